Background: an optimization exercise with open tools, aiming at small area, a short achievable clock period and few clock cycles per item. Do not read the settings as production practice.
Where RTL was checked, it was by simulation tests only, not by an equivalence proof against the original.
Order is by start time. A run may have started before the one above it ended, and the first run may already hold edits.
The series may have gaps, and a smaller design here may also do less where the tests do not look.
Function not checked in runs 3, 4, 7, 8, 13, 14 and 23: the RTL went through the layout flow alone.
No activity file was given, so power comes from the tool's default toggle rates.

### flow/design.v
package wmms_pkg;
  localparam int SAMPLE_BITS = 12;
  localparam int NUM_CH      = 5;
  localparam int CH_W        = 3;
  localparam int SUM_W       = 28;
  localparam int CNT_W       = 16;
  localparam int CFG_IDX_W   = 2;
  localparam int CFG_DATA_W  = 16;
  localparam int PROD_W      = 2 * SAMPLE_BITS;
  localparam int BANK_DEPTH = 2;
  localparam logic [SUM_W-1:0]       SUM_MAX      = '1;
  localparam logic [SAMPLE_BITS-1:0] SAMPLE_MAX   = '1;
  localparam logic [CNT_W-1:0]       CNT_MAX      = '1;
  localparam logic [CNT_W-1:0]       WINDOW_RESET = CNT_W'(1008);
  localparam logic [PROD_W-1:0]      POWER_ROUND  = PROD_W'(9'h1FF);
  localparam logic [CFG_IDX_W-1:0] REG_WINDOW_SCANS  = CFG_IDX_W'(0);
  localparam logic [CFG_IDX_W-1:0] REG_SAMPLE_OFFSET = CFG_IDX_W'(1);
  localparam logic [CH_W-1:0] CH_CURRENT = CH_W'(0);
  localparam logic [CH_W-1:0] CH_POWER   = CH_W'(NUM_CH - 1);
  typedef logic [SAMPLE_BITS-1:0] sample_t;
  localparam int CHAN_W = SUM_W + 2 * SAMPLE_BITS;
  localparam int STAT_W = NUM_CH * CHAN_W;
  typedef logic [CHAN_W-1:0] chan_stat_t;
  typedef logic [STAT_W-1:0] stat_word_t;
  function automatic stat_word_t stat_clear();
    stat_word_t w;
    for (int c = 0; c < NUM_CH; c++) begin
      w[c*CHAN_W +: CHAN_W] = {{SUM_W{1'b0}}, {SAMPLE_BITS{1'b0}}, SAMPLE_MAX};
    end
    stat_clear = w;
  endfunction
  function automatic sample_t correct_sample(sample_t raw, sample_t offset);
    correct_sample = (raw > offset) ? sample_t'(raw - offset) : '0;
  endfunction
  function automatic chan_stat_t stat_update(chan_stat_t s, sample_t v);
    logic [SUM_W-1:0]       s_sum;
    logic [SAMPLE_BITS-1:0] s_max;
    logic [SAMPLE_BITS-1:0] s_min;
    logic [SUM_W-1:0]       r_sum;
    logic [SAMPLE_BITS-1:0] r_max;
    logic [SAMPLE_BITS-1:0] r_min;
    logic [SUM_W:0]         wide;
    s_sum = s[CHAN_W-1:2*SAMPLE_BITS];
    s_max = s[2*SAMPLE_BITS-1:SAMPLE_BITS];
    s_min = s[SAMPLE_BITS-1:0];
    wide  = {1'b0, s_sum} + {{(SUM_W+1-SAMPLE_BITS){1'b0}}, v};
    r_sum = (wide > {1'b0, SUM_MAX}) ? SUM_MAX : wide[SUM_W-1:0];
    r_max = (v > s_max) ? v : s_max;
    r_min = (v < s_min) ? v : s_min;
    stat_update = {r_sum, r_max, r_min};
  endfunction
endpackage
module wmms_ram #(
  parameter int WIDTH = 8,
  parameter int DEPTH = 2
) (
  input  logic                     clk,
  input  logic                     wr_en,
  input  logic [$clog2(DEPTH)-1:0] wr_addr,
  input  logic [WIDTH-1:0]         wr_data,
  input  logic                     rd_en_a,
  input  logic [$clog2(DEPTH)-1:0] rd_addr_a,
  output logic [WIDTH-1:0]         rd_data_a,
  input  logic                     rd_en_b,
  input  logic [$clog2(DEPTH)-1:0] rd_addr_b,
  output logic [WIDTH-1:0]         rd_data_b
);
  logic [WIDTH-1:0] mem [DEPTH];
  always_ff @(posedge clk) begin
    if (wr_en) begin
      mem[wr_addr] <= wr_data;
    end
  end
  always_ff @(posedge clk) begin
    if (rd_en_a) begin
      rd_data_a <= mem[rd_addr_a];
    end
    if (rd_en_b) begin
      rd_data_b <= mem[rd_addr_b];
    end
  end
endmodule
module multichannel_window_min_max_sum (
  input  logic                                  clk,
  input  logic                                  rst,
  input  logic                                  in_valid,
  output logic                                  in_stall,
  input  logic [wmms_pkg::SAMPLE_BITS-1:0]      current_sample,
  input  logic [wmms_pkg::SAMPLE_BITS-1:0]      voltage_sample,
  input  logic [wmms_pkg::SAMPLE_BITS-1:0]      reference_sample,
  input  logic [wmms_pkg::SAMPLE_BITS-1:0]      temperature_sample,
  output logic                                  out_valid,
  input  logic                                  out_stall,
  output logic [wmms_pkg::CH_W-1:0]             channel,
  output logic [wmms_pkg::SUM_W-1:0]            window_sum,
  output logic [wmms_pkg::SAMPLE_BITS-1:0]      window_max,
  output logic [wmms_pkg::SAMPLE_BITS-1:0]      window_min,
  output logic [wmms_pkg::CNT_W-1:0]            scan_total,
  output logic                                  last,
  input  logic                                  cfg_valid,
  output logic                                  cfg_ready,
  input  logic [wmms_pkg::CFG_IDX_W-1:0]        cfg_index,
  input  logic [wmms_pkg::CFG_DATA_W-1:0]       cfg_data
);
  logic [wmms_pkg::CNT_W-1:0] window_scans;
  wmms_pkg::sample_t          sample_offset;
  logic              s1_valid, s2_valid, s3_valid;
  logic              s1_ready, s2_ready, s3_ready;
  logic              s2_move, s3_fire;
  wmms_pkg::sample_t s1_val [4];
  wmms_pkg::sample_t s2_val [wmms_pkg::NUM_CH];
  wmms_pkg::sample_t s3_val [wmms_pkg::NUM_CH];
  logic [wmms_pkg::PROD_W-1:0] power_prod;
  logic                       bank;
  logic                       bank_rd;
  logic [1:0]                 bank_valid;
  logic [wmms_pkg::CNT_W-1:0] scan_count;
  logic [wmms_pkg::CNT_W-1:0] scan_count_next;
  logic                       fwd_hit;
  wmms_pkg::stat_word_t       fwd_data;
  wmms_pkg::stat_word_t       acc_rdata;
  wmms_pkg::stat_word_t       acc_base;
  wmms_pkg::stat_word_t       acc_next;
  logic                       close;
  logic                       em_rd;
  logic                       em_active;
  logic                       em_busy;
  logic                       em_bank;
  logic [wmms_pkg::CH_W-1:0]  em_ch;
  logic [wmms_pkg::CNT_W-1:0] em_total;
  wmms_pkg::stat_word_t       em_word;
  logic                       out_load;
  assign cfg_ready = 1'b1;
  always_ff @(posedge clk) begin
    if (rst) begin
      window_scans  <= wmms_pkg::WINDOW_RESET;
      sample_offset <= '0;
    end else if (cfg_valid && cfg_ready) begin
      case (cfg_index)
        wmms_pkg::REG_WINDOW_SCANS:  window_scans  <= cfg_data;
        wmms_pkg::REG_SAMPLE_OFFSET: sample_offset <= cfg_data[wmms_pkg::SAMPLE_BITS-1:0];
        default: ;
      endcase
    end
  end
  assign s3_ready = !s3_valid || s3_fire;
  assign s2_ready = !s2_valid || s3_ready;
  assign s1_ready = !s1_valid || s2_ready;
  assign s2_move  = s2_valid && s3_ready;
  assign in_stall = !s1_ready;
  always_ff @(posedge clk) begin
    if (rst) begin
      s1_valid <= 1'b0;
    end else if (s1_ready) begin
      s1_valid <= in_valid;
    end
  end
  always_ff @(posedge clk) begin
    if (s1_ready) begin
      s1_val[0] <= wmms_pkg::correct_sample(current_sample, sample_offset);
      s1_val[1] <= wmms_pkg::correct_sample(voltage_sample, sample_offset);
      s1_val[2] <= wmms_pkg::correct_sample(reference_sample, sample_offset);
      s1_val[3] <= wmms_pkg::correct_sample(temperature_sample, sample_offset);
    end
  end
  assign power_prod = wmms_pkg::PROD_W'(s1_val[0]) * wmms_pkg::PROD_W'(s1_val[1])
                    + wmms_pkg::POWER_ROUND;
  always_ff @(posedge clk) begin
    if (rst) begin
      s2_valid <= 1'b0;
    end else if (s2_ready) begin
      s2_valid <= s1_valid;
    end
  end
  always_ff @(posedge clk) begin
    if (s2_ready) begin
      for (int c = 0; c < 4; c++) begin
        s2_val[c] <= s1_val[c];
      end
      s2_val[wmms_pkg::NUM_CH-1] <=
        power_prod[wmms_pkg::PROD_W-1:wmms_pkg::SAMPLE_BITS];
    end
  end
  always_ff @(posedge clk) begin
    if (rst) begin
      s3_valid <= 1'b0;
    end else if (s3_ready) begin
      s3_valid <= s2_valid;
    end
  end
  always_ff @(posedge clk) begin
    if (s3_ready) begin
      for (int c = 0; c < wmms_pkg::NUM_CH; c++) begin
        s3_val[c] <= s2_val[c];
      end
    end
  end
  assign bank_rd = (s3_fire && close) ? ~bank : bank;
  wmms_ram #(
    .WIDTH (wmms_pkg::STAT_W),
    .DEPTH (wmms_pkg::BANK_DEPTH)
  ) u_acc_ram (
    .clk       (clk),
    .wr_en     (s3_fire),
    .wr_addr   (bank),
    .wr_data   (acc_next),
    .rd_en_a   (s2_move),
    .rd_addr_a (bank_rd),
    .rd_data_a (acc_rdata),
    .rd_en_b   (em_rd),
    .rd_addr_b (em_bank),
    .rd_data_b (em_word)
  );
  always_ff @(posedge clk) begin
    if (rst) begin
      fwd_hit <= 1'b0;
    end else if (s2_move) begin
      fwd_hit <= s3_fire && !close;
    end
  end
  always_ff @(posedge clk) begin
    if (s2_move) begin
      fwd_data <= acc_next;
    end
  end
  always_comb begin
    if (fwd_hit) begin
      acc_base = fwd_data;
    end else if (bank_valid[bank]) begin
      acc_base = acc_rdata;
    end else begin
      acc_base = wmms_pkg::stat_clear();
    end
    for (int c = 0; c < wmms_pkg::NUM_CH; c++) begin
      acc_next[c*wmms_pkg::CHAN_W +: wmms_pkg::CHAN_W] =
        wmms_pkg::stat_update(acc_base[c*wmms_pkg::CHAN_W +: wmms_pkg::CHAN_W], s3_val[c]);
    end
  end
  assign scan_count_next = (scan_count == wmms_pkg::CNT_MAX) ? scan_count
                                                             : scan_count + 1'b1;
  assign close   = scan_count_next >= window_scans;
  assign em_busy = em_rd || em_active;
  assign s3_fire = s3_valid && !(close && em_busy);
  always_ff @(posedge clk) begin
    if (rst) begin
      bank       <= 1'b0;
      bank_valid <= '0;
      scan_count <= '0;
    end else if (s3_fire) begin
      if (close) begin
        bank             <= ~bank;
        bank_valid[~bank] <= 1'b0;
        scan_count       <= '0;
      end else begin
        bank_valid[bank] <= 1'b1;
        scan_count       <= scan_count_next;
      end
    end
  end
  assign out_load = !out_valid || !out_stall;
  always_ff @(posedge clk) begin
    if (rst) begin
      em_rd     <= 1'b0;
      em_active <= 1'b0;
      em_ch     <= wmms_pkg::CH_CURRENT;
      out_valid <= 1'b0;
    end else begin
      em_rd <= s3_fire && close;
      if (em_rd) begin
        em_active <= 1'b1;
        em_ch     <= wmms_pkg::CH_CURRENT;
      end
      if (em_active && out_load) begin
        out_valid <= 1'b1;
        em_ch     <= em_ch + 1'b1;
        if (em_ch == wmms_pkg::CH_POWER) begin
          em_active <= 1'b0;
        end
      end else if (!out_stall) begin
        out_valid <= 1'b0;
      end
    end
  end
  always_ff @(posedge clk) begin
    if (s3_fire && close) begin
      em_bank  <= bank;
      em_total <= scan_count_next;
    end
  end
  always_ff @(posedge clk) begin
    if (em_active && out_load) begin
      channel    <= em_ch;
      window_sum <= em_word[em_ch*wmms_pkg::CHAN_W + 2*wmms_pkg::SAMPLE_BITS +: wmms_pkg::SUM_W];
      window_max <= em_word[em_ch*wmms_pkg::CHAN_W + wmms_pkg::SAMPLE_BITS +: wmms_pkg::SAMPLE_BITS];
      window_min <= em_word[em_ch*wmms_pkg::CHAN_W +: wmms_pkg::SAMPLE_BITS];
      scan_total <= em_total;
      last       <= (em_ch == wmms_pkg::CH_POWER);
    end
  end
endmodule
### flow/config.mk
export PLATFORM = sky130hd
export DESIGN_NAME = multichannel_window_min_max_sum
export DESIGN_NICKNAME = multichannel_window_min_max_sum
export VERILOG_FILES = /design/flow/design.v
export SDC_FILE = /design/flow/constraint.sdc
export NUM_CORES = 4
export LEC_CHECK = 0
export CAP_MARGIN = 20
export CORE_MARGIN = 2
export CORE_UTILIZATION = 40
export SLEW_MARGIN = 20
### flow/run.sh
#!/bin/bash
# synth_recipe.tcl (not shown) runs the flow's synth.tcl, then flattens the netlist and writes it again
# the make line also repeats each setting of config.mk as NAME=value (left out here)
make -C /OpenROAD-flow-scripts/flow DESIGN_CONFIG=/design/flow/config.mk WORK_HOME=/design/flow/orfs CLKGATE_MAP_FILE= SYNTH_SCRIPT=/design/flow/synth_recipe.tcl finish
### flow/constraint.sdc
create_clock -name core_clock -period 8.0 [get_ports {clk}]
set_input_delay 1.6000 -clock core_clock [delete_from_list [all_inputs] [get_ports {clk}]]
set_output_delay 1.6000 -clock core_clock [all_outputs]
set_load 0.01 [all_outputs]
==> results.toml, run 1 <==
[outcome]
status = "complete, no violations"

[min_path]
hp-start = "s2_val[3][10]"
min_path_type = "register to register"
min_path_cells = 0
hold_end = "s3_val[3][10]"

[routing]
via_per_inst = 5.93
vias = 60800
wl_um = 279000
first_iter_violations = 6999
drc_errors = 0
firstDrtPassIters = 6
antenna_left = 0
wire_per_inst_um = 27.2

[setup_path]
start_kind = "register"
arrival_ns = 5.25
r2r_end = "window_sum[24]"
crit_start = "scan_count[3]"
critPathKind = "register to output pin"
crit_required_ns = 6.40
r2r-start = "em_ch[0]"
crit_fanout = 7
end_kind = "output pin"
ff2ff_setup_slack_ns = 2.09
ff2ff_path_depth = 13

[layout]
area_delta_synth_final_pct = 11.3
utilization = 0.447
drive_gt1_frac = 0.160
final_area_um2 = 102000
nets = 7594
num-fill-cells = 20300
stdcell_count = 10300

[synth]
netlist-cell-type-count = 94
syn-instance-count = 7089
synth_flop_cell = "edfxtp_1"
ys_async_sr_fraction = 0
yosys_warnings = 5
ys_seq_area_frac = 0.525
synth_edf_count = 1557
syn_nets = 7592
synth_area_um2 = 91300
avgSynthCellArea_um2 = 12.9
ys_ff_latch = 1614

[timing]
max_freq_mhz = 146
finalSetupViolations = 0
fin_crit_ns = 6.85
slew_viol_final = 0
rsz0062_at_grt = "no"
hold_viol_final = 0
worst_pin_slew_ns = 1.13
fin_skew_ns = 0.0636
period_share = 0.856
slew_headroom = 0.247

[job]
max-cap-violations = 0

[clocking]
clk_pin_slew_ns = 0.06
h-tree-depth = 4
cts-root-buf = "clkbuf_16"
cts.sinks = 1614
cts_tree = "built"
cts_hold_buf = 0
cts_resized = 0
cts_buffer_depth = 3
clock_latency_ns = 0.85
cts_inserted_buffers = 175
cts_setup_buffers = 0

[global_routing]
grt_max_degree = 162
track_usage = 0.237
overflow = 0
antenna_found_initial = 22
grt_pass1_wl_um = 407000
grt_pass1_vias = 58900

[floorplanning]
ios = 146
die_h_um = 482
coreArea_um2 = 227000
dieArea_um2 = 232000
initial_core_util = 0.402
rows = 175
fp.dieW_um = 482

[power]
max-vdd-ir-drop_mv = 0.200
p_leak_nw = 36.1
power_density_nw_per_um2 = 231

[place]
dp_cells = 9923
postPlaceCellArea_um2 = 95700
port_buffers = 144
routabilityCongestion = 0.963
dp_hpwl_um = 197000
==> state kept, by name, indices dropped and copies added (netlist names), 2 cells and up <==
register,count
u_acc_ram.rd_data_a,260
sample_offset,12
s3_val,60
window_max,12
s1_val,48
window_min,12
scan_count,16
em_total,16
scan_total,16
bank_valid,2
window_scans,16
window_sum,28
fwd_data,260
em_ch,3
s2_val,60
u_acc_ram.mem,520
channel,3
u_acc_ram.rd_data_b,260
==> area by class of cell <==
type                            instances  area (um2)  share of cell area
Antenna cell                            5        12.5            0.000123
Clock buffer                          209        4590              0.0452
Inverter                              302        1140              0.0112
Timing Repair Buffer                  251        2570              0.0253
Clock inverter                        115        1260              0.0124
Multi-Input combinational cell       4747       40300               0.397
Tap cell                             3009        3760              0.0371
Sequential cell                      1614       47900               0.472
==> synthesized netlist by cell type, drive strengths merged (12+ instances only) <==
library cell / n / area, um2
a31oi: 40 / 250
inv: 299 / 1120
a21o: 59 / 443
mux2: 611 / 6880
nand3: 116 / 581
dfxtp: 57 / 1140
mux2i: 386 / 3860
xnor2: 71 / 629
a211oi: 98 / 736
mux4: 289 / 6510
a21boi: 13 / 97.6
nor2b: 63 / 394
nor3: 83 / 432
and3: 95 / 594
o211ai: 76 / 571
a21oi: 329 / 1660
edfxtp: 1557 / 46800
nand2b: 52 / 325
clkbuf: 168 / 632
or3: 71 / 444
ha: 316 / 3950
xor2: 58 / 531
nor3b: 12 / 90.1
or2: 21 / 131
fa: 116 / 2320
nand2: 732 / 2750
nor2: 304 / 1140
o21a: 32 / 240
a22o: 13 / 114
a311oi: 23 / 208
and2: 102 / 638
a22oi: 15 / 113
buf: 258 / 1580
nand4: 45 / 282
o21ai: 351 / 1760
==> cell usage in the layout, fill, tap and decap left out, types with 100 or more instances in the layout <==
cell type,netlist,final
a21oi_1,328,326
and2_1,101,100
clkbuf_16,0,179
clkdlybuf4s50_1,0,144
edfxtp_1,1557,1557
fa_1,116,116
ha_1,316,314
inv_1,299,297
mux2_1,192,192
mux2_2,418,418
mux2i_1,386,385
mux4_2,289,289
nand2_1,732,732
nand3_1,116,116
nor2_1,303,299
o21ai_0,337,336
==> routing by layer <==
| layer | GRT usage | vias to the layer above | part of all wire |
|---|---|---|---|
| met2 | 0.365 | 2595 | 0.45 |
| li1 | - | 26800 | - |
| met5 | 0 | - | 0.00012 |
| met1 | 0.340 | 31000 | 0.44 |
| met3 | 0.0413 | 443 | 0.078 |
| met4 | 0.0741 | 4 | 0.033 |
==> through the flow <==
stage	setup TNS, ns	setup slack, ns	total power, mW	hold WS, ns
5_1_grt	0	0.749	24.5	0.404
3_3_place_gp	0	2.12	15.3	0.402
3_5_place_dp	0	2.03	15.4	0.405
2_1_floorplan	-709.83	-2.73	13.9	0.400
4_1_cts	0	1.10	23.7	0.395
6_report	0	1.15	23.5	0.391
==> power by group <==
group	switching (mW)	internal [mW]
Clock	3.51	4.75
Sequential	0.480	10.2
Combinational	2.71	1.81
Total	6.70	16.8
==> worst max path at each step <==
stage | to
floorplan | u_acc_ram.mem[1][0]
global placement | window_sum[15]
detailed placement | window_sum[15]
CTS | in_stall
global route | in_stall
finish | in_stall
==> cells by family (layout without fill, tap and decap cells) <==
| group | after synthesis | count (layout) | synth area share |
|---|---|---|---|
| XOR/XNOR | 129 | 129 | 0.0127 |
| AO/OA/AOI/OAI | 1164 | 1164 | 0.0789 |
| other | 1 | 6 | 0.0000411 |
| adder cells (fa/ha/maj) | 432 | 432 | 0.0688 |
| buffers and inverters | 728 | 877 | 0.0367 |
| multiplexers | 1286 | 1286 | 0.189 |
| flip-flops | 1614 | 1614 | 0.525 |
| AND/OR/NAND/NOR | 1735 | 1735 | 0.0890 |
==> worst max-delay path, cell delays in order, from the launching register on <==
cell and delay (ns):
dfxtp_1 0.40, and3_1 0.25, nand3_1 0.22, nor2_1 0.38, and3_1 0.23, nand3_1 0.08, o21a_1 0.15, ha_1 0.19
a21o_1 0.18, a21o_1 0.17, a21oi_1 0.35, and2_1 0.28, a21boi_0 0.64, nand4b_1 0.30, inv_1 0.08, clkdlybuf4s50_1 0.49
Testbench counts, summed over its fixed seeds: cycles 50,061, scans 49,741.
==> inputs of run 2 (changes only) <==
==> flow/design.v (replaced) <==
package wmms_pkg;
  localparam int SAMPLE_BITS = 12;
  localparam int NUM_CH      = 5;
  localparam int CH_W        = 3;
  localparam int SUM_W       = 28;
  localparam int CNT_W       = 16;
  localparam int CFG_IDX_W   = 2;
  localparam int CFG_DATA_W  = 16;
endpackage
module multichannel_window_min_max_sum (
  input  logic                                  clk,
  input  logic                                  rst,
  input  logic                                  in_valid,
  output logic                                  in_stall,
  input  logic [wmms_pkg::SAMPLE_BITS-1:0]      current_sample,
  input  logic [wmms_pkg::SAMPLE_BITS-1:0]      voltage_sample,
  input  logic [wmms_pkg::SAMPLE_BITS-1:0]      reference_sample,
  input  logic [wmms_pkg::SAMPLE_BITS-1:0]      temperature_sample,
  output logic                                  out_valid,
  input  logic                                  out_stall,
  output logic [wmms_pkg::CH_W-1:0]             channel,
  output logic [wmms_pkg::SUM_W-1:0]            window_sum,
  output logic [wmms_pkg::SAMPLE_BITS-1:0]      window_max,
  output logic [wmms_pkg::SAMPLE_BITS-1:0]      window_min,
  output logic [wmms_pkg::CNT_W-1:0]            scan_total,
  output logic                                  last,
  input  logic                                  cfg_valid,
  output logic                                  cfg_ready,
  input  logic [wmms_pkg::CFG_IDX_W-1:0]        cfg_index,
  input  logic [wmms_pkg::CFG_DATA_W-1:0]       cfg_data
);
  logic [15:0] win_len;
  logic [11:0] offset;
  assign cfg_ready  = 1'b1;
  assign scan_total = win_len;
  always_ff @(posedge clk) begin
    if (rst) begin
      win_len <= 16'd1008;
      offset  <= 12'd0;
    end else if (cfg_valid) begin
      if (cfg_index == 2'd0) win_len <= (cfg_data == 16'd0) ? 16'd1 : cfg_data;
      if (cfg_index == 2'd1) offset  <= cfg_data[11:0];
    end
  end
  logic        adv;
  logic [11:0] in_corr [4];
  logic [11:0] raw     [4];
  logic [15:0] rem;           
  logic        in_first;      
  logic        in_close;
  logic        accept;
  logic        sk_v, sk_close, sk_first;
  logic [11:0] sk_d [4];
  logic        src_v, src_close, src_first, enter;
  logic [11:0] src_d [4];
  logic [2:0]  gap;           
  assign adv = !(out_valid && out_stall);
  assign raw[0] = current_sample;
  assign raw[1] = voltage_sample;
  assign raw[2] = reference_sample;
  assign raw[3] = temperature_sample;
  always_comb begin
    for (int k = 0; k < 4; k++) begin
      logic [12:0] d;
      d = {1'b0, raw[k]} - {1'b0, offset};
      in_corr[k] = d[12] ? 12'd0 : d[11:0];
    end
  end
  assign in_stall = sk_v;
  assign accept   = in_valid && !sk_v;
  assign in_close = (rem == 16'd1);
  assign src_v     = sk_v || accept;
  assign src_close = sk_v ? sk_close : in_close;
  assign src_first = sk_v ? sk_first : in_first;
  always_comb begin
    for (int k = 0; k < 4; k++) src_d[k] = sk_v ? sk_d[k] : in_corr[k];
  end
  assign enter = adv && src_v && (!src_close || gap[2]);
  always_ff @(posedge clk) begin
    if (rst) begin
      rem      <= 16'd1008;
      in_first <= 1'b1;
      sk_v     <= 1'b0;
      gap      <= 3'd4;
    end else begin
      if (cfg_valid && cfg_index == 2'd0) begin
        rem <= (cfg_data == 16'd0) ? 16'd1 : cfg_data;
      end else if (accept) begin
        rem <= in_close ? win_len : rem - 16'd1;
      end
      if (accept) in_first <= in_close;
      if (sk_v) begin
        if (enter) sk_v <= 1'b0;
      end else if (accept && !enter) begin
        sk_v <= 1'b1;
      end
      if (adv) begin
        if (enter && src_close) gap <= 3'd0;
        else if (!gap[2])       gap <= gap + 3'd1;
      end
    end
  end
  always_ff @(posedge clk) begin
    if (!sk_v) begin
      sk_close <= in_close;
      sk_first <= in_first;
      for (int k = 0; k < 4; k++) sk_d[k] <= in_corr[k];
    end
  end
  logic [5:0]  p_v;
  logic [5:0]  p_cl;
  logic [4:0]  p_fi;
  logic [11:0] p0_d [4];      
  logic [11:0] p1_d [3];      
  logic [11:0] p2_d [2];      
  logic [11:0] p3_d;          
  logic [17:0] p1_ph;         
  logic [11:0] p1_pl;         
  logic        p1_pc;         
  logic [11:0] p2_pw, p3_pw, p4_pw;
  logic [17:0] pl_full;
  logic [17:0] pw_sum;
  assign pl_full = p0_d[0] * p0_d[1][5:0];
  assign pw_sum  = p1_ph + {6'd0, p1_pl} + 18'd7 + {17'd0, p1_pc};
  always_ff @(posedge clk) begin
    if (rst) begin
      p_v <= '0;
    end else if (adv) begin
      p_v <= {p_v[4:0], enter};
    end
  end
  always_ff @(posedge clk) begin
    if (adv) begin
      p_cl  <= {p_cl[4:0], src_close};
      p_fi  <= {p_fi[3:0], src_first};
      for (int k = 0; k < 4; k++) p0_d[k] <= src_d[k];
      for (int k = 0; k < 3; k++) p1_d[k] <= p0_d[k+1];
      for (int k = 0; k < 2; k++) p2_d[k] <= p1_d[k+1];
      p3_d  <= p2_d[1];
      p1_ph <= p0_d[0] * p0_d[1][11:6];
      p1_pl <= pl_full[17:6];
      p1_pc <= (pl_full[5:0] != 6'd0);
      p2_pw <= pw_sum[17:6];
      p3_pw <= p2_pw;
      p4_pw <= p3_pw;
    end
  end
  logic [11:0] acc_in [5];
  logic [27:0] a_sum [5];
  logic [11:0] a_max [5];
  logic [11:0] a_min [5];
  assign acc_in[0] = p0_d[0];
  assign acc_in[1] = p1_d[0];
  assign acc_in[2] = p2_d[0];
  assign acc_in[3] = p3_d;
  assign acc_in[4] = p4_pw;
  always_ff @(posedge clk) begin
    for (int c = 0; c < 5; c++) begin
      if (adv && p_v[c]) begin
        if (p_fi[c]) begin
          a_sum[c] <= {16'd0, acc_in[c]};
          a_max[c] <= acc_in[c];
          a_min[c] <= acc_in[c];
        end else begin
          a_sum[c] <= a_sum[c] + {16'd0, acc_in[c]};
          if (acc_in[c] > a_max[c]) a_max[c] <= acc_in[c];
          if (acc_in[c] < a_min[c]) a_min[c] <= acc_in[c];
        end
      end
    end
  end
  logic [4:0] sel;
  always_comb begin
    for (int c = 0; c < 5; c++) sel[c] = p_v[c+1] && p_cl[c+1];
  end
  always_ff @(posedge clk) begin
    if (rst) begin
      out_valid <= 1'b0;
    end else if (adv) begin
      out_valid <= |sel;
    end
  end
  always_ff @(posedge clk) begin
    if (adv) begin
      channel    <= {sel[4], sel[2] | sel[3], sel[1] | sel[3]};
      last       <= sel[4];
      window_sum <= '0;
      window_max <= '0;
      window_min <= '0;
      for (int c = 0; c < 5; c++) begin
        if (sel[c]) begin
          window_sum <= a_sum[c];
          window_max <= a_max[c];
          window_min <= a_min[c];
        end
      end
    end
  end
endmodule
==> run 2 against run 1 <==
Against the previous run: power shrank 55%; critical path depth shrank 1; register-to-register slack better by 1.0 ns; clock skew fell by 0.038 ns; worst hold slack improved by 0.019 ns; first-iteration DRC count decreased by 78%; largest power group unchanged; highest routed layer is now met4.
==> results.toml, run 2 <==
[routing]
drc_errors = 0
via_per_inst = 5.35
wl_um = 87900
wire_per_inst_um = 18.7
first_iter_violations = 1571
vias = 25200
firstDrtPassIters = 5
antenna_left = 0

[layout]
final_area_um2 = 41400
largest_reg_flops = 140
nets = 3938
largest_register = "a_sum"
stdcell_count = 4708
n_antenna_cell = 0
drive_gt1_frac = 0.0527
final_cell_mix = "513 x edfxtp_1, 323 x inv_1, 302 x ha_1"
final_common_cell = "edfxtp_1"
reg_top3 = "a_sum: 140 flops, a_max: 60 flops, a_min: 60 flops"
utilization = 0.461
area_delta_synth_final_pct = 14.2

[place]
dp_cells = 4576
port_buffers = 144
postPlaceCellArea_um2 = 38900
dp_hpwl_um = 63300
routabilityCongestion = 0.848

[synth]
ys_async_sr_fraction = 0
avgSynthCellArea_um2 = 10.8
yosys.area.top_type_share = 0.425
synth_top_area_cell = "edfxtp_1"
syn-instance-count = 3355
synth_common_cells = "513 x edfxtp_1, 323 x inv_1, 302 x ha_1"
synth_edf_count = 513
syn_nets = 3819
synth_area_um2 = 36200
ys_seq_area_frac = 0.484
ys_ff_latch = 619
ys_top_cells_by_area = "edfxtp_1 43%, ha_1 10%, dfxtp_1 5.9%"
yosys_warnings = 12
synth_flop_cell = "edfxtp_1"
yosysMostFrequentCell = "edfxtp_1"
netlist-cell-type-count = 73

[floorplanning]
fp.dieW_um = 305
rows = 110
ios = 146
dieArea_um2 = 93000
die_h_um = 305
initial_core_util = 0.403
coreArea_um2 = 89900

[power]
p_leak_nw = 16.8
intPower_mw = 7.25
max-vdd-ir-drop_mv = 0.161
p_sw_mw = 3.32
power_frac_comb = 0.260
clock_power_share = 0.323
seq_power_share = 0.418
switching_share = 0.314
power_density_nw_per_um2 = 255

[setup_path]
arrival_ns = 5.24
crit_fanout = 18
start_kind = "register"
end_kind = "register"
crit_required_ns = 8.36
critPathKind = "register to register"

[clocking]
cts_hold_buf = 0
clock_latency_ns = 0.62
cts_inserted_buffers = 71
cts_buffer_depth = 3
cts_resized = 0
cts_setup_buffers = 0
cts_tree = "built"
cts-root-buf = "clkbuf_16"
h-tree-depth = 3
clk_pin_slew_ns = 0.07
cts.sinks = 619

[timing]
fin_crit_ns = 4.88
finalSetupViolations = 0
slew_viol_final = 0
finalSetupTns_ns = 0
fin_skew_ns = 0.0253
slew_headroom = 0.269
hold_viol_final = 0
period_share = 0.611
rsz0062_at_grt = "no"
worst_pin_slew_ns = 1.10
holdWs_ns = 0.411
max_freq_mhz = 205

[global_routing]
antenna_found_initial = 1
grt_max_degree = 166
track_usage = 0.187
grt_pass1_vias = 24600
grt_pass1_wl_um = 138000
overflow = 0

[outcome]
status = "complete, no violations"

[min_path]
min_path_type = "register to register"

[job]
max-cap-violations = 0
run 2: cell count changes after synthesis, sizes merged, moves of 56 or more:
| cell | previous run | this run |
|---|---|---|
| buf | 258 | 9 |
| o21ai | 351 | 189 |
| mux2 | 611 | 12 |
| mux2i | 386 | 17 |
| and3 | 95 | 22 |
| nand3 | 116 | 27 |
| a21oi | 329 | 236 |
| mux4 | 289 | 0 |
| o211ai | 76 | 20 |
| nor2 | 304 | 205 |
| nand2 | 732 | 240 |
| edfxtp | 1557 | 513 |
run 2: area by class of cell:
cell class / instances / area (um2)
timing repair buffer: 173 / 1680
clock buffer: 86 / 1920
sequential: 619 / 17500
fill: 8381 / 48500
clock inverter: 45 / 547
multi-input combinational: 2285 / 17000
inverter: 324 / 1220
tap: 1176 / 1470
run 2: kinds of logic (layout without fill, tap and decap cells):
logic type	count (synthesis)	after routing	share of synthesized area
simple gates	863	863	0.117
compound gates	834	834	0.149
other cells	1	1	0.000103
flops	619	619	0.484
mux	29	29	0.00842
xor+xnor	165	165	0.0399
buf+inv	451	628	0.0470
fa+ha+maj	393	393	0.155
run 2: power by group through the flow:
| stage | sequential [mW] | combinational, mW | clock (mW) |
|---|---|---|---|
| 6_report | 4.41 | 2.74 | 3.41 |
| 5_1_grt | 4.47 | 3.14 | 3.60 |
| 4_1_cts | 4.42 | 2.78 | 3.49 |
| 3_5_place_dp | 4.48 | 2.75 | 0 |
| 3_3_place_gp | 4.48 | 2.72 | 0 |
| 2_1_floorplan | 4.26 | 2.06 | 0 |
run 2: critical path, cell delays in order, from the launching register on:
cell and delay [ns]:
edfxtp_1 0.67, and2_1 0.31, fa_1 0.54, inv_1 0.06
fa_1 0.49, fa_1 0.49, inv_1 0.04, ha_1 0.32
a21o_1 0.19, a21oi_1 0.27, o21ai_0 0.20, a311oi_1 0.61
o21ai_0 0.15, a21oi_1 0.20, xnor2_1 0.09
run 2: per-layer routing:
| metal | track usage | wire (um) | share of wire |
|---|---|---|---|
| met3 | 0.0224 | 2930 | 0.033 |
| met4 | 0.0569 | 2490 | 0.028 |
| met2 | 0.315 | 42500 | 0.48 |
| met5 | 0 | 0 | 0 |
| met1 | 0.253 | 40000 | 0.45 |
run 2: worst paths after layout:
| check | start | endpoint | slack (ns) | cells after the start |
|---|---|---|---|---|
| min reg2reg | p0_d[2][10] | p1_d[1][10] | 0.41 | 0 |
| max reg2reg | p0_d[0][5] | p1_pl[11] | 3.12 | 14 |
| min | p0_d[2][10] | p1_d[1][10] | 0.41 | 0 |
| max | p0_d[0][5] | p1_pl[11] | 3.12 | 14 |
run 2: stage by stage:
stage	total power, mW	setup WS, ns
floorplan	6.33	1.45
global placement	7.20	3.17
detailed placement	7.23	3.06
CTS	10.7	3.15
global route	11.2	2.84
finish	10.6	3.12
Testbench counts for the RTL of run 2, summed over its fixed seeds: cycles 49,965, scans 49,741.
==> inputs of run 3 (changes only) <==
--- a/flow/design.v
+++ b/flow/design.v
@@ -115,12 +115,16 @@
   logic [11:0] p2_d [2];      
   logic [11:0] p3_d;          
-  logic [17:0] p1_ph;         
-  logic [11:0] p1_pl;         
-  logic        p1_pc;         
-  logic [11:0] p2_pw, p3_pw, p4_pw;
-  logic [17:0] pl_full;
-  logic [17:0] pw_sum;
-  assign pl_full = p0_d[0] * p0_d[1][5:0];
-  assign pw_sum  = p1_ph + {6'd0, p1_pl} + 18'd7 + {17'd0, p1_pc};
+  logic [11:0] p1_t, p2_t, p3_t;
+  logic        p1_s, p2_s, p3_s;
+  logic [11:0] p1_c0, p2_c0, p3_c0;
+  logic [5:0]  p2_v1;         
+  logic [2:0]  p3_v1;         
+  logic [11:0] p4_pw;
+  logic [14:0] m1, m2, m3;
+  logic [15:0] m4;
+  assign m1 = p0_d[0] * p0_d[1][2:0];
+  assign m2 = {3'd0, p1_t} + p1_c0 * p1_d[0][5:3];
+  assign m3 = {3'd0, p2_t} + p2_c0 * p2_v1[2:0];
+  assign m4 = {4'd0, p3_t} + p3_c0 * p3_v1 + {15'd0, p3_s};
   always_ff @(posedge clk) begin
     if (rst) begin
@@ -138,10 +142,16 @@
       for (int k = 0; k < 2; k++) p2_d[k] <= p1_d[k+1];
       p3_d  <= p2_d[1];
-      p1_ph <= p0_d[0] * p0_d[1][11:6];
-      p1_pl <= pl_full[17:6];
-      p1_pc <= (pl_full[5:0] != 6'd0);
-      p2_pw <= pw_sum[17:6];
-      p3_pw <= p2_pw;
-      p4_pw <= p3_pw;
+      p1_t  <= m1[14:3];
+      p1_s  <= (m1[2:0] != 3'd0);
+      p1_c0 <= p0_d[0];
+      p2_t  <= m2[14:3];
+      p2_s  <= p1_s || (m2[2:0] != 3'd0);
+      p2_c0 <= p1_c0;
+      p2_v1 <= p1_d[0][11:6];
+      p3_t  <= m3[14:3];
+      p3_s  <= p2_s || (m3[2:0] != 3'd0);
+      p3_c0 <= p2_c0;
+      p3_v1 <= p2_v1[5:3];
+      p4_pw <= m4[14:3];
     end
   end
--- a/flow/config.mk
+++ b/flow/config.mk
@@ -9,3 +9,4 @@
 export CORE_MARGIN = 2
 export CORE_UTILIZATION = 40
+export SETUP_SLACK_MARGIN = 5
 export SLEW_MARGIN = 20
==> run 3 against run 2 <==
Against the previous run: fmax up 36%; combinational power up 22%; highest routed layer unchanged; still clean on timing, DRC and antenna; register-to-register slack better by 1.3 ns; largest cell class is now multi-input combinational cells; sequential power up 3%; power up 8.7%; routed wire length up 10%; area after synthesis up 3.6%; critical path depth down 1.
==> results.toml, run 3 <==
[timing]
max_freq_mhz = 278
slew_viol_final = 0
finalSetupTns_ns = 0
rsz0062_at_grt = "yes"
period_share = 0.449
slew_headroom = 0.305
hold_viol_final = 0
fin_crit_ns = 3.59
finalSetupViolations = 0
fin_skew_ns = 0.0428
worst_pin_slew_ns = 1.02

[setup_path]
crit_required_ns = 8.35
ff2ff_setup_slack_ns = 4.41
ff2ff_path_depth = 13
arrival_ns = 3.94
path_cells = "and2_4 -> fa_1 -> inv_1 -> fa_1 -> inv_2 -> ha_4 -> a21o_1 -> a21oi_2 -> nor4b_4 -> or3_4 -> a21oi_4 -> or3_1 -> xor2_1"
cp_slowest_cell = "fa_1"
critPathKind = "register to register"
r2r-start = "p3_v1[0]"
r2r_end = "p4_pw[10]"
end_kind = "register"
crit_fanout = 4
slowest_delay_ns = 0.52
cpMostUsedCell = "fa_1"
start_kind = "register"

[layout]
final_cell_mix = "542 x edfxtp_1, 355 x inv_1, 246 x ha_1"
num-fill-cells = 8343
n_antenna_cell = 0
reg_top3 = "a_sum: 140 flops, a_max: 60 flops, a_min: 60 flops"
final_area_um2 = 46100
area_delta_synth_final_pct = 22.8
largest_register = "a_sum"
final_common_cell = "edfxtp_1"
nets = 4202
largest_reg_flops = 140
drive_gt1_frac = 0.164

[synth]
yosys_warnings = 12
synth_top_area_cell = "edfxtp_1"
synth_edf_count = 542
ys_top_cells_by_area = "edfxtp_1 43%, ha_1 9.9%, dfxtp_1 5.7%"
ys_seq_area_frac = 0.490
syn-instance-count = 3463
yosys.area.top_type_share = 0.433
syn_nets = 3912
ys_ff_latch = 648
synth_common_cells = "542 x edfxtp_1, 376 x inv_1, 296 x ha_1"
netlist-cell-type-count = 87
yosysMostFrequentCell = "edfxtp_1"
avgSynthCellArea_um2 = 10.8
ys_async_sr_fraction = 0
synth_flop_cell = "edfxtp_1"
synth_area_um2 = 37600

[global_routing]
grt_max_degree = 99
grt_pass1_vias = 25600
grt_pass1_wl_um = 147000
overflow = 0
antenna_found_initial = 1
track_usage = 0.196

[routing]
drc_errors = 0
wl_um = 96700
first_iter_violations = 1986
antenna_left = 0
firstDrtPassIters = 5
via_per_inst = 5.31
wire_per_inst_um = 19.1
vias = 26900

[power]
p_sw_mw = 3.53
intPower_mw = 7.96
p_leak_nw = 19.0
power_frac_comb = 0.290
clock_power_share = 0.313
power_density_nw_per_um2 = 249
switching_share = 0.307
max-vdd-ir-drop_mv = 0.166
seq_power_share = 0.397

[clocking]
cts_hold_buf = 0
cts_tree = "built"
h-tree-depth = 3
cts-root-buf = "clkbuf_16"
cts_inserted_buffers = 73
clk_pin_slew_ns = 0.07
cts_buffer_depth = 3
cts.sinks = 648
clock_latency_ns = 0.63

[min_path]
hold_end = "p1_d[0][7]"
hp-start = "p0_d[1][7]"
min_path_type = "register to register"
min_path_cells = 0

[floorplanning]
die_h_um = 310
initial_core_util = 0.403
dieArea_um2 = 96300
rows = 112
fp.dieW_um = 310
ios = 146
coreArea_um2 = 93200

[place]
port_buffers = 144
postPlaceCellArea_um2 = 40700
dp_hpwl_um = 64900
routabilityCongestion = 0.848

[outcome]
status = "complete, no violations"

[job]
max-cap-violations = 0
[run 3: cells by family after synthesis]
kind of cell,synth area share
xor gates and xnor gates,0.0355
DFF,0.490
AOI/OAI and AO/OA,0.154
and+or+nand+nor,0.116
adders and majority gates,0.142
buffers and inverters,0.0512
muxes,0.0109
other,0.0000999
[run 3: timing repair]
| action | 4_1_cts | 5_1_grt |
|---|---|---|
| gates cloned | 13 | 4 |
| setup endpoints to repair | 659 | 248 |
| pin swaps | 89 | 106 |
| resized for setup | 277 | 155 |
| setup buffers | 88 | 68 |
[run 3: metal layers]
layer | share of wire | wire, um | GRT usage
met5 | 0 | 0 | 0
met4 | 0.023 | 2240 | 0.0470
met3 | 0.051 | 4960 | 0.0253
met2 | 0.46 | 44100 | 0.311
met1 | 0.47 | 45400 | 0.285
[run 3: metrics by stage]
| step | hold slack, ns | setup WS, ns | cells | utilization | power [mW] |
|---|---|---|---|---|---|
| after global placement | 0.401 | 3.04 | 4757 | 0.436 | 7.27 |
| final | 0.416 | 4.41 | 5066 | 0.495 | 11.5 |
| after CTS | 0.415 | 4.41 | 4992 | 0.480 | 11.2 |
| after detailed placement | 0.405 | 3.02 | 4757 | 0.436 | 7.32 |
| after floorplan | 0.400 | 4.02 | 3463 | - | 6.60 |
| after global routing | 0.422 | 4.29 | 5066 | 0.495 | 12.1 |
[run 3: critical path, delay by kind of cell, from the launching register on]
kind                       cells  cell delay (ns)
AOI/OAI and AO/OA              3             0.39
xor gates and xnor gates       1             0.16
adders and majority gates      3             1.22
buffers and inverters          2             0.10
DFF                            1             0.49
and+or+nand+nor                4             0.97
[run 3: power by group through the flow]
stage / Combinational, mW / Clock, mW / Sequential, mW
floorplan: 2.16 / 0 / 4.43
global placement: 2.59 / 0 / 4.68
detailed placement: 2.64 / 0 / 4.68
CTS: 3.00 / 3.67 / 4.58
global route: 3.75 / 3.79 / 4.60
finish: 3.33 / 3.60 / 4.56
[run 3: how the worst max path moves through the flow]
stage,depth (start not counted),endpoint,startpoint,slack [ns]
floorplan,7,a_min[1][0],out_stall,4.02
global placement,5,p3_t[1],out_stall,3.04
detailed placement,5,p3_t[1],out_stall,3.02
CTS,13,p4_pw[10],p3_v1[0],4.41
global route,13,p4_pw[10],p3_v1[0],4.29
finish,13,p4_pw[10],p3_v1[0],4.41
[run 3: final cells by class]
class,instances,area [um2],share of cell area
well taps,1254,1570,0.0340
clock buffers,90,1980,0.0430
clock inverters,44,586,0.0127
inverters,377,1500,0.0324
multi-input cells,2323,19000,0.411
repair inverters,4,51.3,0.00111
flip-flops and latches,648,18400,0.399
repair buffers,326,3070,0.0666
==> inputs of run 4 (changes only) <==
--- a/flow/config.mk
+++ b/flow/config.mk
@@ -9,4 +9,4 @@
 export CORE_MARGIN = 2
 export CORE_UTILIZATION = 40
-export SETUP_SLACK_MARGIN = 5
+export SETUP_SLACK_MARGIN = 4.6
 export SLEW_MARGIN = 20
==> run 4 against run 3 <==
Against the previous run: via count shrank 1.7%; area after synthesis is the same; final cell count shrank 1.8%; non-clock buffer count shrank 87; largest power group unchanged; synthesized cell count is the same; clock skew shrank 0.011 ns; critical endpoint unchanged; sequential power is essentially flat; still clean; global-route usage shrank 0.51 points; fmax grew 1.2%; power shrank 4.0%; utilization shrank 2.0 points; sequential share of layout area grew 1.7 points.
==> results.toml, run 4 <==
[routing]
via_per_inst = 5.31
vias = 26400
antenna_left = 0
wire_per_inst_um = 18.6
firstDrtPassIters = 5
drc_errors = 0
wl_um = 92500
first_iter_violations = 2169

[synth]
ys_async_sr_fraction = 0
ys_ff_latch = 648
avgSynthCellArea_um2 = 10.8
ys_top_cells_by_area = "edfxtp_1 43%, ha_1 9.9%, dfxtp_1 5.7%"
synth_top_area_cell = "edfxtp_1"
synth_edf_count = 542
yosysMostFrequentCell = "edfxtp_1"
syn_nets = 3912
yosys.area.top_type_share = 0.433
synth_common_cells = "542 x edfxtp_1, 376 x inv_1, 296 x ha_1"
syn-instance-count = 3463
yosys_warnings = 12
netlist-cell-type-count = 87
ys_seq_area_frac = 0.490
synth_flop_cell = "edfxtp_1"
synth_area_um2 = 37600

[setup_path]
path_cells = "buf_4 -> nand2_1 -> fa_1 -> fa_1 -> inv_1 -> ha_1 -> a21o_1 -> a21oi_2 -> nor4b_4 -> or3_4 -> a21oi_4 -> or3_1 -> xor2_1"
slowest_delay_ns = 0.51
crit_fanout = 4
crit_required_ns = 8.36
start_kind = "register"
end_kind = "register"
cp_slowest_cell = "fa_1"
critPathTopFamily = "adder cells"
cpMostUsedCell = "fa_1"
critPathKind = "register to register"
path_buf_inv = 2
arrival_ns = 3.91

[timing]
rsz0062_at_grt = "yes"
max_freq_mhz = 282
finalSetupViolations = 0
holdWs_ns = 0.407
hold_viol_final = 0
period_share = 0.444
fin_crit_ns = 3.55
worst_pin_slew_ns = 1.03
finalSetupTns_ns = 0
slew_headroom = 0.315
fin_skew_ns = 0.0314
layout_setup_ws_ns = 4.45
slew_viol_final = 0

[place]
dp_slack_ns = 3.12
dp_cells = 4759
port_buffers = 144
routabilityCongestion = 0.832
dp_hpwl_um = 64900
postPlaceCellArea_um2 = 40700

[floorplanning]
initial_core_util = 0.403
die_h_um = 310
ios = 146
coreArea_um2 = 93200
rows = 112
fp.dieW_um = 310
dieArea_um2 = 96300

[clocking]
cts_inserted_buffers = 74
cts-root-buf = "clkbuf_16"
cts.sinks = 648
h-tree-depth = 3
clk_pin_slew_ns = 0.06
cts_tree = "built"
clock_latency_ns = 0.64
cts_buffer_depth = 3

[global_routing]
track_usage = 0.191
antenna_found_initial = 0
overflow = 0
grt_pass1_wl_um = 143000
grt_pass1_vias = 25300
grt_max_degree = 90

[layout]
final_common_cell = "edfxtp_1"
final_cell_mix = "542 x edfxtp_1, 360 x inv_1, 271 x ha_1"
final_area_um2 = 44300
nets = 4108
largest_reg_flops = 140
stdcell_count = 4973
area_delta_synth_final_pct = 17.9
reg_top3 = "a_sum: 140 flops, a_max: 60 flops, a_min: 60 flops"
drive_gt1_frac = 0.111
n_antenna_cell = 0
largest_register = "a_sum"
utilization = 0.475

[power]
intPower_mw = 7.60
max-vdd-ir-drop_mv = 0.160
clock_power_share = 0.299
p_leak_nw = 17.9
switching_share = 0.311
power_density_nw_per_um2 = 249
seq_power_share = 0.414
power_frac_comb = 0.287
total_power_mw = 11.0
p_sw_mw = 3.43

[job]
max-cap-violations = 0

[min_path]
min_path_type = "register to register"

[outcome]
status = "complete, no violations"
[run 4: cell counts after synthesis]
Identical to the previous run, type by type.
[run 4: power by group through the flow]
stage / Clock [mW] / Combinational [mW] / Sequential [mW]
5_1_grt: 3.49 / 3.58 / 4.60
3_5_place_dp: 0 / 2.67 / 4.66
2_1_floorplan: 0 / 2.16 / 4.43
4_1_cts: 3.38 / 2.99 / 4.56
3_3_place_gp: 0 / 2.63 / 4.66
6_report: 3.30 / 3.17 / 4.56
[run 4: worst reg2reg max path, delay by kind of cell (launching register included)]
kind,cells,cell delay [ns]
fa+ha+maj,3,1.16
simple gates,4,0.83
flops,1,0.49
compound gates,3,0.41
buf+inv,2,0.24
xor+xnor,1,0.16
[run 4: area by class of cell]
class                   count  area (um2)
clock inverters            38         315
inverters                 377        1500
repair inverters            2        23.8
multi-input cells        2317       18100
flip-flops and latches    648       18400
clock buffers              98        2040
repair buffers            239        2290
fillers                  8605       48900
well taps                1254        1570
[run 4: final timing paths]
path | from | slack, ns | to | cells past startpoint
hold / removal | p0_d[1][3] | 0.41 | p1_d[0][3] | 0
setup reg to reg | p3_v1[1] | 4.45 | p4_pw[10] | 13
hold reg to reg | p0_d[1][3] | 0.41 | p1_d[0][3] | 0
setup / recovery | p3_v1[1] | 4.45 | p4_pw[10] | 13
[run 4: cell families (layout without fill, tap and decap cells)]
kind of cell / count (synthesis) / in the layout / share of synthesized area
AOI/OAI and AO/OA: 868 / 871 / 0.154
adders and majority gates: 378 / 378 / 0.142
and+or+nand+nor: 877 / 878 / 0.116
xor gates and xnor gates: 152 / 152 / 0.0355
muxes: 37 / 37 / 0.0109
other: 1 / 1 / 0.0000999
buffers and inverters: 502 / 754 / 0.0512
DFF: 648 / 648 / 0.490
[run 4: what timing repair did]
item,CTS,global route
gates resized for setup,70,75
hold buffers,0,0
pin swaps,39,45
setup buffers,59,12
gates cloned,4,3
endpoints found under the setup margin,416,145
[run 4: metal layers]
layer	vias up	track usage	wire, um
met5	-	0	0
met4	0	0.0484	1970
met3	123	0.0223	4700
met2	633	0.298	41400
met1	12700	0.282	44400
li1	13000	-	-
==> inputs of run 5 (changes only) <==
--- a/flow/design.v
+++ b/flow/design.v
@@ -55,4 +55,5 @@
   logic [11:0] src_d [4];
   logic [2:0]  gap;           
+  logic        gap_ok;
   assign adv = !(out_valid && out_stall);
   assign raw[0] = current_sample;
@@ -76,5 +77,6 @@
     for (int k = 0; k < 4; k++) src_d[k] = sk_v ? sk_d[k] : in_corr[k];
   end
-  assign enter = adv && src_v && (!src_close || gap[2]);
+  assign gap_ok = (gap == 3'd5);
+  assign enter = adv && src_v && (!src_close || gap_ok);
   always_ff @(posedge clk) begin
     if (rst) begin
@@ -82,5 +84,5 @@
       in_first <= 1'b1;
       sk_v     <= 1'b0;
-      gap      <= 3'd4;
+      gap      <= 3'd5;
     end else begin
       if (cfg_valid && cfg_index == 2'd0) begin
@@ -97,5 +99,5 @@
       if (adv) begin
         if (enter && src_close) gap <= 3'd0;
-        else if (!gap[2])       gap <= gap + 3'd1;
+        else if (!gap_ok)       gap <= gap + 3'd1;
       end
     end
@@ -108,50 +110,71 @@
     end
   end
-  logic [5:0]  p_v;
-  logic [5:0]  p_cl;
-  logic [4:0]  p_fi;
+  logic [6:0]  p_v;
+  logic [6:0]  p_cl;
+  logic [5:0]  p_fi;
   logic [11:0] p0_d [4];      
   logic [11:0] p1_d [3];      
   logic [11:0] p2_d [2];      
   logic [11:0] p3_d;          
-  logic [11:0] p1_t, p2_t, p3_t;
+  logic [11:0] p1_ms, p1_mc, p2_ms, p2_mc, p3_ms, p3_mc, p4_ms, p4_mc;
+  logic        p1_mk, p2_mk, p3_mk, p4_mk;
   logic        p1_s, p2_s, p3_s;
   logic [11:0] p1_c0, p2_c0, p3_c0;
   logic [5:0]  p2_v1;         
   logic [2:0]  p3_v1;         
-  logic [11:0] p4_pw;
-  logic [14:0] m1, m2, m3;
-  logic [15:0] m4;
-  assign m1 = p0_d[0] * p0_d[1][2:0];
-  assign m2 = {3'd0, p1_t} + p1_c0 * p1_d[0][5:3];
-  assign m3 = {3'd0, p2_t} + p2_c0 * p2_v1[2:0];
-  assign m4 = {4'd0, p3_t} + p3_c0 * p3_v1 + {15'd0, p3_s};
+  logic [11:0] p5_pw;
+  function automatic logic [25:0] mstep(logic [11:0] ms, logic [11:0] mc,
+                                        logic mk, logic cin2,
+                                        logic [11:0] x, logic [2:0] g);
+    logic [14:0] r0, r1, r2, r3, r4, r5;
+    logic [14:0] s1, c1, s2, c2, s3, c3;
+    logic [3:0]  lo;
+    r0 = {3'd0, ms};
+    r1 = {3'd0, mc};
+    r2 = {3'd0, x & {12{g[0]}}};
+    r3 = {2'd0, x & {12{g[1]}}, cin2};
+    r4 = {1'd0, x & {12{g[2]}}, 1'b0, mk};
+    s1 = r0 ^ r1 ^ r2;
+    c1 = {(r0 & r1) | (r0 & r2) | (r1 & r2), 1'b0};
+    s2 = s1 ^ c1 ^ r3;
+    c2 = {(s1 & c1) | (s1 & r3) | (c1 & r3), 1'b0};
+    s3 = s2 ^ c2 ^ r4;
+    c3 = {(s2 & c2) | (s2 & r4) | (c2 & r4), 1'b0};
+    lo = {1'b0, s3[2:0]} + {1'b0, c3[2:0]};
+    mstep = {s3[14:3], c3[14:3], lo[3], (lo[2:0] != 3'd0)};
+  endfunction
+  logic [25:0] ma, mb, mc, md;
+  assign ma = mstep(12'd0, 12'd0, 1'b0, 1'b0, p0_d[0], p0_d[1][2:0]);
+  assign mb = mstep(p1_ms, p1_mc, p1_mk, 1'b0, p1_c0, p1_d[0][5:3]);
+  assign mc = mstep(p2_ms, p2_mc, p2_mk, 1'b0, p2_c0, p2_v1[2:0]);
+  assign md = mstep(p3_ms, p3_mc, p3_mk, p3_s, p3_c0, p3_v1);
   always_ff @(posedge clk) begin
     if (rst) begin
       p_v <= '0;
     end else if (adv) begin
-      p_v <= {p_v[4:0], enter};
+      p_v <= {p_v[5:0], enter};
     end
   end
   always_ff @(posedge clk) begin
     if (adv) begin
-      p_cl  <= {p_cl[4:0], src_close};
-      p_fi  <= {p_fi[3:0], src_first};
+      p_cl  <= {p_cl[5:0], src_close};
+      p_fi  <= {p_fi[4:0], src_first};
       for (int k = 0; k < 4; k++) p0_d[k] <= src_d[k];
       for (int k = 0; k < 3; k++) p1_d[k] <= p0_d[k+1];
       for (int k = 0; k < 2; k++) p2_d[k] <= p1_d[k+1];
       p3_d  <= p2_d[1];
-      p1_t  <= m1[14:3];
-      p1_s  <= (m1[2:0] != 3'd0);
+      {p1_ms, p1_mc, p1_mk} <= ma[25:1];
+      p1_s  <= ma[0];
       p1_c0 <= p0_d[0];
-      p2_t  <= m2[14:3];
-      p2_s  <= p1_s || (m2[2:0] != 3'd0);
+      {p2_ms, p2_mc, p2_mk} <= mb[25:1];
+      p2_s  <= p1_s || mb[0];
       p2_c0 <= p1_c0;
       p2_v1 <= p1_d[0][11:6];
-      p3_t  <= m3[14:3];
-      p3_s  <= p2_s || (m3[2:0] != 3'd0);
+      {p3_ms, p3_mc, p3_mk} <= mc[25:1];
+      p3_s  <= p2_s || mc[0];
       p3_c0 <= p2_c0;
       p3_v1 <= p2_v1[5:3];
-      p4_pw <= m4[14:3];
+      {p4_ms, p4_mc, p4_mk} <= md[25:1];
+      p5_pw <= p4_ms + p4_mc + {11'd0, p4_mk};
     end
   end
@@ -164,9 +187,9 @@
   assign acc_in[2] = p2_d[0];
   assign acc_in[3] = p3_d;
-  assign acc_in[4] = p4_pw;
+  assign acc_in[4] = p5_pw;
   always_ff @(posedge clk) begin
     for (int c = 0; c < 5; c++) begin
-      if (adv && p_v[c]) begin
-        if (p_fi[c]) begin
+      if (adv && p_v[(c == 4) ? 5 : c]) begin
+        if (p_fi[(c == 4) ? 5 : c]) begin
           a_sum[c] <= {16'd0, acc_in[c]};
           a_max[c] <= acc_in[c];
@@ -182,5 +205,6 @@
   logic [4:0] sel;
   always_comb begin
-    for (int c = 0; c < 5; c++) sel[c] = p_v[c+1] && p_cl[c+1];
+    for (int c = 0; c < 4; c++) sel[c] = p_v[c+1] && p_cl[c+1];
+    sel[4] = p_v[6] && p_cl[6];
   end
   always_ff @(posedge clk) begin
--- a/flow/config.mk
+++ b/flow/config.mk
@@ -9,4 +9,4 @@
 export CORE_MARGIN = 2
 export CORE_UTILIZATION = 40
-export SETUP_SLACK_MARGIN = 4.6
+export SETUP_SLACK_MARGIN = 4.8
 export SLEW_MARGIN = 20
==> run 5 against run 4 <==
Against the previous run: critical endpoint is now p0_d[1][3]; clock skew increased by 0.0053 ns; critical path type is now input port to register; synthesized cell count decreased by 2.3%; die area increased by 3.0%; largest cell class unchanged; largest power group unchanged.
==> results.toml, run 5 <==
[layout]
final_cell_mix = "597 x edfxtp_1, 303 x inv_1, 269 x nand2_1"
largest_register = "a_sum"
n_antenna_cell = 0
num-fill-cells = 8766
final_common_cell = "edfxtp_1"
reg_top3 = "a_sum: 140 flops, a_max: 60 flops, a_min: 60 flops"
nets = 4020
largest_reg_flops = 140
final_area_um2 = 45600
drive_gt1_frac = 0.105
stdcell_count = 4921
area_delta_synth_final_pct = 17.9

[synth]
ys_top_cells_by_area = "edfxtp_1 46%, ha_1 8.0%, fa_1 6.3%"
synth_flop_cell = "edfxtp_1"
synth_top_area_cell = "edfxtp_1"
ys_async_sr_fraction = 0
netlist-cell-type-count = 85
yosys_warnings = 12
syn_nets = 3823
avgSynthCellArea_um2 = 11.4
ys_seq_area_frac = 0.519
yosysMostFrequentCell = "edfxtp_1"
synth_area_um2 = 38700
syn-instance-count = 3383
ys_ff_latch = 704
synth_edf_count = 597
synth_common_cells = "597 x edfxtp_1, 317 x inv_1, 273 x nand2_1"
yosys.area.top_type_share = 0.463

[setup_path]
cp_slowest_cell = "fa_2"
ff2ff_setup_slack_ns = 4.90
ff2ff_path_depth = 7
arrival_ns = 3.61
end_kind = "register"
r2r-start = "p_v[2]"
start_kind = "input port"
critPathTopFamily = "compound AO/OA/AOI/OAI gates"
r2r_end = "window_max[5]"
path_cells = "buf_8 -> inv_12 -> ha_4 -> inv_2 -> fa_2 -> a211oi_4 -> o21bai_2 -> o41ai_2 -> buf_4 -> o31a_1 -> buf_6 -> o41ai_4"
path_buf_inv = 5
crit_required_ns = 8.35
critPathKind = "input port to register"
slowest_delay_ns = 0.39
crit_fanout = 6

[timing]
worst_pin_slew_ns = 1.04
hold_viol_final = 0
slew_viol_final = 0
slew_headroom = 0.307
finalSetupTns_ns = 0
fin_skew_ns = 0.0368
fin_crit_ns = 3.26
max_freq_mhz = 307
finalSetupViolations = 0
layout_setup_ws_ns = 4.74
period_share = 0.407
rsz0062_at_grt = "yes"

[floorplanning]
ios = 146
coreArea_um2 = 96300
rows = 114
initial_core_util = 0.402
fp.dieW_um = 315
dieArea_um2 = 99200
die_h_um = 315

[place]
postPlaceCellArea_um2 = 42000
routabilityCongestion = 0.869
dp_cells = 4707
port_buffers = 144
dp_hpwl_um = 66000
dp_slack_ns = 3.18

[global_routing]
antenna_found_initial = 1
track_usage = 0.187
grt_pass1_wl_um = 145000
overflow = 0
grt_pass1_vias = 25200
grt_max_degree = 106

[routing]
drc_errors = 0
wire_per_inst_um = 19.1
first_iter_violations = 2002
via_per_inst = 5.36
vias = 26400
firstDrtPassIters = 5
antenna_left = 0
wl_um = 93800

[power]
power_density_nw_per_um2 = 246
max-vdd-ir-drop_mv = 0.160
total_power_mw = 11.2
p_leak_nw = 18.1

[clocking]
h-tree-depth = 3
cts_tree = "built"
clock_latency_ns = 0.65
cts_buffer_depth = 3
cts_hold_buf = 0
cts_inserted_buffers = 78
clk_pin_slew_ns = 0.06
cts-root-buf = "clkbuf_16"
cts.sinks = 704

[job]
max-cap-violations = 0

[outcome]
status = "complete, no violations"

[min_path]
min_path_cells = 0
hp-start = "p0_d[2][5]"
min_path_type = "register to register"
hold_end = "p1_d[1][5]"
==> run 5: final cells by class <==
class / count / area, um2 / area share
Sequential cell: 704 / 20100 / 0.440
Multi-Input combinational cell: 2237 / 17800 / 0.390
Timing Repair Buffer: 237 / 2190 / 0.0481
Clock buffer: 103 / 2140 / 0.0469
Tap cell: 1276 / 1600 / 0.0350
Inverter: 317 / 1270 / 0.0279
Clock inverter: 42 / 485 / 0.0106
Timing Repair inverter: 5 / 38.8 / 0.000851
==> run 5: routing by layer <==
| metal | up-vias | GRT usage | routed length, um |
|---|---|---|---|
| met5 | - | 0 | 0 |
| met4 | 0 | 0.0448 | 2020 |
| met3 | 130 | 0.0289 | 4960 |
| met2 | 635 | 0.285 | 41400 |
| met1 | 12800 | 0.280 | 45400 |
| li1 | 12800 | - | - |
==> run 5: how the worst max path moves through the flow <==
| stage | from | endpoint | slack (ns) | cells after the start |
|---|---|---|---|---|
| after floorplan | out_stall | a_min[2][0] | 4.13 | 7 |
| after global placement | out_stall | p1_s | 3.20 | 5 |
| after detailed placement | out_stall | p1_c0[0] | 3.18 | 5 |
| after CTS | out_stall | p1_c0[5] | 4.72 | 5 |
| after global routing | voltage_sample[0] | p0_d[1][10] | 4.69 | 12 |
| final | voltage_sample[0] | p0_d[1][3] | 4.74 | 12 |
==> run 5: power by group <==
part	internal (mW)	leakage, nW	switching, mW
clock network	2.16	1.28	1.51
logic	1.10	9.68	1.43
registers	4.62	7.17	0.413
total	7.87	18.1	3.35
==> run 5: cells by family (layout without fill, tap and decap cells) <==
| logic type | Yosys count | count (layout) | synth area share |
|---|---|---|---|
| other | 1 | 1 | 0.0000969 |
| and+or+nand+nor | 879 | 881 | 0.114 |
| DFF | 704 | 704 | 0.519 |
| AOI/OAI and AO/OA | 843 | 845 | 0.146 |
| xor gates and xnor gates | 97 | 97 | 0.0220 |
| buffers and inverters | 446 | 704 | 0.0439 |
| adders and majority gates | 369 | 369 | 0.143 |
| muxes | 44 | 44 | 0.0128 |
==> run 5: repair_timing <==
action | in CTS | in global routing
cloned | 5 | 4
endpoints found under the setup margin | 653 | 281
gates resized for setup | 82 | 60
pin swaps | 29 | 27
hold endpoints to repair | 0 | 0
setup buffers | 38 | 21
==> run 5: metrics by stage <==
step,utilization,hold slack [ns]
6_report,0.474,0.413
5_1_grt,0.474,0.419
4_1_cts,0.469,0.416
3_5_place_dp,0.436,0.405
3_3_place_gp,0.436,0.402
2_1_floorplan,-,0.400
==> run 5: worst reg2reg max path, delay by kind of cell (launching register included) <==
| kind | cells | cell delay, ns |
|---|---|---|
| AO/OA/AOI/OAI | 4 | 1.43 |
| flip-flops | 1 | 0.49 |
| buffers and inverters | 1 | 0.30 |
| AND/OR/NAND/NOR | 2 | 0.61 |
Testbench counts for the RTL of run 5, summed over its fixed seeds: cycles 49,997, scans 49,741.
==> inputs of run 6 (changes only) <==
--- a/flow/config.mk
+++ b/flow/config.mk
@@ -9,4 +9,4 @@
 export CORE_MARGIN = 2
 export CORE_UTILIZATION = 40
-export SETUP_SLACK_MARGIN = 4.8
+export SETUP_SLACK_MARGIN = 5.0
 export SLEW_MARGIN = 20
==> run 6 against run 5 <==
Against the previous run: sequential power is essentially flat; register-to-register slack improved by 0.04 ns; largest power group unchanged; still clean on timing, DRC and antenna; flip-flop and latch count unchanged; first-iteration DRC count is 17% higher; area after synthesis stayed put; utilization is 1.1 points higher; critical endpoint is now p0_d[0][9]; power up 1.8%.
==> results.toml, run 6 <==
[synth]
synth_comb_area_leader = "compound AO/OA/AOI/OAI gates"
avgSynthCellArea_um2 = 11.4
ys_async_sr_fraction = 0
yosys.area.top_type_share = 0.463
synth_flop_cell = "edfxtp_1"
synth_fa_ha_area_frac = 0.143
synth_edf_count = 597
synth_compound_area_frac = 0.146
ys_ff_latch = 704
synth-simple-area-share = 0.114
yosysMostFrequentCell = "edfxtp_1"
synth_area_um2 = 38700
ys_seq_area_frac = 0.519
synth_top_area_cell = "edfxtp_1"
synth_common_cells = "597 x edfxtp_1, 317 x inv_1, 273 x nand2_1"
netlist-cell-type-count = 85
yosys_warnings = 12
syn-instance-count = 3383
synthMuxAreaShare = 0.0128
syn_nets = 3823
synth-xor-area-share = 0.0220
ys_top_cells_by_area = "edfxtp_1 46%, ha_1 8.0%, fa_1 6.3%"

[layout]
n_antenna_cell = 0
final_area_um2 = 46700
final_common_cell = "edfxtp_1"
area_delta_synth_final_pct = 20.7
reg_top3 = "a_sum: 140 flops, a_max: 60 flops, a_min: 60 flops"
nets = 4057
stdcell_count = 4958
drive_gt1_frac = 0.127
final_cell_mix = "597 x edfxtp_1, 300 x inv_1, 268 x nand2_1"
largest_reg_flops = 140
num-fill-cells = 8657
largest_register = "a_sum"

[setup_path]
path_cells = "buf_8 -> inv_12 -> ha_4 -> inv_2 -> fa_2 -> a211oi_2 -> o21bai_2 -> o41ai_2 -> buf_4 -> o31a_1 -> buf_6 -> nor2_4 -> a22o_1"
crit_start = "current_sample[0]"
crit_fanout = 6
cp_slowest_cell = "fa_2"
r2r_end = "p0_d[0][9]"
arrival_ns = 3.64
start_kind = "input port"
critPathTopFamily = "compound AO/OA/AOI/OAI gates"
r2r-start = "offset[0]"
ff2ff_setup_slack_ns = 4.94
slowest_delay_ns = 0.35
path_buf_inv = 5
end_kind = "register"
ff2ff_path_depth = 11
crit_required_ns = 8.39
worst-path-stages = 13
cp-endpoint = "p0_d[0][9]"
critPathKind = "input port to register"

[clocking]
cts-root-buf = "clkbuf_16"
h-tree-depth = 3
cts_buffer_depth = 3
clk_pin_slew_ns = 0.06
cts_inserted_buffers = 81
cts_tree = "built"
clock_latency_ns = 0.64
cts.sinks = 704

[floorplanning]
fp.dieW_um = 315
coreArea_um2 = 96300
rows = 114
ios = 146
die_h_um = 315
initial_core_util = 0.402
dieArea_um2 = 99200

[global_routing]
grt_max_degree = 86
grt_pass1_wl_um = 152000
antenna_found_initial = 1
met1_usage = 0.285
grt_busiest_layer = "met2"
globalRouteMet3Util = 0.0241
grtUsageMet2 = 0.311
track_usage = 0.197
grt_pass1_vias = 26100
overflow = 0

[min_path]
min_path_type = "register to register"

[outcome]
status = "complete, no violations"

[timing]
slew_headroom = 0.343
slew_viol_final = 0
hold_viol_final = 0
finalSetupViolations = 0
rsz0062_at_grt = "yes"
fin_crit_ns = 3.24
max_freq_mhz = 308
worst_pin_slew_ns = 0.986
fin_skew_ns = 0.0330
finalSetupTns_ns = 0
holdWs_ns = 0.417
period_share = 0.405

[place]
routabilityCongestion = 0.840
postPlaceCellArea_um2 = 42100
port_buffers = 144
dp_hpwl_um = 66900
dp_cells = 4707

[power]
p_leak_nw = 18.8
power_density_nw_per_um2 = 245
max-vdd-ir-drop_mv = 0.182

[routing]
antenna_left = 0
first_iter_violations = 2333
wl_um = 98100
via_per_inst = 5.42
drc_errors = 0
wire_per_inst_um = 19.8
firstDrtPassIters = 6
vias = 26900

[job]
max-cap-violations = 0
-- run 6: worst min-delay path by stage --
stage                     depth (start not counted)          end        start  slack [ns]
after floorplan                                   0  p1_d[0][10]  p0_d[1][10]        0.40
after global placement                            0      p3_d[3]   p2_d[1][3]        0.40
after detailed placement                          0   p1_d[1][1]   p0_d[2][1]        0.40
after CTS                                         0   p1_d[1][1]   p0_d[2][1]        0.42
after global routing                              0      p_fi[5]      p_fi[4]        0.42
final                                             0   p1_d[1][1]   p0_d[2][1]        0.42
-- run 6: area by class of cell --
| cell class | instances | area [um2] | share of cell area |
|---|---|---|---|
| flip-flops and latches | 704 | 20100 | 0.430 |
| repair inverters | 7 | 53.8 | 0.00115 |
| repair buffers | 270 | 2620 | 0.0562 |
| inverters | 317 | 1270 | 0.0272 |
| clock inverters | 40 | 518 | 0.0111 |
| multi-input cells | 2236 | 18300 | 0.393 |
| clock buffers | 108 | 2200 | 0.0471 |
| well taps | 1276 | 1600 | 0.0342 |
-- run 6: through the flow --
step	total power, mW	util	worst slack (ns)
floorplan	6.76	-	4.13
global placement	7.50	0.437	3.21
detailed placement	7.58	0.437	3.17
CTS	11.5	0.481	4.80
global route	12.1	0.485	4.69
finish	11.4	0.485	4.76
-- run 6: where the power goes --
group / internal [mW] / switching [mW]
Sequential: 4.62 / 0.414
Combinational: 1.17 / 1.49
Clock: 2.18 / 1.55
-- run 6: logic make-up after synthesis --
logic type,Yosys count
mux,44
other cells,1
fa+ha+maj,369
flops,704
simple gates,879
compound gates,843
xor+xnor,97
buf+inv,446
-- run 6: per-layer routing --
metal / vias up / wire, um
met5: - / 0
li1: 12900 / -
met2: 729 / 44700
met4: 0 / 2570
met1: 13100 / 45900
met3: 157 / 4940
-- run 6: repair_timing --
item / 4_1_cts / 5_1_grt
setup buffers: 70 / 17
endpoints found under the setup margin: 704 / 163
pin swaps: 49 / 38
cloned: 15 / 1
gates resized for setup: 261 / 56
hold buffers: 0 / 0
==> inputs of run 7 (changes only) <==
--- a/flow/design.v
+++ b/flow/design.v
@@ -32,4 +32,6 @@
   logic [15:0] win_len;
   logic [11:0] offset;
+  logic [11:0] neg_off;       
+  logic        off_zero;
   assign cfg_ready  = 1'b1;
   assign scan_total = win_len;
@@ -38,11 +40,18 @@
       win_len <= 16'd1008;
       offset  <= 12'd0;
+      neg_off  <= 12'd0;
+      off_zero <= 1'b1;
     end else if (cfg_valid) begin
       if (cfg_index == 2'd0) win_len <= (cfg_data == 16'd0) ? 16'd1 : cfg_data;
-      if (cfg_index == 2'd1) offset  <= cfg_data[11:0];
+      if (cfg_index == 2'd1) begin
+        offset   <= cfg_data[11:0];
+        neg_off  <= 12'd0 - cfg_data[11:0];
+        off_zero <= (cfg_data[11:0] == 12'd0);
+      end
     end
   end
   logic        adv;
-  logic [11:0] in_corr [4];
+  logic [11:0] in_corr [4];    
+  logic [3:0]  in_ok;           
   logic [11:0] raw     [4];
   logic [15:0] rem;           
@@ -52,6 +61,8 @@
   logic        sk_v, sk_close, sk_first;
   logic [11:0] sk_d [4];
+  logic [3:0]  sk_ok;
   logic        src_v, src_close, src_first, enter;
   logic [11:0] src_d [4];
+  logic [3:0]  src_ok;
   logic [2:0]  gap;           
   logic        gap_ok;
@@ -64,6 +75,7 @@
     for (int k = 0; k < 4; k++) begin
       logic [12:0] d;
-      d = {1'b0, raw[k]} - {1'b0, offset};
-      in_corr[k] = d[12] ? 12'd0 : d[11:0];
+      d = {1'b0, raw[k]} + {1'b0, neg_off};
+      in_corr[k] = d[11:0];
+      in_ok[k]   = d[12] || off_zero;
     end
   end
@@ -76,4 +88,5 @@
   always_comb begin
     for (int k = 0; k < 4; k++) src_d[k] = sk_v ? sk_d[k] : in_corr[k];
+    src_ok = sk_v ? sk_ok : in_ok;
   end
   assign gap_ok = (gap == 3'd5);
@@ -107,4 +120,5 @@
       sk_close <= in_close;
       sk_first <= in_first;
+      sk_ok    <= in_ok;
       for (int k = 0; k < 4; k++) sk_d[k] <= in_corr[k];
     end
@@ -113,4 +127,6 @@
   logic [6:0]  p_cl;
   logic [5:0]  p_fi;
+  logic [11:0] p0_r [4];      
+  logic [3:0]  p0_ok;
   logic [11:0] p0_d [4];      
   logic [11:0] p1_d [3];      
@@ -144,4 +160,7 @@
     mstep = {s3[14:3], c3[14:3], lo[3], (lo[2:0] != 3'd0)};
   endfunction
+  always_comb begin
+    for (int k = 0; k < 4; k++) p0_d[k] = p0_r[k] & {12{p0_ok[k]}};
+  end
   logic [25:0] ma, mb, mc, md;
   assign ma = mstep(12'd0, 12'd0, 1'b0, 1'b0, p0_d[0], p0_d[1][2:0]);
@@ -160,5 +179,6 @@
       p_cl  <= {p_cl[5:0], src_close};
       p_fi  <= {p_fi[4:0], src_first};
-      for (int k = 0; k < 4; k++) p0_d[k] <= src_d[k];
+      for (int k = 0; k < 4; k++) p0_r[k] <= src_d[k];
+      p0_ok <= src_ok;
       for (int k = 0; k < 3; k++) p1_d[k] <= p0_d[k+1];
       for (int k = 0; k < 2; k++) p2_d[k] <= p1_d[k+1];
--- a/flow/config.mk
+++ b/flow/config.mk
@@ -9,4 +9,4 @@
 export CORE_MARGIN = 2
 export CORE_UTILIZATION = 40
-export SETUP_SLACK_MARGIN = 5.0
+export SETUP_SLACK_MARGIN = 4.85
 export SLEW_MARGIN = 20
==> run 7 against run 6 <==
Against the previous run: largest cell class unchanged; routed wire length down 3.2%; sequential share of layout area increased by 1.4 points; critical path type unchanged; critical path depth decreased by 1; utilization decreased by 0.98 points; via count down 2.5%; clock skew fell by 0.0011 ns; still clean; register-to-register slack hardly changed; clock-buffer cell count fell by 14; synthesized cell count rose by 1.7%; final cell count grew 0.50%; power fell by 1.1%.
==> results.toml, run 7 <==
[outcome]
status = "complete, no violations"

[floorplanning]
coreArea_um2 = 96300
initial_core_util = 0.401
fp.dieW_um = 315
die_h_um = 315
rows = 114
dieArea_um2 = 99100
ios = 146

[routing]
wire_per_inst_um = 19.1
wl_um = 95000
first_iter_violations = 1753
via_per_inst = 5.26
antenna_left = 0
drc_errors = 0
vias = 26200
firstDrtPassIters = 5

[min_path]
min_path_type = "register to register"

[global_routing]
grt_pass1_vias = 25400
antenna_found_initial = 3
overflow = 0
grt_max_degree = 107
track_usage = 0.191
grt_pass1_wl_um = 147000

[timing]
fin_skew_ns = 0.0319
hold_viol_final = 0
finalSetupTns_ns = 0
period_share = 0.392
holdWs_ns = 0.411
fin_crit_ns = 3.14
worst_pin_slew_ns = 0.960
max_freq_mhz = 319
slew_headroom = 0.359
finalSetupViolations = 0
slew_viol_final = 0
rsz0062_at_grt = "yes"

[synth]
yosys_warnings = 13
yosys.area.top_type_share = 0.467
synth_area_um2 = 38600
avgSynthCellArea_um2 = 11.2
yosysMostFrequentCell = "edfxtp_1"
ys_ff_latch = 713
syn_nets = 3864
netlist-cell-type-count = 81
synth_top_area_cell = "edfxtp_1"
synth_flop_cell = "edfxtp_1"
ys_seq_area_frac = 0.525
synth_common_cells = "601 x edfxtp_1, 296 x inv_1, 292 x nand2_1"
ys_async_sr_fraction = 0
synth_edf_count = 601
syn-instance-count = 3442
ys_top_cells_by_area = "edfxtp_1 47%, ha_1 7.5%, fa_1 6.2%"

[layout]
reg_top3 = "a_sum: 140 flops, a_max: 60 flops, a_min: 60 flops"
final_cell_mix = "601 x edfxtp_1, 288 x inv_1, 283 x nand2_1"
drive_gt1_frac = 0.112
area_delta_synth_final_pct = 18.4
final_common_cell = "edfxtp_1"
largest_reg_flops = 140
nets = 4063
largest_register = "a_sum"
num-fill-cells = 8696
n_antenna_cell = 0

[clocking]
cts.sinks = 713
cts_tree = "built"
cts_buffer_depth = 3
h-tree-depth = 3
clk_pin_slew_ns = 0.06
cts_inserted_buffers = 80
clock_latency_ns = 0.64
cts-root-buf = "clkbuf_16"

[setup_path]
end_kind = "register"
arrival_ns = 3.52
cp-endpoint = "p0_r[3][8]"
crit_fanout = 2
r2r_end = "a_sum[2][22]"
start_kind = "input port"
ff2ff_path_depth = 10
r2r-start = "p2_d[0][0]"
crit_start = "temperature_sample[0]"
ff2ff_setup_slack_ns = 4.95
crit_required_ns = 8.38
critPathKind = "input port to register"

[power]
p_leak_nw = 18.6
max-vdd-ir-drop_mv = 0.159
power_density_nw_per_um2 = 247

[place]
port_buffers = 144
dp_hpwl_um = 66500
routabilityCongestion = 0.867

[job]
max-cap-violations = 0
## run 7: cell types whose count changed after synthesis, moves of 32 or more
cell     change
o31ai_1     -46
o21ai_1     -51
o21a_1      -32
o21ai_0     +59
xor2_1      +59
nor2_1     +102
## run 7: timing repair
item                       4_1_cts  5_1_grt
setup endpoints to repair      585      283
setup buffers                   48       28
gates cloned                     6        2
hold buffers                     0        0
resized for setup               85       88
pin swaps                       42       63
## run 7: report_power, final
part / total, mW / leakage, nW / switching, mW / internal, mW
clock network: 3.80 / 1.31 / 1.58 / 2.22
logic: 2.44 / 10.2 / 1.37 / 1.07
registers: 5.07 / 7.16 / 0.408 / 4.66
total: 11.3 / 18.6 / 3.35 / 7.95
## run 7: layer usage
| layer | up-vias | global-route usage | share of wire |
|---|---|---|---|
| li1 | 12700 | - | - |
| met1 | 12700 | 0.271 | 0.46 |
| met2 | 678 | 0.303 | 0.45 |
| met3 | 144 | 0.0278 | 0.054 |
| met4 | 0 | 0.0535 | 0.029 |
| met5 | - | 0 | 0 |
## run 7: logic make-up after synthesis
logic type / Yosys count / share of synthesized area
flops: 713 / 0.525
mux: 34 / 0.00981
compound gates: 727 / 0.119
fa+ha+maj: 356 / 0.138
xor+xnor: 183 / 0.0415
simple gates: 995 / 0.124
other cells: 1 / 0.0000970
buf+inv: 433 / 0.0427
## run 7: worst max-delay path, stage by stage
cell,delay (ns)
buf_6,0.10
ha_4,0.16
fa_2,0.39
a21o_1,0.18
a21oi_2,0.16
o21bai_1,0.10
a21oi_2,0.18
buf_4,0.14
o21bai_1,0.06
a21oi_1,0.17
xor2_1,0.19
o21ai_2,0.09
## run 7: layout make-up
| class | instances | area [um2] | share of cell area |
|---|---|---|---|
| Clock inverter | 54 | 649 | 0.0142 |
| Inverter | 297 | 1150 | 0.0251 |
| Timing Repair inverter | 6 | 46.3 | 0.00101 |
| Clock buffer | 94 | 2090 | 0.0456 |
| Multi-Input combinational cell | 2297 | 17600 | 0.384 |
| Timing Repair Buffer | 246 | 2350 | 0.0513 |
| Tap cell | 1276 | 1600 | 0.0349 |
| Sequential cell | 713 | 20300 | 0.444 |
## run 7: worst min-delay path by stage
stage	from	to	slack, ns	depth (start not counted)
after floorplan	p1_d[1][0]	p2_d[0][0]	0.40	0
after global placement	p1_d[2][1]	p2_d[1][1]	0.40	0
after detailed placement	p1_d[1][4]	p2_d[0][4]	0.40	0
after CTS	p1_d[2][2]	p2_d[1][2]	0.41	0
after global routing	p1_d[2][2]	p2_d[1][2]	0.42	0
final	p1_d[2][2]	p2_d[1][2]	0.41	0
## run 7: stage by stage
stage / setup slack (ns) / power (mW) / area (um2) / utilization / std cells
3_5_place_dp: 3.66 / 7.51 / 41800 / 0.434 / 4750
2_1_floorplan: 4.01 / 6.74 / 39100 / - / 3442
6_report: 4.86 / 11.3 / 45700 / 0.475 / 4983
4_1_cts: 4.82 / 11.4 / 45100 / 0.469 / 4952
5_1_grt: 4.79 / 12.0 / 45700 / 0.475 / 4983
3_3_place_gp: 3.66 / 7.41 / 41800 / 0.434 / 4750
==> inputs of run 8 (changes only) <==
--- a/flow/config.mk
+++ b/flow/config.mk
@@ -9,4 +9,4 @@
 export CORE_MARGIN = 2
 export CORE_UTILIZATION = 40
-export SETUP_SLACK_MARGIN = 4.85
+export SETUP_SLACK_MARGIN = 5.0
 export SLEW_MARGIN = 20
==> run 8 against run 7 <==
Against the previous run: still clean; fmax up 2.0%; die area unchanged; register-to-register slack got worse by 0.03 ns; final cell count rose by 1.2%; global-route usage up 0.17 points; clock-buffer cell count increased by 8; critical path depth decreased by 2; utilization increased by 0.90 points; worst setup slack gained 0.060 ns; sequential share of layout area decreased by 0.82 points; via count rose by 1.1%; synthesized cell count stayed put; critical path type is now register to register; highest routed layer is now met5.
==> results.toml, run 8 <==
[layout]
nets = 4126
final_common_cell = "edfxtp_1"
area_delta_synth_final_pct = 20.6
stdcell_count = 5045
utilization = 0.484
largest_register = "a_sum"
reg_top3 = "a_sum: 140 flops, a_max: 60 flops, a_min: 60 flops"
drive_gt1_frac = 0.145
largest_reg_flops = 140
final_cell_mix = "601 x edfxtp_1, 279 x inv_1, 277 x nand2_1"
final_area_um2 = 46600

[synth]
avgSynthCellArea_um2 = 11.2
syn_nets = 3864
yosysMostFrequentCell = "edfxtp_1"
syn-instance-count = 3442
ys_seq_area_frac = 0.525
yosys.area.top_type_share = 0.467
netlist-cell-type-count = 81
synth_flop_cell = "edfxtp_1"
ys_ff_latch = 713
synth_common_cells = "601 x edfxtp_1, 296 x inv_1, 292 x nand2_1"
ys_async_sr_fraction = 0
yosys_warnings = 13
synth_top_area_cell = "edfxtp_1"
synth_edf_count = 601
synth_area_um2 = 38600
ys_top_cells_by_area = "edfxtp_1 47%, ha_1 7.5%, fa_1 6.2%"

[floorplanning]
fp.dieW_um = 315
initial_core_util = 0.401
rows = 114
die_h_um = 315
coreArea_um2 = 96300
ios = 146
dieArea_um2 = 99100

[job]
max-cap-violations = 0

[power]
total_power_mw = 11.2
clock_power_share = 0.324
power_density_nw_per_um2 = 241
seq_power_share = 0.449
intPower_mw = 7.92
p_sw_mw = 3.32
switching_share = 0.295
power_frac_comb = 0.227
max-vdd-ir-drop_mv = 0.143
p_leak_nw = 18.9

[setup_path]
r2r-start = "p1_d[0][0]"
crit_required_ns = 8.38
ff2ff_path_depth = 10
arrival_ns = 3.46
crit_fanout = 6
end_kind = "register"
r2r_end = "a_sum[1][26]"
start_kind = "register"
critPathKind = "register to register"
ff2ff_setup_slack_ns = 4.92

[clocking]
h-tree-depth = 3
cts_hold_buf = 0
cts-root-buf = "clkbuf_16"
cts.sinks = 713
cts_tree = "built"
clock_latency_ns = 0.64
cts_inserted_buffers = 78
cts_buffer_depth = 3
clk_pin_slew_ns = 0.06

[outcome]
status = "complete, no violations"

[timing]
slew_headroom = 0.369
hold_viol_final = 0
rsz0062_at_grt = "yes"
fin_skew_ns = 0.0265
slew_viol_final = 0
layout_setup_ws_ns = 4.92
period_share = 0.385
holdWs_ns = 0.407
finalSetupTns_ns = 0
max_freq_mhz = 325
finalSetupViolations = 0
worst_pin_slew_ns = 0.946
fin_crit_ns = 3.08

[routing]
drc_errors = 0
first_iter_violations = 1878
firstDrtPassIters = 6
wl_um = 95500
vias = 26500
wire_per_inst_um = 18.9
via_per_inst = 5.25
antenna_left = 0

[global_routing]
antenna_found_initial = 3
grt_max_degree = 107
track_usage = 0.192
overflow = 0
grt_pass1_wl_um = 148000
grt_pass1_vias = 25700

[place]
dp_hpwl_um = 66100
dp_cells = 4747
routabilityCongestion = 0.847
dp_slack_ns = 3.64
port_buffers = 144
postPlaceCellArea_um2 = 41800

[min_path]
min_path_cells = 0
min_path_type = "register to register"
hp-start = "p1_d[2][10]"
hold_end = "p2_d[1][10]"
[run 8: critical path, cell delays in order, from the launching register on]
cell and delay, ns:
edfxtp_1 0.50, ha_2 0.26, fa_2 0.36, a21o_1 0.20
a21oi_4 0.19, o21bai_4 0.11, a2111oi_4 0.38, buf_4 0.19
nor4_4 0.06, o211ai_1 0.22, mux2_2 0.36
[run 8: logic make-up (layout without fill, tap and decap cells)]
family,count (synthesis),in the layout,share of synthesized area
adders and majority gates,356,356,0.138
muxes,34,34,0.00981
AOI/OAI and AO/OA,727,727,0.119
buffers and inverters,433,757,0.0427
DFF,713,713,0.525
and+or+nand+nor,995,996,0.124
xor gates and xnor gates,183,183,0.0415
other,1,3,0.0000970
[run 8: layout make-up]
cell class                      instances  area, um2
Antenna cell                            2       5.00
Clock buffer                          102       2100
Clock inverter                         41        475
Fill cell                            8714      49700
Inverter                              297       1170
Multi-Input combinational cell       2297      18100
Sequential cell                       713      20300
Tap cell                             1276       1600
Timing Repair Buffer                  310       2840
Timing Repair inverter                  7       55.1
[run 8: worst max-delay path by stage]
stage	start	endpoint	slack [ns]	cells past startpoint
after CTS	voltage_sample[0]	p0_r[1][10]	4.94	11
after global routing	voltage_sample[0]	p0_r[1][8]	4.80	12
after floorplan	out_stall	a_min[1][0]	4.01	8
after detailed placement	out_stall	a_min[1][6]	3.64	7
final	p1_d[0][0]	a_sum[1][26]	4.92	10
after global placement	cfg_valid	rem[0]	3.67	7
[run 8: per-layer routing]
metal / GRT usage / up-vias / share of wire
met1: 0.274 / 12700 / 0.46
li1: - / 12800 / -
met3: 0.0300 / 151 / 0.057
met4: 0.0619 / 2 / 0.031
met5: 0 / - / 0.00013
met2: 0.300 / 779 / 0.45
[run 8: power by group through the flow]
stage	Sequential, mW	Clock [mW]	Combinational (mW)
after floorplan	4.94	0	1.81
after global placement	5.16	0	2.24
after detailed placement	5.17	0	2.31
after CTS	5.08	3.72	2.43
after global routing	5.11	3.86	2.97
final	5.05	3.64	2.55
[run 8: repair_timing]
| item | 4_1_cts | 5_1_grt |
|---|---|---|
| pin swaps | 74 | 90 |
| setup buffers | 81 | 60 |
| setup endpoints to repair | 708 | 231 |
| endpoints found under the hold margin | 0 | 0 |
| gates resized for setup | 203 | 132 |
| gates cloned | 9 | 2 |
==> inputs of run 9 (changes only) <==
--- a/flow/design.v
+++ b/flow/design.v
@@ -200,5 +200,7 @@
   end
   logic [11:0] acc_in [5];
-  logic [27:0] a_sum [5];
+  logic [11:0] a_lo [5];
+  logic        a_cy [5];
+  logic [15:0] a_hi [5];
   logic [11:0] a_max [5];
   logic [11:0] a_min [5];
@@ -212,9 +214,12 @@
       if (adv && p_v[(c == 4) ? 5 : c]) begin
         if (p_fi[(c == 4) ? 5 : c]) begin
-          a_sum[c] <= {16'd0, acc_in[c]};
+          a_lo[c]  <= acc_in[c];
+          a_cy[c]  <= 1'b0;
+          a_hi[c]  <= 16'd0;
           a_max[c] <= acc_in[c];
           a_min[c] <= acc_in[c];
         end else begin
-          a_sum[c] <= a_sum[c] + {16'd0, acc_in[c]};
+          {a_cy[c], a_lo[c]} <= {1'b0, a_lo[c]} + {1'b0, acc_in[c]};
+          a_hi[c]  <= a_hi[c] + {15'd0, a_cy[c]};
           if (acc_in[c] > a_max[c]) a_max[c] <= acc_in[c];
           if (acc_in[c] < a_min[c]) a_min[c] <= acc_in[c];
@@ -228,4 +233,23 @@
     sel[4] = p_v[6] && p_cl[6];
   end
+  logic [11:0] o_lo, o_max, o_min;
+  logic [15:0] o_hi;
+  logic        o_cy;
+  always_comb begin
+    o_lo  = '0;
+    o_cy  = 1'b0;
+    o_hi  = '0;
+    o_max = '0;
+    o_min = '0;
+    for (int c = 0; c < 5; c++) begin
+      if (sel[c]) begin
+        o_lo  = a_lo[c];
+        o_cy  = a_cy[c];
+        o_hi  = a_hi[c];
+        o_max = a_max[c];
+        o_min = a_min[c];
+      end
+    end
+  end
   always_ff @(posedge clk) begin
     if (rst) begin
@@ -239,14 +263,7 @@
       channel    <= {sel[4], sel[2] | sel[3], sel[1] | sel[3]};
       last       <= sel[4];
-      window_sum <= '0;
-      window_max <= '0;
-      window_min <= '0;
-      for (int c = 0; c < 5; c++) begin
-        if (sel[c]) begin
-          window_sum <= a_sum[c];
-          window_max <= a_max[c];
-          window_min <= a_min[c];
-        end
-      end
+      window_sum <= {o_hi + {15'd0, o_cy}, o_lo};
+      window_max <= o_max;
+      window_min <= o_min;
     end
   end
==> run 9 against run 8 <==
Against the previous run: still clean on timing, DRC and antenna; routed wire length is 3.8% higher; design area is 0.36% higher; die area hardly changed; area after synthesis hardly changed; largest cell class unchanged; highest routed layer unchanged.
==> results.toml, run 9 <==
[synth]
synth_flop_cell = "edfxtp_1"
ys_async_sr_fraction = 0
synth_common_cells = "606 x edfxtp_1, 304 x inv_1, 295 x nor2_1"
ys_seq_area_frac = 0.529
ys_top_cells_by_area = "edfxtp_1 47%, ha_1 8.1%, fa_1 6.2%"
synth_area_um2 = 38600
synth_edf_count = 606
netlist-cell-type-count = 79
avgSynthCellArea_um2 = 11.4
syn-instance-count = 3399
synth_top_area_cell = "edfxtp_1"
ys_ff_latch = 718
yosysMostFrequentCell = "edfxtp_1"
syn_nets = 3840
yosys_warnings = 15
yosys.area.top_type_share = 0.471

[setup_path]
crit_required_ns = 8.37
ff2ff_path_depth = 9
start_kind = "input port"
critPathKind = "input port to register"
crit_fanout = 3
arrival_ns = 3.55
ff2ff_setup_slack_ns = 5.04
r2r-start = "p0_ok[0]"
end_kind = "register"
cp-endpoint = "p0_r[0][11]"
r2r_end = "a_max[0][2]"
crit_start = "current_sample[1]"

[layout]
nets = 4088
multi_input_area_um2 = 17900
final_cell_mix = "606 x edfxtp_1, 291 x nor2_1, 288 x inv_1"
largest_register = "a_hi"
area_delta_synth_final_pct = 21.1
num-fill-cells = 8498
final_common_cell = "edfxtp_1"
n_antenna_cell = 0
largest_reg_flops = 80
seqCellArea_um2 = 20500
drive_gt1_frac = 0.145

[floorplanning]
rows = 113
initial_core_util = 0.405
fp.dieW_um = 315
die_h_um = 315
ios = 146
coreArea_um2 = 95300
dieArea_um2 = 99100

[clocking]
cts_inserted_buffers = 82
cts_buffer_depth = 3
clock_latency_ns = 0.65
cts-root-buf = "clkbuf_16"
cts_hold_buf = 0
clk_pin_slew_ns = 0.06
h-tree-depth = 3
cts_tree = "built"
cts.sinks = 718

[routing]
firstDrtPassIters = 5
antenna_left = 0
first_iter_violations = 2031
drc_errors = 0
via_per_inst = 5.30
wire_per_inst_um = 19.9
wl_um = 99100
vias = 26400

[timing]
rsz0062_at_grt = "yes"
fin_skew_ns = 0.0406
hold_viol_final = 0
max_freq_mhz = 314
period_share = 0.398
worst_pin_slew_ns = 0.976
finalSetupViolations = 0
fin_crit_ns = 3.18
finalSetupTns_ns = 0
slew_viol_final = 0
slew_headroom = 0.349

[job]
max-cap-violations = 0

[place]
dp_hpwl_um = 68000
port_buffers = 144
routabilityCongestion = 0.858

[global_routing]
grt_pass1_vias = 25700
grt_pass1_wl_um = 151000
track_usage = 0.198
overflow = 0
grt_max_degree = 82
antenna_found_initial = 2

[min_path]
min_path_type = "register to register"

[power]
total_power_mw = 11.6
max-vdd-ir-drop_mv = 0.169
p_leak_nw = 19.0
power_density_nw_per_um2 = 247

[outcome]
status = "complete, no violations"
==> run 9: through the flow <==
step	hold WS, ns	setup WS (ns)	instance area (um2)	util	std cells
final	0.400	4.82	46800	0.491	4978
after global routing	0.401	4.71	46800	0.491	4978
after detailed placement	0.405	3.39	41900	0.440	4709
after CTS	0.398	4.72	46000	0.483	4933
after floorplan	0.400	3.89	39300	-	3399
after global placement	0.401	3.42	41900	0.440	4709
==> run 9: worst max-delay path, cell delays in order <==
cell and delay [ns]:
buf_8 0.10, ha_4 0.20, a21o_1 0.16, a21o_1 0.20, a211oi_4 0.29, o311ai_4 0.12
or4_1 0.40, a31oi_1 0.21, xor2_1 0.18, o21ai_1 0.09
==> run 9: kinds of logic (layout without fill, tap and decap cells) <==
logic type      Yosys count  after routing  synth area share
compound gates          710            711             0.117
flops                   718            718             0.529
fa+ha+maj               374            374             0.144
buf+inv                 430            742            0.0427
mux                      24             24           0.00693
simple gates            961            962             0.118
xor+xnor                181            181            0.0410
other cells               1              1         0.0000971
==> run 9: what timing repair did <==
item	4_1_cts	5_1_grt
endpoints found under the setup margin	625	189
resized for setup	263	103
gates cloned	10	3
pin swaps	79	60
setup buffers	64	42
==> run 9: how the worst min path moves through the flow <==
stage | start | cells after the start | endpoint
2_1_floorplan | p1_d[1][0] | 0 | p2_d[0][0]
3_3_place_gp | p2_d[1][0] | 0 | p3_d[0]
3_5_place_dp | p1_d[2][1] | 0 | p2_d[1][1]
4_1_cts | p1_d[1][3] | 0 | p2_d[0][3]
5_1_grt | p1_d[1][3] | 0 | p2_d[0][3]
6_report | p1_d[1][3] | 0 | p2_d[0][3]
==> run 9: cell type report <==
| cell class | instances | share of cell area |
|---|---|---|
| clock buffers | 96 | 0.0463 |
| multi-input cells | 2253 | 0.382 |
| inverters | 305 | 0.0266 |
| well taps | 1265 | 0.0338 |
| clock inverters | 54 | 0.0152 |
| repair buffers | 283 | 0.0577 |
| flip-flops and latches | 718 | 0.437 |
| repair inverters | 4 | 0.000696 |
==> run 9: where the power goes <==
part	internal (mW)	leakage, nW	switching [mW]
clock	2.43	1.38	1.58
sequential	4.69	7.21	0.415
combinational	1.08	10.4	1.38
==> run 9: layer usage <==
metal	share of wire	vias to the layer above	global-route usage
met1	0.46	12900	0.278
li1	-	12700	-
met4	0.034	4	0.0663
met2	0.46	654	0.316
met5	0.00026	-	0
met3	0.049	166	0.0281
Testbench counts for the RTL of run 9, summed over its fixed seeds: cycles 49,997, scans 49,741.
==> inputs of run 10 (changes only) <==
--- a/flow/config.mk
+++ b/flow/config.mk
@@ -8,5 +8,6 @@
 export CAP_MARGIN = 20
 export CORE_MARGIN = 2
-export CORE_UTILIZATION = 40
+export CORE_UTILIZATION = 55
+export CTS_BUF_LIST = sky130_fd_sc_hd__clkbuf_8
 export SETUP_SLACK_MARGIN = 5.0
 export SLEW_MARGIN = 20
==> run 10 against run 9 <==
Against the previous run: flip-flop and latch count unchanged; non-clock buffer count down 22; design area down 3.2%; power down 6.7%; synthesized cell count unchanged; critical path depth up 3; combinational power down 2%; worst setup slack better by 0.097 ns; critical endpoint is now p0_r[0][7]; largest cell class unchanged; largest power group unchanged; highest routed layer is now met4.
==> results.toml, run 10 <==
[outcome]
status = "complete, no violations"

[layout]
seqCellArea_um2 = 20500
final_area_um2 = 45300
nets = 4104
largest_register = "a_hi"
final_cell_mix = "606 x edfxtp_1, 320 x inv_1, 293 x nor2_1"
num-fill-cells = 5409
largest_reg_flops = 80
drive_gt1_frac = 0.163
final_common_cell = "edfxtp_1"
multi_input_area_um2 = 17700
area_delta_synth_final_pct = 17.3

[floorplanning]
fp.dieW_um = 269
die_h_um = 269
coreArea_um2 = 69800
dieArea_um2 = 72400
rows = 97
ios = 146
initial_core_util = 0.553

[routing]
drc_errors = 0
wl_um = 97600
antenna_left = 0
via_per_inst = 5.72
vias = 26900
firstDrtPassIters = 6
first_iter_violations = 2375
wire_per_inst_um = 20.8

[global_routing]
grt_pass1_vias = 26500
grt_max_degree = 184
grt_pass1_wl_um = 147000
track_usage = 0.266
antenna_found_initial = 1
overflow = 0

[synth]
ys_seq_area_frac = 0.529
yosys_warnings = 15
synth_edf_count = 606
ys_async_sr_fraction = 0
ys_top_cells_by_area = "edfxtp_1 47%, ha_1 8.1%, fa_1 6.2%"
synth_comb_area_leader = "adder cells"
synth_compound_area_frac = 0.117
synthMuxAreaShare = 0.00693
ys_ff_latch = 718
syn-instance-count = 3399
synth_area_um2 = 38600
synth_fa_ha_area_frac = 0.144
avgSynthCellArea_um2 = 11.4
synth-simple-area-share = 0.118
syn_nets = 3840
synth-xor-area-share = 0.0410
synth_top_area_cell = "edfxtp_1"
synth_common_cells = "606 x edfxtp_1, 304 x inv_1, 295 x nor2_1"
netlist-cell-type-count = 79
synth_flop_cell = "edfxtp_1"
yosysMostFrequentCell = "edfxtp_1"
yosys.area.top_type_share = 0.471

[clocking]
cts_inserted_buffers = 120
cts-root-buf = "clkbuf_8"
clock_latency_ns = 0.77
cts_hold_buf = 0
clk_pin_slew_ns = 0.06
cts.sinks = 718
h-tree-depth = 3
cts_tree = "built"
cts_buffer_depth = 3

[place]
routabilityCongestion = 0.890
dp_hpwl_um = 66400
port_buffers = 144
postPlaceCellArea_um2 = 41500

[power]
max-vdd-ir-drop_mv = 0.170
power_frac_comb = 0.223
clock_power_share = 0.306
p_leak_nw = 18.6
power_density_nw_per_um2 = 238
switching_share = 0.304
intPower_mw = 7.51
p_sw_mw = 3.28
seq_power_share = 0.470

[setup_path]
ff2ff_setup_slack_ns = 5.04
critPathKind = "input port to register"
end_kind = "register"
ff2ff_path_depth = 8
start_kind = "input port"
crit_fanout = 2
r2r_end = "p2_s"
arrival_ns = 3.54
crit_start = "current_sample[1]"
crit_required_ns = 8.46
r2r-start = "p1_d[0][3]"
cp-endpoint = "p0_r[0][7]"

[job]
max-cap-violations = 0

[timing]
rsz0062_at_grt = "yes"
slew_viol_final = 0
worst_pin_slew_ns = 1.00
max_freq_mhz = 324
fin_crit_ns = 3.09
hold_viol_final = 0
finalSetupTns_ns = 0
finalSetupViolations = 0
period_share = 0.386
fin_skew_ns = 0.0469
slew_headroom = 0.331

[min_path]
hp-start = "p2_v1[5]"
min_path_type = "register to register"
==> run 10: worst min-delay path by stage <==
stage	endpoint	slack (ns)	cells past startpoint
3_5_place_dp	p3_d[10]	0.40	0
4_1_cts	p3_v1[2]	0.39	0
5_1_grt	p3_v1[2]	0.40	0
2_1_floorplan	p2_d[0][0]	0.40	0
6_report	p3_v1[2]	0.39	0
3_3_place_gp	p3_d[9]	0.40	0
==> run 10: final cells by class <==
| type | count | area share |
|---|---|---|
| antenna | 1 | 0.0000552 |
| clock buffer | 133 | 0.0404 |
| clock inverter | 86 | 0.0136 |
| inverter | 305 | 0.0272 |
| multi-input combinational | 2253 | 0.390 |
| sequential | 718 | 0.452 |
| tap | 940 | 0.0260 |
| timing repair buffer | 261 | 0.0503 |
| timing repair inverter | 4 | 0.000773 |
==> run 10: power by group through the flow <==
stage | Combinational (mW) | Sequential (mW) | Clock (mW)
global route | 2.80 | 5.13 | 3.54
finish | 2.41 | 5.07 | 3.31
CTS | 2.37 | 5.08 | 3.38
global placement | 2.20 | 5.14 | 0
floorplan | 1.76 | 4.97 | 0
detailed placement | 2.31 | 5.16 | 0
==> run 10: logic make-up (layout without fill, tap and decap cells) <==
| kind of cell | Yosys count | after routing |
|---|---|---|
| adder cells (fa/ha/maj) | 374 | 374 |
| AO/OA/AOI/OAI | 710 | 711 |
| buffers and inverters | 430 | 789 |
| AND/OR/NAND/NOR | 961 | 962 |
| XOR/XNOR | 181 | 181 |
| other | 1 | 2 |
| multiplexers | 24 | 24 |
| flip-flops | 718 | 718 |
==> run 10: routing by layer <==
metal,vias to the layer above,share of wire,GRT usage
li1,12700,-,-
met1,13100,0.42,0.359
met2,873,0.47,0.431
met3,199,0.067,0.0504
met4,0,0.035,0.0998
met5,-,0,0
==> run 10: critical path, cell delays in order <==
cell and delay (ns):
buf_8 0.10, ha_4 0.20, a21o_1 0.18, a21o_1 0.20, a211oi_4 0.28, buf_4 0.16, buf_4 0.10, buf_4 0.10
buf_4 0.10, buf_4 0.09, o21bai_1 0.06, a211oi_1 0.24, o31ai_1 0.14
==> run 10: what timing repair did <==
item	CTS	global route
setup endpoints to repair	550	305
pin swaps	55	54
setup buffers	52	40
cloned	9	2
gates resized for setup	368	121
==> run 10: through the flow <==
| step | worst slack, ns | cells | total power, mW | utilization | hold slack [ns] |
|---|---|---|---|---|---|
| after floorplan | 3.89 | 3399 | 6.72 | - | 0.400 |
| after global placement | 3.70 | 4378 | 7.34 | 0.594 | 0.400 |
| after detailed placement | 3.61 | 4378 | 7.47 | 0.594 | 0.405 |
| after CTS | 4.86 | 4658 | 10.8 | 0.640 | 0.392 |
| after global routing | 4.87 | 4701 | 11.5 | 0.649 | 0.400 |
| final | 4.91 | 4701 | 10.8 | 0.649 | 0.393 |
==> inputs of run 11 (changes only) <==
--- a/flow/config.mk
+++ b/flow/config.mk
@@ -8,6 +8,6 @@
 export CAP_MARGIN = 20
 export CORE_MARGIN = 2
-export CORE_UTILIZATION = 55
-export CTS_BUF_LIST = sky130_fd_sc_hd__clkbuf_8
+export CORE_UTILIZATION = 40
+export CTS_BUF_LIST = sky130_fd_sc_hd__clkbuf_4
 export SETUP_SLACK_MARGIN = 5.0
 export SLEW_MARGIN = 20
==> run 11 against run 10 <==
Against the previous run: still clean; area after synthesis stayed put; die area is 37% higher; first-iteration DRC count is 15% lower; worst setup slack worse by 0.18 ns; sequential share of layout area is 0.14 points lower; via count hardly changed; critical path type is now register to output pin; critical endpoint is now window_sum[10]; largest power group unchanged.
==> results.toml, run 11 <==
[place]
dp_cells = 4709
port_buffers = 144
routabilityCongestion = 0.858
dp_hpwl_um = 68000

[floorplanning]
fp.dieW_um = 315
ios = 146
rows = 113
die_h_um = 315
dieArea_um2 = 99100
coreArea_um2 = 95300
initial_core_util = 0.405

[clocking]
cts-root-buf = "clkbuf_4"
cts.sinks = 718
clk_pin_slew_ns = 0.07
cts_inserted_buffers = 193
h-tree-depth = 4
cts_hold_buf = 0
clock_latency_ns = 1.10
cts_tree = "built"
cts_buffer_depth = 3

[layout]
nets = 4160
num-fill-cells = 8782
area_delta_synth_final_pct = 17.7
largest_register = "a_hi"
stdcell_count = 5152
largest_reg_flops = 80
final_cell_mix = "606 x edfxtp_1, 293 x nor2_1, 287 x inv_1"
drive_gt1_frac = 0.179
final_common_cell = "edfxtp_1"

[synth]
netlist-cell-type-count = 79
yosysMostFrequentCell = "edfxtp_1"
synth_flop_cell = "edfxtp_1"
synth_fa_ha_area_frac = 0.144
syn-instance-count = 3399
ys_ff_latch = 718
synthMuxAreaShare = 0.00693
synth_top_area_cell = "edfxtp_1"
syn_nets = 3840
synth_compound_area_frac = 0.117
avgSynthCellArea_um2 = 11.4
synth_edf_count = 606
synth_area_um2 = 38600
ys_async_sr_fraction = 0
ys_seq_area_frac = 0.529
synth_common_cells = "606 x edfxtp_1, 304 x inv_1, 295 x nor2_1"
yosys_warnings = 15
yosys.area.top_type_share = 0.471
synth_comb_area_leader = "adder cells"
synth-xor-area-share = 0.0410
ys_top_cells_by_area = "edfxtp_1 47%, ha_1 8.1%, fa_1 6.2%"
synth-simple-area-share = 0.118

[setup_path]
path_cells = "buf_2"
slowest_delay_ns = 0.42
crit_start = "window_sum[10]"
cp-endpoint = "window_sum[10]"
ff2ff_setup_slack_ns = 5.03
critPathTopFamily = "flip-flops"
path_buf_inv = 1
end_kind = "output pin"
r2r_end = "p2_s"
worst-path-stages = 1
ff2ff_path_depth = 8
r2r-start = "p1_d[0][3]"
crit_required_ns = 6.40
arrival_ns = 1.66
cp_slowest_cell = "edfxtp_1"
critPathKind = "register to output pin"
start_kind = "register"
crit_fanout = 1

[timing]
rsz0062_at_grt = "yes"
hold_viol_final = 0
fin_crit_ns = 3.26
period_share = 0.408
max_freq_mhz = 307
finalSetupTns_ns = 0
slew_viol_final = 0
fin_skew_ns = 0.0852
slew_headroom = 0.344
worst_pin_slew_ns = 0.984
finalSetupViolations = 0

[global_routing]
grt_pass1_vias = 26500
grt_pass1_wl_um = 152000
overflow = 0
grt_max_degree = 82
antenna_found_initial = 6
track_usage = 0.199

[min_path]
min_path_cells = 0
min_path_type = "register to register"

[routing]
first_iter_violations = 2019
antenna_left = 0
drc_errors = 0
firstDrtPassIters = 7
wl_um = 98100
vias = 26900
wire_per_inst_um = 19.0
via_per_inst = 5.22

[power]
p_leak_nw = 18.7
power_density_nw_per_um2 = 239
max-vdd-ir-drop_mv = 0.124

[job]
max-cap-violations = 0

[outcome]
status = "complete, no violations"
==> run 11: cell counts after synthesis <==
No cell type changed its count.
==> run 11: worst min-delay path by stage <==
stage / start / end / slack (ns)
5_1_grt: p2_d[1][9] / p3_d[9] / 0.42
3_5_place_dp: p1_d[2][1] / p2_d[1][1] / 0.40
3_3_place_gp: p2_d[1][0] / p3_d[0] / 0.40
2_1_floorplan: p1_d[1][0] / p2_d[0][0] / 0.40
6_report: p2_d[1][9] / p3_d[9] / 0.39
4_1_cts: p1_d[1][4] / p2_d[0][4] / 0.39
==> run 11: power by group <==
part | leakage (nW) | switching, mW | internal (mW) | total (mW)
clock network | 1.50 | 1.61 | 1.75 | 3.36
logic | 9.94 | 1.36 | 1.05 | 2.41
registers | 7.21 | 0.411 | 4.69 | 5.10
==> run 11: layer usage <==
metal	routed length (um)	part of all wire	up-vias	track usage
li1	-	-	13000	-
met1	44900	0.46	13000	0.275
met2	44800	0.46	767	0.310
met3	5570	0.057	180	0.0368
met4	2850	0.029	4	0.0758
met5	26	0.00027	-	0
==> run 11: final cells by class <==
| cell class | instances | area (um2) | area share |
|---|---|---|---|
| sequential | 718 | 20500 | 0.450 |
| clock inverter | 74 | 465 | 0.0102 |
| multi-input combinational | 2251 | 17300 | 0.381 |
| timing repair inverter | 3 | 21.3 | 0.000468 |
| tap | 1265 | 1580 | 0.0348 |
| inverter | 305 | 1230 | 0.0271 |
| clock buffer | 279 | 2090 | 0.0461 |
| antenna | 10 | 25.0 | 0.000550 |
| timing repair buffer | 247 | 2230 | 0.0491 |
==> run 11: cell families (layout without fill, tap and decap cells) <==
logic type      count (synthesis)  in the layout
simple gates                  961            961
flops                         718            718
compound gates                710            710
buf+inv                       430            908
fa+ha+maj                     374            374
xor+xnor                      181            181
mux                            24             24
other cells                     1             11
==> run 11: through the flow <==
stage	area [um2]	total power, mW	util	worst slack (ns)	hold slack, ns
2_1_floorplan	39300	6.72	-	3.89	0.400
3_5_place_dp	41900	7.53	0.440	3.39	0.405
4_1_cts	44900	11.0	0.471	4.63	0.385
5_1_grt	45500	11.6	0.477	4.64	0.417
6_report	45500	10.9	0.477	4.74	0.386
3_3_place_gp	41900	7.45	0.440	3.42	0.401
==> run 11: timing repair <==
item / in CTS / in global routing
setup buffers: 33 / 38
resized for setup: 395 / 64
gates cloned: 6 / 3
endpoints found under the setup margin: 244 / 186
endpoints found under the hold margin: 0 / 0
pin swaps: 18 / 35
==> inputs of run 12 (changes only) <==
--- a/flow/config.mk
+++ b/flow/config.mk
@@ -9,5 +9,5 @@
 export CORE_MARGIN = 2
 export CORE_UTILIZATION = 40
-export CTS_BUF_LIST = sky130_fd_sc_hd__clkbuf_4
+export CTS_BUF_LIST = sky130_fd_sc_hd__clkbuf_8
 export SETUP_SLACK_MARGIN = 5.0
 export SLEW_MARGIN = 20
==> run 12 against run 11 <==
Against the previous run: final cell count is 2.1% lower; clock power is 5% lower; first-iteration DRC count is 3.0% higher; global-route usage hardly changed; fmax is 7.1% higher; combinational power hardly changed; die area stayed put; still clean; synthesized cell count stayed put; flip-flop and latch count stayed put; utilization is 0.22 points higher; area after synthesis stayed put.
==> results.toml, run 12 <==
[place]
postPlaceCellArea_um2 = 41900
dp_slack_ns = 3.39
routabilityCongestion = 0.858
dp_hpwl_um = 68000
port_buffers = 144

[synth]
ys_async_sr_fraction = 0
synth_area_um2 = 38600
syn_nets = 3840
ys_seq_area_frac = 0.529
ys_ff_latch = 718
synth_top_area_cell = "edfxtp_1"
ys_top_cells_by_area = "edfxtp_1 47%, ha_1 8.1%, fa_1 6.2%"
yosys.area.top_type_share = 0.471
synth_common_cells = "606 x edfxtp_1, 304 x inv_1, 295 x nor2_1"
yosysMostFrequentCell = "edfxtp_1"
netlist-cell-type-count = 79
synth_edf_count = 606
yosys_warnings = 15
avgSynthCellArea_um2 = 11.4
synth_flop_cell = "edfxtp_1"
syn-instance-count = 3399

[layout]
drive_gt1_frac = 0.164
largest_reg_flops = 80
final_area_um2 = 45700
largest_register = "a_hi"
nets = 4113
multi_input_area_um2 = 17600
final_cell_mix = "606 x edfxtp_1, 328 x inv_1, 293 x nor2_1"
seqCellArea_um2 = 20500
area_delta_synth_final_pct = 18.2
final_common_cell = "edfxtp_1"
num-fill-cells = 8702

[global_routing]
grt_pass1_wl_um = 152000
grt_max_degree = 82
grt_pass1_vias = 26000
antenna_found_initial = 5
overflow = 0
track_usage = 0.198

[setup_path]
end_kind = "register"
ff2ff_path_depth = 8
arrival_ns = 3.53
critPathKind = "input port to register"
r2r-start = "p1_d[0][3]"
crit_start = "current_sample[5]"
r2r_end = "p2_s"
crit_required_ns = 8.49
crit_fanout = 3
start_kind = "input port"
ff2ff_setup_slack_ns = 5.05

[floorplanning]
ios = 146
initial_core_util = 0.405
rows = 113
dieArea_um2 = 99100
coreArea_um2 = 95300
die_h_um = 315
fp.dieW_um = 315

[job]
max-cap-violations = 0

[timing]
worst_pin_slew_ns = 1.02
slew_viol_final = 0
layout_setup_ws_ns = 4.95
hold_viol_final = 0
rsz0062_at_grt = "yes"
finalSetupViolations = 0
slew_headroom = 0.312
finalSetupTns_ns = 0
max_freq_mhz = 328
fin_crit_ns = 3.05
period_share = 0.381
fin_skew_ns = 0.0390

[routing]
via_per_inst = 5.25
firstDrtPassIters = 5
first_iter_violations = 2080
drc_errors = 0
wl_um = 98600
vias = 26500
wire_per_inst_um = 19.6
antenna_left = 0

[clocking]
cts_buffer_depth = 3
clk_pin_slew_ns = 0.06
cts-root-buf = "clkbuf_8"
cts.sinks = 718
cts_inserted_buffers = 119
clock_latency_ns = 0.76
h-tree-depth = 3
cts_tree = "built"

[power]
power_density_nw_per_um2 = 234
p_leak_nw = 18.7
max-vdd-ir-drop_mv = 0.157

[min_path]
min_path_cells = 0
hold_end = "p2_d[1][1]"
hp-start = "p1_d[2][1]"
min_path_type = "register to register"

[outcome]
status = "complete, no violations"
## run 12: stage by stage
stage                     instances  total power [mW]  utilization  hold WS [ns]
after floorplan                3399              6.72            -         0.400
after global placement         4709              7.45        0.440         0.401
after detailed placement       4709              7.53        0.440         0.405
after CTS                      5003              10.8        0.472         0.412
after global routing           5042              11.4        0.479         0.422
final                          5042              10.7        0.479         0.412
## run 12: worst max-delay path by stage
stage	slack (ns)	end	cells past startpoint
after floorplan	3.89	a_min[2][0]	8
after global placement	3.42	p3_d[3]	5
after detailed placement	3.39	p2_d[0][1]	5
after CTS	4.88	p0_r[0][11]	8
after global routing	4.89	p0_r[0][11]	10
final	4.95	p0_r[0][11]	8
## run 12: cells by family after synthesis
logic type	count (synthesis)	share of synthesized area
compound gates	710	0.117
buf+inv	430	0.0427
mux	24	0.00693
other cells	1	0.0000971
simple gates	961	0.118
xor+xnor	181	0.0410
flops	718	0.529
fa+ha+maj	374	0.144
## run 12: area by class of cell
cell class	count	share of cell area
antenna	3	0.000164
clock inverter	90	0.0109
timing repair inverter	3	0.000521
tap	1265	0.0347
multi-input combinational	2253	0.386
clock buffer	133	0.0401
sequential	718	0.448
timing repair buffer	272	0.0517
inverter	305	0.0273
## run 12: layer usage
layer  routed length, um  GRT usage
met5                  26          0
met4                3110     0.0635
met3                4940     0.0302
met2               45400      0.316
met1               45200      0.279
## run 12: critical path: stages
cell and delay [ns]:
clkdlybuf4s50_1 0.44, ha_1 0.39, o21ai_4 0.11, o311ai_4 0.12, or4_1 0.40, a31oi_1 0.21
xor2_1 0.17, o21ai_1 0.09
## run 12: timing repair
action | in CTS | in global routing
endpoints found under the setup margin | 525 | 239
gates cloned | 10 | 1
pin swaps | 70 | 44
hold buffers | 0 | 0
gates resized for setup | 435 | 102
setup buffers | 61 | 35
## run 12: power breakdown
| group | internal (mW) | leakage (nW) | switching, mW | total [mW] |
|---|---|---|---|---|
| clock | 1.65 | 1.37 | 1.52 | 3.18 |
| sequential | 4.69 | 7.21 | 0.411 | 5.10 |
| combinational | 1.06 | 10.1 | 1.37 | 2.43 |
| total | 7.41 | 18.7 | 3.30 | 10.7 |
==> inputs of run 13 (changes only) <==
--- a/flow/design.v
+++ b/flow/design.v
@@ -90,5 +90,5 @@
     src_ok = sk_v ? sk_ok : in_ok;
   end
-  assign gap_ok = (gap == 3'd5);
+  assign gap_ok = gap[2];
   assign enter = adv && src_v && (!src_close || gap_ok);
   always_ff @(posedge clk) begin
@@ -97,5 +97,5 @@
       in_first <= 1'b1;
       sk_v     <= 1'b0;
-      gap      <= 3'd5;
+      gap      <= 3'd4;
     end else begin
       if (cfg_valid && cfg_index == 2'd0) begin
@@ -124,7 +124,7 @@
     end
   end
-  logic [6:0]  p_v;
-  logic [6:0]  p_cl;
-  logic [5:0]  p_fi;
+  logic [5:0]  p_v;
+  logic [5:0]  p_cl;
+  logic [4:0]  p_fi;
   logic [11:0] p0_r [4];      
   logic [3:0]  p0_ok;
@@ -133,50 +133,57 @@
   logic [11:0] p2_d [2];      
   logic [11:0] p3_d;          
-  logic [11:0] p1_ms, p1_mc, p2_ms, p2_mc, p3_ms, p3_mc, p4_ms, p4_mc;
-  logic        p1_mk, p2_mk, p3_mk, p4_mk;
-  logic        p1_s, p2_s, p3_s;
-  logic [11:0] p1_c0, p2_c0, p3_c0;
-  logic [5:0]  p2_v1;         
-  logic [2:0]  p3_v1;         
-  logic [11:0] p5_pw;
-  function automatic logic [25:0] mstep(logic [11:0] ms, logic [11:0] mc,
-                                        logic mk, logic cin2,
-                                        logic [11:0] x, logic [2:0] g);
-    logic [14:0] r0, r1, r2, r3, r4, r5;
-    logic [14:0] s1, c1, s2, c2, s3, c3;
-    logic [3:0]  lo;
-    r0 = {3'd0, ms};
-    r1 = {3'd0, mc};
-    r2 = {3'd0, x & {12{g[0]}}};
-    r3 = {2'd0, x & {12{g[1]}}, cin2};
-    r4 = {1'd0, x & {12{g[2]}}, 1'b0, mk};
-    s1 = r0 ^ r1 ^ r2;
-    c1 = {(r0 & r1) | (r0 & r2) | (r1 & r2), 1'b0};
-    s2 = s1 ^ c1 ^ r3;
-    c2 = {(s1 & c1) | (s1 & r3) | (c1 & r3), 1'b0};
-    s3 = s2 ^ c2 ^ r4;
-    c3 = {(s2 & c2) | (s2 & r4) | (c2 & r4), 1'b0};
-    lo = {1'b0, s3[2:0]} + {1'b0, c3[2:0]};
-    mstep = {s3[14:3], c3[14:3], lo[3], (lo[2:0] != 3'd0)};
+  logic [11:0] p1_ms, p1_mc, p2_ms, p2_mc;
+  logic        p1_mk, p2_mk;
+  logic        p1_s, p2_s;
+  logic [15:0] p3_ms, p3_mc;
+  logic [11:0] p1_c0, p2_c0;
+  logic [3:0]  p2_v1;         
+  logic [11:0] p4_pw;
+  function automatic logic [31:0] csa(logic [15:0] a, logic [15:0] b, logic [15:0] c);
+    csa = {a ^ b ^ c, ((a & b) | (a & c) | (b & c)) << 1};
+  endfunction
+  function automatic logic [63:0] pprows(logic [11:0] x, logic [3:0] g);
+    for (int i = 0; i < 4; i++) pprows[16*i +: 16] = {4'd0, x & {12{g[i]}}} << i;
+  endfunction
+  function automatic logic [31:0] mstep(logic [11:0] ms, logic [11:0] mc,
+                                        logic b0, logic b1,
+                                        logic [11:0] x, logic [3:0] g);
+    logic [63:0] r;
+    logic [31:0] t0, t1, t2, t3;
+    r  = pprows(x, g);
+    t0 = csa({4'd0, ms}, {4'd0, mc}, r[15:0]);
+    t1 = csa(r[31:16], r[47:32], r[63:48]);
+    t0[0] = b0;               
+    t1[0] = b1;
+    t2 = csa(t0[31:16], t0[15:0], t1[31:16]);
+    t3 = csa(t2[31:16], t2[15:0], t1[15:0]);
+    mstep = t3;
+  endfunction
+  function automatic logic [25:0] mshift(logic [31:0] p);
+    logic [4:0] lo;
+    lo = {1'b0, p[19:16]} + {1'b0, p[3:0]};
+    mshift = {p[31:20], p[15:4], lo[4], (lo[3:0] != 4'd0)};
   endfunction
   always_comb begin
     for (int k = 0; k < 4; k++) p0_d[k] = p0_r[k] & {12{p0_ok[k]}};
   end
-  logic [25:0] ma, mb, mc, md;
-  assign ma = mstep(12'd0, 12'd0, 1'b0, 1'b0, p0_d[0], p0_d[1][2:0]);
-  assign mb = mstep(p1_ms, p1_mc, p1_mk, 1'b0, p1_c0, p1_d[0][5:3]);
-  assign mc = mstep(p2_ms, p2_mc, p2_mk, 1'b0, p2_c0, p2_v1[2:0]);
-  assign md = mstep(p3_ms, p3_mc, p3_mk, p3_s, p3_c0, p3_v1);
+  logic [31:0] ma, mb, mc;
+  logic [25:0] sa, sb;
+  assign ma = mstep(12'd0, 12'd0, 1'b0, 1'b0, p0_d[0], p0_d[1][3:0]);
+  assign mb = mstep(p1_ms, p1_mc, p1_mk, 1'b0, p1_c0, p1_d[0][7:4]);
+  assign mc = mstep(p2_ms, p2_mc, p2_mk, p2_s, p2_c0, p2_v1);
+  assign sa = mshift(ma);
+  assign sb = mshift(mb);
   always_ff @(posedge clk) begin
     if (rst) begin
       p_v <= '0;
     end else if (adv) begin
-      p_v <= {p_v[5:0], enter};
+      p_v <= {p_v[4:0], enter};
     end
   end
   always_ff @(posedge clk) begin
     if (adv) begin
-      p_cl  <= {p_cl[5:0], src_close};
-      p_fi  <= {p_fi[4:0], src_first};
+      p_cl  <= {p_cl[4:0], src_close};
+      p_fi  <= {p_fi[3:0], src_first};
       for (int k = 0; k < 4; k++) p0_r[k] <= src_d[k];
       p0_ok <= src_ok;
@@ -184,17 +191,12 @@
       for (int k = 0; k < 2; k++) p2_d[k] <= p1_d[k+1];
       p3_d  <= p2_d[1];
-      {p1_ms, p1_mc, p1_mk} <= ma[25:1];
-      p1_s  <= ma[0];
+      {p1_ms, p1_mc, p1_mk, p1_s} <= sa;
       p1_c0 <= p0_d[0];
-      {p2_ms, p2_mc, p2_mk} <= mb[25:1];
-      p2_s  <= p1_s || mb[0];
+      {p2_ms, p2_mc, p2_mk} <= sb[25:1];
+      p2_s  <= p1_s || sb[0];
       p2_c0 <= p1_c0;
-      p2_v1 <= p1_d[0][11:6];
-      {p3_ms, p3_mc, p3_mk} <= mc[25:1];
-      p3_s  <= p2_s || mc[0];
-      p3_c0 <= p2_c0;
-      p3_v1 <= p2_v1[5:3];
-      {p4_ms, p4_mc, p4_mk} <= md[25:1];
-      p5_pw <= p4_ms + p4_mc + {11'd0, p4_mk};
+      p2_v1 <= p1_d[0][11:8];
+      {p3_ms, p3_mc} <= mc;
+      p4_pw <= 12'((p3_ms + p3_mc + 16'd1) >> 4);
     end
   end
@@ -209,9 +211,9 @@
   assign acc_in[2] = p2_d[0];
   assign acc_in[3] = p3_d;
-  assign acc_in[4] = p5_pw;
+  assign acc_in[4] = p4_pw;
   always_ff @(posedge clk) begin
     for (int c = 0; c < 5; c++) begin
-      if (adv && p_v[(c == 4) ? 5 : c]) begin
-        if (p_fi[(c == 4) ? 5 : c]) begin
+      if (adv && p_v[c]) begin
+        if (p_fi[c]) begin
           a_lo[c]  <= acc_in[c];
           a_cy[c]  <= 1'b0;
@@ -230,6 +232,5 @@
   logic [4:0] sel;
   always_comb begin
-    for (int c = 0; c < 4; c++) sel[c] = p_v[c+1] && p_cl[c+1];
-    sel[4] = p_v[6] && p_cl[6];
+    for (int c = 0; c < 5; c++) sel[c] = p_v[c+1] && p_cl[c+1];
   end
   logic [11:0] o_lo, o_max, o_min;
==> run 13 against run 12 <==
Against the previous run: non-clock buffer count shrank 19; design area shrank 1.5%; flip-flop and latch count shrank 32; first-iteration DRC count grew 7.1%; combinational power shrank 2%; sequential share of layout area shrank 1.4 points; die area shrank 0.48%; critical path type is now register to register.
==> results.toml, run 13 <==
[setup_path]
arrival_ns = 3.65
path_cells = "buf_12 -> and2_4 -> fa_1 -> inv_2 -> fa_1 -> inv_1 -> fa_1 -> fa_1 -> nor3_2 -> nand2_1"
end_kind = "register"
slowest_delay_ns = 0.52
cpMostUsedCell = "fa_1"
cp_slowest_cell = "fa_1"
crit_fanout = 4
start_kind = "register"
crit_required_ns = 8.50
critPathKind = "register to register"

[synth]
ys_ff_latch = 686
synth_fa_ha_area_frac = 0.154
ys_top_cells_by_area = "edfxtp_1 45%, ha_1 9.4%, fa_1 6.0%"
synth_edf_count = 575
ys_seq_area_frac = 0.507
synth-xor-area-share = 0.0337
synthMuxAreaShare = 0.00726
avgSynthCellArea_um2 = 11.2
yosys_warnings = 15
synth_common_cells = "575 x edfxtp_1, 305 x nor2_1, 294 x inv_1"
synth_flop_cell = "edfxtp_1"
synth_comb_area_leader = "adder cells"
ys_async_sr_fraction = 0
yosysMostFrequentCell = "edfxtp_1"
yosys.area.top_type_share = 0.449
synth_top_area_cell = "edfxtp_1"
synth_area_um2 = 38400
synth_compound_area_frac = 0.122
synth-simple-area-share = 0.132
netlist-cell-type-count = 79
syn-instance-count = 3437
syn_nets = 3912

[timing]
slew_headroom = 0.354
hold_viol_final = 0
fin_skew_ns = 0.0510
finalSetupViolations = 0
slew_viol_final = 0
finalSetupTns_ns = 0
worst_pin_slew_ns = 0.966
max_freq_mhz = 318
period_share = 0.393
fin_crit_ns = 3.14
rsz0062_at_grt = "yes"

[floorplanning]
initial_core_util = 0.404
dieArea_um2 = 98600
ios = 146
die_h_um = 314
coreArea_um2 = 95200
rows = 113
fp.dieW_um = 314

[power]
switching_share = 0.306
max-vdd-ir-drop_mv = 0.127
clock_power_share = 0.304
intPower_mw = 7.21
p_sw_mw = 3.19
seq_power_share = 0.466
power_frac_comb = 0.230
total_power_mw = 10.4
power_density_nw_per_um2 = 231
p_leak_nw = 18.5

[job]
max-cap-violations = 0

[global_routing]
grt_pass1_wl_um = 150000
grt_max_degree = 93
antenna_found_initial = 1
grt_pass1_vias = 25800
track_usage = 0.197
overflow = 0

[routing]
top_layer_used = "met4"
wire_per_inst_um = 19.4
firstDrtPassIters = 5
met2WireLength_um = 44400
drt-met1-wl_um = 45300
drc_errors = 0
wl_um = 98300
antenna_left = 0
via_per_inst = 5.32
vias = 26900
dr_wl_met3_um = 5920
first_iter_violations = 2228

[layout]
area_delta_synth_final_pct = 17.0
num-fill-cells = 8758
largest_reg_flops = 80
nets = 4174
largest_register = "a_hi"
final_common_cell = "edfxtp_1"
final_cell_mix = "575 x edfxtp_1, 310 x inv_1, 303 x nor2_1"
drive_gt1_frac = 0.140

[place]
port_buffers = 144
routabilityCongestion = 0.865
dp_hpwl_um = 68000

[min_path]
min_path_type = "register to register"

[clocking]
cts_hold_buf = 0
cts-root-buf = "clkbuf_8"
cts_buffer_depth = 3
cts_inserted_buffers = 120
clock_latency_ns = 0.77
h-tree-depth = 3
clk_pin_slew_ns = 0.06
cts_tree = "built"
cts.sinks = 686

[outcome]
status = "complete, no violations"
-- run 13: worst paths after layout --
check	start	end	slack [ns]	depth (start not counted)
worst max-delay path	p1_d[0][4]	p2_s	4.86	10
worst min-delay path	p1_d[1][9]	p2_d[0][9]	0.39	0
worst max register to register	p1_d[0][4]	p2_s	4.86	10
worst min register to register	p1_d[1][9]	p2_d[0][9]	0.39	0
-- run 13: layout make-up --
type / instances / area [um2] / share of cell area
timing repair buffer: 253 / 2250 / 0.0501
timing repair inverter: 7 / 55.1 / 0.00122
clock buffer: 126 / 1730 / 0.0386
antenna: 1 / 2.50 / 0.0000557
multi-input combinational: 2337 / 18100 / 0.402
inverter: 294 / 1160 / 0.0258
tap: 1265 / 1580 / 0.0352
sequential: 686 / 19500 / 0.434
clock inverter: 94 / 591 / 0.0131
-- run 13: power groups by stage --
stage / registers [mW] / clock network, mW / logic [mW]
floorplan: 4.70 / 0 / 1.77
finish: 4.84 / 3.17 / 2.39
global route: 4.88 / 3.40 / 2.79
CTS: 4.84 / 3.25 / 2.38
global placement: 4.91 / 0 / 2.25
detailed placement: 4.91 / 0 / 2.32
-- run 13: logic make-up (layout without fill, tap and decap cells) --
kind of cell    after synthesis  count (layout)
fa+ha+maj                   404             404
simple gates               1038            1042
other cells                   1               2
buf+inv                     418             774
mux                          26              26
xor+xnor                    148             148
compound gates              716             716
flops                       686             686
-- run 13: per-stage QoR --
step / util / area, um2 / setup WS, ns / instances / hold slack [ns]
6_report: 0.473 / 45000 / 4.86 / 5063 / 0.385
5_1_grt: 0.473 / 45000 / 4.71 / 5063 / 0.408
3_3_place_gp: 0.435 / 41400 / 3.16 / 4743 / 0.401
2_1_floorplan: - / 38800 / 3.83 / 3437 / 0.400
3_5_place_dp: 0.435 / 41400 / 3.12 / 4743 / 0.405
4_1_cts: 0.467 / 44500 / 4.79 / 5031 / 0.407
-- run 13: timing repair --
action,4_1_cts,5_1_grt
cloned,13,3
setup buffers,55,28
resized for setup,380,69
pin swaps,44,53
setup endpoints to repair,556,121
-- run 13: layer usage --
metal,track usage,vias to the layer above
li1,-,13000
met1,0.282,13000
met2,0.308,768
met3,0.0338,173
met4,0.0534,0
met5,0,-
-- run 13: worst max-delay path: cells and delay by family, from the launching register on --
family | cells | cell delay, ns
adder cells (fa/ha/maj) | 4 | 1.94
AND/OR/NAND/NOR | 3 | 0.34
buffers and inverters | 3 | 0.24
flip-flops | 1 | 0.41
==> inputs of run 14 (changes only) <==
--- a/flow/design.v
+++ b/flow/design.v
@@ -133,46 +133,50 @@
   logic [11:0] p2_d [2];      
   logic [11:0] p3_d;          
-  logic [11:0] p1_ms, p1_mc, p2_ms, p2_mc;
-  logic        p1_mk, p2_mk;
-  logic        p1_s, p2_s;
-  logic [15:0] p3_ms, p3_mc;
-  logic [11:0] p1_c0, p2_c0;
-  logic [3:0]  p2_v1;         
-  logic [11:0] p4_pw;
-  function automatic logic [31:0] csa(logic [15:0] a, logic [15:0] b, logic [15:0] c);
+  logic [11:0] p1_ms, p1_mc;
+  logic        p1_mk, p1_s, p2_s;
+  logic [17:0] p2_ms, p2_mc;
+  logic [11:0] p1_c0;
+  logic [11:0] p3_pw, p4_pw;
+  function automatic logic [35:0] csa(logic [17:0] a, logic [17:0] b, logic [17:0] c);
     csa = {a ^ b ^ c, ((a & b) | (a & c) | (b & c)) << 1};
   endfunction
-  function automatic logic [63:0] pprows(logic [11:0] x, logic [3:0] g);
-    for (int i = 0; i < 4; i++) pprows[16*i +: 16] = {4'd0, x & {12{g[i]}}} << i;
-  endfunction
-  function automatic logic [31:0] mstep(logic [11:0] ms, logic [11:0] mc,
-                                        logic b0, logic b1,
-                                        logic [11:0] x, logic [3:0] g);
-    logic [63:0] r;
-    logic [31:0] t0, t1, t2, t3;
+  function automatic logic [107:0] pprows(logic [11:0] x, logic [5:0] g);
+    for (int i = 0; i < 6; i++) pprows[18*i +: 18] = {6'd0, x & {12{g[i]}}} << i;
+  endfunction
+  function automatic logic [25:0] mstep1(logic [11:0] x, logic [5:0] g);
+    logic [107:0] r;
+    logic [35:0]  ta, tb, tc, td;
+    logic [6:0]   lo;
     r  = pprows(x, g);
-    t0 = csa({4'd0, ms}, {4'd0, mc}, r[15:0]);
-    t1 = csa(r[31:16], r[47:32], r[63:48]);
-    t0[0] = b0;               
-    t1[0] = b1;
-    t2 = csa(t0[31:16], t0[15:0], t1[31:16]);
-    t3 = csa(t2[31:16], t2[15:0], t1[15:0]);
-    mstep = t3;
-  endfunction
-  function automatic logic [25:0] mshift(logic [31:0] p);
-    logic [4:0] lo;
-    lo = {1'b0, p[19:16]} + {1'b0, p[3:0]};
-    mshift = {p[31:20], p[15:4], lo[4], (lo[3:0] != 4'd0)};
+    ta = csa(r[17:0], r[35:18], r[53:36]);
+    tb = csa(r[71:54], r[89:72], r[107:90]);
+    tc = csa(ta[35:18], ta[17:0], tb[35:18]);
+    td = csa(tc[35:18], tc[17:0], tb[17:0]);
+    lo = {1'b0, td[23:18]} + {1'b0, td[5:0]};
+    mstep1 = {td[35:24], td[17:6], lo[6], (lo[5:0] != 6'd0)};
+  endfunction
+  function automatic logic [35:0] mstep2(logic [11:0] ms, logic [11:0] mc, logic mk,
+                                         logic [11:0] x, logic [5:0] g);
+    logic [107:0] r;
+    logic [35:0]  ta, tb, tc, td, te, tf;
+    r  = pprows(x, g);
+    ta = csa({6'd0, ms}, {6'd0, mc}, r[17:0]);
+    tb = csa(r[35:18], r[53:36], r[71:54]);
+    ta[0] = mk;               
+    tc = csa(ta[35:18], ta[17:0], tb[35:18]);
+    td = csa(tb[17:0], r[89:72], r[107:90]);
+    te = csa(tc[35:18], tc[17:0], td[35:18]);
+    tf = csa(te[35:18], te[17:0], td[17:0]);
+    mstep2 = tf;
   endfunction
   always_comb begin
     for (int k = 0; k < 4; k++) p0_d[k] = p0_r[k] & {12{p0_ok[k]}};
   end
-  logic [31:0] ma, mb, mc;
-  logic [25:0] sa, sb;
-  assign ma = mstep(12'd0, 12'd0, 1'b0, 1'b0, p0_d[0], p0_d[1][3:0]);
-  assign mb = mstep(p1_ms, p1_mc, p1_mk, 1'b0, p1_c0, p1_d[0][7:4]);
-  assign mc = mstep(p2_ms, p2_mc, p2_mk, p2_s, p2_c0, p2_v1);
-  assign sa = mshift(ma);
-  assign sb = mshift(mb);
+  logic [25:0] ma;
+  logic [35:0] mb;
+  logic [17:0] mr;
+  assign ma = mstep1(p0_d[0], p0_d[1][5:0]);
+  assign mb = mstep2(p1_ms, p1_mc, p1_mk, p1_c0, p1_d[0][11:6]);
+  assign mr = p2_ms + p2_mc + {14'd0, p2_s, !p2_s, !p2_s, !p2_s};
   always_ff @(posedge clk) begin
     if (rst) begin
@@ -191,12 +195,10 @@
       for (int k = 0; k < 2; k++) p2_d[k] <= p1_d[k+1];
       p3_d  <= p2_d[1];
-      {p1_ms, p1_mc, p1_mk, p1_s} <= sa;
+      {p1_ms, p1_mc, p1_mk, p1_s} <= ma;
       p1_c0 <= p0_d[0];
-      {p2_ms, p2_mc, p2_mk} <= sb[25:1];
-      p2_s  <= p1_s || sb[0];
-      p2_c0 <= p1_c0;
-      p2_v1 <= p1_d[0][11:8];
-      {p3_ms, p3_mc} <= mc;
-      p4_pw <= 12'((p3_ms + p3_mc + 16'd1) >> 4);
+      {p2_ms, p2_mc} <= mb;
+      p2_s  <= p1_s;
+      p3_pw <= mr[17:6];
+      p4_pw <= p3_pw;
     end
   end
==> run 14 against run 13 <==
Against the previous run: still clean; routed wire length is 5.3% lower; first-iteration DRC count is 0.27% lower; clock power is 7.6% lower; non-clock buffer count is 47 higher; fmax is 5.8% lower; clock skew is 0.0069 ns lower; via count is 3.3% lower; synthesized cell count is 2.9% lower; highest routed layer unchanged.
==> results.toml, run 14 <==
[outcome]
status = "complete, no violations"

[floorplanning]
die_h_um = 308
rows = 111
fp.dieW_um = 308
ios = 146
coreArea_um2 = 91700
dieArea_um2 = 94900
initial_core_util = 0.403

[setup_path]
arrival_ns = 3.82
start_kind = "register"
path_buf_inv = 3
r2r-start = "p0_ok[1]"
ff2ff_setup_slack_ns = 4.66
cp-endpoint = "p1_s"
critPathKind = "register to register"
end_kind = "register"
cp_slowest_cell = "fa_1"
crit_fanout = 7
crit_start = "p0_ok[1]"
slowest_delay_ns = 0.55
worst-path-stages = 12
path_cells = "buf_12 -> nand2_8 -> clkinvlp_4 -> nand2_2 -> fa_1 -> fa_1 -> inv_1 -> ha_4 -> ha_2 -> fa_2 -> nor3_2 -> o211ai_1"
critPathTopFamily = "adder cells"
cpMostUsedCell = "fa_1"
r2r_end = "p1_s"
crit_required_ns = 8.48
ff2ff_path_depth = 12

[global_routing]
globalRouteMet3Util = 0.0348
grtUsageMet2 = 0.297
grt_pass1_wl_um = 142000
track_usage = 0.193
antenna_found_initial = 4
overflow = 0
grt_max_degree = 172
grt_pass1_vias = 24800
met1_usage = 0.277
grt_busiest_layer = "met2"

[synth]
ys_async_sr_fraction = 0
avgSynthCellArea_um2 = 11.1
yosys.area.top_type_share = 0.446
yosys_warnings = 15
synth_common_cells = "549 x edfxtp_1, 344 x nand2_1, 293 x ha_1"
synth_flop_cell = "edfxtp_1"
synth_top_area_cell = "edfxtp_1"
ys_top_cells_by_area = "edfxtp_1 45%, ha_1 9.9%, fa_1 6.3%"
synth_edf_count = 549
ys_seq_area_frac = 0.506
syn-instance-count = 3336
synth_area_um2 = 37000
syn_nets = 3816
ys_ff_latch = 660
netlist-cell-type-count = 68
yosysMostFrequentCell = "edfxtp_1"

[layout]
final_common_cell = "edfxtp_1"
drive_gt1_frac = 0.169
nets = 4106
largest_reg_flops = 80
num-fill-cells = 8435
final_cell_mix = "549 x edfxtp_1, 323 x nand2_1, 292 x inv_1"
largest_register = "a_hi"
area_delta_synth_final_pct = 18.7

[routing]
drc_errors = 0
antenna_left = 0
first_iter_violations = 2222
wl_um = 93100
firstDrtPassIters = 5
via_per_inst = 5.31
wire_per_inst_um = 19.0
vias = 26100

[timing]
rsz0062_at_grt = "yes"
finalSetupTns_ns = 0
slew_viol_final = 0
hold_viol_final = 0
worst_pin_slew_ns = 0.985
finalSetupViolations = 0
period_share = 0.417
holdWs_ns = 0.410
fin_crit_ns = 3.34
slew_headroom = 0.341
fin_skew_ns = 0.0441
max_freq_mhz = 300

[place]
dp_hpwl_um = 63600
port_buffers = 144
routabilityCongestion = 0.854

[clocking]
cts.sinks = 660
h-tree-depth = 3
cts_tree = "built"
cts_inserted_buffers = 111
cts_hold_buf = 0
clock_latency_ns = 0.75
clk_pin_slew_ns = 0.06
cts_buffer_depth = 3
cts-root-buf = "clkbuf_8"

[power]
max-vdd-ir-drop_mv = 0.145
p_leak_nw = 18.2
power_density_nw_per_um2 = 233

[min_path]
min_path_type = "register to register"

[job]
max-cap-violations = 0
-- run 14: cell count changes after synthesis, sizes merged, moves of 26 or more --
cell and change:
nand2 +109, nor2 -98, and2 -57, nor3 -45
a211oi +35, o21ai +35, a21oi +30, clkbuf +27
edfxtp -26, o21a -26
-- run 14: area by class of cell --
| type | count | area, um2 | area share |
|---|---|---|---|
| clock buffer | 119 | 1640 | 0.0373 |
| antenna | 3 | 7.51 | 0.000171 |
| tap | 1186 | 1480 | 0.0338 |
| timing repair buffer | 300 | 2630 | 0.0599 |
| sequential | 660 | 18700 | 0.427 |
| timing repair inverter | 4 | 38.8 | 0.000883 |
| multi-input combinational | 2272 | 17700 | 0.403 |
| inverter | 277 | 1150 | 0.0263 |
| clock inverter | 87 | 507 | 0.0115 |
-- run 14: what timing repair did --
item,in CTS,in global routing
setup buffers,83,46
setup endpoints to repair,627,211
cloned,6,4
resized for setup,449,162
pin swaps,73,93
-- run 14: worst min-delay path by stage --
stage                from    endpoint  cells past startpoint
5_1_grt        p1_d[2][2]  p2_d[1][2]                      0
3_3_place_gp      p_cl[0]     p_cl[1]                      0
6_report         p3_pw[6]    p4_pw[6]                      0
3_5_place_dp   p1_d[1][3]  p2_d[0][3]                      0
4_1_cts          p3_pw[6]    p4_pw[6]                      0
2_1_floorplan  p1_d[1][0]  p2_d[0][0]                      0
-- run 14: report_power, final --
| group | switching (mW) | leakage (nW) | internal, mW | total [mW] |
|---|---|---|---|---|
| logic | 1.45 | 10.4 | 1.20 | 2.65 |
| registers | 0.335 | 6.56 | 4.30 | 4.64 |
| clock network | 1.42 | 1.26 | 1.51 | 2.93 |
-- run 14: cells by family after synthesis --
kind of cell / Yosys count / synth area share
xor gates and xnor gates: 153 / 0.0362
AOI/OAI and AO/OA: 753 / 0.129
muxes: 19 / 0.00562
other: 1 / 0.000101
DFF: 660 / 0.506
adders and majority gates: 409 / 0.162
buffers and inverters: 406 / 0.0417
and+or+nand+nor: 935 / 0.120
-- run 14: metal layers --
| layer | routed length, um | share of wire | vias up |
|---|---|---|---|
| met5 | 0 | 0 | - |
| met4 | 2530 | 0.027 | 0 |
| met3 | 5910 | 0.063 | 161 |
| met2 | 41600 | 0.45 | 771 |
| met1 | 43100 | 0.46 | 12500 |
| li1 | - | - | 12600 |
-- run 14: stage by stage --
stage	cells	setup slack (ns)	util	power, mW	area, um2
floorplan	3336	3.95	-	6.38	37300
detailed placement	4560	3.33	0.435	7.14	39900
finish	4908	4.66	0.479	10.2	43900
global route	4906	4.59	0.479	10.9	43900
global placement	4560	3.37	0.435	7.08	39900
CTS	4855	4.70	0.470	10.2	43100
==> inputs of run 15 (changes only) <==
--- a/flow/design.v
+++ b/flow/design.v
@@ -147,5 +147,7 @@
     logic [107:0] r;
     logic [35:0]  ta, tb, tc, td;
-    logic [6:0]   lo;
+    logic [5:0]   gl, pl;
+    logic         k, zero;
+    logic [6:0]   tx, tg;
     r  = pprows(x, g);
     ta = csa(r[17:0], r[35:18], r[53:36]);
@@ -153,6 +155,17 @@
     tc = csa(ta[35:18], ta[17:0], tb[35:18]);
     td = csa(tc[35:18], tc[17:0], tb[17:0]);
-    lo = {1'b0, td[23:18]} + {1'b0, td[5:0]};
-    mstep1 = {td[35:24], td[17:6], lo[6], (lo[5:0] != 6'd0)};
+    gl = td[23:18] & td[5:0];
+    pl = td[23:18] | td[5:0];
+    k  = gl[5] | (pl[5] & gl[4]) | (&pl[5:4] & gl[3]) | (&pl[5:3] & gl[2])
+       | (&pl[5:2] & gl[1]);
+    tx[0] = 1'b1;
+    tg[0] = 1'b1;
+    for (int i = 1; i <= 6; i++) begin
+      tx[i] = tx[i-1] & !x[i-1];
+      tg[i] = tg[i-1] & !g[i-1];
+    end
+    zero = 1'b0;
+    for (int i = 0; i <= 6; i++) zero = zero | (tx[i] & tg[6-i]);
+    mstep1 = {td[35:24], td[17:6], k, !zero};
   endfunction
   function automatic logic [35:0] mstep2(logic [11:0] ms, logic [11:0] mc, logic mk,
--- a/flow/config.mk
+++ b/flow/config.mk
@@ -10,4 +10,4 @@
 export CORE_UTILIZATION = 40
 export CTS_BUF_LIST = sky130_fd_sc_hd__clkbuf_8
-export SETUP_SLACK_MARGIN = 5.0
+export SETUP_SLACK_MARGIN = 4.8
 export SLEW_MARGIN = 20
==> run 15 against run 14 <==
Against the previous run: power rose by 1.2%; via count fell by 0.71%; final cell count fell by 0.26%; critical path type is now input port to register; largest power group unchanged; highest routed layer unchanged.
==> results.toml, run 15 <==
[outcome]
status = "complete, no violations"

[setup_path]
start_kind = "input port"
slowest_delay_ns = 0.46
critPathKind = "input port to register"
cp_slowest_cell = "clkdlybuf4s50_1"
crit_fanout = 4
crit_required_ns = 8.46
critPathTopFamily = "compound AO/OA/AOI/OAI gates"
arrival_ns = 3.72
worst-path-stages = 9
end_kind = "register"
path_buf_inv = 1
path_cells = "clkdlybuf4s50_1 -> ha_4 -> nand2_1 -> o21ai_2 -> o41ai_4 -> o311ai_2 -> o22ai_1 -> xnor2_1 -> mux2_2"
ff2ff_path_depth = 8

[global_routing]
met1_usage = 0.277
grt_max_degree = 85
grt_busiest_layer = "met2"
globalRouteMet3Util = 0.0349
grt_pass1_wl_um = 142000
overflow = 0
grtUsageMet2 = 0.294
grt_pass1_vias = 24800
antenna_found_initial = 1
track_usage = 0.192

[synth]
synth_common_cells = "549 x edfxtp_1, 352 x nand2_1, 289 x ha_1"
ys_async_sr_fraction = 0
syn_nets = 3822
synth_top_area_cell = "edfxtp_1"
yosys_warnings = 15
synth_edf_count = 549
yosys.area.top_type_share = 0.443
syn-instance-count = 3347
synth_area_um2 = 37200
ys_seq_area_frac = 0.503
ys_top_cells_by_area = "edfxtp_1 44%, ha_1 9.7%, fa_1 6.2%"
ys_ff_latch = 660
avgSynthCellArea_um2 = 11.1
yosysMostFrequentCell = "edfxtp_1"
netlist-cell-type-count = 76
synth_flop_cell = "edfxtp_1"

[floorplanning]
rows = 111
initial_core_util = 0.405
fp.dieW_um = 309
coreArea_um2 = 91900
die_h_um = 309
ios = 146
dieArea_um2 = 95500

[timing]
max_freq_mhz = 307
layout_setup_ws_ns = 4.75
fin_skew_ns = 0.0601
rsz0062_at_grt = "yes"
finalSetupViolations = 0
holdWs_ns = 0.394
fin_crit_ns = 3.25
worst_pin_slew_ns = 0.825
hold_viol_final = 0
slew_headroom = 0.450
period_share = 0.407
finalSetupTns_ns = 0
slew_viol_final = 0

[layout]
drive_gt1_frac = 0.113
largest_register = "a_hi"
nets = 4027
final_cell_mix = "549 x edfxtp_1, 340 x nand2_1, 294 x inv_1"
area_delta_synth_final_pct = 16.9
num-fill-cells = 8479
final_common_cell = "edfxtp_1"
largest_reg_flops = 80
utilization = 0.473

[clocking]
cts_hold_buf = 0
cts_inserted_buffers = 113
clk_pin_slew_ns = 0.06
cts_buffer_depth = 3
cts-root-buf = "clkbuf_8"
h-tree-depth = 3
cts_tree = "built"
clock_latency_ns = 0.77
cts.sinks = 660

[power]
power_density_nw_per_um2 = 238
p_leak_nw = 17.8
max-vdd-ir-drop_mv = 0.130

[place]
port_buffers = 144
dp_slack_ns = 2.72
routabilityCongestion = 0.847
dp_hpwl_um = 64300

[routing]
vias = 25900
wl_um = 92500
drc_errors = 0
first_iter_violations = 2137
firstDrtPassIters = 5
antenna_left = 0
wire_per_inst_um = 18.9
via_per_inst = 5.28

[min_path]
min_path_cells = 0
min_path_type = "register to register"

[job]
max-cap-violations = 0
[run 15: cell count changes in the layout (fill, tap and decap cells not counted), sizes merged, moves of 15 or more]
cell           delta
buf             -137
dlygate4sd2      +71
xnor2            +32
o21ai            -30
nor3             +22
nor2             -20
or3              -20
nand3            +19
clkdlybuf4s15    -18
o21bai           +17
o31ai            -15
[run 15: worst paths after layout]
check	start	to	slack [ns]
max	current_sample[3]	p0_r[0][11]	4.75
max reg2reg	p1_d[0][6]	p2_ms[7]	4.90
min	p1_d[1][10]	p2_d[0][10]	0.39
min reg2reg	p1_d[1][10]	p2_d[0][10]	0.39
[run 15: power by group]
group / internal, mW / leakage, nW / switching, mW
Combinational: 1.14 / 9.98 / 1.43
Clock: 1.66 / 1.29 / 1.44
Sequential: 4.32 / 6.57 / 0.351
[run 15: logic make-up (layout without fill, tap and decap cells)]
kind of cell / Yosys count / in the layout / share of synthesized area
compound gates: 723 / 723 / 0.125
simple gates: 946 / 946 / 0.122
xor+xnor: 172 / 172 / 0.0405
buf+inv: 415 / 719 / 0.0428
other cells: 1 / 2 / 0.000101
mux: 25 / 25 / 0.00753
flops: 660 / 660 / 0.503
fa+ha+maj: 405 / 405 / 0.159
[run 15: layer usage]
layer / vias to the layer above / wire [um] / part of all wire
met1: 12400 / 42900 / 0.46
met2: 782 / 41400 / 0.45
met3: 150 / 5670 / 0.061
met5: - / 0 / 0
met4: 0 / 2500 / 0.027
li1: 12500 / - / -
[run 15: what timing repair did]
item | in CTS | in global routing
setup endpoints to repair | 532 | 183
gates resized for setup | 146 | 79
setup buffers | 25 | 21
hold endpoints to repair | 0 | 0
cloned | 7 | 3
pin swaps | 13 | 36
[run 15: area by class of cell]
type                       instances  area [um2]  area share
antenna                            1        2.50   0.0000576
tap                             1243        1560      0.0358
timing repair buffer             221        2140      0.0493
clock buffer                     123        1690      0.0389
timing repair inverter             6        53.8     0.00124
sequential                       660       18700       0.431
clock inverter                    91         613      0.0141
multi-input combinational       2272       17600       0.405
inverter                         278        1100      0.0254
[run 15: per-stage QoR]
stage | cell area (um2) | total power, mW | std cells
after global placement | 40200 | 7.18 | 4624
after detailed placement | 40200 | 7.27 | 4624
after global routing | 43500 | 11.1 | 4895
final | 43500 | 10.3 | 4895
after floorplan | 37500 | 6.45 | 3347
after CTS | 42900 | 10.4 | 4870
Testbench counts for the RTL of run 15, summed over its fixed seeds: cycles 49,965, scans 49,741.
==> inputs of run 16 (changes only) <==
--- a/flow/config.mk
+++ b/flow/config.mk
@@ -10,4 +10,4 @@
 export CORE_UTILIZATION = 40
 export CTS_BUF_LIST = sky130_fd_sc_hd__clkbuf_8
-export SETUP_SLACK_MARGIN = 4.8
+export SETUP_SLACK_MARGIN = 5.0
 export SLEW_MARGIN = 20
==> run 16 against run 15 <==
Against the previous run: synthesized cell count unchanged; still clean on timing, DRC and antenna; fmax grew 7.2%; clock-buffer cell count fell by 6; global-route usage rose by 0.39 points; combinational power rose by 5%; register-to-register slack gained 0.07 ns; flip-flop and latch count did not move.
==> results.toml, run 16 <==
[outcome]
status = "complete, no violations"

[timing]
finalSetupTns_ns = 0
max_freq_mhz = 330
fin_crit_ns = 3.03
fin_skew_ns = 0.0568
slew_headroom = 0.393
hold_viol_final = 0
rsz0062_at_grt = "yes"
period_share = 0.379
finalSetupViolations = 0
slew_viol_final = 0
worst_pin_slew_ns = 0.910

[power]
clock_power_share = 0.285
power_density_nw_per_um2 = 233
intPower_mw = 7.08
p_leak_nw = 18.0
max-vdd-ir-drop_mv = 0.160
switching_share = 0.312
total_power_mw = 10.3
p_sw_mw = 3.22
seq_power_share = 0.454
power_frac_comb = 0.261

[routing]
wl_um = 94200
first_iter_violations = 1968
top_layer_used = "met4"
drc_errors = 0
met2WireLength_um = 42900
drt-met1-wl_um = 43700
via_per_inst = 5.26
dr_wl_met3_um = 5200
vias = 26000
firstDrtPassIters = 8
antenna_left = 0
wire_per_inst_um = 19.1

[floorplanning]
dieArea_um2 = 95500
fp.dieW_um = 309
initial_core_util = 0.405
die_h_um = 309
coreArea_um2 = 91900
ios = 146
rows = 111

[synth]
synth_top_area_cell = "edfxtp_1"
synth-xor-area-share = 0.0405
ys_seq_area_frac = 0.503
yosysMostFrequentCell = "edfxtp_1"
synthMuxAreaShare = 0.00753
ys_async_sr_fraction = 0
ys_top_cells_by_area = "edfxtp_1 44%, ha_1 9.7%, fa_1 6.2%"
synth_flop_cell = "edfxtp_1"
netlist-cell-type-count = 76
yosys_warnings = 15
synth_edf_count = 549
ys_ff_latch = 660
synth_area_um2 = 37200
synth_fa_ha_area_frac = 0.159
syn_nets = 3822
synth_common_cells = "549 x edfxtp_1, 352 x nand2_1, 289 x ha_1"
avgSynthCellArea_um2 = 11.1
synth_compound_area_frac = 0.125
synth_comb_area_leader = "adder cells"
synth-simple-area-share = 0.122
syn-instance-count = 3347
yosys.area.top_type_share = 0.443

[global_routing]
antenna_found_initial = 1
grt_pass1_wl_um = 145000
grt_pass1_vias = 25100
overflow = 0
track_usage = 0.196
grt_max_degree = 90

[layout]
nets = 4081
drive_gt1_frac = 0.157
largest_register = "a_hi"
final_common_cell = "edfxtp_1"
largest_reg_flops = 80
area_delta_synth_final_pct = 18.6
final_cell_mix = "549 x edfxtp_1, 331 x nand2_1, 304 x inv_1"
stdcell_count = 4942

[job]
max-cap-violations = 0

[min_path]
min_path_type = "register to register"

[place]
routabilityCongestion = 0.853
port_buffers = 144
dp_cells = 4622
dp_hpwl_um = 64100

[setup_path]
arrival_ns = 3.52
crit_fanout = 7
crit_required_ns = 8.49
critPathKind = "register to register"
end_kind = "register"
start_kind = "register"

[clocking]
clock_latency_ns = 0.76
cts_tree = "built"
cts_buffer_depth = 3
clk_pin_slew_ns = 0.06
cts.sinks = 660
h-tree-depth = 3
cts-root-buf = "clkbuf_8"
cts_hold_buf = 0
cts_inserted_buffers = 111
## run 16: cell type report
type | count | area, um2
clock buffer | 117 | 1610
sequential | 660 | 18700
antenna | 1 | 2.50
inverter | 278 | 1120
multi-input combinational | 2272 | 17900
tap | 1243 | 1560
fill | 8444 | 47800
timing repair inverter | 7 | 70.1
clock inverter | 88 | 541
timing repair buffer | 276 | 2620
## run 16: logic make-up (layout without fill, tap and decap cells)
family                     after synthesis  after routing
and+or+nand+nor                        946            946
AOI/OAI and AO/OA                      723            723
DFF                                    660            660
buffers and inverters                  415            766
adders and majority gates              405            405
xor gates and xnor gates               172            172
muxes                                   25             25
other                                    1              2
## run 16: what timing repair did
action / CTS / global route
gates cloned: 10 / 1
setup buffers: 73 / 30
pin swaps: 46 / 68
endpoints found under the setup margin: 625 / 219
resized for setup: 349 / 117
## run 16: metrics by stage
step	instance area, um2	worst slack [ns]	utilization	hold WS [ns]
3_3_place_gp	40400	2.89	0.440	0.402
3_5_place_dp	40400	2.83	0.440	0.405
5_1_grt	44100	4.86	0.480	0.422
4_1_cts	43600	4.99	0.475	0.417
6_report	44100	4.97	0.480	0.413
2_1_floorplan	37800	3.88	-	0.400
## run 16: final timing paths
path | slack, ns | depth (start not counted) | from | endpoint
max | 4.97 | 8 | p1_d[0][8] | p2_ms[8]
max reg2reg | 4.97 | 8 | p1_d[0][8] | p2_ms[8]
min reg2reg | 0.41 | 0 | p1_d[2][0] | p2_d[1][0]
min | 0.41 | 0 | p1_d[2][0] | p2_d[1][0]
## run 16: power groups by stage
stage / Sequential [mW] / Clock [mW] / Combinational (mW)
floorplan: 4.55 / 0 / 1.91
global placement: 4.75 / 0 / 2.43
detailed placement: 4.76 / 0 / 2.51
CTS: 4.68 / 3.02 / 2.63
global route: 4.72 / 3.17 / 3.14
finish: 4.67 / 2.94 / 2.69
## run 16: metal layers
layer  up-vias  track usage
met3       144       0.0327
met4         0       0.0553
li1      12600            -
met1     12500        0.281
met2       700        0.306
met5         -            0
## run 16: critical path, cell delays in order (launching register included)
cell and delay, ns:
edfxtp_1 0.36, buf_4 0.15, clkbuf_16 0.15, nand2_1 0.08, fa_2 0.56, fa_2 0.44
fa_1 0.49, inv_1 0.05, fa_1 0.47
==> inputs of run 17 (changes only) <==
--- a/flow/design.v
+++ b/flow/design.v
@@ -30,18 +30,23 @@
   input  logic [wmms_pkg::CFG_DATA_W-1:0]       cfg_data
 );
-  logic [15:0] win_len;
+  logic [15:0] win_len;       
+  logic        win_zero;      
   logic [11:0] offset;
   logic [11:0] neg_off;       
   logic        off_zero;
   assign cfg_ready  = 1'b1;
-  assign scan_total = win_len;
-  always_ff @(posedge clk) begin
-    if (rst) begin
-      win_len <= 16'd1008;
+  assign scan_total = {win_len[15:1], win_len[0] | win_zero};
+  always_ff @(posedge clk) begin
+    if (rst) begin
+      win_len  <= 16'd1008;
+      win_zero <= 1'b0;
       offset  <= 12'd0;
       neg_off  <= 12'd0;
       off_zero <= 1'b1;
     end else if (cfg_valid) begin
-      if (cfg_index == 2'd0) win_len <= (cfg_data == 16'd0) ? 16'd1 : cfg_data;
+      if (cfg_index == 2'd0) begin
+        win_len  <= cfg_data;
+        win_zero <= (cfg_data == 16'd0);
+      end
       if (cfg_index == 2'd1) begin
         offset   <= cfg_data[11:0];
@@ -82,5 +87,5 @@
   assign in_stall = sk_v;
   assign accept   = in_valid && !sk_v;
-  assign in_close = (rem == 16'd1);
+  assign in_close = (rem[15:1] == 15'd0);
   assign src_v     = sk_v || accept;
   assign src_close = sk_v ? sk_close : in_close;
@@ -100,5 +105,5 @@
     end else begin
       if (cfg_valid && cfg_index == 2'd0) begin
-        rem <= (cfg_data == 16'd0) ? 16'd1 : cfg_data;
+        rem <= cfg_data;
       end else if (accept) begin
         rem <= in_close ? win_len : rem - 16'd1;
--- a/flow/config.mk
+++ b/flow/config.mk
@@ -12,2 +12,3 @@
 export SETUP_SLACK_MARGIN = 5.0
 export SLEW_MARGIN = 20
+export TNS_END_PERCENT = 30
==> run 17 against run 16 <==
Against the previous run: utilization decreased by 0.99 points; sequential power is essentially flat; largest cell class unchanged; global-route usage shrank 0.69 points; power shrank 0.27%; synthesized cell count grew 0.81%; non-clock buffer count fell by 48; register-to-register slack got worse by 0.08 ns; still clean; design area shrank 1.9%; worst setup slack worse by 0.12 ns; flip-flop and latch count is 1 higher.
==> results.toml, run 17 <==
[outcome]
status = "complete, no violations"

[routing]
wire_per_inst_um = 18.6
vias = 25700
firstDrtPassIters = 5
wl_um = 91400
drc_errors = 0
drt-met1-wl_um = 43800
via_per_inst = 5.23
antenna_left = 0
first_iter_violations = 2059
dr_wl_met3_um = 5030
top_layer_used = "met4"
met2WireLength_um = 40200

[layout]
final_cell_mix = "549 x edfxtp_1, 320 x nand2_1, 284 x inv_1"
area_delta_synth_final_pct = 16.1
seqCellArea_um2 = 18800
multi_input_area_um2 = 17300
num-fill-cells = 8484
final_common_cell = "edfxtp_1"
largest_reg_flops = 80
nets = 4051
largest_register = "a_hi"
final_area_um2 = 43300
drive_gt1_frac = 0.120

[floorplanning]
initial_core_util = 0.405
fp.dieW_um = 309
coreArea_um2 = 92100
die_h_um = 309
dieArea_um2 = 95700
rows = 111
ios = 146

[global_routing]
overflow = 0
grt_max_degree = 92
antenna_found_initial = 2
track_usage = 0.189
grt_pass1_vias = 24500
grt_pass1_wl_um = 140000

[synth]
synth_area_um2 = 37300
yosysMostFrequentCell = "edfxtp_1"
netlist-cell-type-count = 73
synth_edf_count = 549
synth_top_area_cell = "edfxtp_1"
avgSynthCellArea_um2 = 11.0
yosys.area.top_type_share = 0.442
ys_seq_area_frac = 0.502
ys_top_cells_by_area = "edfxtp_1 44%, ha_1 9.7%, fa_1 6.2%"
yosys_warnings = 15
syn-instance-count = 3374
ys_async_sr_fraction = 0
syn_nets = 3848
ys_ff_latch = 661
synth_flop_cell = "edfxtp_1"
synth_common_cells = "549 x edfxtp_1, 331 x nand2_1, 288 x ha_1"

[min_path]
min_path_type = "register to register"
min_path_cells = 0

[clocking]
cts.sinks = 661
clock_latency_ns = 0.78
cts_hold_buf = 0
clk_pin_slew_ns = 0.06
cts_inserted_buffers = 112
h-tree-depth = 3
cts-root-buf = "clkbuf_8"
cts_tree = "built"
cts_buffer_depth = 3

[timing]
worst_pin_slew_ns = 1.06
finalSetupViolations = 0
slew_headroom = 0.291
fin_crit_ns = 3.15
period_share = 0.394
fin_skew_ns = 0.0599
finalSetupTns_ns = 0
slew_viol_final = 0
hold_viol_final = 0
rsz0062_at_grt = "yes"
max_freq_mhz = 317

[job]
max-cap-violations = 0

[place]
dp_hpwl_um = 63100
port_buffers = 144
routabilityCongestion = 0.842
postPlaceCellArea_um2 = 40000

[setup_path]
start_kind = "input port"
critPathTopFamily = "simple AND/OR/NAND/NOR gates"
ff2ff_path_depth = 8
path_cells = "clkdlybuf4s50_1 -> and2_4 -> inv_16 -> nand2_8 -> nor2_1"
arrival_ns = 3.52
crit_fanout = 66
cp_slowest_cell = "nor2_1"
critPathKind = "input port to register"
path_buf_inv = 2
worst-path-stages = 5
end_kind = "register"
slowest_delay_ns = 0.83
crit_required_ns = 8.37

[power]
power_density_nw_per_um2 = 237
p_leak_nw = 18.0
max-vdd-ir-drop_mv = 0.131
==> run 17: cells by family (layout without fill, tap and decap cells) <==
| family | count (synthesis) | in the layout | share of synthesized area |
|---|---|---|---|
| AND/OR/NAND/NOR | 986 | 986 | 0.125 |
| AO/OA/AOI/OAI | 701 | 701 | 0.118 |
| flip-flops | 661 | 661 | 0.502 |
| adder cells (fa/ha/maj) | 404 | 404 | 0.159 |
| buffers and inverters | 404 | 705 | 0.0435 |
| XOR/XNOR | 189 | 189 | 0.0444 |
| multiplexers | 28 | 28 | 0.00842 |
| other | 1 | 2 | 0.000101 |
==> run 17: stage by stage <==
step,hold slack [ns],setup slack (ns),power (mW),cells,util
2_1_floorplan,0.400,4.09,6.40,3374,-
3_3_place_gp,0.402,3.60,7.10,4641,0.435
3_5_place_dp,0.405,3.54,7.17,4641,0.435
4_1_cts,0.374,4.75,10.4,4907,0.467
5_1_grt,0.388,4.78,11.0,4919,0.470
6_report,0.372,4.85,10.3,4919,0.470
==> run 17: repair_timing <==
action / CTS / global route
setup buffers: 47 / 7
pin swaps: 43 / 4
gates cloned: 7 / 4
resized for setup: 287 / 46
endpoints found under the setup margin: 611 / 295
==> run 17: cell type report <==
cell class	instances	share of cell area
diodes	1	0.0000578
clock buffers	126	0.0401
clock inverters	86	0.0136
inverters	259	0.0237
multi-input cells	2309	0.399
flip-flops and latches	661	0.433
well taps	1243	0.0359
repair buffers	228	0.0530
repair inverters	6	0.00107
==> run 17: worst paths after layout <==
kind	from	endpoint	slack, ns
worst min-delay path	p1_d[1][2]	p2_d[0][2]	0.37
worst min register to register	p1_d[1][2]	p2_d[0][2]	0.37
worst max register to register	p1_d[0][6]	p2_ms[10]	4.89
worst max-delay path	out_stall	a_max[1][5]	4.85
==> run 17: report_power, final <==
part / switching [mW] / leakage, nW / internal [mW] / total (mW)
sequential: 0.342 / 6.57 / 4.31 / 4.65
combinational: 1.39 / 10.1 / 1.13 / 2.52
clock: 1.42 / 1.34 / 1.68 / 3.10
total: 3.16 / 18.0 / 7.12 / 10.3
==> run 17: routing by layer <==
layer | vias up | track usage
met4 | 0 | 0.0545
met2 | 675 | 0.289
met3 | 145 | 0.0283
met5 | - | 0
met1 | 12400 | 0.278
li1 | 12500 | -
Testbench counts for the RTL of run 17, summed over its fixed seeds: cycles 49,965, scans 49,741.
==> inputs of run 18 (changes only) <==
--- a/flow/config.mk
+++ b/flow/config.mk
@@ -8,7 +8,6 @@
 export CAP_MARGIN = 20
 export CORE_MARGIN = 2
-export CORE_UTILIZATION = 40
+export CORE_UTILIZATION = 65
 export CTS_BUF_LIST = sky130_fd_sc_hd__clkbuf_8
 export SETUP_SLACK_MARGIN = 5.0
 export SLEW_MARGIN = 20
-export TNS_END_PERCENT = 30
==> run 18 against run 17 <==
Against the previous run: flip-flop and latch count is the same; die area shrank 38%; combinational power grew 11%; first-iteration DRC count grew 19%; area after synthesis is the same; clock power shrank 7.4%; sequential power is essentially flat; synthesized cell count is the same; critical path depth grew 4; global-route usage grew 13 points; routed wire length grew 3.9%; critical path type is now register to register; largest power group unchanged; highest routed layer unchanged.
==> results.toml, run 18 <==
[clocking]
cts.sinks = 661
cts_tree = "built"
h-tree-depth = 3
clock_latency_ns = 0.73
cts-root-buf = "clkbuf_8"
cts_inserted_buffers = 108
cts_buffer_depth = 3
clk_pin_slew_ns = 0.06

[setup_path]
crit_fanout = 10
crit_required_ns = 8.48
critPathKind = "register to register"
slowest_delay_ns = 0.56
path_cells = "buf_12 -> buf_4 -> and2_1 -> fa_1 -> inv_1 -> fa_1 -> inv_1 -> fa_2 -> ha_1"
cp_slowest_cell = "fa_2"
arrival_ns = 3.54
path_buf_inv = 4
start_kind = "register"
ff2ff_path_depth = 9
critPathTopFamily = "adder cells"
worst-path-stages = 9
end_kind = "register"

[layout]
multi_input_area_um2 = 17600
nets = 4097
area_delta_synth_final_pct = 15.8
final_common_cell = "edfxtp_1"
stdcell_count = 4469
final_cell_mix = "549 x edfxtp_1, 309 x nand2_1, 271 x ha_1"
largest_reg_flops = 80
drive_gt1_frac = 0.137
num-fill-cells = 3673
utilization = 0.764
final_area_um2 = 43200
seqCellArea_um2 = 18700
largest_register = "a_hi"

[floorplanning]
dieArea_um2 = 59300
fp.dieW_um = 243
coreArea_um2 = 56500
initial_core_util = 0.660
ios = 146
rows = 87
die_h_um = 243

[global_routing]
grt_max_degree = 99
track_usage = 0.315
antenna_found_initial = 5
overflow = 0
grt_pass1_wl_um = 145000
grt_pass1_vias = 26300

[timing]
finalSetupViolations = 0
max_freq_mhz = 327
worst_pin_slew_ns = 1.02
period_share = 0.382
fin_skew_ns = 0.0458
slew_headroom = 0.316
finalSetupTns_ns = 0
rsz0062_at_grt = "yes"
fin_crit_ns = 3.06
slew_viol_final = 0
hold_viol_final = 0

[place]
postPlaceCellArea_um2 = 39400
routabilityCongestion = 0.926
dp_cells = 4145
port_buffers = 144
dp_hpwl_um = 65000

[routing]
first_iter_violations = 2442
wl_um = 94900
via_per_inst = 6.07
vias = 27100
wire_per_inst_um = 21.2
antenna_left = 0
drc_errors = 0
firstDrtPassIters = 7

[synth]
synth_area_um2 = 37300
yosysMostFrequentCell = "edfxtp_1"
yosys.area.top_type_share = 0.442
synth_top_area_cell = "edfxtp_1"
netlist-cell-type-count = 73
ys_seq_area_frac = 0.502
ys_ff_latch = 661
synth_flop_cell = "edfxtp_1"
avgSynthCellArea_um2 = 11.0
synth_edf_count = 549
ys_async_sr_fraction = 0
yosys_warnings = 15
ys_top_cells_by_area = "edfxtp_1 44%, ha_1 9.7%, fa_1 6.2%"
syn-instance-count = 3374
synth_common_cells = "549 x edfxtp_1, 331 x nand2_1, 288 x ha_1"
syn_nets = 3848

[outcome]
status = "complete, no violations"

[power]
total_power_mw = 10.3
max-vdd-ir-drop_mv = 0.252
power_density_nw_per_um2 = 239
p_leak_nw = 17.7

[min_path]
min_path_type = "register to register"
min_path_cells = 0

[job]
max-cap-violations = 0
-- run 18: cell counts after synthesis --
No cell type changed its count.
-- run 18: area by class of cell --
type / count / area share
clock inverter: 73 / 0.00982
antenna: 5 / 0.000290
timing repair buffer: 278 / 0.0618
tap: 756 / 0.0219
clock buffer: 122 / 0.0389
timing repair inverter: 6 / 0.00107
inverter: 259 / 0.0239
multi-input combinational: 2309 / 0.408
sequential: 661 / 0.434
-- run 18: final timing paths --
kind	startpoint	to	slack, ns
worst min-delay path	p1_d[2][8]	p2_d[1][8]	0.39
worst max register to register	p1_d[0][7]	p2_ms[3]	4.94
worst max-delay path	p1_d[0][7]	p2_ms[3]	4.94
worst min register to register	p1_d[2][8]	p2_d[1][8]	0.39
-- run 18: cells by family after synthesis --
kind of cell    Yosys count  synth area share
flops                   661             0.502
simple gates            986             0.125
mux                      28           0.00842
buf+inv                 404            0.0435
xor+xnor                189            0.0444
compound gates          701             0.118
fa+ha+maj               404             0.159
other cells               1          0.000101
-- run 18: through the flow --
stage	hold WS (ns)	setup WS (ns)
final	0.394	4.94
after global routing	0.423	4.86
after CTS	0.411	4.94
after detailed placement	0.405	3.53
after global placement	0.403	3.60
after floorplan	0.400	4.09
-- run 18: where the power goes --
part	leakage [nW]	internal [mW]	switching, mW
registers	6.57	4.31	0.321
logic	9.95	1.24	1.55
clock network	1.17	1.52	1.35
-- run 18: layer usage --
layer | GRT usage | up-vias | share of wire
li1 | - | 12600 | -
met1 | 0.428 | 13200 | 0.41
met2 | 0.515 | 1088 | 0.49
met3 | 0.0505 | 210 | 0.069
met4 | 0.115 | 0 | 0.033
met5 | 0 | - | 0
-- run 18: repair_timing --
action	CTS	global route
setup buffers	69	47
cloned	6	2
hold buffers	0	0
endpoints found under the setup margin	604	174
resized for setup	229	118
pin swaps	33	71
==> inputs of run 19 (changes only) <==
--- a/flow/config.mk
+++ b/flow/config.mk
@@ -8,5 +8,5 @@
 export CAP_MARGIN = 20
 export CORE_MARGIN = 2
-export CORE_UTILIZATION = 65
+export CORE_UTILIZATION = 40
 export CTS_BUF_LIST = sky130_fd_sc_hd__clkbuf_8
 export SETUP_SLACK_MARGIN = 5.0
==> run 19 against run 18 <==
Against the previous run: sequential power hardly changed; routed wire length is 1.8% lower; synthesized cell count stayed put; register-to-register slack better by 0.03 ns; power is 0.73% lower; flip-flop and latch count stayed put; clock power is 1% higher; largest cell class unchanged; largest power group unchanged.
==> results.toml, run 19 <==
[power]
switching_share = 0.314
power_frac_comb = 0.262
clock_power_share = 0.284
p_sw_mw = 3.21
seq_power_share = 0.454
intPower_mw = 7.02
p_leak_nw = 17.9
power_density_nw_per_um2 = 233
max-vdd-ir-drop_mv = 0.135

[job]
max-cap-violations = 0

[global_routing]
overflow = 0
grt_pass1_wl_um = 143000
grt_pass1_vias = 25100
antenna_found_initial = 3
grt_max_degree = 90
track_usage = 0.193

[synth]
ys_async_sr_fraction = 0
yosys_warnings = 15
ys_top_cells_by_area = "edfxtp_1 44%, ha_1 9.7%, fa_1 6.2%"
avgSynthCellArea_um2 = 11.0
netlist-cell-type-count = 73
ys_seq_area_frac = 0.502
yosysMostFrequentCell = "edfxtp_1"
synth_flop_cell = "edfxtp_1"
synth_common_cells = "549 x edfxtp_1, 331 x nand2_1, 288 x ha_1"
syn_nets = 3848
synth_top_area_cell = "edfxtp_1"
synth_edf_count = 549
syn-instance-count = 3374
ys_ff_latch = 661
yosys.area.top_type_share = 0.442
synth_area_um2 = 37300

[routing]
wl_um = 93200
wire_per_inst_um = 18.7
antenna_left = 0
drc_errors = 0
vias = 26100
via_per_inst = 5.24
firstDrtPassIters = 5
first_iter_violations = 2126

[outcome]
status = "complete, no violations"

[timing]
worst_pin_slew_ns = 0.996
max_freq_mhz = 330
fin_crit_ns = 3.03
rsz0062_at_grt = "yes"
finalSetupViolations = 0
layout_setup_ws_ns = 4.97
period_share = 0.379
fin_skew_ns = 0.0454
hold_viol_final = 0
slew_viol_final = 0
holdWs_ns = 0.409
finalSetupTns_ns = 0
slew_headroom = 0.334

[floorplanning]
fp.dieW_um = 309
die_h_um = 309
coreArea_um2 = 92100
rows = 111
dieArea_um2 = 95700
initial_core_util = 0.405
ios = 146

[place]
dp_cells = 4649
dp_slack_ns = 3.40
port_buffers = 144
routabilityCongestion = 0.846
dp_hpwl_um = 63400

[layout]
stdcell_count = 4975
area_delta_synth_final_pct = 17.7
num-fill-cells = 8403
final_cell_mix = "549 x edfxtp_1, 307 x nand2_1, 278 x inv_1"
nets = 4109
drive_gt1_frac = 0.151
largest_register = "a_hi"
largest_reg_flops = 80
final_common_cell = "edfxtp_1"

[clocking]
cts_inserted_buffers = 112
cts_buffer_depth = 3
cts.sinks = 661
cts-root-buf = "clkbuf_8"
cts_tree = "built"
clock_latency_ns = 0.77
clk_pin_slew_ns = 0.06
h-tree-depth = 3

[min_path]
min_path_cells = 0
min_path_type = "register to register"

[setup_path]
ff2ff_path_depth = 10
start_kind = "register"
crit_required_ns = 6.40
end_kind = "output pin"
critPathKind = "register to output pin"
arrival_ns = 1.43
crit_fanout = 2
-- run 19: changes by cell type in the layout (fill, tap and decap cells not counted), sizes merged --
cell,change
buf,+44
bufbuf,+2
clkbuf,-12
clkdlybuf4s15,-28
clkdlybuf4s50,+3
clkinv,+12
clkinvlp,-2
diode,-4
dlygate4sd2,-10
dlymetal6s2s,+2
inv,+12
-- run 19: cell type report --
type	instances	area, um2	share of cell area
multi-input cells	2309	17600	0.401
clock inverters	94	536	0.0122
well taps	1243	1560	0.0354
flip-flops and latches	661	18800	0.428
repair inverters	7	55.1	0.00125
inverters	259	1030	0.0234
repair buffers	285	2750	0.0626
diodes	1	2.50	0.0000570
clock buffers	116	1600	0.0364
-- run 19: through the flow --
step / utilization / power (mW) / area, um2
global placement: 0.436 / 7.11 / 40200
detailed placement: 0.436 / 7.20 / 40200
finish: 0.477 / 10.2 / 43900
global route: 0.477 / 10.9 / 43900
CTS: 0.468 / 10.2 / 43100
floorplan: - / 6.41 / 37600
-- run 19: power groups by stage --
stage                     clock [mW]  combinational [mW]  sequential (mW)
after global routing            3.14                3.09             4.68
after CTS                       2.99                2.59             4.65
after detailed placement           0                2.48             4.72
after floorplan                    0                1.87             4.54
after global placement             0                2.40             4.71
final                           2.91                2.68             4.64
-- run 19: worst paths after layout --
kind | startpoint | endpoint | slack, ns
max | win_zero | scan_total[0] | 4.97
min | p1_d[1][0] | p2_d[0][0] | 0.41
max reg2reg | p0_ok[0] | p1_mk | 4.97
min reg2reg | p1_d[1][0] | p2_d[0][0] | 0.41
-- run 19: timing repair --
action / 4_1_cts / 5_1_grt
setup buffers: 60 / 42
gates resized for setup: 366 / 107
endpoints found under the setup margin: 555 / 203
cloned: 10 / 3
hold buffers: 0 / 0
hold endpoints to repair: 0 / 0
pin swaps: 37 / 67
-- run 19: cells by family (layout without fill, tap and decap cells) --
logic type / after synthesis / count (layout) / synth area share
XOR/XNOR: 189 / 189 / 0.0444
multiplexers: 28 / 28 / 0.00842
flip-flops: 661 / 661 / 0.502
AO/OA/AOI/OAI: 701 / 701 / 0.118
other: 1 / 2 / 0.000101
adder cells (fa/ha/maj): 404 / 404 / 0.159
AND/OR/NAND/NOR: 986 / 986 / 0.125
buffers and inverters: 404 / 761 / 0.0435
-- run 19: routing by layer --
layer | part of all wire | GRT usage | wire, um
met4 | 0.029 | 0.0623 | 2710
met3 | 0.059 | 0.0305 | 5490
met5 | 0.000075 | 0 | 7
met1 | 0.47 | 0.280 | 43500
met2 | 0.44 | 0.296 | 41400
-- run 19: critical path, cell delays in order (launching register included) --
cell	delay (ns)
dfxtp_1	0.31
or2_4	0.25
buf_6	0.12
==> inputs of run 20 (changes only) <==
--- a/flow/config.mk
+++ b/flow/config.mk
@@ -10,4 +10,5 @@
 export CORE_UTILIZATION = 40
 export CTS_BUF_LIST = sky130_fd_sc_hd__clkbuf_8
+export CTS_CLUSTER_SIZE = 24
 export SETUP_SLACK_MARGIN = 5.0
 export SLEW_MARGIN = 20
==> run 20 against run 19 <==
Against the previous run: design area is 0.46% lower; area after synthesis is the same; worst setup slack got worse by 0.036 ns; critical path type is now register to register; largest cell class unchanged; largest power group unchanged.
==> results.toml, run 20 <==
[routing]
vias = 25900
wire_per_inst_um = 18.7
via_per_inst = 5.22
drc_errors = 0
first_iter_violations = 2010
firstDrtPassIters = 7
antenna_left = 0
wl_um = 92700

[timing]
fin_crit_ns = 3.07
period_share = 0.384
hold_viol_final = 0
worst_pin_slew_ns = 1.02
max_freq_mhz = 326
finalSetupViolations = 0
slew_headroom = 0.321
finalSetupTns_ns = 0
slew_viol_final = 0
fin_skew_ns = 0.0488
rsz0062_at_grt = "yes"

[setup_path]
cp_slowest_cell = "fa_1"
start_kind = "register"
slowest_delay_ns = 0.49
cpMostUsedCell = "fa_1"
critPathKind = "register to register"
ff2ff_setup_slack_ns = 4.93
path_cells = "buf_6 -> nand2_8 -> clkinvlp_4 -> nand2_2 -> fa_1 -> fa_1 -> inv_1 -> fa_1 -> maj3_2"
arrival_ns = 3.54
crit_required_ns = 8.47
end_kind = "register"
crit_fanout = 7

[clocking]
h-tree-depth = 3
cts_hold_buf = 0
cts_buffer_depth = 3
cts_tree = "built"
cts_inserted_buffers = 113
clock_latency_ns = 0.76
cts-root-buf = "clkbuf_8"
cts.sinks = 661
clk_pin_slew_ns = 0.06

[place]
port_buffers = 144
postPlaceCellArea_um2 = 40200
dp_hpwl_um = 63400
routabilityCongestion = 0.846

[layout]
nets = 4091
final_area_um2 = 43700
final_common_cell = "edfxtp_1"
largest_reg_flops = 80
final_cell_mix = "549 x edfxtp_1, 312 x nand2_1, 282 x inv_1"
area_delta_synth_final_pct = 17.2
utilization = 0.474
largest_register = "a_hi"
drive_gt1_frac = 0.140
num-fill-cells = 8419

[power]
power_density_nw_per_um2 = 234
total_power_mw = 10.2
seq_power_share = 0.453
p_sw_mw = 3.17
clock_power_share = 0.290
intPower_mw = 7.06
max-vdd-ir-drop_mv = 0.130
switching_share = 0.310
power_frac_comb = 0.257
p_leak_nw = 17.8

[floorplanning]
fp.dieW_um = 309
initial_core_util = 0.405
dieArea_um2 = 95700
coreArea_um2 = 92100
die_h_um = 309
rows = 111
ios = 146

[synth]
avgSynthCellArea_um2 = 11.0
synth_common_cells = "549 x edfxtp_1, 331 x nand2_1, 288 x ha_1"
yosysMostFrequentCell = "edfxtp_1"
syn-instance-count = 3374
syn_nets = 3848
yosys.area.top_type_share = 0.442
ys_top_cells_by_area = "edfxtp_1 44%, ha_1 9.7%, fa_1 6.2%"
ys_ff_latch = 661
yosys_warnings = 15
synth_area_um2 = 37300
synth_flop_cell = "edfxtp_1"
netlist-cell-type-count = 73
ys_async_sr_fraction = 0
ys_seq_area_frac = 0.502
synth_top_area_cell = "edfxtp_1"
synth_edf_count = 549

[global_routing]
track_usage = 0.194
antenna_found_initial = 1
overflow = 0
grt_max_degree = 90
grt_pass1_wl_um = 144000
grt_pass1_vias = 25100

[job]
max-cap-violations = 0

[min_path]
min_path_type = "register to register"

[outcome]
status = "complete, no violations"
==> run 20: final timing paths <==
kind | start | end | cells after the start
min | p3_pw[11] | p4_pw[11] | 0
min reg2reg | p3_pw[11] | p4_pw[11] | 0
max reg2reg | p0_ok[0] | p1_mk | 9
max | p0_ok[0] | p1_mk | 9
==> run 20: repair_timing <==
item,CTS,global route
setup buffers,57,28
resized for setup,341,76
endpoints found under the setup margin,557,140
cloned,9,2
endpoints found under the hold margin,0,0
pin swaps,40,39
==> run 20: cell families (layout without fill, tap and decap cells) <==
| group | after synthesis | after routing | share of synthesized area |
|---|---|---|---|
| AND/OR/NAND/NOR | 986 | 986 | 0.125 |
| AO/OA/AOI/OAI | 701 | 701 | 0.118 |
| flip-flops | 661 | 661 | 0.502 |
| adder cells (fa/ha/maj) | 404 | 404 | 0.159 |
| buffers and inverters | 404 | 744 | 0.0435 |
| XOR/XNOR | 189 | 189 | 0.0444 |
| multiplexers | 28 | 28 | 0.00842 |
| other | 1 | 2 | 0.000101 |
==> run 20: layout make-up <==
cell class	instances	area (um2)	area share
Multi-Input combinational cell	2309	17500	0.402
Tap cell	1243	1560	0.0356
Clock inverter	91	520	0.0119
Inverter	259	1030	0.0235
Antenna cell	1	2.50	0.0000573
Clock buffer	121	1670	0.0381
Timing Repair Buffer	266	2550	0.0583
Sequential cell	661	18800	0.430
Timing Repair inverter	7	55.1	0.00126
==> run 20: layer usage <==
metal	vias to the layer above	routed length (um)	global-route usage
met1	12500	43700	0.281
met2	696	42000	0.305
met5	-	0	0
met3	139	5050	0.0279
li1	12600	-	-
met4	0	2040	0.0484
==> run 20: power groups by stage <==
| stage | registers, mW | clock network, mW | logic [mW] |
|---|---|---|---|
| 2_1_floorplan | 4.54 | 0 | 1.87 |
| 3_3_place_gp | 4.71 | 0 | 2.40 |
| 4_1_cts | 4.65 | 3.05 | 2.59 |
| 3_5_place_dp | 4.72 | 0 | 2.48 |
| 6_report | 4.64 | 2.96 | 2.63 |
| 5_1_grt | 4.68 | 3.19 | 3.04 |
==> run 20: metrics by stage <==
stage               hold WS [ns]  setup WS (ns)  std cells
detailed placement         0.405           3.40       4649
global route               0.417           4.87       4958
CTS                        0.416           4.90       4927
floorplan                  0.400           4.09       3374
finish                     0.414           4.93       4958
global placement           0.401           3.41       4649
==> run 20: worst max-delay path, delay by kind of cell, from the launching register on <==
family	cells	cell delay, ns
flip-flops	1	0.39
buffers and inverters	3	0.45
AND/OR/NAND/NOR	2	0.24
adder cells (fa/ha/maj)	4	1.74
==> inputs of run 21 (changes only) <==
==> flow/flow/run.sh (new file) <==
#!/bin/bash
set -euo pipefail
export BUFFER_PORTS_ARGS="-buffer_cell sky130_fd_sc_hd__buf_2"
export CTS_ARGS="-sink_clustering_enable -repair_clock_nets -buf_list sky130_fd_sc_hd__clkbuf_8 -dont_use_dummy_load"
bash standard.sh > standard.log 2>&1
==> flow/standard.sh (new file) <==
#!/bin/bash
# synth_recipe.tcl (not shown) runs the flow's synth.tcl, then flattens the netlist and writes it again
# the make line also repeats each setting of config.mk as NAME=value (left out here)
make -C /OpenROAD-flow-scripts/flow DESIGN_CONFIG=/design/flow/config.mk WORK_HOME=/design/flow/orfs CLKGATE_MAP_FILE= SYNTH_SCRIPT=/design/flow/synth_recipe.tcl "${@:-finish}"
--- a/flow/config.mk
+++ b/flow/config.mk
@@ -10,5 +10,4 @@
 export CORE_UTILIZATION = 40
 export CTS_BUF_LIST = sky130_fd_sc_hd__clkbuf_8
-export CTS_CLUSTER_SIZE = 24
 export SETUP_SLACK_MARGIN = 5.0
 export SLEW_MARGIN = 20
removed: flow/run.sh
==> run 21 against run 20 <==
Against the previous run: sequential power about the same; global-route usage is 0.57 points lower; clock-buffer cell count fell by 6; fmax rose by 1.6%; first-iteration DRC count fell by 1.3%; worst hold slack got worse by 0.021 ns; critical path depth fell by 7; non-clock buffer count shrank 9; largest power group unchanged.
==> results.toml, run 21 <==
[synth]
yosys_warnings = 15
ys_ff_latch = 661
avgSynthCellArea_um2 = 11.0
ys_top_cells_by_area = "edfxtp_1 44%, ha_1 9.7%, fa_1 6.2%"
synth_common_cells = "549 x edfxtp_1, 331 x nand2_1, 288 x ha_1"
synth_area_um2 = 37300
synth_edf_count = 549
syn-instance-count = 3374
syn_nets = 3848
ys_async_sr_fraction = 0
yosysMostFrequentCell = "edfxtp_1"
yosys.area.top_type_share = 0.442
synth_flop_cell = "edfxtp_1"
ys_seq_area_frac = 0.502
netlist-cell-type-count = 73
synth_top_area_cell = "edfxtp_1"

[outcome]
status = "complete, no violations"

[layout]
num-fill-cells = 8507
nets = 4081
area_delta_synth_final_pct = 13.4
final_common_cell = "edfxtp_1"
stdcell_count = 4849
largest_register = "a_hi"
drive_gt1_frac = 0.150
largest_reg_flops = 80
final_cell_mix = "549 x edfxtp_1, 315 x nand2_1, 280 x ha_1"

[global_routing]
track_usage = 0.188
overflow = 0
antenna_found_initial = 2
grt_pass1_vias = 24600
grt_pass1_wl_um = 139000
grt_max_degree = 89

[timing]
period_share = 0.377
rsz0062_at_grt = "yes"
slew_viol_final = 0
worst_pin_slew_ns = 0.990
slew_headroom = 0.338
fin_crit_ns = 3.02
hold_viol_final = 0
max_freq_mhz = 331
finalSetupTns_ns = 0
finalSetupViolations = 0
fin_skew_ns = 0.0721

[min_path]
hold_end = "p2_d[0][8]"
hp-start = "p1_d[1][8]"
min_path_type = "register to register"
min_path_cells = 0

[place]
routabilityCongestion = 0.853
dp_hpwl_um = 63000
dp_cells = 4650
port_buffers = 144

[floorplanning]
die_h_um = 309
rows = 111
ios = 146
coreArea_um2 = 92100
dieArea_um2 = 95700
initial_core_util = 0.405
fp.dieW_um = 309

[routing]
drc_errors = 0
firstDrtPassIters = 5
wire_per_inst_um = 18.5
antenna_left = 0
first_iter_violations = 1983
via_per_inst = 5.24
wl_um = 89700
vias = 25400

[setup_path]
cp_slowest_cell = "dfxtp_2"
crit_required_ns = 6.40
path_cells = "or2_4 -> buf_6"
start_kind = "register"
slowest_delay_ns = 0.31
r2r_end = "p1_mk"
arrival_ns = 1.42
ff2ff_path_depth = 9
crit_fanout = 2
critPathKind = "register to output pin"
r2r-start = "p0_ok[0]"
ff2ff_setup_slack_ns = 4.99
end_kind = "output pin"

[power]
power_density_nw_per_um2 = 229
p_leak_nw = 17.2
max-vdd-ir-drop_mv = 0.134
total_power_mw = 9.69

[clocking]
cts_buffer_depth = 3
cts_hold_buf = 0
cts_inserted_buffers = 115
clock_latency_ns = 0.75
cts-root-buf = "clkbuf_8"
cts_tree = "built"
h-tree-depth = 3
cts.sinks = 661
clk_pin_slew_ns = 0.06

[job]
max-cap-violations = 0
-- run 21: changes by cell type in the layout (fill, tap and decap cells not counted), moves of 7 or more --
cell and delta:
buf_2 +111, clkdlybuf4s50_1 -60, inv_1 -37, clkinv_1 -30, clkdlybuf4s15_1 -18, clkinv_2 -18, clkdlybuf4s15_2 -14, dfxtp_1 +14
dfxtp_2 -14, buf_4 -12, clkbuf_2 -8, ha_1 +7
-- run 21: what timing repair did --
action	CTS	global route
endpoints found under the setup margin	237	167
gates resized for setup	57	86
pin swaps	3	33
setup buffers	23	53
gates cloned	5	2
-- run 21: how the worst max path moves through the flow --
| stage | from | to | slack [ns] | cells past startpoint |
|---|---|---|---|---|
| finish | win_zero | scan_total[0] | 4.98 | 2 |
| global route | p0_ok[0] | p1_mk | 4.88 | 9 |
| CTS | p0_ok[0] | p1_mk | 4.91 | 9 |
| detailed placement | out_stall | a_min[4][3] | 3.85 | 7 |
| global placement | out_stall | a_min[3][2] | 3.87 | 7 |
| floorplan | out_stall | a_min[1][0] | 4.09 | 7 |
-- run 21: critical path, delay by kind of cell (launching register included) --
kind          cells  cell delay [ns]
buf+inv           1             0.12
flops             1             0.31
simple gates      1             0.24
-- run 21: kinds of logic after synthesis --
group                      count (synthesis)  share of synthesized area
AOI/OAI and AO/OA                        701                      0.118
xor gates and xnor gates                 189                     0.0444
adders and majority gates                404                      0.159
buffers and inverters                    404                     0.0435
DFF                                      661                      0.502
muxes                                     28                    0.00842
other                                      1                   0.000101
and+or+nand+nor                          986                      0.125
-- run 21: power breakdown --
group | total, mW | internal (mW) | leakage, nW | switching [mW]
registers | 4.63 | 4.31 | 6.57 | 0.321
clock network | 2.48 | 1.25 | 0.827 | 1.23
logic | 2.58 | 1.16 | 9.83 | 1.42
-- run 21: per-layer routing --
layer / track usage / share of wire / up-vias
met5: 0 / 0 / -
met4: 0.0513 / 0.022 / 0
met3: 0.0329 / 0.059 / 130
met1: 0.276 / 0.48 / 12200
met2: 0.285 / 0.44 / 645
li1: - / - / 12500
-- run 21: stage by stage --
stage	cell area, um2	hold slack [ns]	worst slack [ns]	util
after floorplan	37600	0.400	4.09	-
after global placement	39500	0.401	3.87	0.429
after detailed placement	39500	0.405	3.85	0.429
after CTS	41500	0.406	4.91	0.450
after global routing	42300	0.409	4.88	0.459
final	42300	0.393	4.98	0.459
-- run 21: cell type report --
cell class                      instances  area, um2  share of cell area
Antenna cell                            1       2.50           0.0000592
Clock buffer                          115       1580              0.0375
Inverter                              259       1030              0.0243
Multi-Input combinational cell       2309      17400               0.412
Sequential cell                       661      18700               0.443
Tap cell                             1243       1560              0.0368
Timing Repair Buffer                  257       1900              0.0450
Timing Repair inverter                  4       23.8            0.000562
==> inputs of run 22 (changes only) <==
==> flow/flow/run.sh (replaced) <==
#!/bin/bash
set -euo pipefail
export BUFFER_PORTS_ARGS="-buffer_cell sky130_fd_sc_hd__buf_2"
export CTS_ARGS="-sink_clustering_enable -repair_clock_nets -buf_list sky130_fd_sc_hd__clkbuf_8 -dont_use_dummy_load -sink_clustering_size 24"
bash standard.sh > standard.log 2>&1
==> run 22 against run 21 <==
Against the previous run: design area did not move; power unchanged; largest cell class unchanged; utilization unchanged; critical endpoint unchanged; clock-buffer cell count unchanged; sequential power about the same; combinational power hardly changed; highest routed layer unchanged; non-clock buffer count unchanged.
==> results.toml, run 22 <==
[place]
dp_hpwl_um = 63000
routabilityCongestion = 0.853
port_buffers = 144
dp_slack_ns = 3.85

[timing]
fin_skew_ns = 0.0721
period_share = 0.377
slew_headroom = 0.338
finalSetupViolations = 0
fin_crit_ns = 3.02
finalSetupTns_ns = 0
max_freq_mhz = 331
layout_setup_ws_ns = 4.98
rsz0062_at_grt = "yes"
slew_viol_final = 0
worst_pin_slew_ns = 0.990
hold_viol_final = 0

[setup_path]
start_kind = "register"
ff2ff_path_depth = 9
end_kind = "output pin"
critPathKind = "register to output pin"
crit_required_ns = 6.40
arrival_ns = 1.42
crit_fanout = 2
ff2ff_setup_slack_ns = 4.99
r2r-start = "p0_ok[0]"
r2r_end = "p1_mk"

[global_routing]
grt_pass1_vias = 24600
grt_max_degree = 89
grt_pass1_wl_um = 139000
track_usage = 0.188
overflow = 0
antenna_found_initial = 2

[synth]
syn-instance-count = 3374
synth_area_um2 = 37300
ys_top_cells_by_area = "edfxtp_1 44%, ha_1 9.7%, fa_1 6.2%"
yosys_warnings = 15
synth_flop_cell = "edfxtp_1"
netlist-cell-type-count = 73
synth_top_area_cell = "edfxtp_1"
avgSynthCellArea_um2 = 11.0
ys_ff_latch = 661
syn_nets = 3848
synth_common_cells = "549 x edfxtp_1, 331 x nand2_1, 288 x ha_1"
yosysMostFrequentCell = "edfxtp_1"
synth_edf_count = 549
yosys.area.top_type_share = 0.442
ys_async_sr_fraction = 0
ys_seq_area_frac = 0.502

[routing]
first_iter_violations = 1983
wire_per_inst_um = 18.5
wl_um = 89700
firstDrtPassIters = 5
vias = 25400
via_per_inst = 5.24
drc_errors = 0
antenna_left = 0

[floorplanning]
rows = 111
die_h_um = 309
ios = 146
fp.dieW_um = 309
initial_core_util = 0.405
dieArea_um2 = 95700
coreArea_um2 = 92100

[power]
max-vdd-ir-drop_mv = 0.134
power_density_nw_per_um2 = 229
p_leak_nw = 17.2

[clocking]
cts.sinks = 661
clock_latency_ns = 0.75
cts-root-buf = "clkbuf_8"
h-tree-depth = 3
cts_buffer_depth = 3
cts_tree = "built"
cts_inserted_buffers = 115
clk_pin_slew_ns = 0.06

[layout]
drive_gt1_frac = 0.150
area_delta_synth_final_pct = 13.4
utilization = 0.459
final_common_cell = "edfxtp_1"
largest_reg_flops = 80
final_cell_mix = "549 x edfxtp_1, 315 x nand2_1, 280 x ha_1"
largest_register = "a_hi"
nets = 4081

[min_path]
min_path_type = "register to register"
min_path_cells = 0
hp-start = "p1_d[1][8]"
hold_end = "p2_d[0][8]"

[outcome]
status = "complete, no violations"

[job]
max-cap-violations = 0
==> run 22: power by group <==
part | leakage, nW | switching, mW | internal, mW
sequential | 6.57 | 0.321 | 4.31
combinational | 9.83 | 1.42 | 1.16
clock | 0.827 | 1.23 | 1.25
==> run 22: kinds of logic (layout without fill, tap and decap cells) <==
| group | Yosys count | count (layout) | share of synthesized area |
|---|---|---|---|
| AO/OA/AOI/OAI | 701 | 701 | 0.118 |
| flip-flops | 661 | 661 | 0.502 |
| other | 1 | 2 | 0.000101 |
| adder cells (fa/ha/maj) | 404 | 404 | 0.159 |
| multiplexers | 28 | 28 | 0.00842 |
| XOR/XNOR | 189 | 189 | 0.0444 |
| AND/OR/NAND/NOR | 986 | 986 | 0.125 |
| buffers and inverters | 404 | 635 | 0.0435 |
==> run 22: metrics by stage <==
stage | hold WS (ns) | instance area [um2] | std cells | power, mW
final | 0.393 | 42300 | 4849 | 9.69
after global routing | 0.409 | 42300 | 4849 | 10.4
after CTS | 0.406 | 41500 | 4793 | 9.71
after detailed placement | 0.405 | 39500 | 4650 | 7.16
after global placement | 0.401 | 39500 | 4650 | 7.07
after floorplan | 0.400 | 37600 | 3374 | 6.41
==> run 22: timing repair <==
action,in CTS,in global routing
gates cloned,5,2
setup endpoints to repair,237,167
hold buffers,0,0
gates resized for setup,57,86
setup buffers,23,53
pin swaps,3,33
==> run 22: cell type report <==
class / instances / area (um2)
sequential: 661 / 18700
multi-input combinational: 2309 / 17400
antenna: 1 / 2.50
timing repair buffer: 257 / 1900
timing repair inverter: 4 / 23.8
tap: 1243 / 1560
fill: 8507 / 49800
clock buffer: 115 / 1580
inverter: 259 / 1030
==> run 22: how the worst max path moves through the flow <==
stage,from,end,cells past startpoint
floorplan,out_stall,a_min[1][0],7
global placement,out_stall,a_min[3][2],7
detailed placement,out_stall,a_min[4][3],7
CTS,p0_ok[0],p1_mk,9
global route,p0_ok[0],p1_mk,9
finish,win_zero,scan_total[0],2
==> run 22: worst max-delay path, stage by stage, from the launching register on <==
cell and delay (ns):
dfxtp_2 0.31, or2_4 0.24, buf_6 0.12
==> run 22: layer usage <==
metal,vias up,share of wire,GRT usage
met5,-,0,0
met4,0,0.022,0.0513
met3,130,0.059,0.0329
met2,645,0.44,0.285
met1,12200,0.48,0.276
li1,12500,-,-
==> inputs of run 23 (changes only) <==
--- a/flow/design.v
+++ b/flow/design.v
@@ -56,7 +56,9 @@
     end
   end
-  logic        adv;
-  logic [11:0] in_corr [4];    
-  logic [3:0]  in_ok;           
+  logic        adv;           
+  logic        frz;           
+  logic        bub;           
+  logic [11:0] in_corr [4];   
+  logic [3:0]  in_ok;         
   logic [11:0] raw     [4];
   logic [15:0] rem;           
@@ -64,13 +66,7 @@
   logic        in_close;
   logic        accept;
-  logic        sk_v, sk_close, sk_first;
-  logic [11:0] sk_d [4];
-  logic [3:0]  sk_ok;
-  logic        src_v, src_close, src_first, enter;
-  logic [11:0] src_d [4];
-  logic [3:0]  src_ok;
   logic [2:0]  gap;           
   logic        gap_ok;
-  assign adv = !(out_valid && out_stall);
+  assign adv = !frz;
   assign raw[0] = current_sample;
   assign raw[1] = voltage_sample;
@@ -85,50 +81,43 @@
     end
   end
-  assign in_stall = sk_v;
-  assign accept   = in_valid && !sk_v;
+  logic [15:0] rem_n;
+  logic        frz_n, bub_n;
+  logic [2:0]  gap_n;
   assign in_close = (rem[15:1] == 15'd0);
-  assign src_v     = sk_v || accept;
-  assign src_close = sk_v ? sk_close : in_close;
-  assign src_first = sk_v ? sk_first : in_first;
-  always_comb begin
-    for (int k = 0; k < 4; k++) src_d[k] = sk_v ? sk_d[k] : in_corr[k];
-    src_ok = sk_v ? sk_ok : in_ok;
-  end
-  assign gap_ok = gap[2];
-  assign enter = adv && src_v && (!src_close || gap_ok);
+  assign gap_ok   = gap[2];
+  assign accept   = in_valid && !in_stall;
+  always_comb begin
+    rem_n = rem;
+    if (cfg_valid && cfg_index == 2'd0) rem_n = cfg_data;
+    else if (accept)                    rem_n = in_close ? win_len : rem - 16'd1;
+    frz_n = out_valid && out_stall;
+    bub_n = bub;
+    if (accept && in_close) bub_n = 1'b1;
+    else if (adv)           bub_n = 1'b0;
+    gap_n = gap;
+    if (adv) begin
+      if (accept && in_close) gap_n = 3'd0;
+      else if (!gap_ok)       gap_n = gap + 3'd1;
+    end
+  end
   always_ff @(posedge clk) begin
     if (rst) begin
       rem      <= 16'd1008;
       in_first <= 1'b1;
-      sk_v     <= 1'b0;
+      frz      <= 1'b0;
+      bub      <= 1'b0;
       gap      <= 3'd4;
+      in_stall <= 1'b0;
     end else begin
-      if (cfg_valid && cfg_index == 2'd0) begin
-        rem <= cfg_data;
-      end else if (accept) begin
-        rem <= in_close ? win_len : rem - 16'd1;
-      end
+      rem      <= rem_n;
       if (accept) in_first <= in_close;
-      if (sk_v) begin
-        if (enter) sk_v <= 1'b0;
-      end else if (accept && !enter) begin
-        sk_v <= 1'b1;
-      end
-      if (adv) begin
-        if (enter && src_close) gap <= 3'd0;
-        else if (!gap_ok)       gap <= gap + 3'd1;
-      end
-    end
-  end
-  always_ff @(posedge clk) begin
-    if (!sk_v) begin
-      sk_close <= in_close;
-      sk_first <= in_first;
-      sk_ok    <= in_ok;
-      for (int k = 0; k < 4; k++) sk_d[k] <= in_corr[k];
-    end
-  end
-  logic [5:0]  p_v;
-  logic [5:0]  p_cl;
+      frz      <= frz_n;
+      bub      <= bub_n;
+      gap      <= gap_n;
+      in_stall <= frz_n || bub_n || ((rem_n[15:1] == 15'd0) && !gap_n[2]);
+    end
+  end
+  logic [4:0]  p_v;
+  logic [4:0]  p_cl;
   logic [4:0]  p_fi;
   logic [11:0] p0_r [4];      
@@ -201,13 +190,13 @@
       p_v <= '0;
     end else if (adv) begin
-      p_v <= {p_v[4:0], enter};
+      p_v <= {p_v[3:0], accept};
     end
   end
   always_ff @(posedge clk) begin
     if (adv) begin
-      p_cl  <= {p_cl[4:0], src_close};
-      p_fi  <= {p_fi[3:0], src_first};
-      for (int k = 0; k < 4; k++) p0_r[k] <= src_d[k];
-      p0_ok <= src_ok;
+      p_cl  <= {p_cl[3:0], in_close};
+      p_fi  <= {p_fi[3:0], in_first};
+      for (int k = 0; k < 4; k++) p0_r[k] <= in_corr[k];
+      p0_ok <= in_ok;
       for (int k = 0; k < 3; k++) p1_d[k] <= p0_d[k+1];
       for (int k = 0; k < 2; k++) p2_d[k] <= p1_d[k+1];
@@ -250,7 +239,23 @@
     end
   end
+  logic [4:0] rdy;
+  logic [4:0] em;             
   logic [4:0] sel;
-  always_comb begin
-    for (int c = 0; c < 5; c++) sel[c] = p_v[c+1] && p_cl[c+1];
+  logic       o_ld;
+  assign sel  = rdy & em;
+  assign o_ld = (|sel) && !(out_valid && out_stall);
+  always_ff @(posedge clk) begin
+    if (rst) begin
+      rdy       <= '0;
+      em        <= 5'b00001;
+      out_valid <= 1'b0;
+    end else begin
+      for (int c = 0; c < 5; c++) begin
+        if (adv && p_v[c] && p_cl[c]) rdy[c] <= 1'b1;
+        else if (o_ld && em[c])       rdy[c] <= 1'b0;
+      end
+      if (o_ld) em <= {em[3:0], em[4]};
+      out_valid <= o_ld || (out_valid && out_stall);
+    end
   end
   logic [11:0] o_lo, o_max, o_min;
@@ -264,5 +269,5 @@
     o_min = '0;
     for (int c = 0; c < 5; c++) begin
-      if (sel[c]) begin
+      if (em[c]) begin
         o_lo  = a_lo[c];
         o_cy  = a_cy[c];
@@ -274,14 +279,7 @@
   end
   always_ff @(posedge clk) begin
-    if (rst) begin
-      out_valid <= 1'b0;
-    end else if (adv) begin
-      out_valid <= |sel;
-    end
-  end
-  always_ff @(posedge clk) begin
-    if (adv) begin
-      channel    <= {sel[4], sel[2] | sel[3], sel[1] | sel[3]};
-      last       <= sel[4];
+    if (o_ld) begin
+      channel    <= {em[4], em[2] | em[3], em[1] | em[3]};
+      last       <= em[4];
       window_sum <= {o_hi + {15'd0, o_cy}, o_lo};
       window_max <= o_max;
==> flow/flow/run.sh (replaced) <==
#!/bin/bash
set -euo pipefail
export BUFFER_PORTS_ARGS="-buffer_cell sky130_fd_sc_hd__buf_2"
export CTS_ARGS="-sink_clustering_enable -repair_clock_nets -buf_list sky130_fd_sc_hd__clkbuf_8 -dont_use_dummy_load"
bash standard.sh > standard.log 2>&1
==> run 23 against run 22 <==
Against the previous run: via count down 3.8%; routed wire length up 3.2%; non-clock buffer count up 6; power down 2.6%; clock power down 6%; largest cell class unchanged; highest routed layer unchanged.
==> results.toml, run 23 <==
[global_routing]
track_usage = 0.199
antenna_found_initial = 6
grt_max_degree = 176
overflow = 0
grt_pass1_vias = 23600
grt_pass1_wl_um = 139000

[job]
max-cap-violations = 0

[timing]
hold_viol_final = 0
finalSetupViolations = 0
finalSetupTns_ns = 0
worst_pin_slew_ns = 1.10
fin_skew_ns = 0.152
period_share = 0.385
slew_viol_final = 0
slew_headroom = 0.268
max_freq_mhz = 324
fin_crit_ns = 3.08
holdWs_ns = 0.370
layout_setup_ws_ns = 4.92
rsz0062_at_grt = "yes"

[setup_path]
r2r-start = "p1_d[0][9]"
end_kind = "register"
r2r_end = "p2_ms[7]"
start_kind = "register"
ff2ff_path_depth = 8
crit_start = "p1_d[0][9]"
arrival_ns = 3.43
ff2ff_setup_slack_ns = 4.92
crit_required_ns = 8.35
cp-endpoint = "p2_ms[7]"
critPathKind = "register to register"
crit_fanout = 7

[synth]
yosys.area.top_type_share = 0.463
yosys_warnings = 13
synth_area_um2 = 35500
synth_common_cells = "548 x edfxtp_1, 303 x inv_1, 288 x ha_1"
ys_seq_area_frac = 0.502
synth-xor-area-share = 0.0446
synthMuxAreaShare = 0.00651
syn_nets = 3643
syn-instance-count = 3169
avgSynthCellArea_um2 = 11.2
ys_top_cells_by_area = "edfxtp_1 46%, ha_1 10%, fa_1 6.5%"
ys_async_sr_fraction = 0
synth_flop_cell = "edfxtp_1"
synth-simple-area-share = 0.122
netlist-cell-type-count = 69
synth_compound_area_frac = 0.110
synth_fa_ha_area_frac = 0.166
ys_ff_latch = 617
synth_comb_area_leader = "adder cells"
synth_top_area_cell = "edfxtp_1"
synth_edf_count = 548
yosysMostFrequentCell = "edfxtp_1"

[place]
routabilityCongestion = 0.891
dp_slack_ns = 4.04
postPlaceCellArea_um2 = 37800
dp_hpwl_um = 65200
port_buffers = 144

[layout]
drive_gt1_frac = 0.176
area_delta_synth_final_pct = 15.3
num-fill-cells = 8045
nets = 3889
largest_reg_flops = 80
final_area_um2 = 41000
final_common_cell = "edfxtp_1"
utilization = 0.464
final_cell_mix = "548 x edfxtp_1, 275 x inv_1, 270 x ha_1"
largest_register = "a_hi"

[floorplanning]
rows = 109
initial_core_util = 0.403
ios = 146
die_h_um = 302
fp.dieW_um = 302
coreArea_um2 = 88200
dieArea_um2 = 91300

[routing]
firstDrtPassIters = 6
drc_errors = 0
first_iter_violations = 1998
wl_um = 92500
antenna_left = 0
via_per_inst = 5.33
vias = 24400
wire_per_inst_um = 20.2

[clocking]
cts_tree = "built"
h-tree-depth = 3
cts_inserted_buffers = 108
cts.sinks = 617
cts-root-buf = "clkbuf_8"
cts_buffer_depth = 3
clock_latency_ns = 0.74
clk_pin_slew_ns = 0.05

[min_path]
min_path_type = "register to register"

[power]
p_leak_nw = 16.8
max-vdd-ir-drop_mv = 0.117
power_density_nw_per_um2 = 231

[outcome]
status = "complete, no violations"
## run 23: report_power, final
part / internal [mW] / total [mW] / switching (mW)
logic: 1.21 / 2.72 / 1.51
registers: 4.06 / 4.39 / 0.329
clock network: 1.18 / 2.34 / 1.16
## run 23: cells by family after synthesis
kind of cell / Yosys count
buffers and inverters: 432
xor gates and xnor gates: 181
adders and majority gates: 404
other: 1
muxes: 22
DFF: 617
and+or+nand+nor: 930
AOI/OAI and AO/OA: 582
## run 23: worst min-delay path by stage
stage / from / end / cells past startpoint
finish: p3_pw[3] / p4_pw[3] / 0
floorplan: p1_d[1][0] / p2_d[0][0] / 0
detailed placement: p1_d[1][2] / p2_d[0][2] / 0
CTS: p3_pw[3] / p4_pw[3] / 0
global placement: p3_pw[3] / p4_pw[3] / 0
global route: p3_pw[3] / p4_pw[3] / 0
## run 23: worst max-delay path: stages, from the launching register on
cell and delay [ns]:
edfxtp_1 0.41, buf_12 0.17, buf_12 0.13, nand2_1 0.08
fa_2 0.46, fa_2 0.56, fa_1 0.43, inv_2 0.07
fa_2 0.42
## run 23: what timing repair did
item | CTS | global route
gates resized for setup | 112 | 145
hold buffers | 0 | 0
cloned | 0 | 5
setup buffers | 40 | 43
setup endpoints to repair | 112 | 112
endpoints found under the hold margin | 0 | 0
pin swaps | 16 | 81
## run 23: layout make-up
| class | instances | area (um2) | area share |
|---|---|---|---|
| clock buffer | 108 | 1490 | 0.0363 |
| tap | 1165 | 1460 | 0.0356 |
| inverter | 303 | 1170 | 0.0286 |
| antenna | 7 | 17.5 | 0.000427 |
| sequential | 617 | 17900 | 0.436 |
| multi-input combinational | 2122 | 17100 | 0.417 |
| timing repair buffer | 263 | 1900 | 0.0465 |
## run 23: per-stage QoR
stage / power, mW / cells
after global placement: 6.78 / 4382
after detailed placement: 6.86 / 4382
final: 9.45 / 4585
after CTS: 9.36 / 4530
after floorplan: 6.09 / 3169
after global routing: 10.1 / 4584
## run 23: per-layer routing
metal  track usage  up-vias  share of wire
met1         0.298    11700           0.47
met5             0        -              0
met3        0.0386      136          0.077
met2         0.291      824           0.43
met4        0.0624        0          0.026
li1              -    11700              -
==> inputs of run 24 (changes only) <==
--- a/flow/design.v
+++ b/flow/design.v
@@ -32,5 +32,4 @@
   logic [15:0] win_len;       
   logic        win_zero;      
-  logic [11:0] offset;
   logic [11:0] neg_off;       
   logic        off_zero;
@@ -41,5 +40,4 @@
       win_len  <= 16'd1008;
       win_zero <= 1'b0;
-      offset  <= 12'd0;
       neg_off  <= 12'd0;
       off_zero <= 1'b1;
@@ -50,5 +48,4 @@
       end
       if (cfg_index == 2'd1) begin
-        offset   <= cfg_data[11:0];
         neg_off  <= 12'd0 - cfg_data[11:0];
         off_zero <= (cfg_data[11:0] == 12'd0);
==> run 24 against run 23 <==
Against the previous run: combinational power down 3%; fmax rose by 0.35%; synthesized cell count about the same; power down 0.94%; register-to-register slack better by 0.02 ns; non-clock buffer count is 14 lower; clock power about the same.
==> results.toml, run 24 <==
[outcome]
status = "complete, no violations"

[synth]
avgSynthCellArea_um2 = 11.2
synth_top_area_cell = "edfxtp_1"
yosys_warnings = 13
ys_seq_area_frac = 0.501
syn-instance-count = 3167
ys_async_sr_fraction = 0
synth_area_um2 = 35600
yosys.area.top_type_share = 0.463
syn_nets = 3641
synth_common_cells = "548 x edfxtp_1, 296 x inv_1, 288 x ha_1"
synth_edf_count = 548
ys_top_cells_by_area = "edfxtp_1 46%, ha_1 10%, fa_1 6.5%"
synth_flop_cell = "edfxtp_1"
yosysMostFrequentCell = "edfxtp_1"
ys_ff_latch = 617
netlist-cell-type-count = 75

[job]
max-cap-violations = 0

[power]
power_density_nw_per_um2 = 230
max-vdd-ir-drop_mv = 0.128
p_leak_nw = 16.7

[setup_path]
start_kind = "input port"
arrival_ns = 3.62
crit_required_ns = 8.55
crit_fanout = 3
critPathKind = "input port to register"
end_kind = "register"

[routing]
wl_um = 91100
vias = 24400
via_per_inst = 5.34
drc_errors = 0
firstDrtPassIters = 8
wire_per_inst_um = 20.0
first_iter_violations = 2111
antenna_left = 0

[layout]
utilization = 0.461
final_common_cell = "edfxtp_1"
stdcell_count = 4561
area_delta_synth_final_pct = 14.3
largest_reg_flops = 80
nets = 3870
final_cell_mix = "548 x edfxtp_1, 271 x ha_1, 270 x inv_1"
largest_register = "a_hi"
drive_gt1_frac = 0.165

[global_routing]
track_usage = 0.198
grt_pass1_wl_um = 138000
overflow = 0
antenna_found_initial = 2
grt_pass1_vias = 23500
grt_max_degree = 99

[floorplanning]
coreArea_um2 = 88200
initial_core_util = 0.403
ios = 146
dieArea_um2 = 91300
rows = 109
fp.dieW_um = 302
die_h_um = 302

[timing]
finalSetupViolations = 0
holdWs_ns = 0.374
finalSetupTns_ns = 0
fin_crit_ns = 3.07
hold_viol_final = 0
worst_pin_slew_ns = 1.07
fin_skew_ns = 0.126
layout_setup_ws_ns = 4.93
max_freq_mhz = 326
slew_headroom = 0.290
rsz0062_at_grt = "yes"
slew_viol_final = 0
period_share = 0.384

[clocking]
cts_tree = "built"
cts_buffer_depth = 3
cts_hold_buf = 0
cts-root-buf = "clkbuf_8"
h-tree-depth = 3
cts_inserted_buffers = 108
clk_pin_slew_ns = 0.05
clock_latency_ns = 0.74
cts.sinks = 617

[place]
dp_hpwl_um = 64200
dp_cells = 4380
port_buffers = 144
routabilityCongestion = 0.867
dp_slack_ns = 3.97

[min_path]
min_path_type = "register to register"
## run 24: report_power, final
part	switching [mW]	total, mW	internal, mW
Clock	1.15	2.33	1.18
Sequential	0.328	4.39	4.06
Combinational	1.46	2.64	1.17
Total	2.95	9.36	6.41
## run 24: metal layers
layer  GRT usage  up-vias  share of wire
met5           0        -              0
met4      0.0659        0          0.026
met3      0.0342      135          0.069
met2       0.288      724           0.43
met1       0.298    11800           0.48
li1            -    11700              -
## run 24: area by class of cell
class,count,area [um2]
Multi-Input combinational cell,2122,17000
Clock buffer,108,1490
Timing Repair Buffer,249,1740
Sequential cell,617,17800
Antenna cell,2,5.00
Tap cell,1165,1460
Fill cell,8137,47600
Inverter,298,1160
## run 24: what timing repair did
| action | CTS | global route |
|---|---|---|
| resized for setup | 93 | 115 |
| setup endpoints to repair | 177 | 109 |
| gates cloned | 1 | 3 |
| endpoints found under the hold margin | 0 | 0 |
| setup buffers | 26 | 41 |
| pin swaps | 16 | 63 |
## run 24: final timing paths
kind | start | endpoint | slack (ns) | cells past startpoint
worst max-delay path | cfg_data[1] | neg_off[11] | 4.93 | 9
worst min-delay path | p3_pw[4] | p4_pw[4] | 0.37 | 0
worst max register to register | p1_d[0][9] | p2_ms[5] | 4.94 | 9
worst min register to register | p3_pw[4] | p4_pw[4] | 0.37 | 0
## run 24: through the flow
stage	cell area, um2	total power, mW
after floorplan	35900	6.09
after global placement	37800	6.79
after detailed placement	37800	6.86
after CTS	39900	9.32
after global routing	40700	10.0
final	40700	9.36
## run 24: kinds of logic (layout without fill, tap and decap cells)
kind of cell	Yosys count	count (layout)	share of synthesized area
AND/OR/NAND/NOR	928	928	0.123
flip-flops	617	617	0.501
AO/OA/AOI/OAI	586	586	0.110
buffers and inverters	428	655	0.0478
adder cells (fa/ha/maj)	404	404	0.166
XOR/XNOR	187	187	0.0460
multiplexers	16	16	0.00482
other	1	3	0.000105
## run 24: worst max-delay path, cell delays in order
cell and delay [ns]:
buf_6 0.10, or3_4 0.37, or3_4 0.34, or3_4 0.34, or3_4 0.37, nor3_4 0.13
xor2_1 0.16, o21ai_1 0.06, nor2b_1 0.15
Testbench counts for the RTL of run 24, summed over its fixed seeds: cycles 50,655, scans 49,741.
==> inputs of run 25 (changes only) <==
==> flow/flow/run.sh (replaced) <==
#!/bin/bash
set -euo pipefail
export BUFFER_PORTS_ARGS="-buffer_cell sky130_fd_sc_hd__buf_2"
export CTS_ARGS="-sink_clustering_enable -repair_clock_nets -root_buf sky130_fd_sc_hd__clkbuf_16 -buf_list {sky130_fd_sc_hd__clkbuf_4 sky130_fd_sc_hd__clkbuf_8} -dont_use_dummy_load"
bash standard.sh > standard.log 2>&1
==> run 25 against run 24 <==
Against the previous run: still clean; non-clock buffer count increased by 20; area after synthesis unchanged; die area unchanged; synthesized cell count unchanged; critical path type unchanged; critical endpoint unchanged; largest cell class unchanged.
==> results.toml, run 25 <==
[outcome]
status = "complete, no violations"

[clocking]
cts-root-buf = "clkbuf_16"
h-tree-depth = 3
clk_pin_slew_ns = 0.05
cts_inserted_buffers = 108
clock_latency_ns = 0.63
cts.sinks = 617
cts_buffer_depth = 3
cts_tree = "built"

[floorplanning]
die_h_um = 302
fp.dieW_um = 302
rows = 109
ios = 146
coreArea_um2 = 88200
dieArea_um2 = 91300
initial_core_util = 0.403

[min_path]
hold_end = "p4_pw[4]"
min_path_type = "register to register"
min_path_cells = 0
hp-start = "p3_pw[4]"

[synth]
yosys.area.top_type_share = 0.463
ys_async_sr_fraction = 0
synth_edf_count = 548
avgSynthCellArea_um2 = 11.2
ys_seq_area_frac = 0.501
synth_top_area_cell = "edfxtp_1"
synth_flop_cell = "edfxtp_1"
syn_nets = 3641
yosysMostFrequentCell = "edfxtp_1"
yosys_warnings = 13
ys_ff_latch = 617
synth_common_cells = "548 x edfxtp_1, 296 x inv_1, 288 x ha_1"
synth_area_um2 = 35600
netlist-cell-type-count = 75
ys_top_cells_by_area = "edfxtp_1 46%, ha_1 10%, fa_1 6.5%"
syn-instance-count = 3167

[layout]
seqCellArea_um2 = 17800
utilization = 0.466
largest_reg_flops = 80
num-fill-cells = 8069
largest_register = "a_hi"
drive_gt1_frac = 0.176
multi_input_area_um2 = 17100
final_common_cell = "edfxtp_1"
nets = 3891
final_cell_mix = "548 x edfxtp_1, 269 x ha_1, 259 x inv_1"
final_area_um2 = 41100
area_delta_synth_final_pct = 15.6

[power]
p_leak_nw = 16.8
power_density_nw_per_um2 = 232
max-vdd-ir-drop_mv = 0.144

[global_routing]
grt_pass1_vias = 23500
overflow = 0
grt_max_degree = 99
track_usage = 0.197
grt_pass1_wl_um = 138000
antenna_found_initial = 1

[place]
routabilityCongestion = 0.867
dp_hpwl_um = 64200
port_buffers = 144
postPlaceCellArea_um2 = 37800

[setup_path]
crit_required_ns = 8.45
end_kind = "register"
r2r-start = "p0_ok[0]"
crit_start = "cfg_data[1]"
arrival_ns = 3.61
r2r_end = "p1_mk"
ff2ff_path_depth = 11
crit_fanout = 3
start_kind = "input port"
critPathKind = "input port to register"
ff2ff_setup_slack_ns = 4.93

[timing]
slew_viol_final = 0
period_share = 0.395
slew_headroom = 0.305
fin_skew_ns = 0.0815
finalSetupTns_ns = 0
hold_viol_final = 0
rsz0062_at_grt = "yes"
fin_crit_ns = 3.16
max_freq_mhz = 316
finalSetupViolations = 0
worst_pin_slew_ns = 1.04

[job]
max-cap-violations = 0

[routing]
wl_um = 90900
first_iter_violations = 2237
via_per_inst = 5.34
antenna_left = 0
drc_errors = 0
vias = 24400
firstDrtPassIters = 6
wire_per_inst_um = 19.8
## run 25: cell counts after synthesis
Identical to the previous run, type by type.
## run 25: layout make-up
type | instances | area share
Antenna cell | 1 | 0.0000608
Clock buffer | 108 | 0.0386
Inverter | 298 | 0.0282
Multi-Input combinational cell | 2123 | 0.416
Sequential cell | 617 | 0.434
Tap cell | 1165 | 0.0354
Timing Repair Buffer | 269 | 0.0475
## run 25: worst max path at each step
stage	endpoint	slack, ns	cells after the start
final	neg_off[11]	4.84	9
after global routing	neg_off[11]	4.77	9
after CTS	neg_off[11]	4.91	9
after global placement	in_stall	3.98	8
after detailed placement	in_stall	3.97	8
after floorplan	rdy[1]	3.30	5
## run 25: routing by layer
layer  global-route usage  wire (um)  up-vias
li1                     -          -    11800
met1                0.297      43700    11800
met2                0.286      38700      743
met3               0.0348       6230      142
met4               0.0639       2320        0
met5                    0          0        -
## run 25: power by group
group | internal [mW] | leakage [nW] | switching [mW]
registers | 4.06 | 6.02 | 0.332
logic | 1.19 | 9.98 | 1.48
clock network | 1.29 | 0.823 | 1.18
## run 25: kinds of logic after synthesis
group,Yosys count,share of synthesized area
muxes,16,0.00482
and+or+nand+nor,928,0.123
other,1,0.000105
adders and majority gates,404,0.166
xor gates and xnor gates,187,0.0460
DFF,617,0.501
buffers and inverters,428,0.0478
AOI/OAI and AO/OA,586,0.110
## run 25: what timing repair did
| action | 4_1_cts | 5_1_grt |
|---|---|---|
| setup buffers | 27 | 62 |
| resized for setup | 91 | 169 |
| cloned | 0 | 3 |
| hold buffers | 0 | 0 |
| pin swaps | 22 | 88 |
| setup endpoints to repair | 125 | 112 |
## run 25: metrics by stage
step                std cells  setup WS (ns)  power, mW  hold WS (ns)
finish                   4581           4.84       9.53         0.395
global route             4581           4.77       10.2         0.383
CTS                      4515           4.91       9.43         0.386
detailed placement       4380           3.97       6.86         0.405
global placement         4378           3.98       6.79         0.402
floorplan                3167           3.30       6.09         0.400
## run 25: worst max-delay path, stage by stage
cell and delay [ns]:
buf_6 0.10, or3_4 0.38, or3_4 0.34, or3_4 0.34, or3_4 0.36, nor3_4 0.12
xor2_1 0.16, o21ai_1 0.06, nor2b_1 0.15
==> inputs of run 26 (changes only) <==
==> flow/flow/run.sh (replaced) <==
#!/bin/bash
set -euo pipefail
export BUFFER_PORTS_ARGS="-buffer_cell sky130_fd_sc_hd__buf_2"
export CTS_ARGS="-sink_clustering_enable -repair_clock_nets -buf_list sky130_fd_sc_hd__clkbuf_8 -dont_use_dummy_load"
bash standard.sh > standard.log 2>&1
--- a/flow/config.mk
+++ b/flow/config.mk
@@ -10,4 +10,5 @@
 export CORE_UTILIZATION = 40
 export CTS_BUF_LIST = sky130_fd_sc_hd__clkbuf_8
+export GPL_TIMING_DRIVEN = 0
 export SETUP_SLACK_MARGIN = 5.0
 export SLEW_MARGIN = 20
==> run 26 against run 25 <==
Against the previous run: sequential power is essentially flat; utilization grew 0.16 points; via count grew 2.1%; sequential share of layout area shrank 0.14 points; power shrank 1.4%; clock skew grew 0.047 ns; combinational power is essentially flat; clock-buffer cell count shrank 3; largest cell class unchanged; largest power group unchanged.
==> results.toml, run 26 <==
[outcome]
status = "complete, no violations"

[synth]
synth_area_um2 = 35600
yosysMostFrequentCell = "edfxtp_1"
yosys.area.top_type_share = 0.463
ys_ff_latch = 617
synth_common_cells = "548 x edfxtp_1, 296 x inv_1, 288 x ha_1"
yosys_warnings = 13
synth_edf_count = 548
ys_top_cells_by_area = "edfxtp_1 46%, ha_1 10%, fa_1 6.5%"
ys_async_sr_fraction = 0
synth_top_area_cell = "edfxtp_1"
ys_seq_area_frac = 0.501
synth_flop_cell = "edfxtp_1"
avgSynthCellArea_um2 = 11.2
netlist-cell-type-count = 75
syn-instance-count = 3167
syn_nets = 3641

[setup_path]
critPathTopFamily = "adder cells"
slowest_delay_ns = 0.57
end_kind = "register"
crit_required_ns = 8.36
path_buf_inv = 2
crit_fanout = 5
arrival_ns = 3.48
cp_slowest_cell = "fa_2"
path_cells = "buf_8 -> nand2_4 -> fa_2 -> fa_1 -> fa_1 -> inv_2 -> fa_2"
critPathKind = "register to register"
start_kind = "register"

[global_routing]
overflow = 0
grt_max_degree = 65
track_usage = 0.206
grt_pass1_wl_um = 143000
grt_pass1_vias = 23900
antenna_found_initial = 2

[timing]
slew_headroom = 0.299
fin_crit_ns = 3.12
fin_skew_ns = 0.128
holdWs_ns = 0.397
slew_viol_final = 0
finalSetupTns_ns = 0
period_share = 0.390
hold_viol_final = 0
worst_pin_slew_ns = 1.05
max_freq_mhz = 321
rsz0062_at_grt = "yes"
finalSetupViolations = 0
layout_setup_ws_ns = 4.88

[place]
routabilityCongestion = 0.924
dp_hpwl_um = 70700
port_buffers = 143
dp_slack_ns = 3.77
postPlaceCellArea_um2 = 38400
dp_cells = 4488

[routing]
vias = 25000
first_iter_violations = 1895
drc_errors = 0
wl_um = 94100
firstDrtPassIters = 5
via_per_inst = 5.35
antenna_left = 0
wire_per_inst_um = 20.2

[floorplanning]
rows = 109
coreArea_um2 = 88200
dieArea_um2 = 91300
initial_core_util = 0.403
fp.dieW_um = 302
die_h_um = 302
ios = 146

[clocking]
cts.sinks = 617
cts_tree = "built"
cts_buffer_depth = 3
h-tree-depth = 3
cts-root-buf = "clkbuf_8"
cts_inserted_buffers = 105
clock_latency_ns = 0.74
clk_pin_slew_ns = 0.06

[layout]
largest_reg_flops = 80
area_delta_synth_final_pct = 16.0
largest_register = "a_hi"
drive_gt1_frac = 0.178
stdcell_count = 4663
final_common_cell = "edfxtp_1"
final_area_um2 = 41300
final_cell_mix = "548 x edfxtp_1, 272 x ha_1, 264 x inv_1"
utilization = 0.468
nets = 3973

[min_path]
min_path_type = "register to register"

[power]
max-vdd-ir-drop_mv = 0.132
power_density_nw_per_um2 = 228
total_power_mw = 9.39
p_leak_nw = 16.9

[job]
max-cap-violations = 0
run 26: cell counts after synthesis:
Identical to the previous run, type by type.
run 26: report_power, final:
| part | switching [mW] | internal, mW | leakage, nW | total, mW |
|---|---|---|---|---|
| Clock | 1.17 | 1.15 | 0.755 | 2.32 |
| Sequential | 0.336 | 4.06 | 6.02 | 4.40 |
| Combinational | 1.49 | 1.19 | 10.1 | 2.68 |
run 26: cells by family after synthesis:
family	after synthesis	synth area share
buffers and inverters	428	0.0478
other	1	0.000105
xor gates and xnor gates	187	0.0460
muxes	16	0.00482
adders and majority gates	404	0.166
DFF	617	0.501
AOI/OAI and AO/OA	586	0.110
and+or+nand+nor	928	0.123
run 26: area by class of cell:
class                      instances  area, um2
clock buffer                     105       1450
fill                            8021      47000
tap                             1165       1460
sequential                       617      17900
antenna                            1       2.50
multi-input combinational       2122      17000
buffer                           130        852
inverter                         298       1160
timing repair buffer             225       1550
run 26: final timing paths:
check,from,cells past startpoint,end,slack [ns]
min,p3_pw[11],0,p4_pw[11],0.40
min reg2reg,p3_pw[11],0,p4_pw[11],0.40
max,p1_d[0][9],7,p2_ms[10],4.88
max reg2reg,p1_d[0][9],7,p2_ms[10],4.88
run 26: layer usage:
layer,part of all wire,global-route usage,up-vias
met2,0.43,0.308,846
met5,0.000074,0,-
li1,-,-,11900
met1,0.47,0.305,12000
met3,0.078,0.0386,141
met4,0.023,0.0580,2
run 26: repair_timing:
| action | in CTS | in global routing |
|---|---|---|
| pin swaps | 41 | 48 |
| gates cloned | 2 | 0 |
| setup buffers | 29 | 38 |
| hold endpoints to repair | 0 | 0 |
| setup endpoints to repair | 187 | 131 |
| gates resized for setup | 179 | 131 |
| hold buffers | 0 | 0 |
==> inputs of run 27 (changes only) <==
--- a/flow/config.mk
+++ b/flow/config.mk
@@ -10,5 +10,5 @@
 export CORE_UTILIZATION = 40
 export CTS_BUF_LIST = sky130_fd_sc_hd__clkbuf_8
-export GPL_TIMING_DRIVEN = 0
+export PLACE_DENSITY = 0.75
 export SETUP_SLACK_MARGIN = 5.0
 export SLEW_MARGIN = 20
==> run 27 against run 26 <==
Against the previous run: still clean on timing, DRC and antenna; power about the same; utilization down 0.60 points; final cell count down 2.1%; flip-flop and latch count unchanged; clock skew down 0.023 ns; design area down 1.3%; worst setup slack worse by 0.041 ns; clock power about the same; combinational power about the same; sequential share of layout area up 0.56 points; routed wire length down 3.4%; critical path type unchanged; critical endpoint is now a_lo[0][10]; largest cell class unchanged.
==> results.toml, run 27 <==
[clocking]
cts_buffer_depth = 3
cts.sinks = 617
cts-root-buf = "clkbuf_8"
cts_tree = "built"
clk_pin_slew_ns = 0.06
cts_inserted_buffers = 104
clock_latency_ns = 0.72
cts_hold_buf = 0
h-tree-depth = 3

[synth]
synth_fa_ha_area_frac = 0.166
synth_edf_count = 548
yosysMostFrequentCell = "edfxtp_1"
synth_flop_cell = "edfxtp_1"
synth-xor-area-share = 0.0460
synth_comb_area_leader = "adder cells"
netlist-cell-type-count = 75
ys_seq_area_frac = 0.501
ys_top_cells_by_area = "edfxtp_1 46%, ha_1 10%, fa_1 6.5%"
syn-instance-count = 3167
syn_nets = 3641
synthMuxAreaShare = 0.00482
avgSynthCellArea_um2 = 11.2
synth_common_cells = "548 x edfxtp_1, 296 x inv_1, 288 x ha_1"
yosys_warnings = 13
yosys.area.top_type_share = 0.463
synth_area_um2 = 35600
ys_async_sr_fraction = 0
synth-simple-area-share = 0.123
synth_top_area_cell = "edfxtp_1"
ys_ff_latch = 617
synth_compound_area_frac = 0.110

[routing]
drc_errors = 0
via_per_inst = 5.51
firstDrtPassIters = 8
vias = 25200
first_iter_violations = 2470
wl_um = 90900
antenna_left = 0
wire_per_inst_um = 19.9

[floorplanning]
fp.dieW_um = 302
rows = 109
die_h_um = 302
coreArea_um2 = 88200
ios = 146
dieArea_um2 = 91300
initial_core_util = 0.403

[place]
routabilityCongestion = 0.887
dp_slack_ns = 4.18
postPlaceCellArea_um2 = 37800
dp_cells = 4379
port_buffers = 144
dp_hpwl_um = 64600

[layout]
area_delta_synth_final_pct = 14.5
drive_gt1_frac = 0.165
utilization = 0.462
final_cell_mix = "548 x edfxtp_1, 274 x inv_1, 266 x ha_1"
largest_register = "a_hi"
seqCellArea_um2 = 17800
multi_input_area_um2 = 17000
stdcell_count = 4565
final_common_cell = "edfxtp_1"
largest_reg_flops = 80
nets = 3873
num-fill-cells = 7837
final_area_um2 = 40700

[setup_path]
end_kind = "register"
r2r_end = "a_lo[0][10]"
r2r-start = "p0_ok[0]"
arrival_ns = 3.54
ff2ff_setup_slack_ns = 4.84
ff2ff_path_depth = 14
crit_required_ns = 8.38
critPathKind = "register to register"
start_kind = "register"
crit_fanout = 8

[timing]
holdWs_ns = 0.352
worst_pin_slew_ns = 1.09
hold_viol_final = 0
finalSetupViolations = 0
slew_headroom = 0.273
slew_viol_final = 0
finalSetupTns_ns = 0
layout_setup_ws_ns = 4.84
fin_skew_ns = 0.106
period_share = 0.395
fin_crit_ns = 3.16
rsz0062_at_grt = "yes"
max_freq_mhz = 317

[min_path]
hold_end = "p3_d[3]"
min_path_cells = 0
min_path_type = "register to register"
hp-start = "p2_d[1][3]"

[global_routing]
overflow = 0
grt_max_degree = 171
track_usage = 0.195
grt_pass1_vias = 24400
antenna_found_initial = 5
grt_pass1_wl_um = 138000

[outcome]
status = "complete, no violations"

[power]
power_density_nw_per_um2 = 230
intPower_mw = 6.39
seq_power_share = 0.467
switching_share = 0.319
power_frac_comb = 0.289
clock_power_share = 0.244
p_sw_mw = 3.00
p_leak_nw = 16.7
max-vdd-ir-drop_mv = 0.121
total_power_mw = 9.39

[job]
max-cap-violations = 0
-- run 27: logic make-up (layout without fill, tap and decap cells) --
group / after synthesis / count (layout)
compound gates: 586 / 587
flops: 617 / 617
mux: 16 / 16
other cells: 1 / 4
simple gates: 928 / 929
xor+xnor: 187 / 187
buf+inv: 428 / 656
fa+ha+maj: 404 / 404
-- run 27: metal layers --
layer,up-vias,part of all wire,GRT usage
li1,11700,-,-
met1,12200,0.44,0.277
met2,1069,0.45,0.304
met3,165,0.084,0.0329
met4,0,0.028,0.0626
met5,-,0,0
-- run 27: repair_timing --
item,in CTS,in global routing
endpoints found under the setup margin,105,117
pin swaps,31,56
hold endpoints to repair,0,0
setup buffers,42,31
gates cloned,1,4
resized for setup,102,110
-- run 27: worst max path at each step --
| stage | startpoint | end | slack, ns | cells past startpoint |
|---|---|---|---|---|
| after floorplan | frz | rdy[1] | 3.30 | 5 |
| after CTS | p0_ok[0] | a_lo[0][10] | 4.79 | 13 |
| after global routing | p0_ok[0] | a_lo[0][10] | 4.63 | 14 |
| after detailed placement | cfg_data[1] | neg_off[11] | 4.18 | 9 |
| after global placement | cfg_data[2] | neg_off[11] | 4.20 | 9 |
| final | p0_ok[0] | a_lo[0][10] | 4.84 | 14 |
-- run 27: power by group through the flow --
| stage | registers, mW | logic [mW] | clock network, mW |
|---|---|---|---|
| floorplan | 4.28 | 1.81 | 0 |
| global placement | 4.44 | 2.29 | 0 |
| detailed placement | 4.45 | 2.42 | 0 |
| CTS | 4.38 | 2.56 | 2.35 |
| global route | 4.42 | 3.09 | 2.48 |
| finish | 4.39 | 2.71 | 2.29 |
-- run 27: worst max-delay path, cell delays in order (launching register included) --
cell and delay, ns:
edfxtp_1 0.40, buf_4 0.15, nand2_4 0.09, inv_6 0.10, ha_2 0.18, inv_1 0.06, fa_2 0.36, nor2b_1 0.17
o21ai_1 0.10, a21boi_1 0.22, o21a_1 0.22, o21ai_2 0.10, a2111oi_4 0.39, o21a_1 0.20, o31ai_1 0.07
-- run 27: cell type report --
type                       instances  area share
sequential                       617       0.438
multi-input combinational       2124       0.418
timing repair buffer             254      0.0443
tap                             1165      0.0358
clock buffer                     104      0.0351
inverter                         298      0.0284
antenna                            3    0.000184

## separate check: timing with driven ports
The results above use ideal ports. As a check the final layouts listed here were re-extracted and re-timed, cells and wires unchanged.
Step 1 sets driving cells, clkbuf_16 on the clock port and buf_2 on the other inputs (assumed; they add their load-dependent delay and slew).
Step 2 moves the port delays by t, midway between the first and last clock arrival at a register: inputs arrive t later, outputs are due t later. That takes back most of the time a late clock gives input paths.
Three values: ideal ports, drivers, drivers and shift; two values: the first two.
run | shift t [ns] | slack for setup (ns) | worst setup path after step 2 | worst data-port slew with drivers (ns) | pins driven straight from the clock port
run 1 | 0.911 | 1.153 / 1.061 / 1.972 | register to output | 0.05 | 1
run 2 | 0.671 | 3.116 / 3.116 / 3.067 | input to register | 0.05 | 1
run 3 | 0.682 | 4.407 / 4.407 / 4.212 | input to register | 0.07 | 1
run 4 | 0.689 | 4.448 / 4.448 / 4.010 | input to register | 0.06 | 1
run 5 | 0.688 | 4.742 / 4.764 / 4.076 | input to register | 0.06 | 1
run 6 | 0.693 | 4.757 / 4.782 / 4.089 | input to register | 0.06 | 1
run 7 | 0.698 | 4.862 / 4.837 / 4.199 | input to register | 0.06 | 1
run 8 | 0.696 | 4.923 / 4.923 / 4.276 | input to register | 0.06 | 1
run 9 | 0.704 | 4.816 / 4.841 / 4.137 | input to register | 0.07 | 1
run 10 | 0.811 | 4.913 / 4.936 / 4.124 | input to register | 0.05 | 1
run 11 | 1.124 | 4.738 / 4.670 / 3.972 | input to register | 0.07 | 1
run 12 | 0.815 | 4.955 / 4.990 / 4.175 | input to register | 0.07 | 1
run 13 | 0.805 | 4.855 / 4.855 / 4.176 | input to register | 0.06 | 1
run 14 | 0.797 | 4.663 / 4.663 / 4.190 | input to register | 0.08 | 1
run 15 | 0.795 | 4.748 / 4.787 / 3.992 | input to register | 0.06 | 1
run 16 | 0.796 | 4.967 / 4.967 / 4.243 | input to register | 0.07 | 1
run 17 | 0.810 | 4.847 / 4.887 / 4.077 | input to register | 0.06 | 1
run 18 | 0.772 | 4.940 / 4.940 / 4.266 | input to register | 0.10 | 1
run 19 | 0.809 | 4.968 / 4.907 / 4.272 | input to register | 0.06 | 1
run 20 | 0.799 | 4.932 / 4.916 / 4.285 | input to register | 0.06 | 1
run 21 | 0.773 | 4.981 / 4.917 / 4.332 | input to register | 0.06 | 1
run 22 | 0.773 | 4.981 / 4.917 / 4.332 | input to register | 0.06 | 1
run 23 | 0.738 | 4.918 / 4.918 / 4.297 | input to register | 0.10 | 1
run 24 | 0.738 | 4.929 / 4.939 / 4.221 | input to register | 0.10 | 1
run 25 | 0.652 | 4.840 / 4.872 / 4.219 | input to register | 0.09 | 1
run 26 | 0.742 | 4.883 / 4.883 / 4.279 | input to register | 0.09 | 1
run 27 | 0.732 | 4.842 / 4.842 / 4.183 | input to register | 0.09 | 1
After both steps every run listed still meets setup and hold. The setup slack of run 10, which loses most, moves by +0.023 ns with the drivers and by -0.789 ns with both steps.
